Context: an optimization exercise on an open-source flow, tuned for small area, a short achievable clock period and few clock cycles per item. The choices shown serve that exercise and are no tape-out recipe. RTL that was checked went through simulation tests only; none was proved equivalent to the original. Runs are listed by start time; runs that overlapped did not see each other's results, and the first one shown may already differ from the original design. The series may have gaps, and a smaller design here may also do less where the tests do not look. No functional check of the RTL was part of runs 3, 5 and 6. Power and IR drop assume default switching activity.

<file path="design/flow/config.mk">
export PLATFORM = sky130hd
export DESIGN_NAME = cpu_top
export DESIGN_NICKNAME = cpu_top
export VERILOG_FILES = /design/flow/design.v
export SDC_FILE = /design/flow/constraint.sdc
export NUM_CORES = 4
export LEC_CHECK = 0
export CAP_MARGIN = 20
export CORE_MARGIN = 2
export CORE_UTILIZATION = 40
export SLEW_MARGIN = 20
</file>
<file path="design/flow/constraint.sdc">
create_clock -name core_clock -period 8.0 [get_ports {clk}]
set_input_delay 1.6000 -clock core_clock [delete_from_list [all_inputs] [get_ports {clk}]]
set_output_delay 1.6000 -clock core_clock [all_outputs]
set_load 0.01 [all_outputs]
</file>
<file path="design/flow/run.sh">
#!/bin/bash
# synth_recipe.tcl (not shown) runs the flow's synth.tcl, then flattens the netlist and writes it again
# the make line also repeats each setting of config.mk as NAME=value (left out here)
make -C /OpenROAD-flow-scripts/flow DESIGN_CONFIG=/design/flow/config.mk WORK_HOME=/design/flow/orfs CLKGATE_MAP_FILE= SYNTH_SCRIPT=/design/flow/synth_recipe.tcl finish
</file>
<file path="design/flow/design.v">
package cpu_pkg;
  localparam int data_w    = 16;
  localparam int reg_idx_w = 4;
  typedef enum logic [2:0] {
    op_arith  = 3'b000,
    op_cmpmul = 3'b001,
    op_load   = 3'b010,
    op_store  = 3'b011,
    op_beq    = 3'b100,
    op_jump   = 3'b101
  } opcode_t;
  localparam logic funct_add = 1'b0;
  localparam logic funct_sub = 1'b1;
  localparam logic funct_slt = 1'b0;
  localparam logic funct_mul = 1'b1;
  typedef struct packed {
    opcode_t              opcode;
    logic [reg_idx_w-1:0] rs;
    logic [reg_idx_w-1:0] rt;
    logic [reg_idx_w-1:0] rd;
    logic                 funct;
  } r_fmt_t;
  typedef struct packed {
    opcode_t              opcode;
    logic [reg_idx_w-1:0] rs;
    logic [reg_idx_w-1:0] rt;
    logic signed [4:0]    imm;
  } i_fmt_t;
  typedef struct packed {
    opcode_t     opcode;
    logic [11:0] target;
    logic        unused;
  } j_fmt_t;
  typedef union packed {
    r_fmt_t r_fmt;
    i_fmt_t i_fmt;
    j_fmt_t j_fmt;
  } instr_t;
  typedef enum logic [2:0] {
    st_fetch,
    st_decode,
    st_execute,
    st_memory,
    st_writeback
  } core_state_t;
  localparam logic region_instr = 1'b0;
  localparam logic region_data  = 1'b1;
endpackage
module cpu_top #(
  parameter int addr_w = 12
) (
  input  logic                       clk,
  input  logic                       rst_n,
  output logic                       io_stall,
  output logic                       mem_req,
  output logic                       mem_we,
  output logic [addr_w:0]            mem_addr,
  output logic [cpu_pkg::data_w-1:0] mem_wdata,
  input  logic                       mem_ack,
  input  logic [cpu_pkg::data_w-1:0] mem_rdata
);
  localparam int dw = cpu_pkg::data_w;
  logic              run;       
  logic              ir_v;      
  logic [15:0]       ir;
  logic [addr_w-1:0] pc;        
  logic [dw-1:0]     op_a;      
  logic [dw-1:0]     op_b;      
  logic [dw-1:0]     regs [0:15];
  logic [2:0]        op;
  logic [3:0]        rs, rt, rd;
  logic              is_mem, is_load, is_store, is_alu;
  logic              take;
  logic [addr_w-1:0] imm_x;
  logic [addr_w-1:0] fetch_pc;
  logic              data_cyc;
  logic              fetch_ack;
  logic [dw-1:0]     alu_out;
  logic              wr_en;
  logic [3:0]        wr_idx;
  logic [dw-1:0]     wr_data;
  logic [3:0]        idx_a, idx_b;
  assign op       = ir[15:13];
  assign rs       = ir[12:9];
  assign rt       = ir[8:5];
  assign rd       = ir[4:1];
  assign is_load  = (op == 3'b010);
  assign is_store = (op == 3'b011);
  assign is_mem   = is_load || is_store;
  assign is_alu   = (op[2:1] == 2'b00);
  assign imm_x    = addr_w'($signed(ir[4:0]));
  assign take     = ir_v && ((op == 3'b101) || ((op == 3'b100) && (op_a == op_b)));
  assign fetch_pc = !take ? pc : (op[0] ? ir[12:1] : pc + imm_x);
  assign data_cyc  = ir_v && is_mem;
  assign mem_req   = run;
  assign mem_we    = data_cyc && is_store;
  assign mem_addr  = data_cyc ? {1'b1, op_a[addr_w-1:0] + imm_x} : {1'b0, fetch_pc};
  assign mem_wdata = op_b;
  assign fetch_ack = mem_ack && !data_cyc;
  always_comb begin
    case ({op[0], ir[0]})
      2'b00:   alu_out = op_a + op_b;
      2'b01:   alu_out = op_a - op_b;
      2'b10:   alu_out = {{(dw-1){1'b0}}, ($signed(op_a) < $signed(op_b))};
      default: alu_out = op_a * op_b;
    endcase
  end
  assign wr_en   = mem_ack && ir_v && (is_alu || is_load);
  assign wr_idx  = is_load ? rt : rd;
  assign wr_data = is_load ? mem_rdata : alu_out;
  always_ff @(posedge clk or negedge rst_n) begin
    if (!rst_n) begin
      for (int i = 0; i < 16; i++) regs[i] <= '0;
    end else if (wr_en) begin
      regs[wr_idx] <= wr_data;
    end
  end
  assign idx_a = fetch_ack ? mem_rdata[12:9] : rs;
  assign idx_b = fetch_ack ? mem_rdata[8:5]  : rt;
  always_ff @(posedge clk) begin
    op_a <= (wr_en && wr_idx == idx_a) ? wr_data : regs[idx_a];
    op_b <= (wr_en && wr_idx == idx_b) ? wr_data : regs[idx_b];
  end
  always_ff @(posedge clk or negedge rst_n) begin
    if (!rst_n) begin
      run      <= 1'b0;
      ir_v     <= 1'b0;
      ir       <= '0;
      pc       <= '0;
      io_stall <= 1'b1;
    end else begin
      run      <= 1'b1;
      io_stall <= !(mem_ack && ir_v);
      if (fetch_ack) begin
        ir   <= mem_rdata;
        ir_v <= 1'b1;
        pc   <= fetch_pc + addr_w'(1);
      end else if (mem_ack) begin
        ir_v <= 1'b0;
      end
    end
  end
endmodule
</file>
==> impl_metrics.yaml, run 1 <==
timing:
  fmax_mhz: 148.6
  hold_viol: 0
  relSlewSlack_pct: 15.97
  skew_ns: 0.03843
  post-route-min-period_ns: 6.729
  fin_crit_sh_pct: 84.11
  setup_tns_ns: 0
  worst_pin_slew_ns: 1.251
  setup_viol: 0
  rsz0062_at_grt: "false"
  slew_viol_final: 0
  fin_ws_ns: 1.271
place:
  io_buffer_count: 50
  dp_hpwl_mm: 56.20
  dpl_worst_slack_ns: 1.275
  routabilityCongestion: 0.9536
floorplan:
  row_count: 87
  die_y_um: 241.8
  io_pins: 51
  fp.dieW_um: 241.8
  core_area_um2: 56170
  start_util_pct: 40.27
  die_area_um2: 58470
setup_path:
  cp_common_cell: "fa_1"
  cpPeakStageDelay_ns: 0.78
  crit_fanout: 18
  cp_num_buf_inv: 3
  crit_slowest_cell: "dfxtp_1"
  required_ns: 8.50
  cp.arrival_ns: 7.23
  worstPathCellList: "nand2_1 -> fa_1 -> fa_1 -> inv_1 -> fa_1 -> fa_1 -> fa_1 -> inv_1 -> fa_1 -> inv_1 -> ha_1 -> nand2_1 -> o41ai_1 -> a31oi_1 -> xnor2_1 -> a22oi_1 -> a31oi_2 -> mux2_2"
  cp-start-kind: "flop"
  cp-end-kind: "flop"
  path_delay_family: "adder cells"
  critPathKind: "reg -> reg"
synthesis:
  synth_compound_area_share_pct: 19.35
  ys_seq_area_share_pct: 34.59
  synth_edf_count: 0
  synth_comb_area_leader: "compound AO/OA/AOI/OAI gates"
  syn-cell-area_um2: 22620
  yosys.area.top_type: "dfrtp_1"
  synthSimpleGateAreaFrac_pct: 15.23
  yosys-top-cells-count: "286 x dfrtp_1, 286 x nand2_1, 175 x a22oi_1"
  synth_warnings: 2
  ys_ff_latch: 319
  synth-xor-area-share_pct: 3.197
  synth_fa_ha_area_share_pct: 13.13
  synth_ff_type: "dfrtp_1"
  yosys-mux-area-fraction_pct: 8.496
  syn-num-nets: 2562
  synthArstFlopShare_pct: 89.97
  synth.area.top_cells: "dfrtp_1 32%, fa_1 7.4%, mux2_2 7.0%"
  synth_top_cell_area_share_pct: 31.64
  avgSynthCellArea_um2: 9.602
  synth_cell_type_count: 83
  syn_inst: 2356
power_and_ir_drop:
  seq_power_share_pct: 31.1
  irDropWorstVdd_uv: 196.9
  p_leak_nw: 11.11
  intPower_w: 0.004956
  combPwrFrac_pct: 49.2
  power_w: 0.009284
  p_sw_share_pct: 46.62
  power_density_nw_per_um2: 367.3
  clockPowerShare_pct: 19.8
  switchingPower_w: 0.004329
routing:
  route.vias.total: 19650
  drtIter0Drc: 2885
  first_pass_iters: 6
  via_per_inst: 6.218
  drc_errors: 0
  drt-wirelength-per-cell_um: 26.41
  ant_nets: 0
  wl_mm: 83.46
grt:
  grt_antenna_before_repair: 0
  grt_pass1_vias: 19330
  grt-ovfl-total: 0
  grt_max_degree: 77
  grt_use_total_pct: 27.97
  grt_pass1_wl_mm: 124.5
final_layout:
  drive_above_1_share_pct: 14.77
  multi_input_area_um2: 13520
  fin_nets: 2581
  syn2layout_area_growth_pct: 11.75
  seqCellArea_um2: 7824
  num-fill-cells: 5340
clocking:
  cts_inserted_buffers: 38
  path_clk_slew_ns: 0.06
  cts_sinks: 319
  clkLatencyLatePin_ns: 0.60
  htree_levels: 2
  post_cts.repair.setup_buffers: 0
  cts-root-buf: "clkbuf_16"
  ctsLongestPathBuffers: 3
  cts_hold_buffers: 0
  cts_resized: 0
  cts_tree: "built"
status:
  status: "timing/DRC/antenna clean"
flow_run:
  cap_violations: 0
worst_hold_path:
  min_path_type: "reg -> reg"
per-layer routing:
metal / up-vias / share of wire, % / GRT usage, %
met5: - / 0 / 0
met4: 0 / 5.5 / 13.44
met3: 315 / 11 / 7.159
met2: 1223 / 44 / 42.61
met1: 9626 / 40 / 37.08
li1: 8484 / - / -
logic make-up after synthesis:
family          count (synthesis)
compound gates                648
simple gates                  642
flops                         319
buf+inv                       306
fa+ha+maj                     187
mux                           172
xor+xnor                       81
other cells                     1
per-stage QoR:
stage	hold slack, ns	util (%)	cell area [µm²]	std cells
global placement	0.4877	42.57	23910	3088
CTS	0.5085	44.98	25260	3158
finish	0.5139	45.01	25280	3160
global route	0.5318	45.00	25280	3159
floorplan	0.4692	-	22620	2356
detailed placement	0.4954	42.63	23940	3090
worst min-delay path: stages, from the launching register on:
cell	delay, ns
dfrtp_1	0.37
nand2_1	0.06
nand2_1	0.06
cells in the final DEF (no fill, tap or decap), types with 38 or more instances in the layout:
| cell | netlist | layout |
|---|---|---|
| clkdlybuf4s50_1 | 0 | 49 |
| clkbuf_16 | 0 | 38 |
| buf_4 | 24 | 64 |
| a22oi_1 | 175 | 175 |
| nand4_1 | 48 | 48 |
| a21oi_1 | 88 | 88 |
| o21ai_0 | 166 | 166 |
| nor2_1 | 94 | 90 |
| ha_1 | 103 | 103 |
| xnor2_1 | 61 | 61 |
| inv_1 | 160 | 160 |
| mux2_2 | 140 | 140 |
| fa_1 | 84 | 84 |
| and2_1 | 50 | 50 |
| nand2_1 | 286 | 286 |
| dfrtp_1 | 286 | 286 |
| nand3_1 | 46 | 43 |
layout make-up:
type	instances	area share [%]
clock inverter	17	0.9107
tap	756	3.742
sequential	319	30.95
multi-input combinational	1731	53.48
clock buffer	51	4.311
inverter	169	2.608
antenna	1	0.009899
timing repair buffer	116	3.989
power groups by stage:
stage               clock, W  combinational, W  sequential [W]
floorplan                  0           0.00308         0.00261
global placement           0           0.00436         0.00285
detailed placement         0           0.00445         0.00288
CTS                  0.00186           0.00447         0.00285
global route         0.00192           0.00495         0.00294
finish               0.00183           0.00456         0.00289
path summary, 6_finish.rpt:
path / start / end / slack [ns] / depth (start not counted)
max reg2reg: op_b[1]$_DFF_P_ / regs[0][15]$_DFFE_PN0P_ / 1.27 / 18
max in group asynchronous: rst_n / ir[11]$_DFFE_PN0P_ / 5.59 / 2
min reg2reg: regs[8][0]$_DFFE_PN0P_ / regs[8][0]$_DFFE_PN0P_ / 0.51 / 2
min in group asynchronous: rst_n / regs[2][14]$_DFFE_PN0P_ / 0.96 / 1
max: op_b[1]$_DFF_P_ / regs[0][15]$_DFFE_PN0P_ / 1.27 / 18
min: regs[8][0]$_DFFE_PN0P_ / regs[8][0]$_DFFE_PN0P_ / 0.51 / 2
flip-flops by register name, summed over array words and instances (netlist names):
name and flops:
regs 256, ir 16, op_a 16, op_b 16
pc 12, io_stall 1, ir_v 1, run 1
Testbench counts, summed over its fixed seeds: cycles 31,297, instrs 24,000.
==> inputs of run 2 (changes only) <==
--- a/design/flow/design.v
+++ b/design/flow/design.v
@@ -60,43 +60,48 @@
   input  logic [cpu_pkg::data_w-1:0] mem_rdata
 );
   localparam int dw = cpu_pkg::data_w;
-  logic              run;       
-  logic              ir_v;      
+  logic              q_data;    
+  logic              q_ld;      
+  logic [3:0]        ld_rt;     
+  logic [addr_w-1:0] fpc;       
+  logic              ir_v;
   logic [15:0]       ir;
-  logic [addr_w-1:0] pc;        
+  logic              ir_jd;     
+  logic              ir_f;      
   logic [dw-1:0]     op_a;      
   logic [dw-1:0]     op_b;      
   logic [dw-1:0]     regs [0:15];
+  logic [1:0]        pend;      
   logic [2:0]        op;
   logic [3:0]        rs, rt, rd;
-  logic              is_mem, is_load, is_store, is_alu;
-  logic              take;
-  logic [addr_w-1:0] imm_x;
-  logic [addr_w-1:0] fetch_pc;
-  logic              data_cyc;
-  logic              fetch_ack;
+  logic              is_load, is_store, is_mem, is_alu, is_beq, is_jump;
+  logic              uses_rs, uses_rt;
+  logic              hazard, ex, redir, arr, w_jump, nxt_data, nxt_fetch;
+  logic [addr_w-1:0] beq_tgt, fetch_nx;
   logic [dw-1:0]     alu_out;
-  logic              wr_en;
+  logic              ld_wr, wr_en;
   logic [3:0]        wr_idx;
   logic [dw-1:0]     wr_data;
   logic [3:0]        idx_a, idx_b;
+  logic [1:0]        n_ret;
   assign op       = ir[15:13];
   assign rs       = ir[12:9];
   assign rt       = ir[8:5];
   assign rd       = ir[4:1];
   assign is_load  = (op == 3'b010);
   assign is_store = (op == 3'b011);
-  assign is_mem   = is_load || is_store;
+  assign is_mem   = (op[2:1] == 2'b01);
   assign is_alu   = (op[2:1] == 2'b00);
-  assign imm_x    = addr_w'($signed(ir[4:0]));
-  assign take     = ir_v && ((op == 3'b101) || ((op == 3'b100) && (op_a == op_b)));
-  assign fetch_pc = !take ? pc : (op[0] ? ir[12:1] : pc + imm_x);
-  assign data_cyc  = ir_v && is_mem;
-  assign mem_req   = run;
-  assign mem_we    = data_cyc && is_store;
-  assign mem_addr  = data_cyc ? {1'b1, op_a[addr_w-1:0] + imm_x} : {1'b0, fetch_pc};
-  assign mem_wdata = op_b;
-  assign fetch_ack = mem_ack && !data_cyc;
+  assign is_beq   = (op == 3'b100);
+  assign is_jump  = (op == 3'b101);
+  assign uses_rs  = is_alu || is_mem || is_beq;
+  assign uses_rt  = is_alu || is_store || is_beq;
+  assign hazard = q_data && q_ld &&
+                  (is_alu || is_load || (uses_rs && rs == ld_rt) || (uses_rt && rt == ld_rt));
+  assign ex     = ir_v && !hazard;
+  assign redir  = ex && ((is_beq && op_a == op_b) || (is_jump && !ir_jd));
+  assign arr    = mem_ack && !q_data && !redir;
+  assign w_jump = (mem_rdata[15:13] == 3'b101);
   always_comb begin
     case ({op[0], ir[0]})
       2'b00:   alu_out = op_a + op_b;
@@ -105,9 +110,10 @@
       default: alu_out = op_a * op_b;
     endcase
   end
-  assign wr_en   = mem_ack && ir_v && (is_alu || is_load);
-  assign wr_idx  = is_load ? rt : rd;
-  assign wr_data = is_load ? mem_rdata : alu_out;
+  assign ld_wr   = q_data && q_ld;
+  assign wr_en   = mem_ack && (ld_wr || (ex && is_alu));
+  assign wr_idx  = ld_wr ? ld_rt : rd;
+  assign wr_data = ld_wr ? mem_rdata : alu_out;
   always_ff @(posedge clk or negedge rst_n) begin
     if (!rst_n) begin
       for (int i = 0; i < 16; i++) regs[i] <= '0;
@@ -115,29 +121,70 @@
       regs[wr_idx] <= wr_data;
     end
   end
-  assign idx_a = fetch_ack ? mem_rdata[12:9] : rs;
-  assign idx_b = fetch_ack ? mem_rdata[8:5]  : rt;
+  assign idx_a = (mem_ack && !q_data) ? mem_rdata[12:9] : rs;
+  assign idx_b = (mem_ack && !q_data) ? mem_rdata[8:5]  : rt;
   always_ff @(posedge clk) begin
     op_a <= (wr_en && wr_idx == idx_a) ? wr_data : regs[idx_a];
     op_b <= (wr_en && wr_idx == idx_b) ? wr_data : regs[idx_b];
   end
+  assign beq_tgt   = fpc + addr_w'($signed({ir[4], ir[4:0]}) - $signed({5'b0, ir_f}));
+  assign nxt_data  = ex && is_mem;
+  assign nxt_fetch = !nxt_data;
+  assign fetch_nx  = redir ? (is_jump ? ir[12:1] : beq_tgt) :
+                     (arr && w_jump) ? mem_rdata[12:1] : fpc;
   always_ff @(posedge clk or negedge rst_n) begin
     if (!rst_n) begin
-      run      <= 1'b0;
-      ir_v     <= 1'b0;
-      ir       <= '0;
-      pc       <= '0;
-      io_stall <= 1'b1;
+      mem_req   <= 1'b0;
+      mem_we    <= 1'b0;
+      mem_addr  <= '0;
+      mem_wdata <= '0;
+      q_data    <= 1'b0;
+      q_ld      <= 1'b0;
+      ld_rt     <= '0;
+      fpc       <= addr_w'(1);
     end else begin
-      run      <= 1'b1;
-      io_stall <= !(mem_ack && ir_v);
-      if (fetch_ack) begin
-        ir   <= mem_rdata;
-        ir_v <= 1'b1;
-        pc   <= fetch_pc + addr_w'(1);
-      end else if (mem_ack) begin
-        ir_v <= 1'b0;
+      mem_req <= 1'b1;
+      if (mem_ack) begin
+        if (nxt_data) begin
+          mem_we    <= is_store;
+          mem_addr  <= {1'b1, op_a[addr_w-1:0] + addr_w'($signed(ir[4:0]))};
+          mem_wdata <= op_b;
+          q_data    <= 1'b1;
+          q_ld      <= is_load;
+          ld_rt     <= rt;
+        end else begin
+          mem_we    <= 1'b0;
+          mem_addr  <= {1'b0, fetch_nx};
+          q_data    <= 1'b0;
+          q_ld      <= 1'b0;
+          fpc       <= fetch_nx + addr_w'(1);
+        end
       end
     end
   end
+  assign n_ret = 2'(mem_ack && ex && !is_mem) + 2'(mem_ack && q_data);
+  always_ff @(posedge clk or negedge rst_n) begin
+    if (!rst_n) begin
+      ir_v  <= 1'b0;
+      ir    <= '0;
+      ir_jd <= 1'b0;
+      ir_f  <= 1'b0;
+      pend  <= '0;
+    end else begin
+      pend <= pend - 2'(pend != 2'd0) + n_ret;
+      if (mem_ack) begin
+        if (arr) begin
+          ir    <= mem_rdata;
+          ir_v  <= 1'b1;
+          ir_jd <= w_jump && nxt_fetch;
+          ir_f  <= nxt_fetch;
+        end else if (ex) begin
+          ir_v  <= 1'b0;
+        end else begin
+          ir_f  <= ir_f || nxt_fetch;
+        end
+      end
+    end
+  end
+  assign io_stall = (pend == 2'd0);
 endmodule
==> impl_metrics.yaml, run 2 <==
synthesis:
  synthArstFlopShare_pct: 91.04
  yosys-top-cells-count: "412 x nand2_1, 324 x dfrtp_1, 209 x a22oi_1"
  synth_fa_ha_area_share_pct: 12.65
  synth_edf_count: 0
  synth_ff_type: "dfrtp_1"
  synth_comb_area_leader: "compound AO/OA/AOI/OAI gates"
  ys_ff_latch: 357
  synth_cell_type_count: 85
  syn-cell-area_um2: 23940
  avgSynthCellArea_um2: 8.950
  ys_seq_area_share_pct: 36.65
  synth_compound_area_share_pct: 19.49
  syn-num-nets: 2885
  synthSimpleGateAreaFrac_pct: 15.94
  synth_top_cell_area_share_pct: 33.87
  synth_warnings: 2
  synth.most_common_cell: "nand2_1"
  yosys.area.top_type: "dfrtp_1"
  synth-xor-area-share_pct: 3.496
  yosys-mux-area-fraction_pct: 6.324
  synth.area.top_cells: "dfrtp_1 34%, fa_1 7.1%, a22oi_1 6.6%"
  syn_inst: 2675
power_and_ir_drop:
  irDropWorstVdd_uv: 180.2
  power_density_nw_per_um2: 363.5
  p_leak_nw: 11.93
floorplan:
  start_util_pct: 40.49
  row_count: 89
  die_y_um: 248.6
  core_area_um2: 59130
  fp.dieW_um: 248.6
  io_pins: 51
  die_area_um2: 61820
timing:
  post-route-min-period_ns: 6.871
  worst_pin_slew_ns: 1.057
  setup_tns_ns: 0
  slew_viol_final: 0
  fmax_mhz: 145.5
  hold_viol: 0
  relSlewSlack_pct: 29.56
  skew_ns: 0.04076
  setup_viol: 0
  fin_crit_sh_pct: 85.88
  rsz0062_at_grt: "false"
  fin_ws_ns: 1.129
setup_path:
  crit_slowest_cell: "dfxtp_1"
  cpPeakStageDelay_ns: 0.78
  cp-start-kind: "flop"
  critPathKind: "reg -> reg"
  cp_num_cells: 19
  crit_fanout: 18
  cp-end-kind: "flop"
  worstPathCellList: "clkinv_1 -> nor2_1 -> fa_1 -> fa_1 -> ha_1 -> fa_1 -> inv_1 -> fa_1 -> fa_1 -> inv_1 -> ha_1 -> nor3_1 -> o21a_1 -> nor3_1 -> o31ai_1 -> xnor2_1 -> a221oi_1 -> o22a_1 -> o21ai_0"
  cp.arrival_ns: 7.28
  path_delay_family: "adder cells"
  cp_common_cell: "fa_1"
  reg2reg_slack_ns: 1.13
  required_ns: 8.41
  cp_num_buf_inv: 3
  reg2reg_depth: 19
clocking:
  cts-root-buf: "clkbuf_16"
  cts_resized: 0
  htree_levels: 2
  cts_inserted_buffers: 42
  clkLatencyLatePin_ns: 0.60
  path_clk_slew_ns: 0.06
  ctsLongestPathBuffers: 3
  cts_hold_buffers: 0
  cts_tree: "built"
  cts_sinks: 357
  post_cts.repair.setup_buffers: 0
grt:
  grt_pass1_wl_mm: 133.9
  grt_antenna_before_repair: 4
  grt_max_degree: 149
  grt_pass1_vias: 21530
  grt-ovfl-total: 0
  grt_use_total_pct: 28.26
final_layout:
  final_common_cell: "nand2_1"
  final_cell_mix: "412 x nand2_1, 324 x dfrtp_1, 209 x a22oi_1"
  drive_above_1_share_pct: 9.989
  num_antenna_cells: 0
  largest_reg_flops: 256
  syn2layout_area_growth_pct: 11.82
  fin_nets: 2879
  top_register: "regs"
  final_cells: 3476
routing:
  first_pass_iters: 22
  wl_mm: 88.39
  route.vias.total: 21500
  via_per_inst: 6.186
  drt-wirelength-per-cell_um: 25.43
  drc_errors: 0
  ant_nets: 0
  drtIter0Drc: 2559
worst_hold_path:
  min_path_cells: 1
  min_path_type: "reg -> reg"
place:
  dp.cells: 3398
  routabilityCongestion: 0.9726
  dpl_worst_slack_ns: 1.215
  io_buffer_count: 50
  dp_hpwl_mm: 57.26
flow_run:
  cap_violations: 0
status:
  status: "timing/DRC/antenna clean"
[run 2: cell count changes in the layout (fill, tap and decap cells not counted), sizes merged, moves of 17 or more]
cell,before,now
nor2,95,151
dfrtp,286,324
nor4,37,9
o21ai,178,234
mux2,140,98
a21oi,91,109
nor3,22,48
a22oi,177,209
nand2,287,412
xor2,19,36
nand3,48,25
[run 2: metrics by stage]
| stage | utilization (%) | cell area [µm²] | total power [W] | hold WS (ns) |
|---|---|---|---|---|
| floorplan | - | 23940 | 0.005923 | 0.4383 |
| global placement | 42.75 | 25280 | 0.007434 | 0.4521 |
| detailed placement | 42.76 | 25280 | 0.007548 | 0.4634 |
| CTS | 45.27 | 26770 | 0.009641 | 0.4754 |
| global route | 45.27 | 26770 | 0.01029 | 0.4911 |
| finish | 45.27 | 26770 | 0.009730 | 0.4734 |
[run 2: worst paths after layout]
check	startpoint	end
setup / recovery	op_a[1]$_DFF_P_	regs[12][14]$_DFFE_PN0P_
hold / removal	pend[1]$_DFF_PN0_	pend[1]$_DFF_PN0_
setup reg to reg	op_a[1]$_DFF_P_	regs[12][14]$_DFFE_PN0P_
hold reg to reg	pend[1]$_DFF_PN0_	pend[1]$_DFF_PN0_
max in group asynchronous	rst_n	regs[9][7]$_DFFE_PN0P_
min in group asynchronous	rst_n	fpc[6]$_DFFE_PN0P_
[run 2: report_power, final]
| part | internal, W | total, W | switching, W |
|---|---|---|---|
| combinational | 0.00165 | 0.00438 | 0.00274 |
| clock | 0.00122 | 0.00207 | 0.000849 |
| sequential | 0.00251 | 0.00328 | 0.000775 |
| total | 0.00537 | 0.00973 | 0.00436 |
[run 2: kinds of logic (layout without fill, tap and decap cells)]
family | count (synthesis) | in the layout
other cells | 1 | 1
buf+inv | 335 | 363
xor+xnor | 94 | 94
fa+ha+maj | 191 | 191
flops | 357 | 357
mux | 139 | 139
simple gates | 833 | 833
compound gates | 725 | 725
[run 2: cell type report]
| cell class | count | area (µm²) |
|---|---|---|
| clock buffers | 63 | 1282 |
| clock inverters | 15 | 201.4 |
| fillers | 5616 | 32360 |
| inverters | 173 | 649.4 |
| multi-input cells | 1983 | 13910 |
| flip-flops and latches | 357 | 8775 |
| well taps | 773 | 967.2 |
| repair buffers | 112 | 983.4 |
[run 2: worst reg2reg max path, stage by stage (launching register included)]
cell,delay (ns)
dfxtp_1,0.78
clkinv_1,0.61
nor2_1,0.27
fa_1,0.46
fa_1,0.46
ha_1,0.22
fa_1,0.48
inv_1,0.05
fa_1,0.49
fa_1,0.50
inv_1,0.05
ha_1,0.22
nor3_1,0.19
o21a_1,0.18
nor3_1,0.08
o31ai_1,0.31
xnor2_1,0.20
a221oi_1,0.35
o22a_1,0.61
o21ai_0,0.18
[run 2: metal layers]
| layer | part of all wire [%] | wire, µm | up-vias | GRT usage, % |
|---|---|---|---|---|
| met5 | 0.043 | 38 | - | 0 |
| li1 | - | - | 9391 | - |
| met1 | 40 | 35490 | 10470 | 37.54 |
| met3 | 11 | 9597 | 326 | 6.312 |
| met4 | 5.3 | 4647 | 6 | 13.56 |
| met2 | 44 | 38610 | 1307 | 43.75 |
Testbench counts for the RTL of run 2, summed over its fixed seeds: cycles 32,594, instrs 24,000.
==> inputs of run 3 (changes only) <==
--- a/design/flow/design.v
+++ b/design/flow/design.v
@@ -46,6 +46,429 @@
   localparam logic region_instr = 1'b0;
   localparam logic region_data  = 1'b1;
 endpackage
+module mul16 (
+  input  logic [15:0] a,
+  input  logic [15:0] b,
+  output logic [15:0] p
+);
+  logic bs1_1;
+  logic bs2_2;
+  logic bng_3;
+  logic pp_4;
+  logic pp_5;
+  logic pp_6;
+  logic pp_7;
+  logic pp_8;
+  logic pp_9;
+  logic pp_10;
+  logic pp_11;
+  logic pp_12;
+  logic pp_13;
+  logic pp_14;
+  logic pp_15;
+  logic pp_16;
+  logic pp_17;
+  logic pp_18;
+  logic pp_19;
+  logic bs1_20;
+  logic bs2_21;
+  logic bng_22;
+  logic pp_23;
+  logic pp_24;
+  logic pp_25;
+  logic pp_26;
+  logic pp_27;
+  logic pp_28;
+  logic pp_29;
+  logic pp_30;
+  logic pp_31;
+  logic pp_32;
+  logic pp_33;
+  logic pp_34;
+  logic pp_35;
+  logic pp_36;
+  logic bs1_37;
+  logic bs2_38;
+  logic bng_39;
+  logic pp_40;
+  logic pp_41;
+  logic pp_42;
+  logic pp_43;
+  logic pp_44;
+  logic pp_45;
+  logic pp_46;
+  logic pp_47;
+  logic pp_48;
+  logic pp_49;
+  logic pp_50;
+  logic pp_51;
+  logic bs1_52;
+  logic bs2_53;
+  logic bng_54;
+  logic pp_55;
+  logic pp_56;
+  logic pp_57;
+  logic pp_58;
+  logic pp_59;
+  logic pp_60;
+  logic pp_61;
+  logic pp_62;
+  logic pp_63;
+  logic pp_64;
+  logic bs1_65;
+  logic bs2_66;
+  logic bng_67;
+  logic pp_68;
+  logic pp_69;
+  logic pp_70;
+  logic pp_71;
+  logic pp_72;
+  logic pp_73;
+  logic pp_74;
+  logic pp_75;
+  logic bs1_76;
+  logic bs2_77;
+  logic bng_78;
+  logic pp_79;
+  logic pp_80;
+  logic pp_81;
+  logic pp_82;
+  logic pp_83;
+  logic pp_84;
+  logic bs1_85;
+  logic bs2_86;
+  logic bng_87;
+  logic pp_88;
+  logic pp_89;
+  logic pp_90;
+  logic pp_91;
+  logic bs1_92;
+  logic bs2_93;
+  logic bng_94;
+  logic pp_95;
+  logic pp_96;
+  logic s_97;
+  logic c_98;
+  logic s_99;
+  logic c_100;
+  logic s_101;
+  logic c_102;
+  logic s_103;
+  logic c_104;
+  logic s_105;
+  logic c_106;
+  logic s_107;
+  logic c_108;
+  logic s_109;
+  logic c_110;
+  logic s_111;
+  logic c_112;
+  logic s_113;
+  logic c_114;
+  logic s_115;
+  logic c_116;
+  logic s_117;
+  logic c_118;
+  logic s_119;
+  logic c_120;
+  logic s_121;
+  logic c_122;
+  logic s_123;
+  logic c_124;
+  logic s_125;
+  logic c_126;
+  logic s_127;
+  logic c_128;
+  logic s_129;
+  logic c_130;
+  logic s_131;
+  logic c_132;
+  logic s_133;
+  logic c_134;
+  logic s_135;
+  logic c_136;
+  logic s_137;
+  logic c_138;
+  logic s_139;
+  logic c_140;
+  logic s_141;
+  logic c_142;
+  logic s_143;
+  logic c_144;
+  logic s_145;
+  logic c_146;
+  logic s_147;
+  logic c_148;
+  logic s_149;
+  logic c_150;
+  logic s_151;
+  logic c_152;
+  logic s_153;
+  logic c_154;
+  logic s_155;
+  logic c_156;
+  logic s_157;
+  logic c_158;
+  logic s_159;
+  logic c_160;
+  logic s_161;
+  logic c_162;
+  logic s_163;
+  logic c_164;
+  logic s_165;
+  logic c_166;
+  logic s_167;
+  logic c_168;
+  logic s_169;
+  logic c_170;
+  logic s_171;
+  logic c_172;
+  logic s_173;
+  logic c_174;
+  logic s_175;
+  logic c_176;
+  logic s_177;
+  logic c_178;
+  logic s_179;
+  logic c_180;
+  logic s_181;
+  logic c_182;
+  logic s_183;
+  logic c_184;
+  logic s_185;
+  logic c_186;
+  logic s_187;
+  logic c_188;
+  logic s_189;
+  logic c_190;
+  logic s_191;
+  logic c_192;
+  logic s_193;
+  logic c_194;
+  logic s_195;
+  logic c_196;
+  logic s_197;
+  logic c_198;
+  logic s_199;
+  logic c_200;
+  logic s_201;
+  logic c_202;
+  logic s_203;
+  logic c_204;
+  logic s_205;
+  logic c_206;
+  logic s_207;
+  logic c_208;
+  assign bs1_1 = b[0] ^ 1'b0;
+  assign bs2_2 = (b[1] & ~b[0] & ~1'b0) | (~b[1] & b[0] & 1'b0);
+  assign bng_3 = b[1];
+  assign pp_4 = ((bs1_1 & a[0]) | (bs2_2 & 1'b0)) ^ bng_3;
+  assign pp_5 = ((bs1_1 & a[1]) | (bs2_2 & a[0])) ^ bng_3;
+  assign pp_6 = ((bs1_1 & a[2]) | (bs2_2 & a[1])) ^ bng_3;
+  assign pp_7 = ((bs1_1 & a[3]) | (bs2_2 & a[2])) ^ bng_3;
+  assign pp_8 = ((bs1_1 & a[4]) | (bs2_2 & a[3])) ^ bng_3;
+  assign pp_9 = ((bs1_1 & a[5]) | (bs2_2 & a[4])) ^ bng_3;
+  assign pp_10 = ((bs1_1 & a[6]) | (bs2_2 & a[5])) ^ bng_3;
+  assign pp_11 = ((bs1_1 & a[7]) | (bs2_2 & a[6])) ^ bng_3;
+  assign pp_12 = ((bs1_1 & a[8]) | (bs2_2 & a[7])) ^ bng_3;
+  assign pp_13 = ((bs1_1 & a[9]) | (bs2_2 & a[8])) ^ bng_3;
+  assign pp_14 = ((bs1_1 & a[10]) | (bs2_2 & a[9])) ^ bng_3;
+  assign pp_15 = ((bs1_1 & a[11]) | (bs2_2 & a[10])) ^ bng_3;
+  assign pp_16 = ((bs1_1 & a[12]) | (bs2_2 & a[11])) ^ bng_3;
+  assign pp_17 = ((bs1_1 & a[13]) | (bs2_2 & a[12])) ^ bng_3;
+  assign pp_18 = ((bs1_1 & a[14]) | (bs2_2 & a[13])) ^ bng_3;
+  assign pp_19 = ((bs1_1 & a[15]) | (bs2_2 & a[14])) ^ bng_3;
+  assign bs1_20 = b[2] ^ b[1];
+  assign bs2_21 = (b[3] & ~b[2] & ~b[1]) | (~b[3] & b[2] & b[1]);
+  assign bng_22 = b[3];
+  assign pp_23 = ((bs1_20 & a[0]) | (bs2_21 & 1'b0)) ^ bng_22;
+  assign pp_24 = ((bs1_20 & a[1]) | (bs2_21 & a[0])) ^ bng_22;
+  assign pp_25 = ((bs1_20 & a[2]) | (bs2_21 & a[1])) ^ bng_22;
+  assign pp_26 = ((bs1_20 & a[3]) | (bs2_21 & a[2])) ^ bng_22;
+  assign pp_27 = ((bs1_20 & a[4]) | (bs2_21 & a[3])) ^ bng_22;
+  assign pp_28 = ((bs1_20 & a[5]) | (bs2_21 & a[4])) ^ bng_22;
+  assign pp_29 = ((bs1_20 & a[6]) | (bs2_21 & a[5])) ^ bng_22;
+  assign pp_30 = ((bs1_20 & a[7]) | (bs2_21 & a[6])) ^ bng_22;
+  assign pp_31 = ((bs1_20 & a[8]) | (bs2_21 & a[7])) ^ bng_22;
+  assign pp_32 = ((bs1_20 & a[9]) | (bs2_21 & a[8])) ^ bng_22;
+  assign pp_33 = ((bs1_20 & a[10]) | (bs2_21 & a[9])) ^ bng_22;
+  assign pp_34 = ((bs1_20 & a[11]) | (bs2_21 & a[10])) ^ bng_22;
+  assign pp_35 = ((bs1_20 & a[12]) | (bs2_21 & a[11])) ^ bng_22;
+  assign pp_36 = ((bs1_20 & a[13]) | (bs2_21 & a[12])) ^ bng_22;
+  assign bs1_37 = b[4] ^ b[3];
+  assign bs2_38 = (b[5] & ~b[4] & ~b[3]) | (~b[5] & b[4] & b[3]);
+  assign bng_39 = b[5];
+  assign pp_40 = ((bs1_37 & a[0]) | (bs2_38 & 1'b0)) ^ bng_39;
+  assign pp_41 = ((bs1_37 & a[1]) | (bs2_38 & a[0])) ^ bng_39;
+  assign pp_42 = ((bs1_37 & a[2]) | (bs2_38 & a[1])) ^ bng_39;
+  assign pp_43 = ((bs1_37 & a[3]) | (bs2_38 & a[2])) ^ bng_39;
+  assign pp_44 = ((bs1_37 & a[4]) | (bs2_38 & a[3])) ^ bng_39;
+  assign pp_45 = ((bs1_37 & a[5]) | (bs2_38 & a[4])) ^ bng_39;
+  assign pp_46 = ((bs1_37 & a[6]) | (bs2_38 & a[5])) ^ bng_39;
+  assign pp_47 = ((bs1_37 & a[7]) | (bs2_38 & a[6])) ^ bng_39;
+  assign pp_48 = ((bs1_37 & a[8]) | (bs2_38 & a[7])) ^ bng_39;
+  assign pp_49 = ((bs1_37 & a[9]) | (bs2_38 & a[8])) ^ bng_39;
+  assign pp_50 = ((bs1_37 & a[10]) | (bs2_38 & a[9])) ^ bng_39;
+  assign pp_51 = ((bs1_37 & a[11]) | (bs2_38 & a[10])) ^ bng_39;
+  assign bs1_52 = b[6] ^ b[5];
+  assign bs2_53 = (b[7] & ~b[6] & ~b[5]) | (~b[7] & b[6] & b[5]);
+  assign bng_54 = b[7];
+  assign pp_55 = ((bs1_52 & a[0]) | (bs2_53 & 1'b0)) ^ bng_54;
+  assign pp_56 = ((bs1_52 & a[1]) | (bs2_53 & a[0])) ^ bng_54;
+  assign pp_57 = ((bs1_52 & a[2]) | (bs2_53 & a[1])) ^ bng_54;
+  assign pp_58 = ((bs1_52 & a[3]) | (bs2_53 & a[2])) ^ bng_54;
+  assign pp_59 = ((bs1_52 & a[4]) | (bs2_53 & a[3])) ^ bng_54;
+  assign pp_60 = ((bs1_52 & a[5]) | (bs2_53 & a[4])) ^ bng_54;
+  assign pp_61 = ((bs1_52 & a[6]) | (bs2_53 & a[5])) ^ bng_54;
+  assign pp_62 = ((bs1_52 & a[7]) | (bs2_53 & a[6])) ^ bng_54;
+  assign pp_63 = ((bs1_52 & a[8]) | (bs2_53 & a[7])) ^ bng_54;
+  assign pp_64 = ((bs1_52 & a[9]) | (bs2_53 & a[8])) ^ bng_54;
+  assign bs1_65 = b[8] ^ b[7];
+  assign bs2_66 = (b[9] & ~b[8] & ~b[7]) | (~b[9] & b[8] & b[7]);
+  assign bng_67 = b[9];
+  assign pp_68 = ((bs1_65 & a[0]) | (bs2_66 & 1'b0)) ^ bng_67;
+  assign pp_69 = ((bs1_65 & a[1]) | (bs2_66 & a[0])) ^ bng_67;
+  assign pp_70 = ((bs1_65 & a[2]) | (bs2_66 & a[1])) ^ bng_67;
+  assign pp_71 = ((bs1_65 & a[3]) | (bs2_66 & a[2])) ^ bng_67;
+  assign pp_72 = ((bs1_65 & a[4]) | (bs2_66 & a[3])) ^ bng_67;
+  assign pp_73 = ((bs1_65 & a[5]) | (bs2_66 & a[4])) ^ bng_67;
+  assign pp_74 = ((bs1_65 & a[6]) | (bs2_66 & a[5])) ^ bng_67;
+  assign pp_75 = ((bs1_65 & a[7]) | (bs2_66 & a[6])) ^ bng_67;
+  assign bs1_76 = b[10] ^ b[9];
+  assign bs2_77 = (b[11] & ~b[10] & ~b[9]) | (~b[11] & b[10] & b[9]);
+  assign bng_78 = b[11];
+  assign pp_79 = ((bs1_76 & a[0]) | (bs2_77 & 1'b0)) ^ bng_78;
+  assign pp_80 = ((bs1_76 & a[1]) | (bs2_77 & a[0])) ^ bng_78;
+  assign pp_81 = ((bs1_76 & a[2]) | (bs2_77 & a[1])) ^ bng_78;
+  assign pp_82 = ((bs1_76 & a[3]) | (bs2_77 & a[2])) ^ bng_78;
+  assign pp_83 = ((bs1_76 & a[4]) | (bs2_77 & a[3])) ^ bng_78;
+  assign pp_84 = ((bs1_76 & a[5]) | (bs2_77 & a[4])) ^ bng_78;
+  assign bs1_85 = b[12] ^ b[11];
+  assign bs2_86 = (b[13] & ~b[12] & ~b[11]) | (~b[13] & b[12] & b[11]);
+  assign bng_87 = b[13];
+  assign pp_88 = ((bs1_85 & a[0]) | (bs2_86 & 1'b0)) ^ bng_87;
+  assign pp_89 = ((bs1_85 & a[1]) | (bs2_86 & a[0])) ^ bng_87;
+  assign pp_90 = ((bs1_85 & a[2]) | (bs2_86 & a[1])) ^ bng_87;
+  assign pp_91 = ((bs1_85 & a[3]) | (bs2_86 & a[2])) ^ bng_87;
+  assign bs1_92 = b[14] ^ b[13];
+  assign bs2_93 = (b[15] & ~b[14] & ~b[13]) | (~b[15] & b[14] & b[13]);
+  assign bng_94 = b[15];
+  assign pp_95 = ((bs1_92 & a[0]) | (bs2_93 & 1'b0)) ^ bng_94;
+  assign pp_96 = ((bs1_92 & a[1]) | (bs2_93 & a[0])) ^ bng_94;
+  assign s_97 = pp_14 ^ pp_31;
+  assign c_98 = pp_14 & pp_31;
+  assign s_99 = pp_15 ^ pp_32;
+  assign c_100 = pp_15 & pp_32;
+  assign s_101 = pp_16 ^ pp_33 ^ pp_48;
+  assign c_102 = (pp_16 & pp_33) | (pp_48 & (pp_16 ^ pp_33));
+  assign s_103 = pp_61 ^ pp_72;
+  assign c_104 = pp_61 & pp_72;
+  assign s_105 = pp_17 ^ pp_34 ^ pp_49;
+  assign c_106 = (pp_17 & pp_34) | (pp_49 & (pp_17 ^ pp_34));
+  assign s_107 = pp_62 ^ pp_73;
+  assign c_108 = pp_62 & pp_73;
+  assign s_109 = pp_18 ^ pp_35 ^ pp_50;
+  assign c_110 = (pp_18 & pp_35) | (pp_50 & (pp_18 ^ pp_35));
+  assign s_111 = pp_63 ^ pp_74 ^ pp_83;
+  assign c_112 = (pp_63 & pp_74) | (pp_83 & (pp_63 ^ pp_74));
+  assign s_113 = pp_90 ^ pp_95;
+  assign c_114 = pp_90 & pp_95;
+  assign s_115 = pp_19 ^ pp_36 ^ pp_51;
+  assign c_116 = (pp_19 & pp_36) | (pp_51 & (pp_19 ^ pp_36));
+  assign s_117 = pp_64 ^ pp_75 ^ pp_84;
+  assign c_118 = (pp_64 & pp_75) | (pp_84 & (pp_64 ^ pp_75));
+  assign s_119 = pp_91 ^ pp_96;
+  assign c_120 = pp_91 & pp_96;
+  assign s_121 = pp_10 ^ pp_27;
+  assign c_122 = pp_10 & pp_27;
+  assign s_123 = pp_11 ^ pp_28;
+  assign c_124 = pp_11 & pp_28;
+  assign s_125 = pp_12 ^ pp_29 ^ pp_44;
+  assign c_126 = (pp_12 & pp_29) | (pp_44 & (pp_12 ^ pp_29));
+  assign s_127 = pp_57 ^ pp_68;
+  assign c_128 = pp_57 & pp_68;
+  assign s_129 = pp_13 ^ pp_30 ^ pp_45;
+  assign c_130 = (pp_13 & pp_30) | (pp_45 & (pp_13 ^ pp_30));
+  assign s_131 = pp_58 ^ pp_69;
+  assign c_132 = pp_58 & pp_69;
+  assign s_133 = pp_46 ^ pp_59 ^ pp_70;
+  assign c_134 = (pp_46 & pp_59) | (pp_70 & (pp_46 ^ pp_59));
+  assign s_135 = pp_79 ^ bng_78 ^ s_97;
+  assign c_136 = (pp_79 & bng_78) | (s_97 & (pp_79 ^ bng_78));
+  assign s_137 = pp_47 ^ pp_60 ^ pp_71;
+  assign c_138 = (pp_47 & pp_60) | (pp_71 & (pp_47 ^ pp_60));
+  assign s_139 = pp_80 ^ s_99 ^ c_98;
+  assign c_140 = (pp_80 & s_99) | (c_98 & (pp_80 ^ s_99));
+  assign s_141 = pp_81 ^ pp_88 ^ bng_87;
+  assign c_142 = (pp_81 & pp_88) | (bng_87 & (pp_81 ^ pp_88));
+  assign s_143 = s_101 ^ s_103 ^ c_100;
+  assign c_144 = (s_101 & s_103) | (c_100 & (s_101 ^ s_103));
+  assign s_145 = pp_82 ^ pp_89 ^ s_105;
+  assign c_146 = (pp_82 & pp_89) | (s_105 & (pp_82 ^ pp_89));
+  assign s_147 = s_107 ^ c_102 ^ c_104;
+  assign c_148 = (s_107 & c_102) | (c_104 & (s_107 ^ c_102));
+  assign s_149 = bng_94 ^ s_109 ^ s_111;
+  assign c_150 = (bng_94 & s_109) | (s_111 & (bng_94 ^ s_109));
+  assign s_151 = s_113 ^ c_106 ^ c_108;
+  assign c_152 = (s_113 & c_106) | (c_108 & (s_113 ^ c_106));
+  assign s_153 = s_115 ^ s_117 ^ s_119;
+  assign c_154 = (s_115 & s_117) | (s_119 & (s_115 ^ s_117));
+  assign s_155 = c_110 ^ c_112 ^ c_114;
+  assign c_156 = (c_110 & c_112) | (c_114 & (c_110 ^ c_112));
+  assign s_157 = pp_8 ^ pp_25;
+  assign c_158 = pp_8 & pp_25;
+  assign s_159 = pp_9 ^ pp_26;
+  assign c_160 = pp_9 & pp_26;
+  assign s_161 = pp_42 ^ pp_55 ^ bng_54;
+  assign c_162 = (pp_42 & pp_55) | (bng_54 & (pp_42 ^ pp_55));
+  assign s_163 = pp_43 ^ pp_56 ^ s_123;
+  assign c_164 = (pp_43 & pp_56) | (s_123 & (pp_43 ^ pp_56));
+  assign s_165 = bng_67 ^ s_125 ^ s_127;
+  assign c_166 = (bng_67 & s_125) | (s_127 & (bng_67 ^ s_125));
+  assign s_167 = s_129 ^ s_131 ^ c_126;
+  assign c_168 = (s_129 & s_131) | (c_126 & (s_129 ^ s_131));
+  assign s_169 = s_133 ^ s_135 ^ c_130;
+  assign c_170 = (s_133 & s_135) | (c_130 & (s_133 ^ s_135));
+  assign s_171 = s_137 ^ s_139 ^ c_134;
+  assign c_172 = (s_137 & s_139) | (c_134 & (s_137 ^ s_139));
+  assign s_173 = s_141 ^ s_143 ^ c_138;
+  assign c_174 = (s_141 & s_143) | (c_138 & (s_141 ^ s_143));
+  assign s_175 = s_145 ^ s_147 ^ c_142;
+  assign c_176 = (s_145 & s_147) | (c_142 & (s_145 ^ s_147));
+  assign s_177 = s_149 ^ s_151 ^ c_146;
+  assign c_178 = (s_149 & s_151) | (c_146 & (s_149 ^ s_151));
+  assign s_179 = s_153 ^ s_155 ^ c_150;
+  assign c_180 = (s_153 & s_155) | (c_150 & (s_153 ^ s_155));
+  assign s_181 = pp_6 ^ pp_23;
+  assign c_182 = pp_6 & pp_23;
+  assign s_183 = pp_7 ^ pp_24;
+  assign c_184 = pp_7 & pp_24;
+  assign s_185 = pp_40 ^ bng_39 ^ s_157;
+  assign c_186 = (pp_40 & bng_39) | (s_157 & (pp_40 ^ bng_39));
+  assign s_187 = pp_41 ^ s_159 ^ c_158;
+  assign c_188 = (pp_41 & s_159) | (c_158 & (pp_41 ^ s_159));
+  assign s_189 = s_121 ^ s_161 ^ c_160;
+  assign c_190 = (s_121 & s_161) | (c_160 & (s_121 ^ s_161));
+  assign s_191 = c_122 ^ s_163 ^ c_162;
+  assign c_192 = (c_122 & s_163) | (c_162 & (c_122 ^ s_163));
+  assign s_193 = c_124 ^ s_165 ^ c_164;
+  assign c_194 = (c_124 & s_165) | (c_164 & (c_124 ^ s_165));
+  assign s_195 = c_128 ^ s_167 ^ c_166;
+  assign c_196 = (c_128 & s_167) | (c_166 & (c_128 ^ s_167));
+  assign s_197 = c_132 ^ s_169 ^ c_168;
+  assign c_198 = (c_132 & s_169) | (c_168 & (c_132 ^ s_169));
+  assign s_199 = c_136 ^ s_171 ^ c_170;
+  assign c_200 = (c_136 & s_171) | (c_170 & (c_136 ^ s_171));
+  assign s_201 = c_140 ^ s_173 ^ c_172;
+  assign c_202 = (c_140 & s_173) | (c_172 & (c_140 ^ s_173));
+  assign s_203 = c_144 ^ s_175 ^ c_174;
+  assign c_204 = (c_144 & s_175) | (c_174 & (c_144 ^ s_175));
+  assign s_205 = c_148 ^ s_177 ^ c_176;
+  assign c_206 = (c_148 & s_177) | (c_176 & (c_148 ^ s_177));
+  assign s_207 = c_152 ^ s_179 ^ c_178;
+  assign c_208 = (c_152 & s_179) | (c_178 & (c_152 ^ s_179));
+  assign p = {s_207, s_205, s_203, s_201, s_199, s_197, s_195, s_193, s_191, s_189, s_187, s_185, s_183, bng_22, pp_5, pp_4} + {c_206, c_204, c_202, c_200, c_198, c_196, c_194, c_192, c_190, c_188, c_186, c_184, c_182, s_181, 1'b0, bng_3};
+endmodule
 module cpu_top #(
   parameter int addr_w = 12
 ) (
@@ -79,6 +502,7 @@
   logic              hazard, ex, redir, arr, w_jump, nxt_data, nxt_fetch;
   logic [addr_w-1:0] beq_tgt, fetch_nx;
   logic [dw-1:0]     alu_out;
+  logic [dw-1:0]     mul_out;
   logic              ld_wr, wr_en;
   logic [3:0]        wr_idx;
   logic [dw-1:0]     wr_data;
@@ -102,12 +526,13 @@
   assign redir  = ex && ((is_beq && op_a == op_b) || (is_jump && !ir_jd));
   assign arr    = mem_ack && !q_data && !redir;
   assign w_jump = (mem_rdata[15:13] == 3'b101);
+  mul16 u_mul (.a(op_a), .b(op_b), .p(mul_out));
   always_comb begin
     case ({op[0], ir[0]})
       2'b00:   alu_out = op_a + op_b;
       2'b01:   alu_out = op_a - op_b;
       2'b10:   alu_out = {{(dw-1){1'b0}}, ($signed(op_a) < $signed(op_b))};
-      default: alu_out = op_a * op_b;
+      default: alu_out = mul_out;
     endcase
   end
   assign ld_wr   = q_data && q_ld;
--- a/design/flow/config.mk
+++ b/design/flow/config.mk
@@ -8,4 +8,5 @@
 export CAP_MARGIN = 20
 export CORE_MARGIN = 2
 export CORE_UTILIZATION = 40
+export SETUP_SLACK_MARGIN = 3.5
 export SLEW_MARGIN = 20
==> impl_metrics.yaml, run 3 <==
clocking:
  path_clk_slew_ns: 0.07
  cts_hold_buffers: 0
  cts_sinks: 357
  ctsLongestPathBuffers: 3
  cts_tree: "built"
  cts_inserted_buffers: 40
  htree_levels: 2
  clkLatencyLatePin_ns: 0.61
  cts-root-buf: "clkbuf_16"
final_layout:
  final_common_cell: "nand2_1"
  top_register: "regs"
  num_antenna_cells: 0
  largest_reg_flops: 256
  final_cell_mix: "452 x nand2_1, 324 x dfrtp_1, 183 x a21oi_1"
  syn2layout_area_growth_pct: 20.49
  fin_nets: 3062
  drive_above_1_share_pct: 18.42
setup_path:
  reg2reg_depth: 20
  cp-start-kind: "flop"
  rr_endpoint: "regs[11][15]$_DFFE_PN0P_"
  crit_fanout: 7
  rr_startpoint: "op_b[1]$_DFF_P_"
  cpPeakStageDelay_ns: 0.54
  critPathKind: "reg -> reg"
  cp.arrival_ns: 5.78
  cp-startpoint: "op_b[1]$_DFF_P_"
  cp-end-kind: "flop"
  worstPathCellList: "buf_4 -> maj3_2 -> o22ai_2 -> a21oi_2 -> fa_1 -> fa_1 -> fa_1 -> inv_1 -> fa_1 -> inv_2 -> ha_4 -> nand2_4 -> a2bb2oi_4 -> o31ai_4 -> nor4_2 -> nor3_2 -> xnor2_2 -> o21ai_4 -> o32a_4 -> mux2_2"
  reg2reg_slack_ns: 2.71
  crit_slowest_cell: "fa_1"
  cp_common_cell: "fa_1"
  required_ns: 8.49
routing:
  route.vias.total: 24280
  wl_mm: 102.6
  ant_nets: 0
  via_per_inst: 6.501
  first_pass_iters: 7
  drtIter0Drc: 3652
  drc_errors: 0
  drt-wirelength-per-cell_um: 27.48
floorplan:
  row_count: 90
  io_pins: 51
  die_area_um2: 62550
  core_area_um2: 60130
  die_y_um: 250.1
  fp.dieW_um: 250.1
  start_util_pct: 40.29
synthesis:
  yosys.area.top_type: "dfrtp_1"
  synth_cell_type_count: 84
  syn_inst: 2868
  avgSynthCellArea_um2: 8.447
  synth_edf_count: 0
  syn-cell-area_um2: 24230
  synth.most_common_cell: "nand2_1"
  synthArstFlopShare_pct: 91.04
  yosys-top-cells-count: "459 x nand2_1, 324 x dfrtp_1, 212 x o21ai_0"
  ys_ff_latch: 357
  synth_warnings: 2
  ys_seq_area_share_pct: 36.22
  synth.area.top_cells: "dfrtp_1 33%, nand2_1 7.1%, mux2_2 5.0%"
  syn-num-nets: 3009
  synth_top_cell_area_share_pct: 33.47
  synth_ff_type: "dfrtp_1"
worst_hold_path:
  min_path_cells: 1
  worstHoldStart: "pend[1]$_DFF_PN0_"
  min_path_type: "reg -> reg"
  min_to: "pend[1]$_DFF_PN0_"
grt:
  grt_use_total_pct: 31.35
  grt_pass1_vias: 23140
  grt-ovfl-total: 0
  grt_antenna_before_repair: 2
  grt_max_degree: 181
  grt_pass1_wl_mm: 148.3
power_and_ir_drop:
  combPwrFrac_pct: 66.7
  p_leak_nw: 12.63
  power_density_nw_per_um2: 535.5
  seq_power_share_pct: 20.2
  intPower_w: 0.007728
  irDropWorstVdd_uv: 454.9
  clockPowerShare_pct: 13.1
  switchingPower_w: 0.007904
  p_sw_share_pct: 50.56
place:
  routabilityCongestion: 0.9771
  dp_hpwl_mm: 61.89
  dpl_worst_slack_ns: 1.798
  io_buffer_count: 50
timing:
  fin_crit_sh_pct: 66.18
  relSlewSlack_pct: 7.682
  setup_viol: 0
  skew_ns: 0.05158
  hold_ws_ns: 0.4720
  worst_pin_slew_ns: 1.380
  fin_ws_ns: 2.706
  post-route-min-period_ns: 5.294
  fmax_mhz: 188.9
  setup_tns_ns: 0
  rsz0062_at_grt: "true"
  slew_viol_final: 0
  hold_viol: 0
flow_run:
  cap_violations: 0
status:
  status: "timing/DRC/antenna clean"
[run 3: cells by family (layout without fill, tap and decap cells)]
kind of cell             after synthesis  count (layout)  synth area share [%]
AO/OA/AOI/OAI                        898             910                 23.78
XOR/XNOR                             123             123                 4.504
adder cells (fa/ha/maj)              125             125                 7.572
buffers and inverters                331             402                 5.361
flip-flops                           357             357                 36.22
multiplexers                         133             133                 6.048
other                                  1               1               0.01548
AND/OR/NAND/NOR                      900             902                 16.50
[run 3: metrics by stage]
step / std cells / total power, W / utilization [%] / cell area [µm²]
finish: 3735 / 0.01563 / 48.54 / 29190
global placement: 3557 / 0.01096 / 42.57 / 25600
detailed placement: 3557 / 0.01106 / 42.57 / 25600
CTS: 3703 / 0.01458 / 47.28 / 28430
floorplan: 2868 / 0.008653 / - / 24500
global route: 3735 / 0.01640 / 48.54 / 29190
[run 3: per-layer routing]
metal | GRT usage (%) | up-vias | part of all wire, %
met1 | 40.61 | 11640 | 38
met5 | 0 | - | 0.050
met4 | 17.50 | 2 | 6.4
met2 | 46.89 | 1793 | 42
met3 | 9.155 | 441 | 13
li1 | - | 10410 | -
[run 3: final cells by class]
class | count | area, µm²
Timing Repair Buffer | 217 | 2187
Clock buffer | 51 | 1082
Clock inverter | 23 | 342.8
Multi-Input combinational cell | 2194 | 15300
Inverter | 111 | 456.7
Fill cell | 5687 | 30940
Sequential cell | 357 | 8840
Tap cell | 782 | 978.4
[run 3: critical path, delay by kind of cell (launching register included)]
kind                     cells  cell delay, ns
adder cells (fa/ha/maj)      6            2.54
AO/OA/AOI/OAI                6            1.08
AND/OR/NAND/NOR              3            0.47
flip-flops                   1            0.39
buffers and inverters        3            0.27
multiplexers                 1            0.26
XOR/XNOR                     1            0.19
[run 3: timing repair]
item | 4_1_cts | 5_1_grt
endpoints found under the setup margin | 217 | 205
resized for setup | 164 | 110
gates cloned | 13 | 7
pin swaps | 26 | 52
endpoints found under the hold margin | 0 | 0
setup buffers | 59 | 25
[run 3: worst max-delay path by stage]
stage,slack [ns],to,cells past startpoint
floorplan,2.74,regs[0][15]$_DFFE_PN0P_,22
global placement,1.85,regs[5][15]$_DFFE_PN0P_,21
detailed placement,1.80,regs[5][15]$_DFFE_PN0P_,21
CTS,2.65,regs[10][15]$_DFFE_PN0P_,22
global route,2.57,regs[15][15]$_DFFE_PN0P_,21
finish,2.71,regs[11][15]$_DFFE_PN0P_,20
[run 3: power by group through the flow]
stage / clock network (W) / registers [W] / logic, W
2_1_floorplan: 0 / 0.00286 / 0.00579
3_3_place_gp: 0 / 0.00315 / 0.00781
3_5_place_dp: 0 / 0.00318 / 0.00788
4_1_cts: 0.00207 / 0.00312 / 0.00939
6_report: 0.00205 / 0.00316 / 0.0104
5_1_grt: 0.00214 / 0.00323 / 0.0110
==> inputs of run 4 (changes only) <==
--- a/design/flow/design.v
+++ b/design/flow/design.v
@@ -46,10 +46,11 @@
   localparam logic region_instr = 1'b0;
   localparam logic region_data  = 1'b1;
 endpackage
-module mul16 (
+module mul16_cs (
   input  logic [15:0] a,
   input  logic [15:0] b,
-  output logic [15:0] p
+  output logic [15:0] x,
+  output logic [15:0] y
 );
   logic bs1_1;
   logic bs2_2;
@@ -467,7 +468,8 @@
   assign c_206 = (c_148 & s_177) | (c_176 & (c_148 ^ s_177));
   assign s_207 = c_152 ^ s_179 ^ c_178;
   assign c_208 = (c_152 & s_179) | (c_178 & (c_152 ^ s_179));
-  assign p = {s_207, s_205, s_203, s_201, s_199, s_197, s_195, s_193, s_191, s_189, s_187, s_185, s_183, bng_22, pp_5, pp_4} + {c_206, c_204, c_202, c_200, c_198, c_196, c_194, c_192, c_190, c_188, c_186, c_184, c_182, s_181, 1'b0, bng_3};
+  assign x = {s_207, s_205, s_203, s_201, s_199, s_197, s_195, s_193, s_191, s_189, s_187, s_185, s_183, bng_22, pp_5, pp_4};
+  assign y = {c_206, c_204, c_202, c_200, c_198, c_196, c_194, c_192, c_190, c_188, c_186, c_184, c_182, s_181, 1'b0, bng_3};
 endmodule
 module cpu_top #(
   parameter int addr_w = 12
@@ -485,7 +487,6 @@
   localparam int dw = cpu_pkg::data_w;
   logic              q_data;    
   logic              q_ld;      
-  logic [3:0]        ld_rt;     
   logic [addr_w-1:0] fpc;       
   logic              ir_v;
   logic [15:0]       ir;
@@ -494,20 +495,23 @@
   logic [dw-1:0]     op_a;      
   logic [dw-1:0]     op_b;      
   logic [dw-1:0]     regs [0:15];
-  logic [1:0]        pend;      
+  logic [2:0]        pend;      
+  logic              m2;
+  logic [3:0]        wb_rt;
+  logic [dw-1:0]     cs_x, cs_y, cs_x_d, cs_y_d;
   logic [2:0]        op;
   logic [3:0]        rs, rt, rd;
-  logic              is_load, is_store, is_mem, is_alu, is_beq, is_jump;
+  logic              is_load, is_store, is_mem, is_alu, is_mul, is_beq, is_jump;
   logic              uses_rs, uses_rt;
-  logic              hazard, ex, redir, arr, w_jump, nxt_data, nxt_fetch;
+  logic              adv, f_busy, ld_busy, wbusy, hazard, ex, redir, arr, w_jump;
+  logic              nxt_data, nxt_none, nxt_fetch;
   logic [addr_w-1:0] beq_tgt, fetch_nx;
   logic [dw-1:0]     alu_out;
-  logic [dw-1:0]     mul_out;
-  logic              ld_wr, wr_en;
+  logic              ld_wr, alu_wr, wr_en;
   logic [3:0]        wr_idx;
   logic [dw-1:0]     wr_data;
   logic [3:0]        idx_a, idx_b;
-  logic [1:0]        n_ret;
+  logic [2:0]        n_ret;
   assign op       = ir[15:13];
   assign rs       = ir[12:9];
   assign rt       = ir[8:5];
@@ -516,29 +520,38 @@
   assign is_store = (op == 3'b011);
   assign is_mem   = (op[2:1] == 2'b01);
   assign is_alu   = (op[2:1] == 2'b00);
+  assign is_mul   = (op == 3'b001) && ir[0];
   assign is_beq   = (op == 3'b100);
   assign is_jump  = (op == 3'b101);
   assign uses_rs  = is_alu || is_mem || is_beq;
   assign uses_rt  = is_alu || is_store || is_beq;
-  assign hazard = q_data && q_ld &&
-                  (is_alu || is_load || (uses_rs && rs == ld_rt) || (uses_rt && rt == ld_rt));
+  assign adv     = mem_ack || !mem_req;
+  assign f_busy  = mem_req && !q_data;
+  assign ld_busy = q_data && q_ld;
+  assign wbusy  = ld_busy || m2;
+  assign hazard = wbusy &&
+                  (is_alu || is_load || (uses_rs && rs == wb_rt) || (uses_rt && rt == wb_rt));
   assign ex     = ir_v && !hazard;
   assign redir  = ex && ((is_beq && op_a == op_b) || (is_jump && !ir_jd));
-  assign arr    = mem_ack && !q_data && !redir;
+  assign arr    = mem_ack && f_busy && !redir;
   assign w_jump = (mem_rdata[15:13] == 3'b101);
-  mul16 u_mul (.a(op_a), .b(op_b), .p(mul_out));
   always_comb begin
     case ({op[0], ir[0]})
       2'b00:   alu_out = op_a + op_b;
       2'b01:   alu_out = op_a - op_b;
-      2'b10:   alu_out = {{(dw-1){1'b0}}, ($signed(op_a) < $signed(op_b))};
-      default: alu_out = mul_out;
+      default: alu_out = {{(dw-1){1'b0}}, ($signed(op_a) < $signed(op_b))};
     endcase
   end
-  assign ld_wr   = q_data && q_ld;
-  assign wr_en   = mem_ack && (ld_wr || (ex && is_alu));
-  assign wr_idx  = ld_wr ? ld_rt : rd;
-  assign wr_data = ld_wr ? mem_rdata : alu_out;
+  mul16_cs u_mul (.a(op_a), .b(op_b), .x(cs_x_d), .y(cs_y_d));
+  always_ff @(posedge clk) begin
+    cs_x <= cs_x_d;
+    cs_y <= cs_y_d;
+  end
+  assign ld_wr   = adv && ld_busy;
+  assign alu_wr  = adv && ex && is_alu && !is_mul;
+  assign wr_en   = ld_wr || m2 || alu_wr;
+  assign wr_idx  = (ld_wr || m2) ? wb_rt : rd;
+  assign wr_data = ld_busy ? mem_rdata : m2 ? (cs_x + cs_y) : alu_out;
   always_ff @(posedge clk or negedge rst_n) begin
     if (!rst_n) begin
       for (int i = 0; i < 16; i++) regs[i] <= '0;
@@ -546,15 +559,16 @@
       regs[wr_idx] <= wr_data;
     end
   end
-  assign idx_a = (mem_ack && !q_data) ? mem_rdata[12:9] : rs;
-  assign idx_b = (mem_ack && !q_data) ? mem_rdata[8:5]  : rt;
+  assign idx_a = (mem_ack && f_busy) ? mem_rdata[12:9] : rs;
+  assign idx_b = (mem_ack && f_busy) ? mem_rdata[8:5]  : rt;
   always_ff @(posedge clk) begin
     op_a <= (wr_en && wr_idx == idx_a) ? wr_data : regs[idx_a];
     op_b <= (wr_en && wr_idx == idx_b) ? wr_data : regs[idx_b];
   end
   assign beq_tgt   = fpc + addr_w'($signed({ir[4], ir[4:0]}) - $signed({5'b0, ir_f}));
   assign nxt_data  = ex && is_mem;
-  assign nxt_fetch = !nxt_data;
+  assign nxt_none  = ex && is_mul && mem_ack && f_busy;
+  assign nxt_fetch = !nxt_data && !nxt_none;
   assign fetch_nx  = redir ? (is_jump ? ir[12:1] : beq_tgt) :
                      (arr && w_jump) ? mem_rdata[12:1] : fpc;
   always_ff @(posedge clk or negedge rst_n) begin
@@ -565,29 +579,22 @@
       mem_wdata <= '0;
       q_data    <= 1'b0;
       q_ld      <= 1'b0;
-      ld_rt     <= '0;
-      fpc       <= addr_w'(1);
-    end else begin
-      mem_req <= 1'b1;
-      if (mem_ack) begin
-        if (nxt_data) begin
-          mem_we    <= is_store;
-          mem_addr  <= {1'b1, op_a[addr_w-1:0] + addr_w'($signed(ir[4:0]))};
-          mem_wdata <= op_b;
-          q_data    <= 1'b1;
-          q_ld      <= is_load;
-          ld_rt     <= rt;
-        end else begin
-          mem_we    <= 1'b0;
-          mem_addr  <= {1'b0, fetch_nx};
-          q_data    <= 1'b0;
-          q_ld      <= 1'b0;
-          fpc       <= fetch_nx + addr_w'(1);
-        end
+      fpc       <= '0;
+    end else if (adv) begin
+      mem_req <= !nxt_none;
+      q_data  <= nxt_data;
+      q_ld    <= nxt_data && is_load;
+      mem_we  <= nxt_data && is_store;
+      if (nxt_data) begin
+        mem_addr  <= {1'b1, op_a[addr_w-1:0] + addr_w'($signed(ir[4:0]))};
+        mem_wdata <= op_b;
+      end else if (nxt_fetch) begin
+        mem_addr  <= {1'b0, fetch_nx};
+        fpc       <= fetch_nx + addr_w'(1);
       end
     end
   end
-  assign n_ret = 2'(mem_ack && ex && !is_mem) + 2'(mem_ack && q_data);
+  assign n_ret = 3'(adv && ex && !is_mem && !is_mul) + 3'(adv && q_data) + 3'(m2);
   always_ff @(posedge clk or negedge rst_n) begin
     if (!rst_n) begin
       ir_v  <= 1'b0;
@@ -595,9 +602,14 @@
       ir_jd <= 1'b0;
       ir_f  <= 1'b0;
       pend  <= '0;
+      m2    <= 1'b0;
+      wb_rt <= '0;
     end else begin
-      pend <= pend - 2'(pend != 2'd0) + n_ret;
-      if (mem_ack) begin
+      pend <= pend - 3'(pend != 3'd0) + n_ret;
+      m2   <= adv && ex && is_mul;
+      if (adv) begin
+        if (nxt_data && is_load) wb_rt <= rt;
+        if (ex && is_mul)        wb_rt <= rd;
         if (arr) begin
           ir    <= mem_rdata;
           ir_v  <= 1'b1;
@@ -611,5 +623,5 @@
       end
     end
   end
-  assign io_stall = (pend == 2'd0);
+  assign io_stall = (pend == 3'd0);
 endmodule
--- a/design/flow/config.mk
+++ b/design/flow/config.mk
@@ -8,5 +8,4 @@
 export CAP_MARGIN = 20
 export CORE_MARGIN = 2
 export CORE_UTILIZATION = 40
-export SETUP_SLACK_MARGIN = 3.5
 export SLEW_MARGIN = 20
==> impl_metrics.yaml, run 4 <==
status:
  status: "timing/DRC/antenna clean"
routing:
  drc_errors: 0
  ant_nets: 0
  wl_mm: 97.49
  via_per_inst: 6.283
  drtIter0Drc: 3039
  route.vias.total: 23280
  first_pass_iters: 6
  drt-wirelength-per-cell_um: 26.30
setup_path:
  critPathKind: "reg -> reg"
  cp_num_buf_inv: 1
  crit_slowest_cell: "dfrtp_1"
  required_ns: 8.52
  cp_num_cells: 15
  endpoint: "mem_addr[11]$_DFFE_PN0P_"
  path_delay_family: "compound AO/OA/AOI/OAI gates"
  worstPathCellList: "inv_1 -> ha_1 -> nand2b_1 -> nor3_1 -> xor2_1 -> ha_1 -> or2_2 -> a21o_1 -> a31oi_1 -> o21ai_0 -> a31oi_1 -> mux2i_1 -> o311ai_0 -> mux2_2 -> o21ai_0"
  cp-start-kind: "flop"
  rr_startpoint: "ir[0]$_DFFE_PN0P_"
  rr_endpoint: "mem_addr[11]$_DFFE_PN0P_"
  cpPeakStageDelay_ns: 1.08
  crit_fanout: 30
  cp.arrival_ns: 5.63
  reg2reg_slack_ns: 2.88
  cp-end-kind: "flop"
  cp-startpoint: "ir[0]$_DFFE_PN0P_"
  reg2reg_depth: 15
synthesis:
  synth.most_common_cell: "nand2_1"
  synth_top_cell_area_share_pct: 32.40
  synthSimpleGateAreaFrac_pct: 13.60
  yosys-mux-area-fraction_pct: 8.400
  synth_edf_count: 0
  ys_ff_latch: 391
  synth.area.top_cells: "dfrtp_1 32%, o21ai_0 5.7%, nand2_1 5.5%"
  syn-cell-area_um2: 25340
  ys_seq_area_share_pct: 37.37
  synth_ff_type: "dfrtp_1"
  yosys-top-cells-count: "370 x nand2_1, 328 x dfrtp_1, 287 x o21ai_0"
  synthArstFlopShare_pct: 83.89
  synth_comb_area_leader: "compound AO/OA/AOI/OAI gates"
  yosys.area.top_type: "dfrtp_1"
  synth_compound_area_share_pct: 23.95
  synth_cell_type_count: 97
  syn-num-nets: 2993
  synth_fa_ha_area_share_pct: 7.664
  avgSynthCellArea_um2: 8.896
  synth_warnings: 2
  syn_inst: 2848
  synth-xor-area-share_pct: 4.079
grt:
  grt_pass1_wl_mm: 144.8
  grt_max_degree: 172
  grt_antenna_before_repair: 0
  grt-ovfl-total: 0
  grt_use_total_pct: 29.02
  grt_pass1_vias: 22410
timing:
  setup_viol: 0
  rsz0062_at_grt: "false"
  hold_ws_ns: 0.4792
  fmax_mhz: 195.4
  worst_pin_slew_ns: 1.220
  fin_crit_sh_pct: 63.97
  slew_viol_final: 0
  fin_ws_ns: 2.882
  setup_tns_ns: 0
  post-route-min-period_ns: 5.118
  skew_ns: 0.02775
  relSlewSlack_pct: 18.60
  hold_viol: 0
final_layout:
  final_cells: 3706
  fin_nets: 2969
  syn2layout_area_growth_pct: 11.41
  largest_reg_flops: 256
  final_cell_mix: "368 x nand2_1, 328 x dfrtp_1, 287 x o21ai_0"
  drive_above_1_share_pct: 11.58
  top_register: "regs"
  final_common_cell: "nand2_1"
floorplan:
  die_area_um2: 65370
  die_y_um: 255.7
  start_util_pct: 40.31
  row_count: 92
  io_pins: 51
  core_area_um2: 62850
  fp.dieW_um: 255.7
clocking:
  ctsLongestPathBuffers: 3
  cts-root-buf: "clkbuf_16"
  post_cts.repair.setup_buffers: 0
  clkLatencyLatePin_ns: 0.61
  htree_levels: 2
  cts_tree: "built"
  path_clk_slew_ns: 0.06
  cts_resized: 0
  cts_hold_buffers: 0
  cts_inserted_buffers: 43
  cts_sinks: 391
place:
  io_buffer_count: 50
  dp.cells: 3625
  dpl_worst_slack_ns: 2.307
  dp_hpwl_mm: 63.99
  routabilityCongestion: 0.9675
worst_hold_path:
  min_path_type: "reg -> reg"
power_and_ir_drop:
  irDropWorstVdd_uv: 195.3
  power_density_nw_per_um2: 390.8
  p_leak_nw: 11.85
flow_run:
  cap_violations: 0
## run 4: changes by cell type after synthesis, moves of 16 or more
cell / previous run / this run
a22o_1: 40 / 23
a31oi_1: 33 / 17
nor2_1: 188 / 141
nand2_1: 459 / 370
o21ai_0: 212 / 287
a22oi_1: 158 / 179
clkbuf_1: 179 / 140
mux2i_1: 26 / 72
a221oi_1: 50 / 31
buf_2: 12 / 43
dfxtp_1: 32 / 63
a21oi_1: 198 / 163
## run 4: logic make-up after synthesis
family / Yosys count
AO/OA/AOI/OAI: 944
AND/OR/NAND/NOR: 762
flip-flops: 391
buffers and inverters: 307
multiplexers: 192
adder cells (fa/ha/maj): 134
XOR/XNOR: 118
## run 4: routing by layer
metal	track usage [%]	share of wire, %	up-vias
met4	13.01	4.8	0
met1	39.67	41	11290
met3	6.516	11	327
li1	-	-	10290
met5	0	0	-
met2	43.87	43	1378
## run 4: layout make-up
cell class	count	area, µm²
clock buffers	57	1209
well taps	846	1059
clock inverters	22	265.3
fillers	6148	34620
flip-flops and latches	391	9472
inverters	106	397.9
repair buffers	132	1145
diodes	2	5.005
multi-input cells	2150	14680
## run 4: how the worst min path moves through the flow
stage / cells after the start / endpoint / startpoint / slack [ns]
floorplan: 0 / cs_x[2]$_DFF_P_ / op_b[3]$_DFF_P_ / 0.35
global placement: 2 / mem_wdata[5]$_DFFE_PN0P_ / mem_wdata[5]$_DFFE_PN0P_ / 0.46
detailed placement: 2 / mem_wdata[11]$_DFFE_PN0P_ / mem_wdata[11]$_DFFE_PN0P_ / 0.47
CTS: 2 / mem_wdata[11]$_DFFE_PN0P_ / mem_wdata[11]$_DFFE_PN0P_ / 0.48
global route: 2 / mem_wdata[11]$_DFFE_PN0P_ / mem_wdata[11]$_DFFE_PN0P_ / 0.50
finish: 2 / mem_addr[3]$_DFFE_PN0P_ / mem_addr[3]$_DFFE_PN0P_ / 0.48
## run 4: per-stage QoR
stage,util (%),instance area (µm²),power (W)
after floorplan,-,25340,0.006921
after global placement,42.47,26690,0.008635
after detailed placement,42.53,26730,0.008787
after CTS,44.88,28210,0.01092
after global routing,44.91,28220,0.01168
final,44.91,28230,0.01103
## run 4: power breakdown
part | internal [W] | switching (W) | leakage (nW) | total (W)
combinational | 0.00204 | 0.00330 | 6.20 | 0.00534
clock | 0.00123 | 0.000887 | 0.729 | 0.00212
sequential | 0.00271 | 0.000868 | 4.92 | 0.00358
total | 0.00597 | 0.00506 | 11.8 | 0.0110
## run 4: worst reg2reg max path: cells and delay by family (launching register included)
| family | cells | cell delay [ns] |
|---|---|---|
| AO/OA/AOI/OAI | 6 | 1.36 |
| XOR/XNOR | 1 | 0.17 |
| AND/OR/NAND/NOR | 3 | 0.51 |
| flip-flops | 1 | 1.08 |
| adder cells (fa/ha/maj) | 2 | 0.75 |
| buffers and inverters | 1 | 0.58 |
| multiplexers | 2 | 0.58 |
Testbench counts for the RTL of run 4, summed over its fixed seeds: cycles 34,645, instrs 24,000.
==> inputs of run 5 (changes only) <==
--- a/design/flow/design.v
+++ b/design/flow/design.v
@@ -494,7 +494,10 @@
   logic              ir_f;      
   logic [dw-1:0]     op_a;      
   logic [dw-1:0]     op_b;      
-  logic [dw-1:0]     regs [0:15];
+  logic [15:0]       rv;        
+  logic [dw-1:0]     t_a [0:15];    
+  logic [dw-1:0]     t_b [0:15];
+  logic [dw-1:0]     rd_a, rd_b;
   logic [2:0]        pend;      
   logic              m2;
   logic [3:0]        wb_rt;
@@ -552,18 +555,34 @@
   assign wr_en   = ld_wr || m2 || alu_wr;
   assign wr_idx  = (ld_wr || m2) ? wb_rt : rd;
   assign wr_data = ld_busy ? mem_rdata : m2 ? (cs_x + cs_y) : alu_out;
+  for (genvar i = 0; i < 16; i++) begin : g_rf
+    logic [dw-1:0] q;
+    always_ff @(posedge clk) begin
+      if (wr_en && wr_idx == 4'(i)) q <= wr_data;
+    end
+    assign t_a[i] = q & {dw{rv[i] && idx_a == 4'(i)}};
+    assign t_b[i] = q & {dw{rv[i] && idx_b == 4'(i)}};
+  end
   always_ff @(posedge clk or negedge rst_n) begin
     if (!rst_n) begin
-      for (int i = 0; i < 16; i++) regs[i] <= '0;
+      rv <= '0;
     end else if (wr_en) begin
-      regs[wr_idx] <= wr_data;
+      rv[wr_idx] <= 1'b1;
+    end
+  end
+  always_comb begin
+    rd_a = '0;
+    rd_b = '0;
+    for (int i = 0; i < 16; i++) begin
+      rd_a = rd_a | t_a[i];
+      rd_b = rd_b | t_b[i];
     end
   end
   assign idx_a = (mem_ack && f_busy) ? mem_rdata[12:9] : rs;
   assign idx_b = (mem_ack && f_busy) ? mem_rdata[8:5]  : rt;
   always_ff @(posedge clk) begin
-    op_a <= (wr_en && wr_idx == idx_a) ? wr_data : regs[idx_a];
-    op_b <= (wr_en && wr_idx == idx_b) ? wr_data : regs[idx_b];
+    op_a <= (wr_en && wr_idx == idx_a) ? wr_data : rd_a;
+    op_b <= (wr_en && wr_idx == idx_b) ? wr_data : rd_b;
   end
   assign beq_tgt   = fpc + addr_w'($signed({ir[4], ir[4:0]}) - $signed({5'b0, ir_f}));
   assign nxt_data  = ex && is_mem;
--- a/design/flow/config.mk
+++ b/design/flow/config.mk
@@ -8,4 +8,5 @@
 export CAP_MARGIN = 20
 export CORE_MARGIN = 2
 export CORE_UTILIZATION = 40
+export SETUP_SLACK_MARGIN = 4.5
 export SLEW_MARGIN = 20
==> impl_metrics.yaml, run 5 <==
routing:
  route.vias.total: 21640
  drt-wirelength-per-cell_um: 28.78
  drc_errors: 0
  drtIter0Drc: 3201
  ant_nets: 0
  via_per_inst: 6.560
  wl_mm: 94.92
  first_pass_iters: 8
clocking:
  cts_tree: "built"
  cts_sinks: 407
  htree_levels: 2
  clkLatencyLatePin_ns: 0.60
  path_clk_slew_ns: 0.06
  cts_inserted_buffers: 44
  cts-root-buf: "clkbuf_16"
  ctsLongestPathBuffers: 3
synthesis:
  synth_cell_type_count: 89
  synth_warnings: 3
  yosys-top-cells-count: "256 x edfxtp_1, 167 x a22oi_1, 167 x nand2_1"
  ys_seq_area_share_pct: 46.19
  synthArstFlopShare_pct: 21.62
  synth_edf_count: 256
  synth.most_common_cell: "edfxtp_1"
  syn-num-nets: 2534
  avgSynthCellArea_um2: 10.12
  syn_inst: 2385
  synth_ff_type: "edfxtp_1"
  yosys.area.top_type: "edfxtp_1"
  synth_top_cell_area_share_pct: 31.84
  syn-cell-area_um2: 24140
  synth.area.top_cells: "edfxtp_1 32%, dfrtp_1 9.1%, dfxtp_1 5.2%"
  ys_ff_latch: 407
status:
  status: "timing/DRC/antenna clean"
timing:
  fin_crit_sh_pct: 46.40
  setup_tns_ns: 0
  fmax_mhz: 269.4
  post-route-min-period_ns: 3.712
  skew_ns: 0.02081
  slew_viol_final: 0
  relSlewSlack_pct: 34.73
  rsz0062_at_grt: "true"
  worst_pin_slew_ns: 0.9688
  setup_viol: 0
  hold_viol: 0
place:
  dpl_cell_area_um2: 25500
  dp.cells: 3056
  routabilityCongestion: 0.9162
  dp_hpwl_mm: 55.05
  io_buffer_count: 50
worst_hold_path:
  min_path_type: "reg -> reg"
final_layout:
  num-fill-cells: 5206
  drive_above_1_share_pct: 22.07
  top_register: "g_rf.q"
  syn2layout_area_growth_pct: 24.30
  largest_reg_flops: 256
  fin_nets: 2630
  final_cell_mix: "256 x edfxtp_1, 165 x a22oi_1, 158 x nand2_1"
  final_common_cell: "edfxtp_1"
  final_cell_area_um2: 30010
  final_cells: 3298
setup_path:
  required_ns: 8.51
  crit_fanout: 15
  cp-start-kind: "flop"
  critPathKind: "reg -> reg"
  cp-end-kind: "flop"
  cp.arrival_ns: 4.22
power_and_ir_drop:
  power_density_nw_per_um2: 381.2
  irDropWorstVdd_uv: 177.0
  p_leak_nw: 11.23
floorplan:
  start_util_pct: 40.23
  fp.dieW_um: 249.7
  core_area_um2: 60020
  io_pins: 51
  row_count: 90
  die_area_um2: 62340
  die_y_um: 249.7
grt:
  grt_pass1_wl_mm: 136.1
  grt_antenna_before_repair: 2
  grt-ovfl-total: 0
  grt_use_total_pct: 29.21
  grt_max_degree: 89
  grt_pass1_vias: 20660
flow_run:
  cap_violations: 0
==> run 5: changes by cell type after synthesis, moves of 86 or more <==
cell	change
nand2_1	-203
mux2_2	-86
edfxtp_1	+256
dfrtp_1	-240
o21ai_0	-152
==> run 5: kinds of logic (layout without fill, tap and decap cells) <==
kind of cell | after synthesis | count (layout) | synth area share, %
AO/OA/AOI/OAI | 777 | 777 | 21.95
adder cells (fa/ha/maj) | 134 | 134 | 8.085
flip-flops | 407 | 407 | 46.19
multiplexers | 63 | 63 | 2.752
XOR/XNOR | 120 | 120 | 4.353
other | 0 | 1 | 0
AND/OR/NAND/NOR | 585 | 592 | 11.76
buffers and inverters | 299 | 422 | 4.913
==> run 5: path summary, 6_finish.rpt <==
check / start / end / slack [ns] / cells after the start
min in group asynchronous: rst_n / mem_addr[0]$_DFFE_PN0P_ / 1.06 / 1
hold / removal: mem_addr[7]$_DFFE_PN0P_ / mem_addr[7]$_DFFE_PN0P_ / 0.48 / 2
setup reg to reg: op_b[1]$_DFF_P_ / cs_x[15]$_DFF_P_ / 4.29 / 14
setup / recovery: op_b[1]$_DFF_P_ / cs_x[15]$_DFF_P_ / 4.29 / 14
hold reg to reg: mem_addr[7]$_DFFE_PN0P_ / mem_addr[7]$_DFFE_PN0P_ / 0.48 / 2
max in group asynchronous: rst_n / ir[0]$_DFFE_PN0P_ / 6.29 / 1
==> run 5: timing repair <==
action	4_1_cts	5_1_grt
pin swaps	53	43
gates resized for setup	235	105
endpoints found under the setup margin	573	265
hold buffers	0	0
setup buffers	106	37
gates cloned	14	4
==> run 5: per-layer routing <==
metal  vias to the layer above  global-route usage, %  wire (µm)
li1                       9161                      -          -
met1                     10370                  38.04      36260
met3                       391                  8.479      11930
met4                         2                  13.65       5073
met5                         -                      0         12
met2                      1713                  44.79      41640
==> run 5: layout make-up <==
cell class / instances / area (µm²) / share of cell area (%)
inverters: 115 / 495.5 / 1.651
clock buffers: 61 / 1185 / 3.948
repair buffers: 223 / 2623 / 8.739
flip-flops and latches: 407 / 11200 / 37.33
repair inverters: 4 / 25.02 / 0.08339
multi-input cells: 1686 / 13250 / 44.16
diodes: 1 / 2.502 / 0.008339
clock inverters: 19 / 245.2 / 0.8172
well taps: 782 / 978.4 / 3.261
==> run 5: worst max-delay path, stage by stage (launching register included) <==
cell      delay (ns)
dfxtp_4         0.41
buf_12          0.19
nor2_1          0.07
buf_4           0.21
a221oi_4        0.37
fa_1            0.49
fa_1            0.49
inv_1           0.05
fa_2            0.33
xor2_1          0.16
xnor2_1         0.14
xnor2_1         0.14
xnor2_1         0.26
xnor2_1         0.18
xnor2_1         0.13
==> run 5: through the flow <==
stage | total power [W] | setup slack [ns] | hold WS (ns) | util, %
2_1_floorplan | 0.006654 | 4.413 | 0.3771 | -
3_3_place_gp | 0.007997 | 3.094 | 0.4604 | 42.48
3_5_place_dp | 0.008102 | 2.942 | 0.4727 | 42.48
4_1_cts | 0.01089 | 4.318 | 0.4851 | 48.65
5_1_grt | 0.01200 | 4.134 | 0.4920 | 49.99
6_report | 0.01144 | 4.288 | 0.4800 | 50.00
==> run 5: where the power goes <==
part	switching [W]	internal, W
Sequential	0.000437	0.00293
Combinational	0.00357	0.00245
Clock	0.000883	0.00118
==> inputs of run 6 (changes only) <==
--- a/design/flow/config.mk
+++ b/design/flow/config.mk
@@ -8,5 +8,5 @@
 export CAP_MARGIN = 20
 export CORE_MARGIN = 2
 export CORE_UTILIZATION = 40
-export SETUP_SLACK_MARGIN = 4.5
+export SETUP_SLACK_MARGIN = 3.5
 export SLEW_MARGIN = 20
==> impl_metrics.yaml, run 6 <==
final_layout:
  fin_nets: 2511
  syn2layout_area_growth_pct: 12.11
  num_antenna_cells: 0
  final_cell_mix: "256 x edfxtp_1, 167 x a22oi_1, 166 x nand2_1"
  largest_reg_flops: 256
  final_cell_area_um2: 27070
  drive_above_1_share_pct: 9.846
  final_cells: 3179
  final_common_cell: "edfxtp_1"
  top_register: "g_rf.q"
synthesis:
  synth_fa_ha_area_share_pct: 8.085
  ys_seq_area_share_pct: 46.19
  ys_ff_latch: 407
  syn_inst: 2385
  yosys.area.top_type: "edfxtp_1"
  synthSimpleGateAreaFrac_pct: 11.76
  yosys-mux-area-fraction_pct: 2.752
  synth_warnings: 3
  synth_ff_type: "edfxtp_1"
  synth_edf_count: 256
  synthArstFlopShare_pct: 21.62
  synth-xor-area-share_pct: 4.353
  syn-num-nets: 2534
  synth_compound_area_share_pct: 21.95
  synth_comb_area_leader: "compound AO/OA/AOI/OAI gates"
  synth_top_cell_area_share_pct: 31.84
  yosys-top-cells-count: "256 x edfxtp_1, 167 x a22oi_1, 167 x nand2_1"
  syn-cell-area_um2: 24140
  synth.most_common_cell: "edfxtp_1"
  avgSynthCellArea_um2: 10.12
  synth_cell_type_count: 89
  synth.area.top_cells: "edfxtp_1 32%, dfrtp_1 9.1%, dfxtp_1 5.2%"
routing:
  route.vias.total: 20580
  drc_errors: 0
  via_per_inst: 6.474
  first_pass_iters: 10
  wl_mm: 87.10
  drtIter0Drc: 2753
  drt-wirelength-per-cell_um: 27.40
  ant_nets: 0
setup_path:
  cp-end-kind: "flop"
  cp-start-kind: "input pin"
  worstPathCellList: "clkdlybuf4s50_1 -> nand2b_1 -> a21oi_4 -> mux2i_2 -> nand2b_1 -> nor2_2 -> buf_4"
  critPathKind: "in -> reg"
  crit_fanout: 9
  cpPeakStageDelay_ns: 0.63
  required_ns: 8.28
  reg2reg_slack_ns: 3.70
  cp_common_cell: "nand2b_1"
  crit_slowest_cell: "nor2_2"
  cp.arrival_ns: 4.80
status:
  status: "timing/DRC/antenna clean"
power_and_ir_drop:
  irDropWorstVdd_uv: 215.8
  power_w: 0.01024
  power_density_nw_per_um2: 378.2
  p_leak_nw: 10.30
timing:
  setup_viol: 0
  fmax_mhz: 221.1
  rsz0062_at_grt: "true"
  setup_tns_ns: 0
  skew_ns: 0.03879
  slew_viol_final: 0
  relSlewSlack_pct: 20.74
  worst_pin_slew_ns: 1.189
  fin_crit_sh_pct: 56.53
  post-route-min-period_ns: 4.522
  hold_viol: 0
floorplan:
  core_area_um2: 60020
  fp.dieW_um: 249.7
  start_util_pct: 40.23
  io_pins: 51
  die_y_um: 249.7
  row_count: 90
  die_area_um2: 62340
grt:
  grt-ovfl-total: 0
  grt_pass1_wl_mm: 127.7
  grt_use_total_pct: 27.28
  grt_pass1_vias: 19740
  grt_antenna_before_repair: 0
  grt_max_degree: 50
clocking:
  cts-root-buf: "clkbuf_16"
  cts_inserted_buffers: 44
  cts_sinks: 407
  cts_hold_buffers: 0
  cts_tree: "built"
  clkLatencyLatePin_ns: 0.61
  htree_levels: 2
  ctsLongestPathBuffers: 3
  path_clk_slew_ns: 0.06
worst_hold_path:
  min_path_type: "reg -> reg"
flow_run:
  cap_violations: 0
place:
  io_buffer_count: 50
  dp_hpwl_mm: 56.39
  routabilityCongestion: 0.9588
  dpl_cell_area_um2: 25400
  dp.cells: 3095
run 6: through the flow:
step	utilization (%)	worst slack, ns	hold slack [ns]
2_1_floorplan	-	3.670	0.3768
3_3_place_gp	42.26	2.568	0.4613
3_5_place_dp	42.32	2.445	0.4700
4_1_cts	44.92	3.524	0.4824
5_1_grt	45.09	3.386	0.5077
6_report	45.09	3.478	0.4744
run 6: what timing repair did:
item,in CTS,in global routing
gates resized for setup,25,23
endpoints found under the setup margin,245,263
pin swaps,0,2
setup buffers,0,3
run 6: worst paths after layout:
path | start | endpoint | cells past startpoint
hold reg to reg | mem_wdata[4]$_DFFE_PN0P_ | mem_wdata[4]$_DFFE_PN0P_ | 2
max in group asynchronous | rst_n | ir[0]$_DFFE_PN0P_ | 2
min in group asynchronous | rst_n | mem_addr[3]$_DFFE_PN0P_ | 1
setup reg to reg | op_b[1]$_DFF_P_ | cs_x[15]$_DFF_P_ | 14
hold / removal | mem_wdata[4]$_DFFE_PN0P_ | mem_wdata[4]$_DFFE_PN0P_ | 2
setup / recovery | mem_ack | g_rf[7].q[15]$_DFFE_PP_ | 7
run 6: layout make-up:
class                      count  area, µm²
clock buffer                  55       1162
clock inverter                26      300.3
fill                        5473      32950
inverter                     115      441.7
multi-input combinational   1679      12020
sequential                   407      11160
tap                          782      978.4
timing repair buffer         115       1003
run 6: cells by family (layout without fill, tap and decap cells):
group | after synthesis | after routing
AO/OA/AOI/OAI | 777 | 777
AND/OR/NAND/NOR | 585 | 585
flip-flops | 407 | 407
buffers and inverters | 299 | 311
adder cells (fa/ha/maj) | 134 | 134
XOR/XNOR | 120 | 120
multiplexers | 63 | 63
run 6: worst max-delay path, delay by kind of cell:
family	cells	cell delay (ns)
buf+inv	2	0.86
simple gates	3	1.33
mux	1	0.55
compound gates	1	0.45
run 6: where the power goes:
| part | total (W) | internal (W) | switching (W) |
|---|---|---|---|
| clock network | 0.00209 | 0.00118 | 0.000912 |
| logic | 0.00479 | 0.00177 | 0.00302 |
| registers | 0.00335 | 0.00292 | 0.000429 |
run 6: metal layers:
metal / GRT usage (%) / vias to the layer above / share of wire, %
met5: 0 / - / 0
met4: 12.99 / 0 / 5.7
met3: 6.206 / 367 / 11
met2: 41.02 / 1335 / 42
met1: 37.21 / 9972 / 41
li1: - / 8908 / -
==> inputs of run 7 (changes only) <==
--- a/design/flow/design.v
+++ b/design/flow/design.v
@@ -506,7 +506,8 @@
   logic [3:0]        rs, rt, rd;
   logic              is_load, is_store, is_mem, is_alu, is_mul, is_beq, is_jump;
   logic              uses_rs, uses_rt;
-  logic              adv, f_busy, ld_busy, wbusy, hazard, ex, redir, arr, w_jump;
+  logic              adv, f_busy, ld_busy, wbusy, hazard, ex, redir, arr, w_jump, w_beqs, w_wait;
+  logic [addr_w-1:0] w_tgt;
   logic              nxt_data, nxt_none, nxt_fetch;
   logic [addr_w-1:0] beq_tgt, fetch_nx;
   logic [dw-1:0]     alu_out;
@@ -533,11 +534,16 @@
   assign ld_busy = q_data && q_ld;
   assign wbusy  = ld_busy || m2;
   assign hazard = wbusy &&
-                  (is_alu || is_load || (uses_rs && rs == wb_rt) || (uses_rt && rt == wb_rt));
+                  (is_alu || (uses_rs && rs == wb_rt) || (uses_rt && rt == wb_rt));
   assign ex     = ir_v && !hazard;
-  assign redir  = ex && ((is_beq && op_a == op_b) || (is_jump && !ir_jd));
+  assign redir  = ex && !ir_jd && ((is_beq && op_a == op_b) || is_jump);
   assign arr    = mem_ack && f_busy && !redir;
   assign w_jump = (mem_rdata[15:13] == 3'b101);
+  assign w_beqs = (mem_rdata[15:13] == 3'b100) && (mem_rdata[12:9] == mem_rdata[8:5]);
+  assign w_tgt  = w_jump ? mem_rdata[12:1] : fpc + addr_w'($signed(mem_rdata[4:0]));
+  assign w_wait = (mem_rdata[15:14] == 2'b00) ||
+                  (mem_rdata[15] ^ mem_rdata[14]) && (mem_rdata[12:9] == rd) ||
+                  ((mem_rdata[15:13] == 3'b011) || (mem_rdata[15:13] == 3'b100)) && (mem_rdata[8:5] == rd);
   always_comb begin
     case ({op[0], ir[0]})
       2'b00:   alu_out = op_a + op_b;
@@ -586,10 +592,10 @@
   end
   assign beq_tgt   = fpc + addr_w'($signed({ir[4], ir[4:0]}) - $signed({5'b0, ir_f}));
   assign nxt_data  = ex && is_mem;
-  assign nxt_none  = ex && is_mul && mem_ack && f_busy;
+  assign nxt_none  = ex && is_mul && mem_ack && f_busy && w_wait;
   assign nxt_fetch = !nxt_data && !nxt_none;
   assign fetch_nx  = redir ? (is_jump ? ir[12:1] : beq_tgt) :
-                     (arr && w_jump) ? mem_rdata[12:1] : fpc;
+                     (arr && (w_jump || w_beqs)) ? w_tgt : fpc;
   always_ff @(posedge clk or negedge rst_n) begin
     if (!rst_n) begin
       mem_req   <= 1'b0;
@@ -632,7 +638,7 @@
         if (arr) begin
           ir    <= mem_rdata;
           ir_v  <= 1'b1;
-          ir_jd <= w_jump && nxt_fetch;
+          ir_jd <= (w_jump || w_beqs) && nxt_fetch;
           ir_f  <= nxt_fetch;
         end else if (ex) begin
           ir_v  <= 1'b0;
--- a/design/flow/config.mk
+++ b/design/flow/config.mk
@@ -8,5 +8,5 @@
 export CAP_MARGIN = 20
 export CORE_MARGIN = 2
 export CORE_UTILIZATION = 40
-export SETUP_SLACK_MARGIN = 3.5
+export SETUP_SLACK_MARGIN = 4.5
 export SLEW_MARGIN = 20
==> impl_metrics.yaml, run 7 <==
status:
  status: "timing/DRC/antenna clean"
grt:
  grt_use_total_pct: 29.32
  grt_pass1_vias: 21460
  grt_antenna_before_repair: 2
  grt-ovfl-total: 0
  grt_pass1_wl_mm: 139.2
  grt_max_degree: 73
clocking:
  cts_hold_buffers: 0
  cts_sinks: 407
  cts-root-buf: "clkbuf_16"
  clkLatencyLatePin_ns: 0.63
  cts_inserted_buffers: 44
  ctsLongestPathBuffers: 3
  htree_levels: 2
  cts_tree: "built"
  path_clk_slew_ns: 0.06
final_layout:
  num_antenna_cells: 0
  largest_reg_flops: 256
  fin_nets: 2825
  final_cell_mix: "256 x edfxtp_1, 212 x nand2_1, 188 x a22oi_1"
  syn2layout_area_growth_pct: 27.11
  drive_above_1_share_pct: 23.24
  top_register: "g_rf.q"
  fin_util_pct: 51.28
  num-fill-cells: 5352
  final_common_cell: "edfxtp_1"
  final_cells: 3535
synthesis:
  ys_seq_area_share_pct: 44.87
  synth_top_cell_area_share_pct: 30.93
  synth_ff_type: "edfxtp_1"
  ys_ff_latch: 407
  yosys.area.top_type: "edfxtp_1"
  syn-num-nets: 2670
  synth_warnings: 3
  synth_cell_type_count: 86
  synthArstFlopShare_pct: 21.62
  synth.most_common_cell: "edfxtp_1"
  syn_inst: 2508
  syn-cell-area_um2: 24850
  synth_edf_count: 256
  yosys-top-cells-count: "256 x edfxtp_1, 222 x nand2_1, 192 x a22oi_1"
  avgSynthCellArea_um2: 9.909
  synth.area.top_cells: "edfxtp_1 31%, dfrtp_1 8.9%, a22oi_1 5.8%"
power_and_ir_drop:
  irDropWorstVdd_uv: 201.2
  p_leak_nw: 12.14
  power_density_nw_per_um2: 413.6
  power_w: 0.01306
routing:
  drt-wirelength-per-cell_um: 27.59
  drtIter0Drc: 2816
  via_per_inst: 6.424
  first_pass_iters: 8
  drc_errors: 0
  ant_nets: 0
  route.vias.total: 22710
  wl_mm: 97.54
setup_path:
  cp-start-kind: "input pin"
  cp-end-kind: "flop"
  cp.arrival_ns: 4.25
  critPathKind: "in -> reg"
  required_ns: 8.49
  crit_fanout: 4
timing:
  setup_viol: 0
  setup_tns_ns: 0
  worst_pin_slew_ns: 1.144
  skew_ns: 0.03196
  hold_viol: 0
  slew_viol_final: 0
  rsz0062_at_grt: "true"
  fmax_mhz: 265.8
  relSlewSlack_pct: 23.57
  fin_ws_ns: 4.238
  fin_crit_sh_pct: 47.02
  post-route-min-period_ns: 3.762
flow_run:
  cap_violations: 0
floorplan:
  start_util_pct: 40.35
  io_pins: 51
  fp.dieW_um: 253.3
  die_y_um: 253.3
  die_area_um2: 64140
  row_count: 91
  core_area_um2: 61600
place:
  io_buffer_count: 50
  dp_hpwl_mm: 57.45
  dpl_worst_slack_ns: 2.190
  dp.cells: 3253
  routabilityCongestion: 0.9567
worst_hold_path:
  min_path_type: "reg -> reg"
==> run 7: cell count changes after synthesis, moves of 16 or more <==
| cell | previous run | this run |
|---|---|---|
| nand2_1 | 167 | 222 |
| nor2_1 | 134 | 113 |
| a22oi_1 | 167 | 192 |
| xnor2_1 | 62 | 80 |
| o21ai_0 | 135 | 163 |
| a21oi_1 | 159 | 143 |
==> run 7: kinds of logic after synthesis <==
family          synth area share [%]
flops                          44.87
xor+xnor                       5.160
compound gates                 22.15
fa+ha+maj                      8.780
simple gates                   12.37
mux                            1.661
buf+inv                        5.009
==> run 7: power by group <==
part	internal (W)	total (W)	switching, W	leakage [nW]
registers	0.00307	0.00354	0.000470	3.98
logic	0.00304	0.00733	0.00428	7.42
clock network	0.00127	0.00220	0.000925	0.745
==> run 7: critical path, cell delays in order <==
cell and delay [ns]:
buf_12 0.10, ha_4 0.15, fa_2 0.36, a211o_4 0.37, buf_4 0.15, a21oi_4 0.12, o31a_1 0.14, xor2_1 0.09
o211a_1 0.24, o31ai_4 0.27, nor2b_4 0.25, nor2b_4 0.19, xnor2_2 0.13, o21ai_1 0.08
==> run 7: area by class of cell <==
type | count | area [µm²] | share of cell area, %
Tap cell | 837 | 1047 | 3.315
Multi-Input combinational cell | 1787 | 13910 | 44.03
Timing Repair Buffer | 298 | 3367 | 10.66
Clock buffer | 51 | 1147 | 3.632
Inverter | 125 | 516.7 | 1.636
Clock inverter | 30 | 409.1 | 1.295
Sequential cell | 407 | 11190 | 35.44
==> run 7: final timing paths <==
check | startpoint | to | slack [ns] | cells past startpoint
setup / recovery | mem_rdata[0] | fpc[9]$_DFFE_PN0P_ | 4.24 | 14
min in group asynchronous | rst_n | rv[12]$_DFFE_PN0P_ | 0.84 | 1
hold / removal | ir_jd$_DFFE_PN0P_ | ir_jd$_DFFE_PN0P_ | 0.48 | 2
hold reg to reg | ir_jd$_DFFE_PN0P_ | ir_jd$_DFFE_PN0P_ | 0.48 | 2
max in group asynchronous | rst_n | ir[0]$_DFFE_PN0P_ | 5.85 | 2
setup reg to reg | op_b[3]$_DFF_P_ | cs_x[15]$_DFF_P_ | 4.29 | 15
==> run 7: layer usage <==
layer	share of wire [%]	vias to the layer above	track usage (%)	routed length, µm
li1	-	9694	-	-
met1	38	10990	38.00	37100
met2	44	1621	45.40	42620
met3	12	398	7.319	12060
met4	5.9	4	15.03	5733
met5	0.029	-	0	28
==> run 7: metrics by stage <==
| stage | area (µm²) | hold WS [ns] |
|---|---|---|
| after detailed placement | 26460 | 0.4648 |
| after CTS | 30210 | 0.4777 |
| after global placement | 26440 | 0.4620 |
| after global routing | 31590 | 0.5069 |
| after floorplan | 25450 | 0.3942 |
| final | 31590 | 0.4751 |
==> run 7: what timing repair did <==
item,CTS,global route
gates resized for setup,312,127
pin swaps,64,65
cloned,12,7
endpoints found under the setup margin,609,394
setup buffers,109,73
Testbench counts for the RTL of run 7, summed over its fixed seeds: cycles 33,391, instrs 24,000.
==> inputs of run 8 (changes only) <==
--- a/design/flow/config.mk
+++ b/design/flow/config.mk
@@ -8,5 +8,5 @@
 export CAP_MARGIN = 20
 export CORE_MARGIN = 2
 export CORE_UTILIZATION = 40
-export SETUP_SLACK_MARGIN = 4.5
+export SETUP_SLACK_MARGIN = 5.0
 export SLEW_MARGIN = 20
==> impl_metrics.yaml, run 8 <==
status:
  status: "timing/DRC/antenna clean"
power_and_ir_drop:
  seq_power_share_pct: 24.6
  intPower_w: 0.008053
  switchingPower_w: 0.006345
  combPwrFrac_pct: 60.4
  p_leak_nw: 13.86
  power_density_nw_per_um2: 405.3
  p_sw_share_pct: 44.07
  power_w: 0.01440
  irDropWorstVdd_uv: 191.0
  clockPowerShare_pct: 15.0
setup_path:
  cp_num_buf_inv: 2
  worstPathCellList: "clkinv_2 -> ha_1 -> nor2b_1 -> o21ai_0 -> a21oi_2 -> o221ai_2 -> o21ai_0 -> a211oi_2 -> o22ai_1 -> and3b_1 -> o32ai_4 -> inv_2"
  critPathKind: "reg -> reg"
  rr_startpoint: "op_b[1]$_DFF_P_"
  crit_fanout: 16
  cp-startpoint: "op_b[1]$_DFF_P_"
  cp-start-kind: "flop"
  reg2reg_depth: 12
  crit_slowest_cell: "dfxtp_4"
  cp_common_cell: "o21ai_0"
  required_ns: 8.32
  cp-end-kind: "flop"
  reg2reg_slack_ns: 4.22
  cp.arrival_ns: 4.09
  cpPeakStageDelay_ns: 0.43
  rr_endpoint: "g_rf[4].q[13]$_DFFE_PP_"
  path_delay_family: "compound AO/OA/AOI/OAI gates"
grt:
  grt_pass1_wl_mm: 154.1
  grt_antenna_before_repair: 0
  grt-ovfl-total: 0
  grt_pass1_vias: 23220
  grt_max_degree: 67
  grt_use_total_pct: 32.57
synthesis:
  syn-cell-area_um2: 24850
  syn_inst: 2508
  synth_ff_type: "edfxtp_1"
  ys_ff_latch: 407
  synth_edf_count: 256
  synth_comb_area_leader: "compound AO/OA/AOI/OAI gates"
  synthArstFlopShare_pct: 21.62
  synth_cell_type_count: 86
  synth_compound_area_share_pct: 22.15
  synth.area.top_cells: "edfxtp_1 31%, dfrtp_1 8.9%, a22oi_1 5.8%"
  synth.most_common_cell: "edfxtp_1"
  yosys-top-cells-count: "256 x edfxtp_1, 222 x nand2_1, 192 x a22oi_1"
  yosys.area.top_type: "edfxtp_1"
  synth_fa_ha_area_share_pct: 8.780
  yosys-mux-area-fraction_pct: 1.661
  synth_warnings: 3
  ys_seq_area_share_pct: 44.87
  synth_top_cell_area_share_pct: 30.93
  avgSynthCellArea_um2: 9.909
  synthSimpleGateAreaFrac_pct: 12.37
  syn-num-nets: 2670
  synth-xor-area-share_pct: 5.160
routing:
  via_per_inst: 6.439
  ant_nets: 0
  drc_errors: 0
  drtIter0Drc: 3399
  first_pass_iters: 6
  drt-wirelength-per-cell_um: 28.95
  wl_mm: 108.0
  route.vias.total: 24020
clocking:
  htree_levels: 2
  cts_hold_buffers: 0
  clkLatencyLatePin_ns: 0.63
  cts-root-buf: "clkbuf_16"
  cts_inserted_buffers: 45
  path_clk_slew_ns: 0.06
  cts_tree: "built"
  cts_sinks: 407
  ctsLongestPathBuffers: 3
timing:
  rsz0062_at_grt: "true"
  setup_viol: 0
  fmax_mhz: 264.8
  skew_ns: 0.03673
  post-route-min-period_ns: 3.776
  fin_crit_sh_pct: 47.20
  worst_pin_slew_ns: 0.9600
  hold_viol: 0
  relSlewSlack_pct: 35.32
  slew_viol_final: 0
  setup_tns_ns: 0
worst_hold_path:
  min_path_cells: 2
  worstHoldStart: "mem_wdata[1]$_DFFE_PN0P_"
  min_to: "mem_wdata[1]$_DFFE_PN0P_"
  min_path_type: "reg -> reg"
floorplan:
  fp.dieW_um: 253.3
  die_y_um: 253.3
  io_pins: 51
  die_area_um2: 64140
  core_area_um2: 61600
  row_count: 91
  start_util_pct: 40.35
flow_run:
  cap_violations: 0
place:
  dp_hpwl_mm: 58.05
  routabilityCongestion: 0.9278
  dp.cells: 3247
  io_buffer_count: 50
final_layout:
  largest_reg_flops: 256
  top_register: "g_rf.q"
  num_antenna_cells: 0
  fin_util_pct: 57.67
  fin_nets: 3018
  final_common_cell: "edfxtp_1"
  final_cells: 3730
  syn2layout_area_growth_pct: 42.94
  drive_above_1_share_pct: 35.43
  final_cell_mix: "256 x edfxtp_1, 210 x nand2_1, 189 x buf_4"
-- run 8: cell counts after synthesis --
No cell type changed its count.
-- run 8: worst reg2reg max path, delay by kind of cell, from the launching register on --
kind                       cells  cell delay, ns
AOI/OAI and AO/OA              7            1.71
DFF                            1            0.43
buffers and inverters          2            0.53
adders and majority gates      1            0.43
and+or+nand+nor                2            0.37
-- run 8: final cells by class --
type | count | area [µm²]
repair inverters | 6 | 45.04
clock inverters | 27 | 309.0
multi-input cells | 1789 | 15170
fillers | 4872 | 26070
well taps | 837 | 1047
clock buffers | 57 | 1201
inverters | 125 | 545.5
flip-flops and latches | 407 | 11200
repair buffers | 482 | 6008
-- run 8: power by group through the flow --
stage	logic, W	registers, W	clock network [W]
after floorplan	0.00435	0.00334	0
after global placement	0.00586	0.00352	0
after detailed placement	0.00596	0.00353	0
after CTS	0.00792	0.00352	0.00215
after global routing	0.00925	0.00358	0.00224
final	0.00870	0.00355	0.00215
-- run 8: per-stage QoR --
stage | hold WS (ns) | setup slack (ns) | cell area, µm²
after CTS | 0.4736 | 4.261 | 34360
after global routing | 0.5026 | 4.126 | 35530
after global placement | 0.4571 | 2.830 | 26750
after floorplan | 0.3790 | 3.874 | 26030
after detailed placement | 0.4617 | 2.653 | 26760
final | 0.4743 | 4.224 | 35530
-- run 8: how the worst max path moves through the flow --
stage	end	slack, ns	cells after the start
2_1_floorplan	fpc[11]$_DFFE_PN0P_	3.87	12
3_3_place_gp	op_b[15]$_DFF_P_	2.83	10
3_5_place_dp	op_b[15]$_DFF_P_	2.65	9
4_1_cts	cs_x[15]$_DFF_P_	4.26	16
5_1_grt	cs_x[15]$_DFF_P_	4.13	17
6_report	g_rf[4].q[13]$_DFFE_PP_	4.22	12
-- run 8: timing repair --
action	CTS	global route
cloned	34	6
setup buffers	300	59
pin swaps	255	100
gates resized for setup	755	142
setup endpoints to repair	663	595
hold endpoints to repair	0	0
-- run 8: kinds of logic (layout without fill, tap and decap cells) --
| logic type | Yosys count | count (layout) |
|---|---|---|
| buf+inv | 318 | 697 |
| simple gates | 637 | 643 |
| mux | 39 | 39 |
| fa+ha+maj | 153 | 153 |
| compound gates | 811 | 811 |
| xor+xnor | 143 | 143 |
| flops | 407 | 407 |
-- run 8: metal layers --
layer  up-vias  wire length, µm  track usage (%)  part of all wire, %
met3       516            13160            8.542                   12
met1     11630            39760            41.64                   37
met2      1801            47340            50.24                   44
met5         -                0                0                    0
li1      10070                -                -                    -
met4         0             7705            17.90                  7.1
==> inputs of run 9 (changes only) <==
--- a/design/flow/design.v
+++ b/design/flow/design.v
@@ -487,7 +487,7 @@
   localparam int dw = cpu_pkg::data_w;
   logic              q_data;    
   logic              q_ld;      
-  logic [addr_w-1:0] fpc;       
+  logic [addr_w-1:0] fa;        
   logic              ir_v;
   logic [15:0]       ir;
   logic              ir_jd;     
@@ -509,7 +509,7 @@
   logic              adv, f_busy, ld_busy, wbusy, hazard, ex, redir, arr, w_jump, w_beqs, w_wait;
   logic [addr_w-1:0] w_tgt;
   logic              nxt_data, nxt_none, nxt_fetch;
-  logic [addr_w-1:0] beq_tgt, fetch_nx;
+  logic [addr_w-1:0] beq_tgt, fetch_nx, fa_inc;
   logic [dw-1:0]     alu_out;
   logic              ld_wr, alu_wr, wr_en;
   logic [3:0]        wr_idx;
@@ -540,7 +540,7 @@
   assign arr    = mem_ack && f_busy && !redir;
   assign w_jump = (mem_rdata[15:13] == 3'b101);
   assign w_beqs = (mem_rdata[15:13] == 3'b100) && (mem_rdata[12:9] == mem_rdata[8:5]);
-  assign w_tgt  = w_jump ? mem_rdata[12:1] : fpc + addr_w'($signed(mem_rdata[4:0]));
+  assign w_tgt  = w_jump ? mem_rdata[12:1] : fa + addr_w'($signed(mem_rdata[4:0])) + addr_w'(1);
   assign w_wait = (mem_rdata[15:14] == 2'b00) ||
                   (mem_rdata[15] ^ mem_rdata[14]) && (mem_rdata[12:9] == rd) ||
                   ((mem_rdata[15:13] == 3'b011) || (mem_rdata[15:13] == 3'b100)) && (mem_rdata[8:5] == rd);
@@ -559,7 +559,7 @@
   assign ld_wr   = adv && ld_busy;
   assign alu_wr  = adv && ex && is_alu && !is_mul;
   assign wr_en   = ld_wr || m2 || alu_wr;
-  assign wr_idx  = (ld_wr || m2) ? wb_rt : rd;
+  assign wr_idx  = (ld_busy || m2) ? wb_rt : rd;
   assign wr_data = ld_busy ? mem_rdata : m2 ? (cs_x + cs_y) : alu_out;
   for (genvar i = 0; i < 16; i++) begin : g_rf
     logic [dw-1:0] q;
@@ -590,24 +590,28 @@
     op_a <= (wr_en && wr_idx == idx_a) ? wr_data : rd_a;
     op_b <= (wr_en && wr_idx == idx_b) ? wr_data : rd_b;
   end
-  assign beq_tgt   = fpc + addr_w'($signed({ir[4], ir[4:0]}) - $signed({5'b0, ir_f}));
+  assign beq_tgt   = fa + addr_w'($signed(ir[4:0])) + addr_w'(!ir_f);
+  assign fa_inc    = fa + addr_w'(1);
   assign nxt_data  = ex && is_mem;
   assign nxt_none  = ex && is_mul && mem_ack && f_busy && w_wait;
   assign nxt_fetch = !nxt_data && !nxt_none;
   assign fetch_nx  = redir ? (is_jump ? ir[12:1] : beq_tgt) :
-                     (arr && (w_jump || w_beqs)) ? w_tgt : fpc;
+                     (arr && (w_jump || w_beqs)) ? w_tgt : fa_inc;
   always_ff @(posedge clk or negedge rst_n) begin
     if (!rst_n) begin
       mem_req   <= 1'b0;
-      mem_we    <= 1'b0;
-      mem_addr  <= '0;
-      mem_wdata <= '0;
       q_data    <= 1'b0;
-      q_ld      <= 1'b0;
-      fpc       <= '0;
+      fa        <= '1;
     end else if (adv) begin
       mem_req <= !nxt_none;
       q_data  <= nxt_data;
+      if (nxt_fetch) begin
+        fa <= fetch_nx;
+      end
+    end
+  end
+  always_ff @(posedge clk) begin
+    if (adv) begin
       q_ld    <= nxt_data && is_load;
       mem_we  <= nxt_data && is_store;
       if (nxt_data) begin
@@ -615,7 +619,6 @@
         mem_wdata <= op_b;
       end else if (nxt_fetch) begin
         mem_addr  <= {1'b0, fetch_nx};
-        fpc       <= fetch_nx + addr_w'(1);
       end
     end
   end
@@ -623,30 +626,32 @@
   always_ff @(posedge clk or negedge rst_n) begin
     if (!rst_n) begin
       ir_v  <= 1'b0;
-      ir    <= '0;
-      ir_jd <= 1'b0;
-      ir_f  <= 1'b0;
       pend  <= '0;
       m2    <= 1'b0;
-      wb_rt <= '0;
     end else begin
       pend <= pend - 3'(pend != 3'd0) + n_ret;
       m2   <= adv && ex && is_mul;
       if (adv) begin
-        if (nxt_data && is_load) wb_rt <= rt;
-        if (ex && is_mul)        wb_rt <= rd;
         if (arr) begin
-          ir    <= mem_rdata;
-          ir_v  <= 1'b1;
-          ir_jd <= (w_jump || w_beqs) && nxt_fetch;
-          ir_f  <= nxt_fetch;
+          ir_v <= 1'b1;
         end else if (ex) begin
-          ir_v  <= 1'b0;
-        end else begin
-          ir_f  <= ir_f || nxt_fetch;
+          ir_v <= 1'b0;
         end
       end
     end
   end
+  always_ff @(posedge clk) begin
+    if (adv) begin
+      if (nxt_data && is_load) wb_rt <= rt;
+      if (ex && is_mul)        wb_rt <= rd;
+      if (arr) begin
+        ir    <= mem_rdata;
+        ir_jd <= (w_jump || w_beqs) && nxt_fetch;
+        ir_f  <= nxt_fetch;
+      end else begin
+        ir_f  <= ir_f || nxt_fetch;
+      end
+    end
+  end
   assign io_stall = (pend == 3'd0);
 endmodule
--- a/design/flow/config.mk
+++ b/design/flow/config.mk
@@ -8,5 +8,5 @@
 export CAP_MARGIN = 20
 export CORE_MARGIN = 2
 export CORE_UTILIZATION = 40
-export SETUP_SLACK_MARGIN = 5.0
+export SETUP_SLACK_MARGIN = 4.5
 export SLEW_MARGIN = 20
==> impl_metrics.yaml, run 9 <==
timing:
  worst_pin_slew_ns: 1.065
  hold_viol: 0
  setup_tns_ns: 0
  slew_viol_final: 0
  rsz0062_at_grt: "true"
  hold_ws_ns: 0.4978
  setup_viol: 0
  fin_crit_sh_pct: 46.33
  fmax_mhz: 269.8
  skew_ns: 0.02390
  post-route-min-period_ns: 3.707
  relSlewSlack_pct: 28.24
routing:
  drt-wirelength-per-cell_um: 28.07
  first_pass_iters: 8
  drc_errors: 0
  ant_nets: 0
  drtIter0Drc: 2906
  via_per_inst: 6.482
  route.vias.total: 22140
  wl_mm: 95.87
grt:
  grt-ovfl-total: 0
  grt_pass1_vias: 20840
  grt_pass1_wl_mm: 135.8
  grt_use_total_pct: 28.37
  grt_antenna_before_repair: 2
  grt_max_degree: 36
setup_path:
  required_ns: 8.48
  cp_common_cell: "xnor2_1"
  worstPathCellList: "buf_12 -> clkinvlp_4 -> buf_6 -> a21oi_2 -> o22ai_2 -> a21oi_2 -> fa_1 -> fa_1 -> inv_2 -> fa_2 -> xor2_2 -> xnor2_1 -> xnor2_1 -> xnor2_1 -> xnor2_1 -> xnor2_1"
  rr_startpoint: "op_b[4]$_DFF_P_"
  endpoint: "cs_x[15]$_DFF_P_"
  reg2reg_slack_ns: 4.29
  crit_fanout: 5
  critPathKind: "reg -> reg"
  cp-end-kind: "flop"
  path_delay_family: "adder cells"
  cp-start-kind: "flop"
  cp_num_buf_inv: 4
  crit_slowest_cell: "fa_1"
  cp.arrival_ns: 4.19
  reg2reg_depth: 16
  rr_endpoint: "cs_x[15]$_DFF_P_"
  cp_num_cells: 16
  cp-startpoint: "op_b[4]$_DFF_P_"
  cpPeakStageDelay_ns: 0.54
status:
  status: "timing/DRC/antenna clean"
synthesis:
  ys_seq_area_share_pct: 45.63
  synth.area.top_cells: "edfxtp_1 37%, a22oi_1 6.4%, ha_1 5.0%"
  synthArstFlopShare_pct: 8.600
  synth_ff_type: "edfxtp_1"
  yosys-top-cells-count: "309 x edfxtp_1, 215 x a22oi_1, 185 x nand2_1"
  yosys.area.top_type: "edfxtp_1"
  avgSynthCellArea_um2: 10.29
  synth.most_common_cell: "edfxtp_1"
  syn-cell-area_um2: 25050
  synth_warnings: 3
  synth_top_cell_area_share_pct: 37.04
  syn-num-nets: 2594
  syn_inst: 2434
  synth_cell_type_count: 89
  synth_edf_count: 309
  ys_ff_latch: 407
final_layout:
  fin_nets: 2700
  syn2layout_area_growth_pct: 20.77
  num_antenna_cells: 0
  final_common_cell: "edfxtp_1"
  final_cell_mix: "309 x edfxtp_1, 210 x a22oi_1, 180 x nand2_1"
  drive_above_1_share_pct: 20.05
  largest_reg_flops: 256
  top_register: "g_rf.q"
clocking:
  cts_inserted_buffers: 46
  clkLatencyLatePin_ns: 0.61
  cts_hold_buffers: 0
  path_clk_slew_ns: 0.07
  cts_tree: "built"
  htree_levels: 2
  cts-root-buf: "clkbuf_16"
  ctsLongestPathBuffers: 3
  cts_sinks: 407
floorplan:
  die_y_um: 254.3
  core_area_um2: 61830
  die_area_um2: 64650
  start_util_pct: 40.52
  row_count: 91
  fp.dieW_um: 254.3
  io_pins: 51
flow_run:
  cap_violations: 0
power_and_ir_drop:
  power_density_nw_per_um2: 351.3
  p_leak_nw: 11.36
  irDropWorstVdd_uv: 185.7
worst_hold_path:
  worstHoldStart: "ir_v$_DFFE_PN0P_"
  min_path_type: "reg -> reg"
place:
  dp_hpwl_mm: 59.56
  routabilityCongestion: 0.9340
  io_buffer_count: 50
run 9: cell count changes after synthesis, sizes merged, moves of 28 or more:
| cell | before | now |
|---|---|---|
| dfrtp | 88 | 23 |
| clkbuf | 152 | 98 |
| edfxtp | 256 | 309 |
| o21ai | 171 | 121 |
| nor2 | 113 | 160 |
| nand2 | 222 | 185 |
| a221oi | 58 | 30 |
run 9: routing by layer:
layer  global-route usage [%]  routed length [µm]  up-vias
li1                         -                   -     9458
met4                    14.97                5919        2
met1                    36.67               36530    10650
met2                    44.28               42250     1603
met3                    6.583               11160      421
met5                        0                  10        -
run 9: worst min-delay path by stage:
stage,endpoint,slack [ns],depth (start not counted)
3_3_place_gp,ir_v$_DFFE_PN0P_,0.47,1
3_5_place_dp,ir_v$_DFFE_PN0P_,0.48,1
4_1_cts,ir_v$_DFFE_PN0P_,0.49,1
5_1_grt,ir_v$_DFFE_PN0P_,0.52,1
2_1_floorplan,cs_x[2]$_DFF_P_,0.36,0
6_report,ir_v$_DFFE_PN0P_,0.50,1
run 9: report_power, final:
part	total, W	switching (W)	internal (W)
clock network	0.00214	0.000924	0.00122
registers	0.00322	0.000363	0.00286
logic	0.00526	0.00309	0.00218
total	0.0106	0.00437	0.00625
run 9: what timing repair did:
| action | CTS | global route |
|---|---|---|
| pin swaps | 19 | 43 |
| cloned | 11 | 5 |
| setup buffers | 40 | 42 |
| setup endpoints to repair | 489 | 281 |
| endpoints found under the hold margin | 0 | 0 |
| gates resized for setup | 203 | 114 |
run 9: layout make-up:
cell class | instances | area [µm²]
clock buffers | 56 | 1199
clock inverters | 30 | 324.1
fillers | 5487 | 31570
inverters | 125 | 518.0
multi-input cells | 1753 | 13450
flip-flops and latches | 407 | 11480
well taps | 837 | 1047
repair buffers | 207 | 2236
run 9: metrics by stage:
step / total power [W] / std cells / cell area (µm²) / utilization, % / worst slack [ns]
floorplan: 0.006339 / 2434 / 25340 / - / 4.389
global placement: 0.007610 / 3231 / 26670 / 43.14 / 2.305
detailed placement: 0.007698 / 3231 / 26680 / 43.15 / 2.318
CTS: 0.01027 / 3368 / 29460 / 47.65 / 4.257
global route: 0.01121 / 3415 / 30260 / 48.94 / 4.175
finish: 0.01063 / 3415 / 30260 / 48.94 / 4.293
run 9: kinds of logic (layout without fill, tap and decap cells):
group,after synthesis,count (layout),synth area share (%)
buf+inv,280,418,4.555
compound gates,768,768,21.21
xor+xnor,136,136,4.755
simple gates,628,634,12.34
mux,67,67,2.997
fa+ha+maj,148,148,8.520
flops,407,407,45.63
Testbench counts for the RTL of run 9, summed over its fixed seeds: cycles 33,391, instrs 24,000.
==> inputs of run 10 (changes only) <==
--- a/design/flow/config.mk
+++ b/design/flow/config.mk
@@ -8,5 +8,5 @@
 export CAP_MARGIN = 20
 export CORE_MARGIN = 2
 export CORE_UTILIZATION = 40
-export SETUP_SLACK_MARGIN = 4.5
+export SETUP_SLACK_MARGIN = 4.0
 export SLEW_MARGIN = 20
==> impl_metrics.yaml, run 10 <==
timing:
  fin_crit_sh_pct: 49.76
  hold_ws_ns: 0.4972
  relSlewSlack_pct: 29.24
  skew_ns: 0.01617
  fmax_mhz: 251.2
  rsz0062_at_grt: "false"
  slew_viol_final: 0
  post-route-min-period_ns: 3.981
  worst_pin_slew_ns: 1.057
  hold_viol: 0
  setup_viol: 0
  setup_tns_ns: 0
power_and_ir_drop:
  combPwrFrac_pct: 47.5
  switchingPower_w: 0.004151
  seq_power_share_pct: 32.0
  p_leak_nw: 10.75
  power_density_nw_per_um2: 349.3
  clockPowerShare_pct: 20.6
  irDropWorstVdd_uv: 163.1
  intPower_w: 0.005857
  p_sw_share_pct: 41.48
floorplan:
  core_area_um2: 61830
  row_count: 91
  fp.dieW_um: 254.3
  die_area_um2: 64650
  start_util_pct: 40.52
  die_y_um: 254.3
  io_pins: 51
synthesis:
  yosys-top-cells-count: "309 x edfxtp_1, 215 x a22oi_1, 185 x nand2_1"
  syn-cell-area_um2: 25050
  synth.most_common_cell: "edfxtp_1"
  ys_ff_latch: 407
  avgSynthCellArea_um2: 10.29
  synth_top_cell_area_share_pct: 37.04
  yosys.area.top_type: "edfxtp_1"
  synthArstFlopShare_pct: 8.600
  ys_seq_area_share_pct: 45.63
  syn-num-nets: 2594
  syn_inst: 2434
  synth_warnings: 3
  synth_edf_count: 309
  synth.area.top_cells: "edfxtp_1 37%, a22oi_1 6.4%, ha_1 5.0%"
  synth_ff_type: "edfxtp_1"
  synth_cell_type_count: 89
final_layout:
  syn2layout_area_growth_pct: 14.37
  largest_reg_flops: 256
  drive_above_1_share_pct: 13.02
  top_register: "g_rf.q"
  num_antenna_cells: 0
  num-fill-cells: 5693
  fin_nets: 2626
  final_cell_mix: "309 x edfxtp_1, 215 x a22oi_1, 183 x nand2_1"
  final_common_cell: "edfxtp_1"
setup_path:
  cp.arrival_ns: 4.51
  cp-end-kind: "flop"
  critPathKind: "in -> reg"
  required_ns: 8.53
  cp-start-kind: "input pin"
  crit_fanout: 12
grt:
  grt_pass1_vias: 20630
  grt_use_total_pct: 28.40
  grt_max_degree: 61
  grt_antenna_before_repair: 2
  grt-ovfl-total: 0
  grt_pass1_wl_mm: 135.6
routing:
  first_pass_iters: 9
  drt-wirelength-per-cell_um: 27.92
  drc_errors: 0
  wl_mm: 93.29
  drtIter0Drc: 2651
  ant_nets: 0
  via_per_inst: 6.438
  route.vias.total: 21510
clocking:
  cts_inserted_buffers: 47
  cts_tree: "built"
  cts-root-buf: "clkbuf_16"
  clkLatencyLatePin_ns: 0.61
  path_clk_slew_ns: 0.06
  cts_sinks: 407
  htree_levels: 2
  ctsLongestPathBuffers: 3
place:
  dp_hpwl_mm: 59.90
  routabilityCongestion: 0.9483
  io_buffer_count: 50
flow_run:
  cap_violations: 0
status:
  status: "timing/DRC/antenna clean"
worst_hold_path:
  min_path_type: "reg -> reg"
-- run 10: cell counts after synthesis --
No cell type changed its count.
-- run 10: kinds of logic after synthesis --
group	count (synthesis)	share of synthesized area [%]
AND/OR/NAND/NOR	628	12.34
AO/OA/AOI/OAI	768	21.21
XOR/XNOR	136	4.755
multiplexers	67	2.997
buffers and inverters	280	4.555
adder cells (fa/ha/maj)	148	8.520
flip-flops	407	45.63
-- run 10: per-stage QoR --
| step | worst slack (ns) | cells | area, µm² | utilization, % | power, W |
|---|---|---|---|---|---|
| 5_1_grt | 3.979 | 3341 | 28650 | 46.35 | 0.01065 |
| 2_1_floorplan | 4.009 | 2434 | 25060 | - | 0.006298 |
| 4_1_cts | 3.909 | 3328 | 28360 | 45.87 | 0.009872 |
| 6_report | 4.019 | 3341 | 28650 | 46.35 | 0.01001 |
| 3_3_place_gp | 2.550 | 3230 | 26530 | 42.91 | 0.007608 |
| 3_5_place_dp | 2.480 | 3230 | 26530 | 42.91 | 0.007713 |
-- run 10: cell type report --
type                    count  area, µm²  share of cell area, %
well taps                 837       1047                  3.655
repair buffers            137       1340                  4.677
multi-input cells        1748      12850                  44.86
clock inverters            23      165.2                 0.5764
clock buffers              64       1301                  4.541
inverters                 125      486.7                  1.699
flip-flops and latches    407      11460                  39.99
-- run 10: worst paths after layout --
check | startpoint | endpoint | slack (ns) | cells past startpoint
setup reg to reg | op_b[6]$_DFF_P_ | g_rf[13].q[7]$_DFFE_PP_ | 4.05 | 10
hold / removal | ir_v$_DFFE_PN0P_ | ir_v$_DFFE_PN0P_ | 0.50 | 1
max in group asynchronous | rst_n | q_data$_DFFE_PN0N_ | 6.32 | 1
hold reg to reg | ir_v$_DFFE_PN0P_ | ir_v$_DFFE_PN0P_ | 0.50 | 1
setup / recovery | mem_rdata[8] | op_b[9]$_DFF_P_ | 4.02 | 9
min in group asynchronous | rst_n | rv[6]$_DFFE_PN0P_ | 1.11 | 1
-- run 10: critical path, cell delays in order --
cell,delay [ns]
clkdlybuf4s50_1,0.70
mux2_2,0.50
nor4_1,0.47
buf_4,0.23
and2_2,0.49
a22oi_1,0.18
nand4_1,0.14
nor4_1,0.06
a21oi_1,0.11
-- run 10: layer usage --
layer	GRT usage (%)	share of wire [%]	up-vias	routed length [µm]
met3	6.481	11	355	10020
met4	13.09	5.4	2	4998
met1	37.14	39	10500	36830
met2	44.79	44	1366	41430
li1	-	-	9286	-
met5	0	0.017	-	16
-- run 10: power groups by stage --
| stage | combinational (W) | clock (W) | sequential, W |
|---|---|---|---|
| 5_1_grt | 0.00526 | 0.00218 | 0.00322 |
| 3_3_place_gp | 0.00440 | 0 | 0.00321 |
| 2_1_floorplan | 0.00322 | 0 | 0.00308 |
| 3_5_place_dp | 0.00450 | 0 | 0.00321 |
| 6_report | 0.00475 | 0.00206 | 0.00320 |
| 4_1_cts | 0.00461 | 0.00209 | 0.00318 |
-- run 10: timing repair --
| item | 4_1_cts | 5_1_grt |
|---|---|---|
| setup buffers | 10 | 10 |
| resized for setup | 69 | 49 |
| cloned | 1 | 3 |
| hold buffers | 0 | 0 |
| pin swaps | 5 | 5 |
| setup endpoints to repair | 201 | 132 |
==> inputs of run 11 (changes only) <==
--- a/design/flow/design.v
+++ b/design/flow/design.v
@@ -494,7 +494,7 @@
   logic              ir_f;      
   logic [dw-1:0]     op_a;      
   logic [dw-1:0]     op_b;      
-  logic [15:0]       rv;        
+  logic [15:0]       zr;        
   logic [dw-1:0]     t_a [0:15];    
   logic [dw-1:0]     t_b [0:15];
   logic [dw-1:0]     rd_a, rd_b;
@@ -506,6 +506,8 @@
   logic [3:0]        rs, rt, rd;
   logic              is_load, is_store, is_mem, is_alu, is_mul, is_beq, is_jump;
   logic              uses_rs, uses_rt;
+  logic [3:0]        w_rs, w_rt;
+  logic              w_pnd;
   logic              adv, f_busy, ld_busy, wbusy, hazard, ex, redir, arr, w_jump, w_beqs, w_wait;
   logic [addr_w-1:0] w_tgt;
   logic              nxt_data, nxt_none, nxt_fetch;
@@ -514,6 +516,7 @@
   logic              ld_wr, alu_wr, wr_en;
   logic [3:0]        wr_idx;
   logic [dw-1:0]     wr_data;
+  logic              a_eq_b, alu_zero, wr_zero;
   logic [3:0]        idx_a, idx_b;
   logic [2:0]        n_ret;
   assign op       = ir[15:13];
@@ -536,10 +539,16 @@
   assign hazard = wbusy &&
                   (is_alu || (uses_rs && rs == wb_rt) || (uses_rt && rt == wb_rt));
   assign ex     = ir_v && !hazard;
-  assign redir  = ex && !ir_jd && ((is_beq && op_a == op_b) || is_jump);
+  assign redir  = ex && !ir_jd && ((is_beq && a_eq_b) || is_jump);
   assign arr    = mem_ack && f_busy && !redir;
   assign w_jump = (mem_rdata[15:13] == 3'b101);
-  assign w_beqs = (mem_rdata[15:13] == 3'b100) && (mem_rdata[12:9] == mem_rdata[8:5]);
+  assign w_rs   = mem_rdata[12:9];
+  assign w_rt   = mem_rdata[8:5];
+  assign w_pnd  = (m2 && (wb_rt == w_rs || wb_rt == w_rt)) ||
+                  (ir_v && is_alu && (rd == w_rs || rd == w_rt)) ||
+                  (ir_v && is_load && (rt == w_rs || rt == w_rt));
+  assign w_beqs = (mem_rdata[15:13] == 3'b100) &&
+                  ((w_rs == w_rt) || (zr[w_rs] && zr[w_rt] && !w_pnd));
   assign w_tgt  = w_jump ? mem_rdata[12:1] : fa + addr_w'($signed(mem_rdata[4:0])) + addr_w'(1);
   assign w_wait = (mem_rdata[15:14] == 2'b00) ||
                   (mem_rdata[15] ^ mem_rdata[14]) && (mem_rdata[12:9] == rd) ||
@@ -561,19 +570,28 @@
   assign wr_en   = ld_wr || m2 || alu_wr;
   assign wr_idx  = (ld_busy || m2) ? wb_rt : rd;
   assign wr_data = ld_busy ? mem_rdata : m2 ? (cs_x + cs_y) : alu_out;
+  assign a_eq_b = (op_a == op_b);
+  always_comb begin
+    case ({op[0], ir[0]})
+      2'b00:   alu_zero = 1'b0;
+      2'b01:   alu_zero = a_eq_b;
+      default: alu_zero = !($signed(op_a) < $signed(op_b));
+    endcase
+  end
+  assign wr_zero = ld_busy ? (mem_rdata == '0) : !m2 && alu_zero;
   for (genvar i = 0; i < 16; i++) begin : g_rf
     logic [dw-1:0] q;
     always_ff @(posedge clk) begin
       if (wr_en && wr_idx == 4'(i)) q <= wr_data;
     end
-    assign t_a[i] = q & {dw{rv[i] && idx_a == 4'(i)}};
-    assign t_b[i] = q & {dw{rv[i] && idx_b == 4'(i)}};
+    assign t_a[i] = q & {dw{!zr[i] && idx_a == 4'(i)}};
+    assign t_b[i] = q & {dw{!zr[i] && idx_b == 4'(i)}};
   end
   always_ff @(posedge clk or negedge rst_n) begin
     if (!rst_n) begin
-      rv <= '0;
+      zr <= '1;
     end else if (wr_en) begin
-      rv[wr_idx] <= 1'b1;
+      zr[wr_idx] <= wr_zero;
     end
   end
   always_comb begin
--- a/design/flow/config.mk
+++ b/design/flow/config.mk
@@ -8,5 +8,5 @@
 export CAP_MARGIN = 20
 export CORE_MARGIN = 2
 export CORE_UTILIZATION = 40
-export SETUP_SLACK_MARGIN = 4.0
+export SETUP_SLACK_MARGIN = 4.5
 export SLEW_MARGIN = 20
==> impl_metrics.yaml, run 11 <==
status:
  status: "timing/DRC/antenna clean"
place:
  routabilityCongestion: 0.9552
  dp_hpwl_mm: 60.93
  io_buffer_count: 50
  dp.cells: 3326
  dpl_cell_area_um2: 27790
timing:
  hold_ws_ns: 0.5511
  relSlewSlack_pct: 26.08
  post-route-min-period_ns: 3.650
  fmax_mhz: 274.0
  fin_crit_sh_pct: 45.62
  rsz0062_at_grt: "true"
  setup_tns_ns: 0
  setup_viol: 0
  slew_viol_final: 0
  worst_pin_slew_ns: 1.097
  skew_ns: 0.02957
  hold_viol: 0
synthesis:
  synth_warnings: 3
  synth_cell_type_count: 107
  syn-cell-area_um2: 26260
  syn_inst: 2512
  synth_top_cell_area_share_pct: 35.33
  synth.area.top_cells: "edfxtp_1 35%, ha_1 4.8%, dfxtp_1 4.8%"
  yosys.area.top_type: "edfxtp_1"
  yosys-top-cells-count: "309 x edfxtp_1, 220 x nand2_1, 160 x a22oi_1"
  synth_ff_type: "edfxtp_1"
  synth.most_common_cell: "edfxtp_1"
  avgSynthCellArea_um2: 10.45
  synthArstFlopShare_pct: 8.600
  ys_ff_latch: 407
  syn-num-nets: 2672
  ys_seq_area_share_pct: 43.60
  synth_edf_count: 309
clocking:
  cts_sinks: 407
  clkLatencyLatePin_ns: 0.63
  path_clk_slew_ns: 0.06
  htree_levels: 2
  cts_inserted_buffers: 46
  cts-root-buf: "clkbuf_16"
  ctsLongestPathBuffers: 3
  cts_tree: "built"
final_layout:
  final_common_cell: "edfxtp_1"
  final_cells: 3554
  final_cell_area_um2: 32130
  num_antenna_cells: 0
  syn2layout_area_growth_pct: 22.32
  final_cell_mix: "309 x edfxtp_1, 214 x nand2_1, 159 x a22oi_1"
  top_register: "g_rf.q"
  drive_above_1_share_pct: 22.42
  fin_nets: 2821
  largest_reg_flops: 256
floorplan:
  core_area_um2: 64700
  start_util_pct: 40.59
  io_pins: 51
  row_count: 93
  die_y_um: 260.2
  die_area_um2: 67720
  fp.dieW_um: 260.2
setup_path:
  critPathKind: "reg -> reg"
  cp.arrival_ns: 4.19
  cp-end-kind: "flop"
  reg2reg_slack_ns: 4.35
  crit_fanout: 17
  cp-start-kind: "flop"
  required_ns: 8.54
power_and_ir_drop:
  power_density_nw_per_um2: 346.5
  p_leak_nw: 11.61
  irDropWorstVdd_uv: 207.5
  power_w: 0.01113
routing:
  drtIter0Drc: 3183
  drt-wirelength-per-cell_um: 28.24
  via_per_inst: 6.577
  first_pass_iters: 8
  drc_errors: 0
  ant_nets: 0
  wl_mm: 100.4
  route.vias.total: 23380
grt:
  grt-ovfl-total: 0
  grt_max_degree: 38
  grt_use_total_pct: 29.10
  grt_pass1_wl_mm: 147.0
  grt_pass1_vias: 22910
  grt_antenna_before_repair: 2
flow_run:
  cap_violations: 0
worst_hold_path:
  min_path_type: "reg -> reg"
==> run 11: worst paths after layout <==
check | from | endpoint | cells after the start
worst max register to register | op_b[1]$_DFF_P_ | cs_x[15]$_DFF_P_ | 14
worst max-delay path | op_b[1]$_DFF_P_ | cs_x[15]$_DFF_P_ | 14
min in group asynchronous | rst_n | mem_req$_DFFE_PN0N_ | 1
worst min-delay path | fa[11]$_DFFE_PN1P_ | fa[11]$_DFFE_PN1P_ | 2
max in group asynchronous | rst_n | m2$_DFF_PN0_ | 1
worst min register to register | fa[11]$_DFFE_PN1P_ | fa[11]$_DFFE_PN1P_ | 2
==> run 11: layer usage <==
layer	share of wire, %	track usage, %	routed length [µm]	vias up
li1	-	-	-	9932
met1	38	37.22	38390	11350
met2	45	45.80	44920	1656
met3	11	6.657	11250	435
met4	5.8	15.63	5779	2
met5	0.010	0	10	-
==> run 11: kinds of logic after synthesis <==
family                   after synthesis  synth area share, %
buffers and inverters                285                4.640
AO/OA/AOI/OAI                        763                21.13
XOR/XNOR                             141                4.702
adder cells (fa/ha/maj)              168                8.890
multiplexers                          70                3.821
AND/OR/NAND/NOR                      678                13.21
flip-flops                           407                43.60
==> run 11: repair_timing <==
action                                  CTS  global route
setup buffers                            91            34
endpoints found under the setup margin  584           240
hold buffers                              0             0
gates resized for setup                 217           100
endpoints found under the hold margin     0             0
pin swaps                                47            37
cloned                                   16             1
==> run 11: where the power goes <==
group          total (W)  switching [W]  leakage (nW)  internal, W
Sequential       0.00318       0.000345          3.75      0.00284
Clock            0.00228       0.000924         0.788      0.00136
Combinational    0.00567        0.00326          7.08      0.00241
==> run 11: final cells by class <==
cell class                 count  area, µm²
inverter                     114      488.0
timing repair buffer         270       2957
sequential                   407      11500
clock buffer                  63       1319
tap                          855       1070
clock inverter                23      316.6
fill                        5713      32570
multi-input combinational   1822      14480
==> run 11: metrics by stage <==
| step | utilization (%) | worst slack [ns] |
|---|---|---|
| after detailed placement | 42.96 | 2.699 |
| after CTS | 48.61 | 4.316 |
| after floorplan | - | 4.327 |
| after global routing | 49.66 | 4.197 |
| final | 49.66 | 4.350 |
| after global placement | 42.96 | 2.791 |
==> run 11: worst max-delay path: stages (launching register included) <==
cell and delay (ns):
dfxtp_4 0.39, buf_12 0.16, maj3_1 0.35, o22ai_1 0.15, a21oi_1 0.08, fa_1 0.53
fa_1 0.51, inv_2 0.04, fa_2 0.40, xor2_2 0.16, xnor2_1 0.13, xnor2_1 0.14
xnor2_1 0.23, xnor2_1 0.16, xnor2_1 0.13
Testbench counts for the RTL of run 11, summed over its fixed seeds: cycles 32,621, instrs 24,000.
==> inputs of run 12 (changes only) <==
--- a/design/flow/design.v
+++ b/design/flow/design.v
@@ -50,7 +50,8 @@
   input  logic [15:0] a,
   input  logic [15:0] b,
   output logic [15:0] x,
-  output logic [15:0] y
+  output logic [15:0] y,
+  output logic [15:0] z
 );
   logic bs1_1;
   logic bs2_2;
@@ -232,34 +233,6 @@
   logic c_178;
   logic s_179;
   logic c_180;
-  logic s_181;
-  logic c_182;
-  logic s_183;
-  logic c_184;
-  logic s_185;
-  logic c_186;
-  logic s_187;
-  logic c_188;
-  logic s_189;
-  logic c_190;
-  logic s_191;
-  logic c_192;
-  logic s_193;
-  logic c_194;
-  logic s_195;
-  logic c_196;
-  logic s_197;
-  logic c_198;
-  logic s_199;
-  logic c_200;
-  logic s_201;
-  logic c_202;
-  logic s_203;
-  logic c_204;
-  logic s_205;
-  logic c_206;
-  logic s_207;
-  logic c_208;
   assign bs1_1 = b[0] ^ 1'b0;
   assign bs2_2 = (b[1] & ~b[0] & ~1'b0) | (~b[1] & b[0] & 1'b0);
   assign bng_3 = b[1];
@@ -440,36 +413,9 @@
   assign c_178 = (s_149 & s_151) | (c_146 & (s_149 ^ s_151));
   assign s_179 = s_153 ^ s_155 ^ c_150;
   assign c_180 = (s_153 & s_155) | (c_150 & (s_153 ^ s_155));
-  assign s_181 = pp_6 ^ pp_23;
-  assign c_182 = pp_6 & pp_23;
-  assign s_183 = pp_7 ^ pp_24;
-  assign c_184 = pp_7 & pp_24;
-  assign s_185 = pp_40 ^ bng_39 ^ s_157;
-  assign c_186 = (pp_40 & bng_39) | (s_157 & (pp_40 ^ bng_39));
-  assign s_187 = pp_41 ^ s_159 ^ c_158;
-  assign c_188 = (pp_41 & s_159) | (c_158 & (pp_41 ^ s_159));
-  assign s_189 = s_121 ^ s_161 ^ c_160;
-  assign c_190 = (s_121 & s_161) | (c_160 & (s_121 ^ s_161));
-  assign s_191 = c_122 ^ s_163 ^ c_162;
-  assign c_192 = (c_122 & s_163) | (c_162 & (c_122 ^ s_163));
-  assign s_193 = c_124 ^ s_165 ^ c_164;
-  assign c_194 = (c_124 & s_165) | (c_164 & (c_124 ^ s_165));
-  assign s_195 = c_128 ^ s_167 ^ c_166;
-  assign c_196 = (c_128 & s_167) | (c_166 & (c_128 ^ s_167));
-  assign s_197 = c_132 ^ s_169 ^ c_168;
-  assign c_198 = (c_132 & s_169) | (c_168 & (c_132 ^ s_169));
-  assign s_199 = c_136 ^ s_171 ^ c_170;
-  assign c_200 = (c_136 & s_171) | (c_170 & (c_136 ^ s_171));
-  assign s_201 = c_140 ^ s_173 ^ c_172;
-  assign c_202 = (c_140 & s_173) | (c_172 & (c_140 ^ s_173));
-  assign s_203 = c_144 ^ s_175 ^ c_174;
-  assign c_204 = (c_144 & s_175) | (c_174 & (c_144 ^ s_175));
-  assign s_205 = c_148 ^ s_177 ^ c_176;
-  assign c_206 = (c_148 & s_177) | (c_176 & (c_148 ^ s_177));
-  assign s_207 = c_152 ^ s_179 ^ c_178;
-  assign c_208 = (c_152 & s_179) | (c_178 & (c_152 ^ s_179));
-  assign x = {s_207, s_205, s_203, s_201, s_199, s_197, s_195, s_193, s_191, s_189, s_187, s_185, s_183, bng_22, pp_5, pp_4};
-  assign y = {c_206, c_204, c_202, c_200, c_198, c_196, c_194, c_192, c_190, c_188, c_186, c_184, c_182, s_181, 1'b0, bng_3};
+  assign x = {c_152, c_148, c_144, c_140, c_136, c_132, c_128, c_124, c_122, s_121, pp_41, pp_40, pp_7, pp_6, pp_5, pp_4};
+  assign y = {s_179, s_177, s_175, s_173, s_171, s_169, s_167, s_165, s_163, s_161, s_159, bng_39, pp_24, pp_23, 1'b0, bng_3};
+  assign z = {c_178, c_176, c_174, c_172, c_170, c_168, c_166, c_164, c_162, c_160, c_158, s_157, 1'b0, bng_22, 1'b0, 1'b0};
 endmodule
 module cpu_top #(
   parameter int addr_w = 12
@@ -494,20 +440,19 @@
   logic              ir_f;      
   logic [dw-1:0]     op_a;      
   logic [dw-1:0]     op_b;      
-  logic [15:0]       zr;        
+  logic [15:0]       rv;        
   logic [dw-1:0]     t_a [0:15];    
   logic [dw-1:0]     t_b [0:15];
   logic [dw-1:0]     rd_a, rd_b;
   logic [2:0]        pend;      
   logic              m2;
   logic [3:0]        wb_rt;
-  logic [dw-1:0]     cs_x, cs_y, cs_x_d, cs_y_d;
+  logic [dw-1:0]     cs_x, cs_y, cs_z, cs_x_d, cs_y_d, cs_z_d;
+  logic [dw-1:0]     cs_s, cs_c;
   logic [2:0]        op;
   logic [3:0]        rs, rt, rd;
   logic              is_load, is_store, is_mem, is_alu, is_mul, is_beq, is_jump;
   logic              uses_rs, uses_rt;
-  logic [3:0]        w_rs, w_rt;
-  logic              w_pnd;
   logic              adv, f_busy, ld_busy, wbusy, hazard, ex, redir, arr, w_jump, w_beqs, w_wait;
   logic [addr_w-1:0] w_tgt;
   logic              nxt_data, nxt_none, nxt_fetch;
@@ -516,9 +461,9 @@
   logic              ld_wr, alu_wr, wr_en;
   logic [3:0]        wr_idx;
   logic [dw-1:0]     wr_data;
-  logic              a_eq_b, alu_zero, wr_zero;
   logic [3:0]        idx_a, idx_b;
-  logic [2:0]        n_ret;
+  logic              r_e, r_d, r_one, r_two;
+  logic [2:0]        p_dec;
   assign op       = ir[15:13];
   assign rs       = ir[12:9];
   assign rt       = ir[8:5];
@@ -539,16 +484,10 @@
   assign hazard = wbusy &&
                   (is_alu || (uses_rs && rs == wb_rt) || (uses_rt && rt == wb_rt));
   assign ex     = ir_v && !hazard;
-  assign redir  = ex && !ir_jd && ((is_beq && a_eq_b) || is_jump);
+  assign redir  = ex && !ir_jd && ((is_beq && op_a == op_b) || is_jump);
   assign arr    = mem_ack && f_busy && !redir;
   assign w_jump = (mem_rdata[15:13] == 3'b101);
-  assign w_rs   = mem_rdata[12:9];
-  assign w_rt   = mem_rdata[8:5];
-  assign w_pnd  = (m2 && (wb_rt == w_rs || wb_rt == w_rt)) ||
-                  (ir_v && is_alu && (rd == w_rs || rd == w_rt)) ||
-                  (ir_v && is_load && (rt == w_rs || rt == w_rt));
-  assign w_beqs = (mem_rdata[15:13] == 3'b100) &&
-                  ((w_rs == w_rt) || (zr[w_rs] && zr[w_rt] && !w_pnd));
+  assign w_beqs = (mem_rdata[15:13] == 3'b100) && (mem_rdata[12:9] == mem_rdata[8:5]);
   assign w_tgt  = w_jump ? mem_rdata[12:1] : fa + addr_w'($signed(mem_rdata[4:0])) + addr_w'(1);
   assign w_wait = (mem_rdata[15:14] == 2'b00) ||
                   (mem_rdata[15] ^ mem_rdata[14]) && (mem_rdata[12:9] == rd) ||
@@ -560,38 +499,32 @@
       default: alu_out = {{(dw-1){1'b0}}, ($signed(op_a) < $signed(op_b))};
     endcase
   end
-  mul16_cs u_mul (.a(op_a), .b(op_b), .x(cs_x_d), .y(cs_y_d));
+  mul16_cs u_mul (.a(op_a), .b(op_b), .x(cs_x_d), .y(cs_y_d), .z(cs_z_d));
   always_ff @(posedge clk) begin
     cs_x <= cs_x_d;
     cs_y <= cs_y_d;
+    cs_z <= cs_z_d;
   end
+  assign cs_s = cs_x ^ cs_y ^ cs_z;
+  assign cs_c = {(cs_x[dw-2:0] & cs_y[dw-2:0]) | (cs_z[dw-2:0] & (cs_x[dw-2:0] ^ cs_y[dw-2:0])), 1'b0};
   assign ld_wr   = adv && ld_busy;
   assign alu_wr  = adv && ex && is_alu && !is_mul;
   assign wr_en   = ld_wr || m2 || alu_wr;
   assign wr_idx  = (ld_busy || m2) ? wb_rt : rd;
-  assign wr_data = ld_busy ? mem_rdata : m2 ? (cs_x + cs_y) : alu_out;
-  assign a_eq_b = (op_a == op_b);
-  always_comb begin
-    case ({op[0], ir[0]})
-      2'b00:   alu_zero = 1'b0;
-      2'b01:   alu_zero = a_eq_b;
-      default: alu_zero = !($signed(op_a) < $signed(op_b));
-    endcase
-  end
-  assign wr_zero = ld_busy ? (mem_rdata == '0) : !m2 && alu_zero;
+  assign wr_data = ld_busy ? mem_rdata : m2 ? (cs_s + cs_c) : alu_out;
   for (genvar i = 0; i < 16; i++) begin : g_rf
     logic [dw-1:0] q;
     always_ff @(posedge clk) begin
       if (wr_en && wr_idx == 4'(i)) q <= wr_data;
     end
-    assign t_a[i] = q & {dw{!zr[i] && idx_a == 4'(i)}};
-    assign t_b[i] = q & {dw{!zr[i] && idx_b == 4'(i)}};
+    assign t_a[i] = q & {dw{rv[i] && idx_a == 4'(i)}};
+    assign t_b[i] = q & {dw{rv[i] && idx_b == 4'(i)}};
   end
   always_ff @(posedge clk or negedge rst_n) begin
     if (!rst_n) begin
-      zr <= '1;
+      rv <= '0;
     end else if (wr_en) begin
-      zr[wr_idx] <= wr_zero;
+      rv[wr_idx] <= 1'b1;
     end
   end
   always_comb begin
@@ -640,14 +573,18 @@
       end
     end
   end
-  assign n_ret = 3'(adv && ex && !is_mem && !is_mul) + 3'(adv && q_data) + 3'(m2);
+  assign r_e   = adv && ex && !is_mem && !is_mul;
+  assign r_d   = adv && q_data;
+  assign r_one = r_e || r_d || m2;
+  assign r_two = (r_e && r_d) || (r_e && m2) || (r_d && m2);
+  assign p_dec = pend - 3'(pend != 3'd0);
   always_ff @(posedge clk or negedge rst_n) begin
     if (!rst_n) begin
       ir_v  <= 1'b0;
       pend  <= '0;
       m2    <= 1'b0;
     end else begin
-      pend <= pend - 3'(pend != 3'd0) + n_ret;
+      pend <= r_two ? p_dec + 3'd2 : r_one ? p_dec + 3'd1 : p_dec;
       m2   <= adv && ex && is_mul;
       if (adv) begin
         if (arr) begin
==> impl_metrics.yaml, run 12 <==
synthesis:
  syn_inst: 2410
  syn-num-nets: 2569
  avgSynthCellArea_um2: 10.57
  synthArstFlopShare_pct: 8.333
  yosys.area.top_type: "edfxtp_1"
  synth_ff_type: "edfxtp_1"
  synth_top_cell_area_share_pct: 36.44
  ys_seq_area_share_pct: 45.91
  syn-cell-area_um2: 25460
  synth_warnings: 3
  synth_cell_type_count: 92
  ys_ff_latch: 420
  synth.area.top_cells: "edfxtp_1 36%, dfxtp_1 6.0%, ha_1 4.9%"
  synth_edf_count: 309
  synth.most_common_cell: "edfxtp_1"
  yosys-top-cells-count: "309 x edfxtp_1, 206 x nand2_1, 144 x nor2_1"
final_layout:
  final_cell_mix: "309 x edfxtp_1, 204 x nand2_1, 122 x nor2_1"
  num-fill-cells: 5645
  fin_util_pct: 47.17
  num_antenna_cells: 0
  fin_nets: 2610
  final_common_cell: "edfxtp_1"
  drive_above_1_share_pct: 16.92
  top_register: "g_rf.q"
  final_cell_area_um2: 29700
  largest_reg_flops: 256
  syn2layout_area_growth_pct: 16.65
routing:
  drc_errors: 0
  first_pass_iters: 8
  ant_nets: 0
  wl_mm: 89.18
  via_per_inst: 6.337
  route.vias.total: 21130
  drt-wirelength-per-cell_um: 26.75
  drtIter0Drc: 2529
floorplan:
  fp.dieW_um: 256.3
  row_count: 92
  die_area_um2: 65690
  core_area_um2: 62970
  io_pins: 51
  start_util_pct: 40.44
  die_y_um: 256.3
flow_run:
  cap_violations: 0
power_and_ir_drop:
  p_leak_nw: 10.92
  seq_power_share_pct: 31.9
  combPwrFrac_pct: 45.6
  power_density_nw_per_um2: 340.6
  switchingPower_w: 0.003993
  p_sw_share_pct: 39.47
  clockPowerShare_pct: 22.5
  intPower_w: 0.006124
  irDropWorstVdd_uv: 251.5
status:
  status: "timing/DRC/antenna clean"
setup_path:
  cp-start-kind: "flop"
  required_ns: 8.46
  cp-end-kind: "flop"
  critPathKind: "reg -> reg"
  crit_fanout: 16
  cp.arrival_ns: 3.98
clocking:
  cts_inserted_buffers: 48
  clkLatencyLatePin_ns: 0.61
  htree_levels: 2
  path_clk_slew_ns: 0.06
  cts-root-buf: "clkbuf_16"
  cts_hold_buffers: 0
  cts_sinks: 420
  cts_tree: "built"
  ctsLongestPathBuffers: 3
timing:
  post-route-min-period_ns: 3.521
  worst_pin_slew_ns: 1.132
  relSlewSlack_pct: 23.75
  rsz0062_at_grt: "true"
  slew_viol_final: 0
  fmax_mhz: 284.0
  fin_crit_sh_pct: 44.01
  setup_viol: 0
  hold_viol: 0
  skew_ns: 0.02114
  hold_ws_ns: 0.5091
  setup_tns_ns: 0
grt:
  grt_pass1_wl_mm: 131.9
  grt_use_total_pct: 26.46
  grt_antenna_before_repair: 2
  grt-ovfl-total: 0
  grt_pass1_vias: 20740
  grt_max_degree: 83
place:
  dpl_cell_area_um2: 26920
  dp_hpwl_mm: 56.08
  routabilityCongestion: 0.9423
  io_buffer_count: 50
worst_hold_path:
  min_path_type: "reg -> reg"
## run 12: changes by cell type after synthesis, moves of 24 or more
cell,delta
a221oi_1,+65
a222oi_1,-32
a22o_1,+39
a22oi_1,-50
inv_1,-26
nor2b_1,-24
xor2_1,-38
## run 12: area by class of cell
cell class / instances / area, µm² / area share [%]
well taps: 846 / 1059 / 3.564
multi-input cells: 1736 / 13380 / 45.05
repair buffers: 157 / 1583 / 5.329
flip-flops and latches: 420 / 11710 / 39.41
repair inverters: 1 / 7.507 / 0.02527
inverters: 87 / 352.8 / 1.188
clock buffers: 64 / 1314 / 4.423
clock inverters: 23 / 299.0 / 1.007
## run 12: power groups by stage
stage | registers, W | clock network, W | logic, W
global placement | 0.00325 | 0 | 0.00416
finish | 0.00323 | 0.00228 | 0.00461
global route | 0.00325 | 0.00240 | 0.00508
floorplan | 0.00311 | 0 | 0.00312
CTS | 0.00321 | 0.00231 | 0.00438
detailed placement | 0.00325 | 0 | 0.00427
## run 12: path summary, 6_finish.rpt
path	start	endpoint	slack (ns)	cells past startpoint
worst max-delay path	cs_x[4]$_DFF_P_	g_rf[2].q[13]$_DFFE_PP_	4.48	12
worst min-delay path	rv[9]$_DFFE_PN0P_	rv[9]$_DFFE_PN0P_	0.51	2
worst max register to register	cs_x[4]$_DFF_P_	g_rf[2].q[13]$_DFFE_PP_	4.48	12
worst min register to register	rv[9]$_DFFE_PN0P_	rv[9]$_DFFE_PN0P_	0.51	2
max in group asynchronous	rst_n	pend[2]$_DFF_PN0_	6.31	1
min in group asynchronous	rst_n	rv[13]$_DFFE_PN0P_	1.12	1
## run 12: per-stage QoR
| step | cells | setup slack (ns) | power, W |
|---|---|---|---|
| after global routing | 3334 | 4.381 | 0.01073 |
| after global placement | 3204 | 2.753 | 0.007408 |
| after floorplan | 2410 | 4.364 | 0.006230 |
| final | 3334 | 4.479 | 0.01012 |
| after detailed placement | 3204 | 2.629 | 0.007516 |
| after CTS | 3312 | 4.435 | 0.009908 |
## run 12: layer usage
| metal | routed length, µm | part of all wire, % | vias to the layer above | track usage [%] |
|---|---|---|---|---|
| met3 | 9183 | 10 | 346 | 5.862 |
| met5 | 0 | 0 | - | 0 |
| met2 | 40030 | 45 | 1291 | 41.76 |
| met1 | 35330 | 40 | 10250 | 34.57 |
| met4 | 4631 | 5.2 | 0 | 12.44 |
| li1 | - | - | 9243 | - |
## run 12: timing repair
action	CTS	global route
resized for setup	117	120
endpoints found under the setup margin	461	271
pin swaps	15	31
gates cloned	1	2
setup buffers	20	20
endpoints found under the hold margin	0	0
## run 12: worst max-delay path: stages, from the launching register on
cell       delay [ns]
dfxtp_1          0.32
fa_1             0.50
ha_1             0.35
o21a_1           0.26
a2111oi_4        0.46
o311ai_4         0.17
o41ai_4          0.35
buf_4            0.17
xnor2_1          0.15
and2_4           0.25
nor2_2           0.06
a21oi_4          0.19
buf_12           0.15
## run 12: cells by family (layout without fill, tap and decap cells)
family                   after synthesis  count (layout)  synth area share (%)
AO/OA/AOI/OAI                        718             718                 20.28
AND/OR/NAND/NOR                      664             665                 13.19
adder cells (fa/ha/maj)              159             159                 8.805
buffers and inverters                255             332                 4.241
flip-flops                           420             420                 45.91
multiplexers                          72              72                 3.258
XOR/XNOR                             122             122                 4.314
Testbench counts for the RTL of run 12, summed over its fixed seeds: cycles 33,391, instrs 24,000.
==> inputs of run 13 (changes only) <==
--- a/design/flow/config.mk
+++ b/design/flow/config.mk
@@ -7,6 +7,6 @@
 export LEC_CHECK = 0
 export CAP_MARGIN = 20
 export CORE_MARGIN = 2
-export CORE_UTILIZATION = 40
+export CORE_UTILIZATION = 55
 export SETUP_SLACK_MARGIN = 4.5
 export SLEW_MARGIN = 20
==> impl_metrics.yaml, run 13 <==
status:
  status: "timing/DRC/antenna clean"
setup_path:
  required_ns: 8.46
  path_delay_family: "simple AND/OR/NAND/NOR gates"
  crit_slowest_cell: "and3_2"
  cp.arrival_ns: 3.94
  cp-startpoint: "mem_ack"
  cp_num_buf_inv: 2
  cp-start-kind: "input pin"
  cpPeakStageDelay_ns: 0.72
  cp-end-kind: "flop"
  worstPathCellList: "clkdlybuf4s15_2 -> nand3b_4 -> buf_12 -> mux2i_1 -> and3_2 -> a22oi_1 -> nand3_1 -> nor3_1 -> a21oi_1"
  critPathKind: "in -> reg"
  rr_startpoint: "cs_z[4]$_DFF_P_"
  crit_fanout: 16
worst_hold_path:
  worstHoldStart: "rv[1]$_DFFE_PN0P_"
  min_path_type: "reg -> reg"
timing:
  setup_viol: 0
  setup_tns_ns: 0
  worst_pin_slew_ns: 1.049
  rsz0062_at_grt: "true"
  relSlewSlack_pct: 29.32
  post-route-min-period_ns: 3.484
  fmax_mhz: 287.0
  skew_ns: 0.02418
  fin_crit_sh_pct: 43.55
  hold_viol: 0
  fin_ws_ns: 4.516
  slew_viol_final: 0
floorplan:
  start_util_pct: 55.87
  io_pins: 51
  core_area_um2: 45580
  fp.dieW_um: 219.2
  row_count: 78
  die_area_um2: 48030
  die_y_um: 219.2
final_layout:
  drive_above_1_share_pct: 16.08
  num_antenna_cells: 0
  largest_reg_flops: 256
  fin_util_pct: 63.92
  fin_nets: 2597
  syn2layout_area_growth_pct: 14.41
  multi_input_area_um2: 13280
  final_cell_mix: "309 x edfxtp_1, 204 x nand2_1, 124 x nor2_1"
  num-fill-cells: 3624
  seqCellArea_um2: 11710
  final_common_cell: "edfxtp_1"
  top_register: "g_rf.q"
synthesis:
  synth_ff_type: "edfxtp_1"
  synth.area.top_cells: "edfxtp_1 36%, dfxtp_1 6.0%, ha_1 4.9%"
  synth_top_cell_area_share_pct: 36.44
  syn_inst: 2410
  synth_edf_count: 309
  syn-cell-area_um2: 25460
  synth.most_common_cell: "edfxtp_1"
  synthArstFlopShare_pct: 8.333
  yosys-top-cells-count: "309 x edfxtp_1, 206 x nand2_1, 144 x nor2_1"
  ys_seq_area_share_pct: 45.91
  synth_cell_type_count: 92
  synth_warnings: 3
  ys_ff_latch: 420
  yosys.area.top_type: "edfxtp_1"
  avgSynthCellArea_um2: 10.57
  syn-num-nets: 2569
grt:
  grt-ovfl-total: 0
  grt_pass1_vias: 20060
  grt_use_total_pct: 36.50
  grt_max_degree: 66
  grt_antenna_before_repair: 0
  grt_pass1_wl_mm: 128.5
clocking:
  cts_inserted_buffers: 46
  htree_levels: 2
  cts-root-buf: "clkbuf_16"
  ctsLongestPathBuffers: 3
  cts_sinks: 420
  cts_tree: "built"
  path_clk_slew_ns: 0.06
  clkLatencyLatePin_ns: 0.60
power_and_ir_drop:
  seq_power_share_pct: 31.9
  clockPowerShare_pct: 22.0
  irDropWorstVdd_uv: 244.9
  p_sw_share_pct: 39.52
  combPwrFrac_pct: 46.1
  switchingPower_w: 0.003983
  p_leak_nw: 10.80
  intPower_w: 0.006094
  power_density_nw_per_um2: 345.9
routing:
  via_per_inst: 6.828
  drtIter0Drc: 2767
  wl_mm: 88.02
  first_pass_iters: 8
  drt-wirelength-per-cell_um: 28.62
  ant_nets: 0
  drc_errors: 0
  route.vias.total: 21000
place:
  routabilityCongestion: 0.9445
  io_buffer_count: 50
  dp_hpwl_mm: 54.85
  dpl_worst_slack_ns: 2.600
flow_run:
  cap_violations: 0
## run 13: cell counts after synthesis
Identical to the previous run, type by type.
## run 13: stage by stage
stage | hold slack, ns | cell area (µm²) | power [W] | instances
2_1_floorplan | 0.3634 | 25550 | 0.006230 | 2410
3_3_place_gp | 0.4880 | 26580 | 0.007394 | 2952
3_5_place_dp | 0.4879 | 26580 | 0.007480 | 2952
4_1_cts | 0.5022 | 28660 | 0.009846 | 3057
5_1_grt | 0.5220 | 29130 | 0.01066 | 3075
6_report | 0.5121 | 29130 | 0.01008 | 3075
## run 13: cell families after synthesis
kind of cell             Yosys count  synth area share (%)
AO/OA/AOI/OAI                    718                 20.28
AND/OR/NAND/NOR                  664                 13.19
flip-flops                       420                 45.91
buffers and inverters            255                 4.241
adder cells (fa/ha/maj)          159                 8.805
XOR/XNOR                         122                 4.314
multiplexers                      72                 3.258
## run 13: per-layer routing
metal	wire (µm)	track usage (%)	vias up	share of wire, %
met2	40190	58.04	1295	46
li1	-	-	9215	-
met5	0	0	-	0
met3	9271	8.358	320	11
met1	34140	47.77	10170	39
met4	4411	16.37	0	5.0
## run 13: path summary, 6_finish.rpt
check / depth (start not counted) / slack (ns) / endpoint
worst max-delay path: 9 / 4.52 / op_a[1]$_DFF_P_
worst min register to register: 2 / 0.51 / rv[1]$_DFFE_PN0P_
min in group asynchronous: 1 / 1.13 / rv[15]$_DFFE_PN0P_
worst max register to register: 11 / 4.62 / g_rf[15].q[15]$_DFFE_PP_
max in group asynchronous: 1 / 6.27 / pend[2]$_DFF_PN0_
worst min-delay path: 2 / 0.51 / rv[1]$_DFFE_PN0P_
## run 13: worst register-to-register path, cell delays in order (launching register included)
cell and delay [ns]:
dfxtp_1 0.31, fa_1 0.60, ha_4 0.23, o21a_4 0.23, a2111oi_4 0.43, o311ai_4 0.15, o21ai_2 0.20, o211a_1 0.20
a31oi_4 0.11, a211oi_2 0.28, buf_6 0.19, clkinvlp_4 0.17
## run 13: repair_timing
item	4_1_cts	5_1_grt
hold buffers	0	0
gates resized for setup	134	78
gates cloned	4	2
setup endpoints to repair	602	224
pin swaps	10	20
setup buffers	16	16
## run 13: final cells by class
| type | count | share of cell area, % |
|---|---|---|
| clock buffer | 55 | 4.321 |
| clock inverter | 30 | 1.138 |
| inverter | 87 | 1.224 |
| multi-input combinational | 1736 | 45.58 |
| sequential | 420 | 40.18 |
| tap | 600 | 2.577 |
| timing repair buffer | 145 | 4.926 |
| timing repair inverter | 2 | 0.05154 |
## run 13: power by group through the flow
stage | clock network (W) | logic [W] | registers [W]
floorplan | 0 | 0.00312 | 0.00311
global placement | 0 | 0.00417 | 0.00323
detailed placement | 0 | 0.00425 | 0.00323
CTS | 0.00223 | 0.00442 | 0.00320
global route | 0.00233 | 0.00510 | 0.00323
finish | 0.00222 | 0.00465 | 0.00321
==> inputs of run 14 (changes only) <==
--- a/design/flow/config.mk
+++ b/design/flow/config.mk
@@ -7,6 +7,6 @@
 export LEC_CHECK = 0
 export CAP_MARGIN = 20
 export CORE_MARGIN = 2
-export CORE_UTILIZATION = 55
-export SETUP_SLACK_MARGIN = 4.5
+export CORE_UTILIZATION = 40
+export SETUP_SLACK_MARGIN = 4.75
 export SLEW_MARGIN = 20
==> impl_metrics.yaml, run 14 <==
final_layout:
  largest_reg_flops: 256
  num_antenna_cells: 0
  final_common_cell: "edfxtp_1"
  fin_util_pct: 50.15
  final_cell_mix: "309 x edfxtp_1, 204 x nand2_1, 120 x buf_4"
  fin_nets: 2697
  drive_above_1_share_pct: 23.84
  syn2layout_area_growth_pct: 24.00
  top_register: "g_rf.q"
synthesis:
  yosys-top-cells-count: "309 x edfxtp_1, 206 x nand2_1, 144 x nor2_1"
  syn-num-nets: 2569
  ys_seq_area_share_pct: 45.91
  synth_ff_type: "edfxtp_1"
  synth.area.top_cells: "edfxtp_1 36%, dfxtp_1 6.0%, ha_1 4.9%"
  synthArstFlopShare_pct: 8.333
  ys_ff_latch: 420
  synth_warnings: 3
  yosys.area.top_type: "edfxtp_1"
  synth_cell_type_count: 92
  syn_inst: 2410
  synth.most_common_cell: "edfxtp_1"
  syn-cell-area_um2: 25460
  synth_top_cell_area_share_pct: 36.44
  synth_edf_count: 309
  avgSynthCellArea_um2: 10.57
place:
  routabilityCongestion: 0.9525
  dpl_worst_slack_ns: 2.479
  io_buffer_count: 50
  dp_hpwl_mm: 56.91
setup_path:
  cp-start-kind: "input pin"
  cp.arrival_ns: 3.73
  critPathKind: "in -> reg"
  crit_fanout: 3
  cp-end-kind: "flop"
  required_ns: 8.36
routing:
  ant_nets: 0
  drtIter0Drc: 2873
  route.vias.total: 21880
  drt-wirelength-per-cell_um: 27.81
  drc_errors: 0
  via_per_inst: 6.395
  wl_mm: 95.17
  first_pass_iters: 6
clocking:
  cts_inserted_buffers: 46
  path_clk_slew_ns: 0.07
  ctsLongestPathBuffers: 3
  htree_levels: 2
  cts-root-buf: "clkbuf_16"
  clkLatencyLatePin_ns: 0.63
  cts_tree: "built"
  cts_sinks: 420
timing:
  fin_crit_sh_pct: 42.05
  rsz0062_at_grt: "true"
  skew_ns: 0.05220
  setup_tns_ns: 0
  fin_ws_ns: 4.636
  slew_viol_final: 0
  worst_pin_slew_ns: 1.036
  setup_viol: 0
  post-route-min-period_ns: 3.364
  fmax_mhz: 297.2
  relSlewSlack_pct: 30.20
  hold_viol: 0
power_and_ir_drop:
  irDropWorstVdd_uv: 197.9
  p_leak_nw: 11.63
  power_density_nw_per_um2: 333.9
floorplan:
  die_area_um2: 65690
  fp.dieW_um: 256.3
  start_util_pct: 40.44
  io_pins: 51
  row_count: 92
  core_area_um2: 62970
  die_y_um: 256.3
grt:
  grt_pass1_wl_mm: 135.2
  grt-ovfl-total: 0
  grt_pass1_vias: 21060
  grt_use_total_pct: 27.25
  grt_max_degree: 83
  grt_antenna_before_repair: 2
flow_run:
  cap_violations: 0
worst_hold_path:
  min_path_type: "reg -> reg"
status:
  status: "timing/DRC/antenna clean"
==> run 14: cell counts after synthesis <==
Identical to the previous run, type by type.
==> run 14: routing by layer <==
layer | GRT usage [%] | part of all wire (%) | vias up
met1 | 35.21 | 39 | 10750
li1 | - | - | 9446
met3 | 5.733 | 11 | 339
met2 | 43.77 | 45 | 1349
met4 | 12.70 | 5.0 | 4
met5 | 0 | 0.028 | -
==> run 14: cell type report <==
| type | count | area, µm² |
|---|---|---|
| Sequential cell | 420 | 11720 |
| Timing Repair inverter | 3 | 22.52 |
| Tap cell | 846 | 1059 |
| Clock inverter | 31 | 344.1 |
| Inverter | 87 | 367.9 |
| Fill cell | 5541 | 31390 |
| Clock buffer | 55 | 1206 |
| Timing Repair Buffer | 243 | 2749 |
| Multi-Input combinational cell | 1737 | 14110 |
==> run 14: cell families after synthesis <==
logic type / synth area share [%]
buffers and inverters: 4.241
AOI/OAI and AO/OA: 20.28
and+or+nand+nor: 13.19
muxes: 3.258
adders and majority gates: 8.805
xor gates and xnor gates: 4.314
DFF: 45.91
==> run 14: final timing paths <==
| kind | startpoint | to | slack, ns | cells past startpoint |
|---|---|---|---|---|
| setup / recovery | mem_rdata[0] | mem_addr[6]$_DFFE_PP_ | 4.64 | 13 |
| hold / removal | rv[14]$_DFFE_PN0P_ | rv[14]$_DFFE_PN0P_ | 0.53 | 1 |
| setup reg to reg | cs_x[4]$_DFF_P_ | g_rf[6].q[15]$_DFFE_PP_ | 4.64 | 11 |
| hold reg to reg | rv[14]$_DFFE_PN0P_ | rv[14]$_DFFE_PN0P_ | 0.53 | 1 |
| max in group asynchronous | rst_n | mem_req$_DFFE_PN0N_ | 6.25 | 1 |
| min in group asynchronous | rst_n | rv[3]$_DFFE_PN0P_ | 1.10 | 1 |
==> run 14: what timing repair did <==
action,in CTS,in global routing
hold buffers,0,0
gates cloned,8,5
setup buffers,42,76
endpoints found under the setup margin,579,267
gates resized for setup,227,178
pin swaps,36,63
==> run 14: critical path, stage by stage <==
cell and delay [ns]:
buf_12 0.11, inv_12 0.04, ha_4 0.12, inv_2 0.03
fa_2 0.33, a21o_1 0.19, a21oi_4 0.17, o21bai_1 0.10
a21oi_1 0.19, xor2_1 0.17, o211ai_1 0.10, a31o_2 0.29
mux2_2 0.26
==> run 14: stage by stage <==
stage / area [µm²] / instances / total power, W / hold slack, ns
after global placement: 27330 / 3205 / 0.007461 / 0.5027
after CTS: 30050 / 3341 / 0.01011 / 0.5128
after global routing: 31570 / 3422 / 0.01112 / 0.5233
after detailed placement: 27330 / 3205 / 0.007573 / 0.4992
after floorplan: 26220 / 2410 / 0.006287 / 0.3634
final: 31570 / 3422 / 0.01054 / 0.5279
==> run 14: report_power, final <==
group          internal, W  switching (W)
clock              0.00123       0.000962
combinational      0.00220        0.00293
sequential         0.00289       0.000328
total              0.00632        0.00422
==> inputs of run 15 (changes only) <==
--- a/design/flow/config.mk
+++ b/design/flow/config.mk
@@ -7,6 +7,6 @@
 export LEC_CHECK = 0
 export CAP_MARGIN = 20
 export CORE_MARGIN = 2
-export CORE_UTILIZATION = 40
-export SETUP_SLACK_MARGIN = 4.75
+export CORE_UTILIZATION = 70
+export SETUP_SLACK_MARGIN = 4.5
 export SLEW_MARGIN = 20
==> impl_metrics.yaml, run 15 <==
setup_path:
  cp-end-kind: "flop"
  critPathKind: "in -> reg"
  required_ns: 8.48
  reg2reg_depth: 12
  crit_fanout: 16
  reg2reg_slack_ns: 4.58
  rr_startpoint: "cs_z[4]$_DFF_P_"
  rr_endpoint: "op_a[15]$_DFF_P_"
  cp-start-kind: "input pin"
  cp.arrival_ns: 3.99
floorplan:
  core_area_um2: 35660
  row_count: 69
  start_util_pct: 71.41
  die_area_um2: 37920
  die_y_um: 194.7
  io_pins: 51
  fp.dieW_um: 194.7
routing:
  ant_nets: 0
  drtIter0Drc: 3236
  first_pass_iters: 8
  wl_mm: 85.20
  route.vias.total: 21800
  drc_errors: 0
  via_per_inst: 7.452
  drt-wirelength-per-cell_um: 29.13
timing:
  fmax_mhz: 284.5
  rsz0062_at_grt: "true"
  hold_viol: 0
  worst_pin_slew_ns: 1.133
  setup_tns_ns: 0
  fin_crit_sh_pct: 43.93
  skew_ns: 0.01861
  relSlewSlack_pct: 23.69
  post-route-min-period_ns: 3.515
  setup_viol: 0
  slew_viol_final: 0
clocking:
  cts-root-buf: "clkbuf_16"
  ctsLongestPathBuffers: 3
  cts_sinks: 420
  cts_tree: "built"
  clkLatencyLatePin_ns: 0.59
  htree_levels: 2
  path_clk_slew_ns: 0.07
  cts_inserted_buffers: 43
power_and_ir_drop:
  power_density_nw_per_um2: 347.1
  irDropWorstVdd_uv: 249.2
  p_leak_nw: 10.67
  power_w: 0.009931
final_layout:
  seqCellArea_um2: 11710
  num-fill-cells: 2142
  final_cells: 2925
  drive_above_1_share_pct: 15.54
  final_common_cell: "edfxtp_1"
  final_cell_mix: "309 x edfxtp_1, 205 x nand2_1, 121 x nor2_1"
  syn2layout_area_growth_pct: 12.37
  multi_input_area_um2: 13250
  fin_nets: 2589
  num_antenna_cells: 0
  largest_reg_flops: 256
  final_cell_area_um2: 28610
  top_register: "g_rf.q"
status:
  status: "timing/DRC/antenna clean"
synthesis:
  syn_inst: 2410
  yosys-top-cells-count: "309 x edfxtp_1, 206 x nand2_1, 144 x nor2_1"
  synth.area.top_cells: "edfxtp_1 36%, dfxtp_1 6.0%, ha_1 4.9%"
  synthArstFlopShare_pct: 8.333
  avgSynthCellArea_um2: 10.57
  synth_edf_count: 309
  synth_ff_type: "edfxtp_1"
  syn-cell-area_um2: 25460
  syn-num-nets: 2569
  yosys.area.top_type: "edfxtp_1"
  synth_warnings: 3
  synth_top_cell_area_share_pct: 36.44
  synth_cell_type_count: 92
  ys_seq_area_share_pct: 45.91
  ys_ff_latch: 420
  synth.most_common_cell: "edfxtp_1"
place:
  dpl_cell_area_um2: 26340
  io_buffer_count: 50
  dp.cells: 2806
  dp_hpwl_mm: 52.86
  routabilityCongestion: 0.9799
worst_hold_path:
  min_path_cells: 1
  min_to: "rv[5]$_DFFE_PN0P_"
  worstHoldStart: "rv[5]$_DFFE_PN0P_"
  min_path_type: "reg -> reg"
flow_run:
  cap_violations: 0
grt:
  grt_use_total_pct: 44.66
  grt_pass1_vias: 21370
  grt_max_degree: 83
  grt_pass1_wl_mm: 127.1
  grt_antenna_before_repair: 0
  grt-ovfl-total: 0
run 15: cell counts after synthesis:
Identical to the previous run, type by type.
run 15: cell families (layout without fill, tap and decap cells):
group | count (synthesis) | count (layout) | share of synthesized area, %
buf+inv | 255 | 308 | 4.241
flops | 420 | 420 | 45.91
compound gates | 718 | 718 | 20.28
fa+ha+maj | 159 | 159 | 8.805
simple gates | 664 | 665 | 13.19
xor+xnor | 122 | 122 | 4.314
mux | 72 | 72 | 3.258
run 15: cell type report:
class                   instances  share of cell area, %
clock buffers                  61                  4.172
flip-flops and latches        420                  40.91
inverters                      87                  1.238
clock inverters                18                 0.8965
well taps                     461                  2.016
repair buffers                140                  4.425
repair inverters                2                0.05248
multi-input cells            1736                  46.29
run 15: layer usage:
metal / vias to the layer above / routed length, µm / track usage (%)
li1: 9194 / - / -
met1: 10250 / 29380 / 55.83
met2: 1814 / 37750 / 69.59
met3: 542 / 11430 / 11.63
met4: 0 / 6634 / 28.26
met5: - / 0 / 0
run 15: how the worst max path moves through the flow:
| stage | from | end | cells past startpoint |
|---|---|---|---|
| floorplan | mem_rdata[0] | mem_addr[6]$_DFFE_PP_ | 12 |
| global placement | mem_ack | op_b[11]$_DFF_P_ | 8 |
| detailed placement | mem_ack | op_b[13]$_DFF_P_ | 9 |
| CTS | op_b[11]$_DFF_P_ | ir_f$_DFFE_PN_ | 11 |
| global route | mem_rdata[0] | mem_addr[6]$_DFFE_PP_ | 13 |
| finish | mem_ack | op_a[7]$_DFF_P_ | 11 |
run 15: worst max-delay path, stage by stage:
cell	delay, ns
buf_2	0.17
nand3b_4	0.13
clkbuf_16	0.20
buf_4	0.14
mux2i_1	0.18
and3_1	0.21
buf_4	0.26
a22o_1	0.25
a221oi_1	0.30
nand4_1	0.22
mux2_2	0.31
run 15: power breakdown:
group / switching, W / internal, W
clock network: 0.000871 / 0.00121
registers: 0.000341 / 0.00289
logic: 0.00273 / 0.00189
total: 0.00394 / 0.00599
run 15: through the flow:
step                util [%]  setup WS, ns  hold slack [ns]
global placement       73.86         2.853           0.4922
finish                 80.25         4.485           0.5255
global route           80.25         4.414           0.5217
floorplan                  -         4.364           0.3634
detailed placement     73.86         2.681           0.4859
CTS                    79.26         4.493           0.5086
run 15: timing repair:
| item | 4_1_cts | 5_1_grt |
|---|---|---|
| cloned | 2 | 2 |
| pin swaps | 13 | 30 |
| hold buffers | 0 | 0 |
| setup buffers | 24 | 12 |
| setup endpoints to repair | 525 | 247 |
| gates resized for setup | 121 | 94 |
==> inputs of run 16 (changes only) <==
--- a/design/flow/config.mk
+++ b/design/flow/config.mk
@@ -5,8 +5,9 @@
 export SDC_FILE = /design/flow/constraint.sdc
 export NUM_CORES = 4
 export LEC_CHECK = 0
+export ABC_AREA = 1
 export CAP_MARGIN = 20
 export CORE_MARGIN = 2
-export CORE_UTILIZATION = 70
+export CORE_UTILIZATION = 55
 export SETUP_SLACK_MARGIN = 4.5
 export SLEW_MARGIN = 20
==> impl_metrics.yaml, run 16 <==
status:
  status: "timing/DRC/antenna clean"
setup_path:
  worstPathCellList: "clkbuf_2 -> nand3_4 -> buf_12 -> nand2_1 -> o21ai_4 -> nor2_4 -> nand3_4 -> o21ai_1 -> nor2_1 -> nand4_1 -> nand2_1 -> nand2_1"
  cp_common_cell: "nand2_1"
  path_delay_family: "simple AND/OR/NAND/NOR gates"
  crit_fanout: 16
  cp.arrival_ns: 3.98
  cp-end-kind: "flop"
  cp_num_buf_inv: 2
  cp-start-kind: "input pin"
  required_ns: 8.52
  crit_slowest_cell: "nand3_4"
  critPathKind: "in -> reg"
  cpPeakStageDelay_ns: 0.45
timing:
  setup_tns_ns: 0
  worst_pin_slew_ns: 1.089
  fmax_mhz: 289.5
  slew_viol_final: 0
  fin_crit_sh_pct: 43.17
  hold_viol: 0
  skew_ns: 0.02548
  rsz0062_at_grt: "true"
  setup_viol: 0
  relSlewSlack_pct: 27.31
  post-route-min-period_ns: 3.454
  fin_ws_ns: 4.546
floorplan:
  core_area_um2: 46260
  start_util_pct: 55.39
  die_y_um: 219.8
  io_pins: 51
  row_count: 79
  die_area_um2: 48330
  fp.dieW_um: 219.8
final_layout:
  drive_above_1_share_pct: 8.838
  multi_input_area_um2: 12270
  top_register: "g_rf.q"
  largest_reg_flops: 256
  final_common_cell: "nand2_1"
  fin_nets: 3289
  final_cell_mix: "696 x nand2_1, 439 x inv_1, 309 x edfxtp_1"
  seqCellArea_um2: 11700
  syn2layout_area_growth_pct: 13.40
  num-fill-cells: 4023
synthesis:
  synth.most_common_cell: "nand2_1"
  syn-num-nets: 3229
  synthArstFlopShare_pct: 8.333
  synth_ff_type: "edfxtp_1"
  synth_edf_count: 309
  yosys-top-cells-count: "721 x nand2_1, 451 x inv_1, 309 x edfxtp_1"
  ys_ff_latch: 420
  syn_inst: 3070
  ys_seq_area_share_pct: 45.63
  avgSynthCellArea_um2: 8.346
  synth_warnings: 3
  synth_top_cell_area_share_pct: 36.21
  synth_cell_type_count: 49
  synth.area.top_cells: "edfxtp_1 36%, nand2_1 11%, inv_1 6.6%"
  syn-cell-area_um2: 25620
  yosys.area.top_type: "edfxtp_1"
routing:
  drc_errors: 0
  drt-wirelength-per-cell_um: 24.82
  first_pass_iters: 7
  wl_mm: 93.72
  route.vias.total: 23390
  via_per_inst: 6.194
  ant_nets: 0
  drtIter0Drc: 3172
place:
  dp_hpwl_mm: 65.95
  routabilityCongestion: 1.040
  dpl_worst_slack_ns: 2.954
  io_buffer_count: 50
power_and_ir_drop:
  irDropWorstVdd_uv: 439.7
  power_density_nw_per_um2: 355.8
  p_leak_nw: 13.32
flow_run:
  cap_violations: 0
grt:
  grt_use_total_pct: 38.84
  grt_pass1_vias: 22530
  grt_antenna_before_repair: 1
  grt_pass1_wl_mm: 138.5
  grt_max_degree: 36
  grt-ovfl-total: 0
clocking:
  cts_inserted_buffers: 46
  ctsLongestPathBuffers: 3
  cts_tree: "built"
  cts_sinks: 420
  htree_levels: 2
  clkLatencyLatePin_ns: 0.60
  cts_hold_buffers: 0
  cts-root-buf: "clkbuf_16"
  path_clk_slew_ns: 0.06
worst_hold_path:
  min_path_type: "reg -> reg"
-- run 16: cells by family (layout without fill, tap and decap cells) --
logic type,count (synthesis),in the layout,share of synthesized area [%]
compound gates,568,568,12.99
flops,420,420,45.63
mux,1,1,0.03907
xor+xnor,118,118,4.034
buf+inv,553,650,8.707
other cells,0,1,0
fa+ha+maj,140,140,8.009
simple gates,1270,1271,20.59
-- run 16: final timing paths --
kind / cells after the start / startpoint / endpoint / slack [ns]
setup / recovery: 12 / mem_ack / op_b[9]$_DFF_P_ / 4.55
hold / removal: 2 / rv[6]$_DFFE_PN0P_ / rv[6]$_DFFE_PN0P_ / 0.49
setup reg to reg: 7 / op_a[7]$_DFF_P_ / cs_y[14]$_DFF_P_ / 4.62
hold reg to reg: 2 / rv[6]$_DFFE_PN0P_ / rv[6]$_DFFE_PN0P_ / 0.49
max in group asynchronous: 1 / rst_n / m2$_DFF_PN0_ / 6.19
min in group asynchronous: 1 / rst_n / rv[4]$_DFFE_PN0P_ / 1.13
-- run 16: layer usage --
metal / GRT usage (%) / wire (µm) / up-vias
met5: 0 / 0 / -
met4: 20.22 / 5653 / 0
met3: 9.027 / 10500 / 401
met2: 60.37 / 41070 / 1570
met1: 50.74 / 36500 / 10980
li1: - / - / 10440
-- run 16: repair_timing --
item,4_1_cts,5_1_grt
endpoints found under the setup margin,365,293
gates cloned,1,0
resized for setup,94,61
pin swaps,9,4
setup buffers,11,8
-- run 16: cell type report --
class	instances	area share, %
inverter	465	6.072
timing repair buffer	99	3.475
multi-input combinational	2098	42.23
tap	607	2.614
antenna	1	0.008612
clock buffer	61	4.371
clock inverter	25	0.9861
sequential	420	40.25
-- run 16: where the power goes --
group	switching, W	leakage, nW	internal, W
registers	0.000298	3.84	0.00288
logic	0.00327	8.74	0.00168
clock network	0.000916	0.745	0.00129
total	0.00449	13.3	0.00585
-- run 16: stage by stage --
step | util (%) | cell area (µm²) | hold slack [ns] | std cells | total power [W]
3_3_place_gp | 57.63 | 26660 | 0.4666 | 3666 | 0.007752
5_1_grt | 62.81 | 29050 | 0.5278 | 3775 | 0.01099
3_5_place_dp | 57.77 | 26720 | 0.4717 | 3669 | 0.007917
2_1_floorplan | - | 25620 | 0.3634 | 3070 | 0.006443
6_report | 62.81 | 29060 | 0.4923 | 3776 | 0.01034
4_1_cts | 62.30 | 28820 | 0.4856 | 3767 | 0.01017
-- run 16: worst min-delay path: stages (launching register included) --
cell and delay (ns):
dfrtp_1 0.32, inv_1 0.06, o21ai_0 0.07
==> inputs of run 17 (changes only) <==
==> design/flow/flow/run.sh (new file) <==
#!/bin/bash
# The standard layout, with plain buffers (buf_2) on the ports instead of the
# delay buffers that buffer_ports picks by default. Everything else is the standard flow's
# own flow (standard.sh), unchanged.
set -euo pipefail
bash standard.sh BUFFER_PORTS_ARGS="-buffer_cell sky130_fd_sc_hd__buf_2" finish > orfs_make.log 2>&1
==> design/flow/standard.sh (new file) <==
#!/bin/bash
# synth_recipe.tcl (not shown) runs the flow's synth.tcl, then flattens the netlist and writes it again
# the make line also repeats each setting of config.mk as NAME=value (left out here)
make -C /OpenROAD-flow-scripts/flow DESIGN_CONFIG=/design/flow/config.mk WORK_HOME=/design/flow/orfs CLKGATE_MAP_FILE= SYNTH_SCRIPT=/design/flow/synth_recipe.tcl "${@:-finish}"
--- a/design/flow/config.mk
+++ b/design/flow/config.mk
@@ -5,7 +5,6 @@
 export SDC_FILE = /design/flow/constraint.sdc
 export NUM_CORES = 4
 export LEC_CHECK = 0
-export ABC_AREA = 1
 export CAP_MARGIN = 20
 export CORE_MARGIN = 2
 export CORE_UTILIZATION = 55
removed: design/flow/run.sh
==> impl_metrics.yaml, run 17 <==
synthesis:
  yosys.area.top_type: "edfxtp_1"
  syn-num-nets: 2569
  synth.most_common_cell: "edfxtp_1"
  syn_inst: 2410
  synthArstFlopShare_pct: 8.333
  synth_ff_type: "edfxtp_1"
  synth_top_cell_area_share_pct: 36.44
  yosys-top-cells-count: "309 x edfxtp_1, 206 x nand2_1, 144 x nor2_1"
  ys_seq_area_share_pct: 45.91
  avgSynthCellArea_um2: 10.57
  ys_ff_latch: 420
  synth.area.top_cells: "edfxtp_1 36%, dfxtp_1 6.0%, ha_1 4.9%"
  syn-cell-area_um2: 25460
  synth_edf_count: 309
  synth_warnings: 3
  synth_cell_type_count: 92
final_layout:
  largest_reg_flops: 256
  final_cell_mix: "309 x edfxtp_1, 205 x nand2_1, 120 x nor2_1"
  fin_nets: 2599
  num-fill-cells: 3642
  top_register: "g_rf.q"
  drive_above_1_share_pct: 16.65
  final_common_cell: "edfxtp_1"
  final_cells: 3075
  syn2layout_area_growth_pct: 12.40
  num_antenna_cells: 0
routing:
  drtIter0Drc: 2518
  ant_nets: 0
  first_pass_iters: 9
  drt-wirelength-per-cell_um: 28.39
  wl_mm: 87.29
  via_per_inst: 6.842
  route.vias.total: 21040
  drc_errors: 0
timing:
  slew_viol_final: 0
  fmax_mhz: 281.0
  relSlewSlack_pct: 28.60
  skew_ns: 0.02766
  rsz0062_at_grt: "true"
  hold_ws_ns: 0.5078
  hold_viol: 0
  worst_pin_slew_ns: 1.060
  setup_viol: 0
  setup_tns_ns: 0
  fin_ws_ns: 4.441
  fin_crit_sh_pct: 44.49
  post-route-min-period_ns: 3.559
place:
  dp_hpwl_mm: 55.47
  io_buffer_count: 50
  dp.cells: 2959
  routabilityCongestion: 0.9667
  dpl_worst_slack_ns: 3.129
setup_path:
  cpPeakStageDelay_ns: 0.34
  crit_slowest_cell: "buf_2"
  cp.arrival_ns: 4.03
  cp-start-kind: "input pin"
  critPathKind: "in -> reg"
  path_delay_family: "compound AO/OA/AOI/OAI gates"
  cp_num_buf_inv: 2
  worstPathCellList: "buf_2 -> nor2_1 -> mux2_2 -> and3_1 -> buf_4 -> a22o_1 -> a221oi_1 -> nand4_1 -> o21ai_0 -> a41oi_1"
  required_ns: 8.47
  crit_fanout: 16
  cp-end-kind: "flop"
clocking:
  cts_hold_buffers: 0
  cts_tree: "built"
  path_clk_slew_ns: 0.06
  htree_levels: 2
  clkLatencyLatePin_ns: 0.61
  ctsLongestPathBuffers: 3
  cts_sinks: 420
  cts_inserted_buffers: 45
  cts-root-buf: "clkbuf_16"
power_and_ir_drop:
  p_leak_nw: 10.72
  irDropWorstVdd_uv: 227.6
  power_density_nw_per_um2: 346.2
floorplan:
  die_y_um: 219.2
  io_pins: 51
  fp.dieW_um: 219.2
  core_area_um2: 45580
  row_count: 78
  start_util_pct: 55.87
  die_area_um2: 48030
flow_run:
  cap_violations: 0
grt:
  grt_antenna_before_repair: 1
  grt-ovfl-total: 0
  grt_pass1_wl_mm: 128.5
  grt_max_degree: 66
  grt_use_total_pct: 36.34
  grt_pass1_vias: 20240
worst_hold_path:
  min_path_type: "reg -> reg"
status:
  status: "timing/DRC/antenna clean"
[run 17: final cells by class]
class,count,area [µm²],share of cell area [%]
Clock inverter,26,345.3,1.207
Inverter,87,356.6,1.246
Tap cell,600,750.7,2.623
Timing Repair inverter,2,15.01,0.05246
Timing Repair Buffer,147,1085,3.790
Sequential cell,420,11710,40.90
Clock buffer,56,1220,4.262
Multi-Input combinational cell,1737,13140,45.92
[run 17: stage by stage]
| stage | area [µm²] | util, % | power [W] |
|---|---|---|---|
| 3_5_place_dp | 26380 | 57.87 | 0.007438 |
| 2_1_floorplan | 25550 | - | 0.006230 |
| 4_1_cts | 28180 | 61.84 | 0.009724 |
| 5_1_grt | 28620 | 62.80 | 0.01049 |
| 6_report | 28620 | 62.80 | 0.009910 |
| 3_3_place_gp | 26380 | 57.87 | 0.007341 |
[run 17: worst paths after layout]
kind / depth (start not counted) / startpoint / slack (ns) / end
setup / recovery: 10 / mem_rdata[9] / 4.44 / op_a[11]$_DFF_P_
hold / removal: 2 / rv[11]$_DFFE_PN0P_ / 0.51 / rv[11]$_DFFE_PN0P_
setup reg to reg: 11 / op_a[0]$_DFF_P_ / 4.52 / g_rf[10].q[12]$_DFFE_PP_
hold reg to reg: 2 / rv[11]$_DFFE_PN0P_ / 0.51 / rv[11]$_DFFE_PN0P_
max in group asynchronous: 1 / rst_n / 6.31 / pend[2]$_DFF_PN0_
min in group asynchronous: 1 / rst_n / 1.10 / rv[5]$_DFFE_PN0P_
[run 17: cells by family (layout without fill, tap and decap cells)]
kind of cell             count (synthesis)  count (layout)  share of synthesized area [%]
flip-flops                             420             420                          45.91
multiplexers                            72              72                          3.258
AO/OA/AOI/OAI                          718             718                          20.28
AND/OR/NAND/NOR                        664             666                          13.19
adder cells (fa/ha/maj)                159             159                          8.805
XOR/XNOR                               122             122                          4.314
buffers and inverters                  255             318                          4.241
[run 17: what timing repair did]
item	in CTS	in global routing
endpoints found under the setup margin	389	277
pin swaps	4	15
resized for setup	38	58
cloned	2	2
setup buffers	9	21
[run 17: routing by layer]
layer	up-vias	routed length, µm	share of wire (%)	global-route usage [%]
li1	9222	-	-	-
met1	10170	34170	39	47.40
met2	1295	39480	45	58.06
met3	352	8645	9.9	7.374
met4	2	4978	5.7	17.55
met5	-	13	0.015	0
[run 17: report_power, final]
group	total, W	switching (W)	internal, W	leakage [nW]
sequential	0.00323	0.000340	0.00289	3.87
clock	0.00221	0.000918	0.00129	0.754
combinational	0.00447	0.00267	0.00180	6.10
total	0.00991	0.00393	0.00598	10.7
[run 17: worst reg2reg max path, cell delays in order, from the launching register on]
cell	delay [ns]
dfxtp_1	0.30
buf_4	0.24
ha_1	0.32
fa_1	0.40
nor2b_1	0.16
o211ai_1	0.26
nand4_1	0.24
a311oi_1	0.35
a211oi_1	0.09
mux2_2	0.26
a31o_2	0.31
clkinvlp_4	0.25
==> inputs of run 18 (changes only) <==
--- a/design/flow/design.v
+++ b/design/flow/design.v
@@ -440,7 +440,7 @@
   logic              ir_f;      
   logic [dw-1:0]     op_a;      
   logic [dw-1:0]     op_b;      
-  logic [15:0]       rv;        
+  logic [15:0]       zr;        
   logic [dw-1:0]     t_a [0:15];    
   logic [dw-1:0]     t_b [0:15];
   logic [dw-1:0]     rd_a, rd_b;
@@ -452,6 +452,8 @@
   logic [2:0]        op;
   logic [3:0]        rs, rt, rd;
   logic              is_load, is_store, is_mem, is_alu, is_mul, is_beq, is_jump;
+  logic [3:0]        w_rs, w_rt;
+  logic              w_pnd;
   logic              uses_rs, uses_rt;
   logic              adv, f_busy, ld_busy, wbusy, hazard, ex, redir, arr, w_jump, w_beqs, w_wait;
   logic [addr_w-1:0] w_tgt;
@@ -460,6 +462,7 @@
   logic [dw-1:0]     alu_out;
   logic              ld_wr, alu_wr, wr_en;
   logic [3:0]        wr_idx;
+  logic              a_eq_b, alu_zero, wr_zero;
   logic [dw-1:0]     wr_data;
   logic [3:0]        idx_a, idx_b;
   logic              r_e, r_d, r_one, r_two;
@@ -484,10 +487,16 @@
   assign hazard = wbusy &&
                   (is_alu || (uses_rs && rs == wb_rt) || (uses_rt && rt == wb_rt));
   assign ex     = ir_v && !hazard;
-  assign redir  = ex && !ir_jd && ((is_beq && op_a == op_b) || is_jump);
+  assign redir  = ex && !ir_jd && ((is_beq && a_eq_b) || is_jump);
   assign arr    = mem_ack && f_busy && !redir;
   assign w_jump = (mem_rdata[15:13] == 3'b101);
-  assign w_beqs = (mem_rdata[15:13] == 3'b100) && (mem_rdata[12:9] == mem_rdata[8:5]);
+  assign w_rs   = mem_rdata[12:9];
+  assign w_rt   = mem_rdata[8:5];
+  assign w_pnd  = (m2 && (wb_rt == w_rs || wb_rt == w_rt)) ||
+                  (ir_v && is_alu && (rd == w_rs || rd == w_rt)) ||
+                  (ir_v && is_load && (rt == w_rs || rt == w_rt));
+  assign w_beqs = (mem_rdata[15:13] == 3'b100) &&
+                  ((w_rs == w_rt) || (zr[w_rs] && zr[w_rt] && !w_pnd));
   assign w_tgt  = w_jump ? mem_rdata[12:1] : fa + addr_w'($signed(mem_rdata[4:0])) + addr_w'(1);
   assign w_wait = (mem_rdata[15:14] == 2'b00) ||
                   (mem_rdata[15] ^ mem_rdata[14]) && (mem_rdata[12:9] == rd) ||
@@ -512,19 +521,28 @@
   assign wr_en   = ld_wr || m2 || alu_wr;
   assign wr_idx  = (ld_busy || m2) ? wb_rt : rd;
   assign wr_data = ld_busy ? mem_rdata : m2 ? (cs_s + cs_c) : alu_out;
+  assign a_eq_b = (op_a == op_b);
+  always_comb begin
+    case ({op[0], ir[0]})
+      2'b00:   alu_zero = 1'b0;
+      2'b01:   alu_zero = a_eq_b;
+      default: alu_zero = !($signed(op_a) < $signed(op_b));
+    endcase
+  end
+  assign wr_zero = ld_busy ? (mem_rdata == '0) : !m2 && alu_zero;
   for (genvar i = 0; i < 16; i++) begin : g_rf
     logic [dw-1:0] q;
     always_ff @(posedge clk) begin
       if (wr_en && wr_idx == 4'(i)) q <= wr_data;
     end
-    assign t_a[i] = q & {dw{rv[i] && idx_a == 4'(i)}};
-    assign t_b[i] = q & {dw{rv[i] && idx_b == 4'(i)}};
+    assign t_a[i] = q & {dw{!zr[i] && idx_a == 4'(i)}};
+    assign t_b[i] = q & {dw{!zr[i] && idx_b == 4'(i)}};
   end
   always_ff @(posedge clk or negedge rst_n) begin
     if (!rst_n) begin
-      rv <= '0;
+      zr <= '1;
     end else if (wr_en) begin
-      rv[wr_idx] <= 1'b1;
+      zr[wr_idx] <= wr_zero;
     end
   end
   always_comb begin
==> design/flow/run.sh (new file) <==
#!/bin/bash
# synth_recipe.tcl (not shown) runs the flow's synth.tcl, then flattens the netlist and writes it again
# the make line also repeats each setting of config.mk as NAME=value (left out here)
make -C /OpenROAD-flow-scripts/flow DESIGN_CONFIG=/design/flow/config.mk WORK_HOME=/design/flow/orfs CLKGATE_MAP_FILE= SYNTH_SCRIPT=/design/flow/synth_recipe.tcl finish
removed: design/flow/flow/run.sh
removed: design/flow/standard.sh
==> impl_metrics.yaml, run 18 <==
status:
  status: "timing/DRC/antenna clean"
timing:
  fmax_mhz: 278.8
  relSlewSlack_pct: 28.37
  setup_tns_ns: 0
  fin_crit_sh_pct: 44.83
  slew_viol_final: 0
  rsz0062_at_grt: "true"
  setup_viol: 0
  hold_viol: 0
  worst_pin_slew_ns: 1.071
  hold_ws_ns: 0.5450
  post-route-min-period_ns: 3.587
  skew_ns: 0.02643
power_and_ir_drop:
  irDropWorstVdd_uv: 414.4
  p_leak_nw: 11.58
  power_density_nw_per_um2: 359.1
synthesis:
  synthArstFlopShare_pct: 8.333
  synthSimpleGateAreaFrac_pct: 12.63
  yosys.area.top_type: "edfxtp_1"
  syn-num-nets: 2693
  synth_edf_count: 309
  synth-xor-area-share_pct: 4.710
  yosys-mux-area-fraction_pct: 3.350
  ys_seq_area_share_pct: 45.31
  synth_cell_type_count: 92
  synth_comb_area_leader: "compound AO/OA/AOI/OAI gates"
  avgSynthCellArea_um2: 10.20
  syn_inst: 2534
  synth_ff_type: "edfxtp_1"
  synth_top_cell_area_share_pct: 35.90
  yosys-top-cells-count: "309 x edfxtp_1, 259 x nand2_1, 245 x a22oi_1"
  synth_warnings: 3
  synth.most_common_cell: "edfxtp_1"
  syn-cell-area_um2: 25850
  ys_ff_latch: 420
  synth_compound_area_share_pct: 21.01
  synth_fa_ha_area_share_pct: 8.985
  synth.area.top_cells: "edfxtp_1 36%, a22oi_1 7.1%, dfxtp_1 5.9%"
setup_path:
  cp_num_buf_inv: 3
  crit_fanout: 7
  cp-end-kind: "flop"
  crit_slowest_cell: "or3_4"
  cpPeakStageDelay_ns: 0.43
  critPathKind: "in -> reg"
  required_ns: 8.34
  path_delay_family: "compound AO/OA/AOI/OAI gates"
  reg2reg_slack_ns: 4.51
  cp-start-kind: "input pin"
  cp.arrival_ns: 3.93
  worstPathCellList: "buf_12 -> buf_6 -> xor2_1 -> nor4_1 -> o2111a_1 -> a2111oi_4 -> o31ai_4 -> buf_4 -> or3_4 -> mux2i_2 -> a311o_1"
final_layout:
  fin_nets: 2824
  final_cell_area_um2: 31530
  top_register: "g_rf.q"
  seqCellArea_um2: 11750
  final_common_cell: "edfxtp_1"
  largest_reg_flops: 256
  num-fill-cells: 3498
  syn2layout_area_growth_pct: 21.99
  num_antenna_cells: 0
  multi_input_area_um2: 14500
  final_cell_mix: "309 x edfxtp_1, 246 x nand2_1, 243 x a22oi_1"
  drive_above_1_share_pct: 21.05
floorplan:
  io_pins: 51
  core_area_um2: 46460
  start_util_pct: 55.63
  fp.dieW_um: 220.8
  row_count: 79
  die_y_um: 220.8
  die_area_um2: 48740
grt:
  grt-ovfl-total: 0
  grt_pass1_wl_mm: 140.6
  grt_pass1_vias: 21940
  grt_use_total_pct: 39.40
  grt_max_degree: 60
  grt_antenna_before_repair: 1
place:
  routabilityCongestion: 0.9724
  dp_hpwl_mm: 60.29
  dpl_cell_area_um2: 27340
  io_buffer_count: 50
clocking:
  cts_inserted_buffers: 46
  cts-root-buf: "clkbuf_16"
  ctsLongestPathBuffers: 3
  cts_hold_buffers: 0
  clkLatencyLatePin_ns: 0.61
  path_clk_slew_ns: 0.06
  cts_sinks: 420
  cts_tree: "built"
  htree_levels: 2
routing:
  drtIter0Drc: 3224
  via_per_inst: 7.069
  ant_nets: 0
  wl_mm: 98.06
  first_pass_iters: 7
  drc_errors: 0
  drt-wirelength-per-cell_um: 29.63
  route.vias.total: 23400
worst_hold_path:
  min_path_type: "reg -> reg"
flow_run:
  cap_violations: 0
## run 18: cell count changes in the layout (fill, tap and decap cells not counted), moves of 41 or more
cell	previous run	this run
a22o_1	82	10
buf_4	87	136
a221oi_1	104	17
a22oi_1	110	243
buf_2	47	2
nand2_1	205	246
## run 18: metal layers
metal | global-route usage [%] | up-vias | part of all wire, %
li1 | - | 9928 | -
met1 | 51.56 | 11220 | 37
met2 | 62.29 | 1766 | 45
met3 | 7.162 | 488 | 11
met4 | 21.44 | 0 | 6.9
met5 | 0 | - | 0
## run 18: report_power, final
part	internal, W	leakage (nW)	switching [W]
sequential	0.00293	3.85	0.000383
combinational	0.00243	7.00	0.00342
clock	0.00120	0.724	0.000958
## run 18: kinds of logic after synthesis
group | after synthesis
AOI/OAI and AO/OA | 790
xor gates and xnor gates | 139
adders and majority gates | 167
buffers and inverters | 261
DFF | 420
muxes | 70
and+or+nand+nor | 687
## run 18: tightest hold or removal path: stages (launching register included)
cell and delay (ns):
dfstp_2 0.42, nand2_1 0.07, o21ai_1 0.05
## run 18: cell type report
class / instances / share of cell area [%]
Clock buffer: 57 / 3.881
Multi-Input combinational cell: 1854 / 46.00
Tap cell: 607 / 2.409
Timing Repair Buffer: 245 / 8.183
Sequential cell: 420 / 37.25
Clock inverter: 29 / 0.9365
Timing Repair inverter: 2 / 0.04762
Inverter: 96 / 1.294
## run 18: what timing repair did
| item | in CTS | in global routing |
|---|---|---|
| endpoints found under the hold margin | 0 | 0 |
| pin swaps | 52 | 34 |
| cloned | 6 | 5 |
| resized for setup | 255 | 115 |
| setup buffers | 106 | 22 |
| setup endpoints to repair | 457 | 294 |
## run 18: worst paths after layout
path / from / endpoint / depth (start not counted)
worst max-delay path: mem_rdata[5] / mem_addr[5]$_DFFE_PP_ / 11
worst min-delay path: fa[2]$_DFFE_PN1P_ / fa[2]$_DFFE_PN1P_ / 2
worst max register to register: m2$_DFF_PN0_ / g_rf[10].q[12]$_DFFE_PP_ / 5
worst min register to register: fa[2]$_DFFE_PN1P_ / fa[2]$_DFFE_PN1P_ / 2
max in group asynchronous: rst_n / pend[1]$_DFF_PN0_ / 1
min in group asynchronous: rst_n / mem_req$_DFFE_PN0N_ / 1
## run 18: through the flow
stage	setup WS [ns]	power [W]	utilization, %	cells
final	4.413	0.01132	67.87	3310
after floorplan	3.912	0.006828	-	2534
after global routing	4.333	0.01192	67.87	3310
after global placement	2.430	0.008211	58.80	3085
after CTS	4.325	0.01088	66.20	3283
after detailed placement	2.344	0.008334	58.84	3085
Testbench counts for the RTL of run 18, summed over its fixed seeds: cycles 32,621, instrs 24,000.
==> inputs of run 19 (changes only) <==
--- a/design/flow/design.v
+++ b/design/flow/design.v
@@ -440,7 +440,7 @@
   logic              ir_f;      
   logic [dw-1:0]     op_a;      
   logic [dw-1:0]     op_b;      
-  logic [15:0]       zr;        
+  logic [15:0]       rv;        
   logic [dw-1:0]     t_a [0:15];    
   logic [dw-1:0]     t_b [0:15];
   logic [dw-1:0]     rd_a, rd_b;
@@ -452,21 +452,20 @@
   logic [2:0]        op;
   logic [3:0]        rs, rt, rd;
   logic              is_load, is_store, is_mem, is_alu, is_mul, is_beq, is_jump;
-  logic [3:0]        w_rs, w_rt;
-  logic              w_pnd;
   logic              uses_rs, uses_rt;
   logic              adv, f_busy, ld_busy, wbusy, hazard, ex, redir, arr, w_jump, w_beqs, w_wait;
   logic [addr_w-1:0] w_tgt;
   logic              nxt_data, nxt_none, nxt_fetch;
   logic [addr_w-1:0] beq_tgt, fetch_nx, fa_inc;
-  logic [dw-1:0]     alu_out;
+  logic [dw-1:0]     alu_out, alu_sum;
+  logic              alu_sub, alu_lt;
   logic              ld_wr, alu_wr, wr_en;
   logic [3:0]        wr_idx;
-  logic              a_eq_b, alu_zero, wr_zero;
   logic [dw-1:0]     wr_data;
   logic [3:0]        idx_a, idx_b;
   logic              r_e, r_d, r_one, r_two;
-  logic [2:0]        p_dec;
+  logic [2:0]        p_dec, p_nxt;
+  logic              io_stall_q;    
   assign op       = ir[15:13];
   assign rs       = ir[12:9];
   assign rt       = ir[8:5];
@@ -487,27 +486,18 @@
   assign hazard = wbusy &&
                   (is_alu || (uses_rs && rs == wb_rt) || (uses_rt && rt == wb_rt));
   assign ex     = ir_v && !hazard;
-  assign redir  = ex && !ir_jd && ((is_beq && a_eq_b) || is_jump);
+  assign redir  = ex && !ir_jd && ((is_beq && op_a == op_b) || is_jump);
   assign arr    = mem_ack && f_busy && !redir;
   assign w_jump = (mem_rdata[15:13] == 3'b101);
-  assign w_rs   = mem_rdata[12:9];
-  assign w_rt   = mem_rdata[8:5];
-  assign w_pnd  = (m2 && (wb_rt == w_rs || wb_rt == w_rt)) ||
-                  (ir_v && is_alu && (rd == w_rs || rd == w_rt)) ||
-                  (ir_v && is_load && (rt == w_rs || rt == w_rt));
-  assign w_beqs = (mem_rdata[15:13] == 3'b100) &&
-                  ((w_rs == w_rt) || (zr[w_rs] && zr[w_rt] && !w_pnd));
+  assign w_beqs = (mem_rdata[15:13] == 3'b100) && (mem_rdata[12:9] == mem_rdata[8:5]);
   assign w_tgt  = w_jump ? mem_rdata[12:1] : fa + addr_w'($signed(mem_rdata[4:0])) + addr_w'(1);
   assign w_wait = (mem_rdata[15:14] == 2'b00) ||
                   (mem_rdata[15] ^ mem_rdata[14]) && (mem_rdata[12:9] == rd) ||
                   ((mem_rdata[15:13] == 3'b011) || (mem_rdata[15:13] == 3'b100)) && (mem_rdata[8:5] == rd);
-  always_comb begin
-    case ({op[0], ir[0]})
-      2'b00:   alu_out = op_a + op_b;
-      2'b01:   alu_out = op_a - op_b;
-      default: alu_out = {{(dw-1){1'b0}}, ($signed(op_a) < $signed(op_b))};
-    endcase
-  end
+  assign alu_sub = op[0] || ir[0];
+  assign alu_sum = op_a + (op_b ^ {dw{alu_sub}}) + dw'(alu_sub);
+  assign alu_lt  = (op_a[dw-1] ^ op_b[dw-1]) ? op_a[dw-1] : alu_sum[dw-1];
+  assign alu_out = op[0] ? {{(dw-1){1'b0}}, alu_lt} : alu_sum;
   mul16_cs u_mul (.a(op_a), .b(op_b), .x(cs_x_d), .y(cs_y_d), .z(cs_z_d));
   always_ff @(posedge clk) begin
     cs_x <= cs_x_d;
@@ -521,28 +511,19 @@
   assign wr_en   = ld_wr || m2 || alu_wr;
   assign wr_idx  = (ld_busy || m2) ? wb_rt : rd;
   assign wr_data = ld_busy ? mem_rdata : m2 ? (cs_s + cs_c) : alu_out;
-  assign a_eq_b = (op_a == op_b);
-  always_comb begin
-    case ({op[0], ir[0]})
-      2'b00:   alu_zero = 1'b0;
-      2'b01:   alu_zero = a_eq_b;
-      default: alu_zero = !($signed(op_a) < $signed(op_b));
-    endcase
-  end
-  assign wr_zero = ld_busy ? (mem_rdata == '0) : !m2 && alu_zero;
   for (genvar i = 0; i < 16; i++) begin : g_rf
     logic [dw-1:0] q;
     always_ff @(posedge clk) begin
       if (wr_en && wr_idx == 4'(i)) q <= wr_data;
     end
-    assign t_a[i] = q & {dw{!zr[i] && idx_a == 4'(i)}};
-    assign t_b[i] = q & {dw{!zr[i] && idx_b == 4'(i)}};
+    assign t_a[i] = q & {dw{rv[i] && idx_a == 4'(i)}};
+    assign t_b[i] = q & {dw{rv[i] && idx_b == 4'(i)}};
   end
   always_ff @(posedge clk or negedge rst_n) begin
     if (!rst_n) begin
-      zr <= '1;
+      rv <= '0;
     end else if (wr_en) begin
-      zr[wr_idx] <= wr_zero;
+      rv[wr_idx] <= 1'b1;
     end
   end
   always_comb begin
@@ -596,13 +577,16 @@
   assign r_one = r_e || r_d || m2;
   assign r_two = (r_e && r_d) || (r_e && m2) || (r_d && m2);
   assign p_dec = pend - 3'(pend != 3'd0);
+  assign p_nxt = r_two ? p_dec + 3'd2 : r_one ? p_dec + 3'd1 : p_dec;
   always_ff @(posedge clk or negedge rst_n) begin
     if (!rst_n) begin
       ir_v  <= 1'b0;
       pend  <= '0;
+      io_stall_q <= 1'b1;
       m2    <= 1'b0;
     end else begin
-      pend <= r_two ? p_dec + 3'd2 : r_one ? p_dec + 3'd1 : p_dec;
+      pend <= p_nxt;
+      io_stall_q <= (p_nxt == 3'd0);
       m2   <= adv && ex && is_mul;
       if (adv) begin
         if (arr) begin
@@ -626,5 +610,5 @@
       end
     end
   end
-  assign io_stall = (pend == 3'd0);
+  assign io_stall = io_stall_q;
 endmodule
==> impl_metrics.yaml, run 19 <==
routing:
  first_pass_iters: 7
  wl_mm: 85.84
  drc_errors: 0
  via_per_inst: 6.847
  drtIter0Drc: 2717
  route.vias.total: 20680
  ant_nets: 0
  drt-wirelength-per-cell_um: 28.42
floorplan:
  fp.dieW_um: 215.8
  core_area_um2: 44220
  io_pins: 51
  start_util_pct: 55.79
  row_count: 77
  die_y_um: 215.8
  die_area_um2: 46570
timing:
  relSlewSlack_pct: 27.75
  fin_crit_sh_pct: 43.78
  worst_pin_slew_ns: 1.082
  setup_tns_ns: 0
  fmax_mhz: 285.5
  setup_viol: 0
  rsz0062_at_grt: "true"
  post-route-min-period_ns: 3.502
  hold_viol: 0
  skew_ns: 0.02719
  slew_viol_final: 0
synthesis:
  syn_inst: 2344
  yosys-top-cells-count: "309 x edfxtp_1, 211 x nand2_1, 160 x nor2_1"
  synth_warnings: 3
  synth-xor-area-share_pct: 5.538
  synth_edf_count: 309
  yosys.area.top_type: "edfxtp_1"
  synthArstFlopShare_pct: 8.551
  synth_cell_type_count: 85
  ys_seq_area_share_pct: 47.50
  synth_comb_area_leader: "compound AO/OA/AOI/OAI gates"
  synth.area.top_cells: "edfxtp_1 38%, dfxtp_1 6.2%, a22oi_1 4.8%"
  synth_compound_area_share_pct: 19.70
  avgSynthCellArea_um2: 10.52
  synth_fa_ha_area_share_pct: 7.831
  ys_ff_latch: 421
  synth.most_common_cell: "edfxtp_1"
  synthSimpleGateAreaFrac_pct: 12.24
  syn-cell-area_um2: 24670
  synth_top_cell_area_share_pct: 37.61
  yosys-mux-area-fraction_pct: 3.591
  synth_ff_type: "edfxtp_1"
  syn-num-nets: 2486
grt:
  grt_antenna_before_repair: 0
  grt_pass1_vias: 19760
  grt-ovfl-total: 0
  grt_pass1_wl_mm: 126.5
  grt_use_total_pct: 36.35
  grt_max_degree: 40
worst_hold_path:
  worstHoldStart: "rv[6]$_DFFE_PN0P_"
  min_path_type: "reg -> reg"
clocking:
  cts_tree: "built"
  cts_hold_buffers: 0
  cts_sinks: 421
  htree_levels: 2
  clkLatencyLatePin_ns: 0.61
  ctsLongestPathBuffers: 3
  cts_inserted_buffers: 45
  path_clk_slew_ns: 0.06
  cts-root-buf: "clkbuf_16"
flow_run:
  cap_violations: 0
setup_path:
  crit_fanout: 16
  required_ns: 8.32
  cp-startpoint: "ir[0]$_DFFE_PP_"
  critPathKind: "reg -> reg"
  cp-start-kind: "flop"
  cp-end-kind: "flop"
  rr_startpoint: "ir[0]$_DFFE_PP_"
  cp.arrival_ns: 3.82
final_layout:
  final_common_cell: "edfxtp_1"
  syn2layout_area_growth_pct: 16.09
  num-fill-cells: 3417
  largest_reg_flops: 256
  multi_input_area_um2: 12760
  fin_util_pct: 64.77
  final_cells: 3020
  num_antenna_cells: 0
  seqCellArea_um2: 11720
  final_cell_mix: "309 x edfxtp_1, 207 x nand2_1, 157 x a22oi_1"
  top_register: "g_rf.q"
  drive_above_1_share_pct: 16.31
  fin_nets: 2534
status:
  status: "timing/DRC/antenna clean"
power_and_ir_drop:
  irDropWorstVdd_uv: 228.4
  power_density_nw_per_um2: 367.1
  p_leak_nw: 10.46
place:
  io_buffer_count: 50
  dp_hpwl_mm: 54.48
  routabilityCongestion: 0.9781
  dp.cells: 2882
[run 19: changes by cell type after synthesis, moves of 35 or more]
cell / previous run / this run
inv_1: 94 / 51
a22oi_1: 245 / 157
nand2_1: 259 / 211
nor2_1: 122 / 160
a221oi_1: 23 / 65
nor3_1: 55 / 20
[run 19: path summary, 6_finish.rpt]
check / endpoint / slack (ns) / cells past startpoint
min reg2reg: rv[6]$_DFFE_PN0P_ / 0.49 / 1
min in group asynchronous: mem_req$_DFFE_PN0N_ / 1.14 / 1
max reg2reg: g_rf[0].q[14]$_DFFE_PP_ / 4.50 / 13
min: rv[6]$_DFFE_PN0P_ / 0.49 / 1
max: g_rf[0].q[14]$_DFFE_PP_ / 4.50 / 13
max in group asynchronous: pend[0]$_DFF_PN0_ / 6.27 / 1
[run 19: worst max-delay path, stage by stage (launching register included)]
cell and delay [ns]:
edfxtp_1 0.50, nor2_4 0.18, buf_4 0.15, xnor2_1 0.06
ha_1 0.36, nor2b_2 0.19, o31a_1 0.34, o41ai_4 0.42
o31ai_4 0.15, a21oi_2 0.18, mux2i_2 0.10, o32ai_4 0.31
buf_12 0.16, clkinv_4 0.11
[run 19: kinds of logic after synthesis]
kind of cell | count (synthesis)
AOI/OAI and AO/OA | 683
xor gates and xnor gates | 156
adders and majority gates | 133
buffers and inverters | 226
DFF | 421
muxes | 82
and+or+nand+nor | 643
[run 19: metrics by stage]
step | setup slack (ns) | power, W | instance area [µm²] | hold WS (ns)
5_1_grt | 4.376 | 0.01107 | 28640 | 0.5283
3_5_place_dp | 2.841 | 0.007748 | 25880 | 0.4783
4_1_cts | 4.459 | 0.01015 | 28030 | 0.4887
6_report | 4.498 | 0.01051 | 28640 | 0.4926
2_1_floorplan | 4.309 | 0.006418 | 24800 | 0.3450
3_3_place_gp | 2.919 | 0.007655 | 25870 | 0.4815
[run 19: routing by layer]
layer  global-route usage, %  part of all wire [%]  up-vias
met4                   19.52                   5.6        0
met5                       0                     0        -
met3                   5.666                   9.7      279
met1                   47.71                    38    10100
li1                        -                     -     9019
met2                   58.24                    46     1281
[run 19: layout make-up]
class                      count  area share, %
timing repair inverter         1        0.02621
inverter                      53         0.7820
clock buffer                  54          4.194
tap                          592          2.586
sequential                   421          40.92
clock inverter                29          1.346
multi-input combinational   1699          44.55
timing repair buffer         171          5.592
[run 19: repair_timing]
action                                  CTS  global route
setup buffers                            21            28
endpoints found under the setup margin  464           304
resized for setup                       110            96
gates cloned                              4             1
pin swaps                                15            30
[run 19: power by group]
group | total, W | switching, W | internal, W
Clock | 0.00224 | 0.000928 | 0.00131
Sequential | 0.00338 | 0.000355 | 0.00303
Combinational | 0.00489 | 0.00290 | 0.00199
Testbench counts for the RTL of run 19, summed over its fixed seeds: cycles 33,391, instrs 24,000.
==> inputs of run 20 (changes only) <==
--- a/design/flow/config.mk
+++ b/design/flow/config.mk
@@ -10,3 +10,4 @@
 export CORE_UTILIZATION = 55
 export SETUP_SLACK_MARGIN = 4.5
 export SLEW_MARGIN = 20
+export TNS_END_PERCENT = 10
==> impl_metrics.yaml, run 20 <==
clocking:
  cts_hold_buffers: 0
  cts_inserted_buffers: 45
  cts_tree: "built"
  cts-root-buf: "clkbuf_16"
  path_clk_slew_ns: 0.06
  cts_sinks: 421
  clkLatencyLatePin_ns: 0.62
  htree_levels: 2
  ctsLongestPathBuffers: 3
floorplan:
  die_y_um: 215.8
  core_area_um2: 44220
  start_util_pct: 55.79
  io_pins: 51
  die_area_um2: 46570
  fp.dieW_um: 215.8
  row_count: 77
place:
  dp_hpwl_mm: 53.75
  io_buffer_count: 50
  routabilityCongestion: 0.9314
routing:
  drc_errors: 0
  first_pass_iters: 9
  drtIter0Drc: 3015
  via_per_inst: 6.848
  wl_mm: 85.09
  route.vias.total: 20550
  ant_nets: 0
  drt-wirelength-per-cell_um: 28.35
synthesis:
  synth_ff_type: "edfxtp_1"
  synth.most_common_cell: "edfxtp_1"
  synth_edf_count: 309
  ys_seq_area_share_pct: 47.50
  syn_inst: 2344
  yosys-top-cells-count: "309 x edfxtp_1, 211 x nand2_1, 160 x nor2_1"
  synth_warnings: 3
  synth_top_cell_area_share_pct: 37.61
  synth_cell_type_count: 85
  ys_ff_latch: 421
  syn-cell-area_um2: 24670
  syn-num-nets: 2486
  synthArstFlopShare_pct: 8.551
  avgSynthCellArea_um2: 10.52
  synth.area.top_cells: "edfxtp_1 38%, dfxtp_1 6.2%, a22oi_1 4.8%"
  yosys.area.top_type: "edfxtp_1"
setup_path:
  critPathKind: "reg -> reg"
  cp-start-kind: "flop"
  cp-end-kind: "flop"
  required_ns: 8.29
  cp.arrival_ns: 3.95
  crit_fanout: 17
power_and_ir_drop:
  combPwrFrac_pct: 45.9
  p_leak_nw: 10.28
  seq_power_share_pct: 32.9
  p_sw_share_pct: 39.99
  power_w: 0.01025
  power_density_nw_per_um2: 364.0
  switchingPower_w: 0.004098
  irDropWorstVdd_uv: 204.2
  clockPowerShare_pct: 21.2
  intPower_w: 0.006148
grt:
  busiest_layer: "met2"
  grt_pass1_wl_mm: 125.8
  grt_pass1_vias: 19790
  grt_antenna_before_repair: 0
  grtUsageMet3_pct: 6.004
  grt-ovfl-total: 0
  grt_use_total_pct: 36.14
  grt_max_degree: 40
  grtUsageMet2_pct: 57.34
  grt_use_met1_pct: 48.44
flow_run:
  cap_violations: 0
timing:
  skew_ns: 0.03466
  setup_tns_ns: 0
  fmax_mhz: 273.1
  fin_crit_sh_pct: 45.76
  hold_viol: 0
  relSlewSlack_pct: 28.38
  rsz0062_at_grt: "true"
  worst_pin_slew_ns: 1.073
  slew_viol_final: 0
  post-route-min-period_ns: 3.661
  setup_viol: 0
  hold_ws_ns: 0.4884
status:
  status: "timing/DRC/antenna clean"
final_layout:
  num_antenna_cells: 0
  top_register: "g_rf.q"
  largest_reg_flops: 256
  fin_nets: 2515
  final_cell_mix: "309 x edfxtp_1, 209 x nand2_1, 157 x a22oi_1"
  drive_above_1_share_pct: 14.24
  syn2layout_area_growth_pct: 14.11
  final_common_cell: "edfxtp_1"
worst_hold_path:
  min_path_type: "reg -> reg"
run 20: cell count changes in the layout (fill, tap and decap cells not counted), sizes merged:
cell           change
clkbuf             -6
clkinv             +1
and3               -1
dlygate4sd2        +2
bufinv             -1
dlymetal6s2s       +1
bufbuf             -1
buf               -17
inv                +1
clkdlybuf4s15      +2
run 20: path summary, 6_finish.rpt:
check / start / end / slack, ns / depth (start not counted)
worst max-delay path: q_data$_DFFE_PN0N_ / g_rf[8].q[9]$_DFFE_PP_ / 4.34 / 8
worst min-delay path: rv[5]$_DFFE_PN0P_ / rv[5]$_DFFE_PN0P_ / 0.49 / 1
worst max register to register: q_data$_DFFE_PN0N_ / g_rf[8].q[9]$_DFFE_PP_ / 4.34 / 8
worst min register to register: rv[5]$_DFFE_PN0P_ / rv[5]$_DFFE_PN0P_ / 0.49 / 1
max in group asynchronous: rst_n / pend[2]$_DFF_PN0_ / 6.22 / 1
min in group asynchronous: rst_n / rv[15]$_DFFE_PN0P_ / 1.16 / 1
run 20: per-stage QoR:
| step | instance area (µm²) | util, % | cells | setup slack [ns] |
|---|---|---|---|---|
| after global placement | 25830 | 58.40 | 2883 | 2.946 |
| after CTS | 27880 | 63.04 | 2991 | 4.335 |
| final | 28150 | 63.66 | 3001 | 4.339 |
| after floorplan | 24700 | - | 2344 | 4.143 |
| after detailed placement | 25830 | 58.40 | 2883 | 2.830 |
| after global routing | 28150 | 63.66 | 3001 | 4.241 |
run 20: logic make-up (layout without fill, tap and decap cells):
logic type / count (synthesis) / in the layout / share of synthesized area [%]
simple gates: 643 / 644 / 12.24
xor+xnor: 156 / 156 / 5.538
mux: 82 / 82 / 3.591
fa+ha+maj: 133 / 133 / 7.831
buf+inv: 226 / 290 / 3.596
compound gates: 683 / 683 / 19.70
flops: 421 / 421 / 47.50
run 20: final cells by class:
class / instances / area, µm²
timing repair inverter: 1 / 6.256
tap: 592 / 740.7
multi-input combinational: 1698 / 12540
fill: 3579 / 16070
clock buffer: 53 / 1166
clock inverter: 30 / 345.3
timing repair buffer: 153 / 1420
inverter: 53 / 214.0
sequential: 421 / 11720
run 20: layer usage:
metal	part of all wire, %	wire (µm)
met3	10	8661
met4	5.0	4289
met2	46	39070
met5	0	0
met1	39	33070
run 20: critical path: stages, from the launching register on:
cell	delay, ns
dfrtp_1	0.58
and2_2	0.43
nor2_4	0.38
o21ai_2	0.13
and2_4	0.21
o31ai_4	0.52
nand2_1	0.31
nor2_4	0.45
buf_4	0.31
run 20: what timing repair did:
action | in CTS | in global routing
gates resized for setup | 99 | 60
cloned | 3 | 1
pin swaps | 13 | 25
setup buffers | 22 | 9
setup endpoints to repair | 560 | 381
run 20: power by group through the flow:
stage          combinational, W  clock, W  sequential (W)
2_1_floorplan           0.00315         0         0.00325
3_3_place_gp            0.00423         0         0.00340
3_5_place_dp            0.00431         0         0.00340
4_1_cts                 0.00449   0.00218         0.00336
5_1_grt                 0.00517   0.00227         0.00340
6_report                0.00470   0.00217         0.00337
==> inputs of run 21 (changes only) <==
--- a/design/flow/config.mk
+++ b/design/flow/config.mk
@@ -8,6 +8,5 @@
 export CAP_MARGIN = 20
 export CORE_MARGIN = 2
 export CORE_UTILIZATION = 55
-export SETUP_SLACK_MARGIN = 4.5
+export SETUP_SLACK_MARGIN = 4.3
 export SLEW_MARGIN = 20
-export TNS_END_PERCENT = 10
==> impl_metrics.yaml, run 21 <==
timing:
  fin_crit_sh_pct: 45.95
  hold_viol: 0
  skew_ns: 0.03027
  setup_tns_ns: 0
  hold_ws_ns: 0.5285
  post-route-min-period_ns: 3.676
  worst_pin_slew_ns: 1.148
  fmax_mhz: 272.1
  slew_viol_final: 0
  relSlewSlack_pct: 23.35
  setup_viol: 0
  rsz0062_at_grt: "true"
setup_path:
  cp-startpoint: "mem_ack"
  crit_slowest_cell: "clkdlybuf4s50_1"
  required_ns: 8.48
  cp-end-kind: "flop"
  worstPathCellList: "clkdlybuf4s50_1 -> nand3b_1 -> buf_12 -> mux2_2 -> and3_2 -> a222oi_1 -> nand2_1 -> nor2_1 -> nand3_1 -> mux2_2"
  path_delay_family: "simple AND/OR/NAND/NOR gates"
  critPathKind: "in -> reg"
  cp.arrival_ns: 4.15
  cp-start-kind: "input pin"
  crit_fanout: 24
  cp_num_buf_inv: 2
  cpPeakStageDelay_ns: 0.44
  rr_startpoint: "op_a[1]$_DFF_P_"
  cp_common_cell: "mux2_2"
grt:
  grt_max_degree: 49
  grt_antenna_before_repair: 0
  grt_pass1_wl_mm: 124.4
  grt_use_total_pct: 35.76
  grt-ovfl-total: 0
  grt_pass1_vias: 19680
final_layout:
  top_register: "g_rf.q"
  final_cell_area_um2: 27880
  largest_reg_flops: 256
  fin_nets: 2505
  final_cell_mix: "309 x edfxtp_1, 209 x nand2_1, 157 x a22oi_1"
  syn2layout_area_growth_pct: 13.03
  final_common_cell: "edfxtp_1"
  drive_above_1_share_pct: 13.43
  final_cells: 2990
  num_antenna_cells: 0
routing:
  ant_nets: 0
  drtIter0Drc: 2564
  wl_mm: 84.45
  route.vias.total: 20440
  first_pass_iters: 7
  drt-wirelength-per-cell_um: 28.25
  drc_errors: 0
  via_per_inst: 6.836
power_and_ir_drop:
  power_density_nw_per_um2: 362.3
  p_leak_nw: 10.18
  power_w: 0.01010
  irDropWorstVdd_uv: 237.7
synthesis:
  synth_cell_type_count: 85
  avgSynthCellArea_um2: 10.52
  yosys-mux-area-fraction_pct: 3.591
  synth_warnings: 3
  synthArstFlopShare_pct: 8.551
  synth_compound_area_share_pct: 19.70
  yosys.area.top_type: "edfxtp_1"
  synth_ff_type: "edfxtp_1"
  synthSimpleGateAreaFrac_pct: 12.24
  yosys-top-cells-count: "309 x edfxtp_1, 211 x nand2_1, 160 x nor2_1"
  synth.area.top_cells: "edfxtp_1 38%, dfxtp_1 6.2%, a22oi_1 4.8%"
  synth_fa_ha_area_share_pct: 7.831
  syn_inst: 2344
  synth-xor-area-share_pct: 5.538
  syn-cell-area_um2: 24670
  synth_top_cell_area_share_pct: 37.61
  synth.most_common_cell: "edfxtp_1"
  ys_ff_latch: 421
  ys_seq_area_share_pct: 47.50
  synth_comb_area_leader: "compound AO/OA/AOI/OAI gates"
  synth_edf_count: 309
  syn-num-nets: 2486
clocking:
  cts_inserted_buffers: 45
  htree_levels: 2
  ctsLongestPathBuffers: 3
  cts-root-buf: "clkbuf_16"
  cts_tree: "built"
  cts_sinks: 421
  clkLatencyLatePin_ns: 0.61
  cts_hold_buffers: 0
  path_clk_slew_ns: 0.06
place:
  dpl_cell_area_um2: 25890
  dp.cells: 2888
  dp_hpwl_mm: 53.71
  io_buffer_count: 50
  routabilityCongestion: 0.9381
worst_hold_path:
  worstHoldStart: "rv[3]$_DFFE_PN0P_"
  min_path_type: "reg -> reg"
floorplan:
  fp.dieW_um: 215.8
  die_y_um: 215.8
  die_area_um2: 46570
  io_pins: 51
  start_util_pct: 55.79
  core_area_um2: 44220
  row_count: 77
flow_run:
  cap_violations: 0
status:
  status: "timing/DRC/antenna clean"
run 21: cell counts after synthesis:
Identical to the previous run, type by type.
run 21: layer usage:
metal | part of all wire [%] | track usage, %
met5 | 0 | 0
met4 | 5.3 | 17.61
met3 | 10 | 6.258
met2 | 46 | 57.70
met1 | 38 | 46.79
run 21: where the power goes:
part           total [W]  switching, W  internal, W
Clock            0.00208      0.000891      0.00119
Sequential       0.00338      0.000349      0.00303
Combinational    0.00464       0.00282      0.00182
run 21: worst paths after layout:
kind	endpoint	slack [ns]	cells after the start
min in group asynchronous	rv[10]$_DFFE_PN0P_	1.16	1
hold / removal	rv[3]$_DFFE_PN0P_	0.53	1
setup reg to reg	g_rf[14].q[2]$_DFFE_PP_	4.41	7
max in group asynchronous	pend[2]$_DFF_PN0_	6.19	1
hold reg to reg	rv[3]$_DFFE_PN0P_	0.53	1
setup / recovery	op_a[15]$_DFF_P_	4.32	10
run 21: metrics by stage:
step | setup slack (ns) | utilization (%)
6_report | 4.324 | 63.06
5_1_grt | 4.276 | 63.06
4_1_cts | 4.260 | 62.21
3_5_place_dp | 3.091 | 58.55
3_3_place_gp | 3.147 | 58.55
2_1_floorplan | 4.303 | -
run 21: repair_timing:
item | 4_1_cts | 5_1_grt
endpoints found under the hold margin | 0 | 0
endpoints found under the setup margin | 295 | 177
pin swaps | 7 | 14
setup buffers | 9 | 9
gates resized for setup | 52 | 65
gates cloned | 0 | 1
run 21: cell families (layout without fill, tap and decap cells):
kind of cell,count (synthesis),count (layout)
DFF,421,421
adders and majority gates,133,133
buffers and inverters,226,280
and+or+nand+nor,643,643
xor gates and xnor gates,156,156
muxes,82,82
AOI/OAI and AO/OA,683,683
run 21: worst reg2reg max path: stages, from the launching register on:
cell and delay [ns]:
dfxtp_1 0.40, buf_6 0.34, inv_1 0.29, fa_1 0.48, nor2b_1 0.14, o311ai_0 0.60, o21ai_0 0.54, inv_1 0.53
run 21: cell type report:
cell class              count  area, µm²
clock buffers              61       1206
clock inverters            21      229.0
fillers                  3589      16340
inverters                  53      211.5
multi-input cells        1697      12500
flip-flops and latches    421      11720
well taps                 592      740.7
repair buffers            145       1275
==> inputs of run 22 (changes only) <==
--- a/design/flow/config.mk
+++ b/design/flow/config.mk
@@ -8,5 +8,7 @@
 export CAP_MARGIN = 20
 export CORE_MARGIN = 2
 export CORE_UTILIZATION = 55
-export SETUP_SLACK_MARGIN = 4.3
+export CTS_BUF_LIST = sky130_fd_sc_hd__clkbuf_4 sky130_fd_sc_hd__clkbuf_8
+export CTS_CLUSTER_SIZE = 24
+export SETUP_SLACK_MARGIN = 4.5
 export SLEW_MARGIN = 20
==> impl_metrics.yaml, run 22 <==
timing:
  fin_crit_sh_pct: 44.06
  skew_ns: 0.03428
  hold_viol: 0
  slew_viol_final: 0
  relSlewSlack_pct: 30.58
  rsz0062_at_grt: "true"
  fmax_mhz: 283.7
  setup_tns_ns: 0
  post-route-min-period_ns: 3.525
  setup_viol: 0
  worst_pin_slew_ns: 1.040
clocking:
  cts_inserted_buffers: 73
  htree_levels: 3
  cts-root-buf: "clkbuf_8"
  path_clk_slew_ns: 0.06
  ctsLongestPathBuffers: 3
  clkLatencyLatePin_ns: 0.67
  cts_tree: "built"
  cts_sinks: 421
grt:
  grt_antenna_before_repair: 1
  grt_pass1_wl_mm: 126.9
  grt_max_degree: 40
  grt-ovfl-total: 0
  grt_use_total_pct: 36.62
  grt_pass1_vias: 20050
floorplan:
  core_area_um2: 44220
  die_area_um2: 46570
  die_y_um: 215.8
  start_util_pct: 55.79
  row_count: 77
  fp.dieW_um: 215.8
  io_pins: 51
routing:
  ant_nets: 0
  drt-wirelength-per-cell_um: 28.21
  route.vias.total: 20700
  drc_errors: 0
  wl_mm: 86.06
  drtIter0Drc: 2883
  first_pass_iters: 9
  via_per_inst: 6.784
final_layout:
  syn2layout_area_growth_pct: 14.75
  fin_nets: 2542
  num-fill-cells: 3488
  top_register: "g_rf.q"
  final_cells: 3051
  multi_input_area_um2: 12680
  largest_reg_flops: 256
  drive_above_1_share_pct: 17.05
  final_common_cell: "edfxtp_1"
  seqCellArea_um2: 11720
  final_cell_mix: "309 x edfxtp_1, 207 x nand2_1, 157 x a22oi_1"
synthesis:
  ys_ff_latch: 421
  yosys-top-cells-count: "309 x edfxtp_1, 211 x nand2_1, 160 x nor2_1"
  ys_seq_area_share_pct: 47.50
  syn-cell-area_um2: 24670
  synth.area.top_cells: "edfxtp_1 38%, dfxtp_1 6.2%, a22oi_1 4.8%"
  synth.most_common_cell: "edfxtp_1"
  synth_warnings: 3
  syn-num-nets: 2486
  synth_ff_type: "edfxtp_1"
  synthArstFlopShare_pct: 8.551
  synth_top_cell_area_share_pct: 37.61
  avgSynthCellArea_um2: 10.52
  synth_edf_count: 309
  syn_inst: 2344
  synth_cell_type_count: 85
  yosys.area.top_type: "edfxtp_1"
setup_path:
  cp-start-kind: "input pin"
  cp-end-kind: "flop"
  cp.arrival_ns: 4.03
  critPathKind: "in -> reg"
  required_ns: 8.51
  crit_fanout: 16
place:
  dp.cells: 2882
  io_buffer_count: 50
  routabilityCongestion: 0.9781
  dp_hpwl_mm: 54.48
power_and_ir_drop:
  p_leak_nw: 10.37
  irDropWorstVdd_uv: 206.0
  power_density_nw_per_um2: 365.5
  power_w: 0.01035
worst_hold_path:
  min_path_type: "reg -> reg"
flow_run:
  cap_violations: 0
status:
  status: "timing/DRC/antenna clean"
[run 22: final timing paths]
check                                  start            endpoint  slack [ns]  depth (start not counted)
min in group asynchronous              rst_n  rv[10]$_DFFE_PN0P_        1.08                          1
min reg2reg                rv[7]$_DFFE_PN0P_   rv[7]$_DFFE_PN0P_        0.48                          1
min                        rv[7]$_DFFE_PN0P_   rv[7]$_DFFE_PN0P_        0.48                          1
max in group asynchronous              rst_n   pend[0]$_DFF_PN0_        6.31                          1
max                             mem_rdata[7]     op_b[2]$_DFF_P_        4.48                         10
max reg2reg                  ir[0]$_DFFE_PP_     op_b[0]$_DFF_P_        4.48                         14
[run 22: cell type report]
| cell class | instances | share of cell area [%] |
|---|---|---|
| antenna | 1 | 0.008840 |
| timing repair buffer | 152 | 4.778 |
| timing repair inverter | 1 | 0.02652 |
| clock buffer | 96 | 4.292 |
| inverter | 53 | 0.7823 |
| tap | 592 | 2.617 |
| sequential | 421 | 41.41 |
| multi-input combinational | 1698 | 44.78 |
| clock inverter | 37 | 1.308 |
[run 22: logic make-up (layout without fill, tap and decap cells)]
family	Yosys count	after routing	share of synthesized area [%]
DFF	421	421	47.50
buffers and inverters	226	339	3.596
adders and majority gates	133	133	7.831
muxes	82	82	3.591
xor gates and xnor gates	156	156	5.538
other	0	1	0
and+or+nand+nor	643	644	12.24
AOI/OAI and AO/OA	683	683	19.70
[run 22: report_power, final]
part | switching, W | total (W) | internal (W)
registers | 0.000352 | 0.00338 | 0.00303
clock network | 0.000948 | 0.00215 | 0.00120
logic | 0.00289 | 0.00482 | 0.00193
[run 22: worst max-delay path, stage by stage]
cell           delay, ns
dlygate4sd2_1       0.44
nor2b_1             0.29
nand3_1             0.13
a21boi_2            0.06
buf_4               0.25
a22o_1              0.27
a221oi_1            0.21
nand3_1             0.18
nor4_1              0.49
a21oi_1             0.09
[run 22: repair_timing]
action | 4_1_cts | 5_1_grt
pin swaps | 10 | 21
gates cloned | 2 | 1
endpoints found under the setup margin | 401 | 258
setup buffers | 19 | 12
gates resized for setup | 94 | 85
hold buffers | 0 | 0
[run 22: stage by stage]
stage	area, µm²	util [%]	hold WS [ns]	setup slack, ns
detailed placement	25880	58.53	0.4783	2.841
global route	28310	64.01	0.5248	4.334
finish	28310	64.02	0.4827	4.475
floorplan	24800	-	0.3450	4.309
global placement	25870	58.51	0.4815	2.919
CTS	27930	63.16	0.4883	4.503
[run 22: layer usage]
metal	part of all wire, %	vias up	GRT usage [%]
met1	38	10040	47.73
met3	10	315	6.723
li1	-	9032	-
met5	0	-	0
met4	5.8	0	20.64
met2	46	1314	57.82
==> inputs of run 23 (changes only) <==
--- a/design/flow/design.v
+++ b/design/flow/design.v
@@ -459,6 +459,7 @@
   logic [addr_w-1:0] beq_tgt, fetch_nx, fa_inc;
   logic [dw-1:0]     alu_out, alu_sum;
   logic              alu_sub, alu_lt;
+  logic              ir_sub;    
   logic              ld_wr, alu_wr, wr_en;
   logic [3:0]        wr_idx;
   logic [dw-1:0]     wr_data;
@@ -494,7 +495,7 @@
   assign w_wait = (mem_rdata[15:14] == 2'b00) ||
                   (mem_rdata[15] ^ mem_rdata[14]) && (mem_rdata[12:9] == rd) ||
                   ((mem_rdata[15:13] == 3'b011) || (mem_rdata[15:13] == 3'b100)) && (mem_rdata[8:5] == rd);
-  assign alu_sub = op[0] || ir[0];
+  assign alu_sub = ir_sub;
   assign alu_sum = op_a + (op_b ^ {dw{alu_sub}}) + dw'(alu_sub);
   assign alu_lt  = (op_a[dw-1] ^ op_b[dw-1]) ? op_a[dw-1] : alu_sum[dw-1];
   assign alu_out = op[0] ? {{(dw-1){1'b0}}, alu_lt} : alu_sum;
@@ -603,6 +604,7 @@
       if (ex && is_mul)        wb_rt <= rd;
       if (arr) begin
         ir    <= mem_rdata;
+        ir_sub <= mem_rdata[13] || mem_rdata[0];
         ir_jd <= (w_jump || w_beqs) && nxt_fetch;
         ir_f  <= nxt_fetch;
       end else begin
--- a/design/flow/config.mk
+++ b/design/flow/config.mk
@@ -8,7 +8,5 @@
 export CAP_MARGIN = 20
 export CORE_MARGIN = 2
 export CORE_UTILIZATION = 55
-export CTS_BUF_LIST = sky130_fd_sc_hd__clkbuf_4 sky130_fd_sc_hd__clkbuf_8
-export CTS_CLUSTER_SIZE = 24
 export SETUP_SLACK_MARGIN = 4.5
 export SLEW_MARGIN = 20
==> impl_metrics.yaml, run 23 <==
status:
  status: "timing/DRC/antenna clean"
grt:
  grt-ovfl-total: 0
  grt_pass1_vias: 19500
  grt_use_total_pct: 35.87
  grt_antenna_before_repair: 0
  grt_pass1_wl_mm: 124.8
  grt_max_degree: 47
synthesis:
  avgSynthCellArea_um2: 10.55
  synth_ff_type: "edfxtp_1"
  syn-cell-area_um2: 24640
  synth_cell_type_count: 82
  synthArstFlopShare_pct: 8.531
  syn-num-nets: 2477
  synth.area.top_cells: "edfxtp_1 38%, a22oi_1 7.0%, dfxtp_1 6.2%"
  ys_ff_latch: 422
  synth.most_common_cell: "edfxtp_1"
  yosys.area.top_type: "edfxtp_1"
  synth_edf_count: 310
  synth_top_cell_area_share_pct: 37.78
  synth_warnings: 3
  yosys-top-cells-count: "310 x edfxtp_1, 235 x nand2_1, 231 x a22oi_1"
  syn_inst: 2335
  ys_seq_area_share_pct: 47.67
place:
  dp_hpwl_mm: 53.45
  routabilityCongestion: 0.9160
  dpl_cell_area_um2: 25730
  io_buffer_count: 50
clocking:
  cts_sinks: 422
  cts-root-buf: "clkbuf_16"
  ctsLongestPathBuffers: 3
  cts_tree: "built"
  path_clk_slew_ns: 0.06
  htree_levels: 2
  cts_inserted_buffers: 46
  clkLatencyLatePin_ns: 0.61
  cts_hold_buffers: 0
power_and_ir_drop:
  intPower_w: 0.006117
  p_sw_share_pct: 40.02
  clockPowerShare_pct: 21.7
  irDropWorstVdd_uv: 241.2
  power_density_nw_per_um2: 363.1
  seq_power_share_pct: 33.0
  combPwrFrac_pct: 45.3
  p_leak_nw: 10.56
  switchingPower_w: 0.004082
routing:
  route.vias.total: 20330
  first_pass_iters: 6
  drt-wirelength-per-cell_um: 28.37
  drc_errors: 0
  drtIter0Drc: 2613
  via_per_inst: 6.824
  ant_nets: 0
  wl_mm: 84.51
floorplan:
  die_y_um: 215.7
  core_area_um2: 44220
  io_pins: 51
  row_count: 77
  fp.dieW_um: 215.7
  die_area_um2: 46510
  start_util_pct: 55.73
setup_path:
  required_ns: 8.46
  cp-end-kind: "flop"
  cp-start-kind: "input pin"
  crit_fanout: 16
  cp.arrival_ns: 3.91
  critPathKind: "in -> reg"
final_layout:
  num_antenna_cells: 0
  fin_nets: 2491
  syn2layout_area_growth_pct: 13.99
  num-fill-cells: 3509
  final_cell_mix: "310 x edfxtp_1, 231 x nand2_1, 229 x a22oi_1"
  final_cell_area_um2: 28090
  top_register: "g_rf.q"
  final_common_cell: "edfxtp_1"
  largest_reg_flops: 256
  drive_above_1_share_pct: 14.58
timing:
  relSlewSlack_pct: 31.81
  hold_ws_ns: 0.4976
  setup_tns_ns: 0
  fmax_mhz: 289.7
  post-route-min-period_ns: 3.451
  skew_ns: 0.02880
  rsz0062_at_grt: "true"
  fin_crit_sh_pct: 43.14
  hold_viol: 0
  worst_pin_slew_ns: 1.019
  slew_viol_final: 0
  setup_viol: 0
worst_hold_path:
  min_path_type: "reg -> reg"
flow_run:
  cap_violations: 0
[run 23: cell types whose count changed in the layout (fill, tap and decap cells not counted), moves of 26 or more]
cell / before / now
clkbuf_16: 0 / 47
clkbuf_8: 80 / 7
a221oi_1: 63 / 37
nand3_1: 91 / 33
a22oi_1: 157 / 229
a222oi_1: 32 / 0
[run 23: final cells by class]
cell class	instances	area (µm²)	area share (%)
Timing Repair inverter	1	7.507	0.02672
Timing Repair Buffer	139	1225	4.361
Inverter	63	259.0	0.9220
Clock buffer	62	1292	4.601
Sequential cell	422	11760	41.85
Clock inverter	24	282.8	1.007
Multi-Input combinational cell	1676	12530	44.59
Tap cell	592	740.7	2.637
[run 23: per-layer routing]
layer,GRT usage (%),vias to the layer above,share of wire [%]
li1,-,8833,-
met2,57.53,1277,46
met1,47.47,9903,39
met4,16.97,0,5.4
met5,0,-,0
met3,6.342,317,9.8
[run 23: worst paths after layout]
| kind | start | slack [ns] | end | cells past startpoint |
|---|---|---|---|---|
| max | mem_ack | 4.55 | op_a[12]$_DFF_P_ | 10 |
| min | rv[4]$_DFFE_PN0P_ | 0.50 | rv[4]$_DFFE_PN0P_ | 1 |
| max reg2reg | op_a[0]$_DFF_P_ | 4.57 | ir[13]$_DFFE_PP_ | 11 |
| min reg2reg | rv[4]$_DFFE_PN0P_ | 0.50 | rv[4]$_DFFE_PN0P_ | 1 |
| max in group asynchronous | rst_n | 6.23 | pend[1]$_DFF_PN0_ | 1 |
| min in group asynchronous | rst_n | 1.14 | rv[9]$_DFFE_PN0P_ | 1 |
[run 23: stage by stage]
step	util (%)	cells	worst slack [ns]	power, W
final	63.52	2979	4.549	0.01020
after global routing	63.52	2979	4.463	0.01077
after CTS	62.76	2966	4.502	0.01003
after detailed placement	58.18	2865	3.095	0.007719
after global placement	58.16	2865	3.115	0.007613
after floorplan	-	2335	4.219	0.006424
[run 23: worst max-delay path: stages]
cell             delay [ns]
clkdlybuf4s15_1        0.25
nand3b_4               0.14
buf_12                 0.17
mux2_1                 0.37
and2_2                 0.25
and3_4                 0.31
a22oi_1                0.22
nand2_1                0.07
nor4_1                 0.38
mux2i_1                0.12
[run 23: power groups by stage]
stage | combinational, W | clock (W) | sequential [W]
finish | 0.00462 | 0.00221 | 0.00337
floorplan | 0.00319 | 0 | 0.00323
global route | 0.00507 | 0.00231 | 0.00339
CTS | 0.00446 | 0.00222 | 0.00335
global placement | 0.00423 | 0 | 0.00339
detailed placement | 0.00433 | 0 | 0.00339
[run 23: logic make-up after synthesis]
kind of cell	share of synthesized area (%)
and+or+nand+nor	11.87
adders and majority gates	8.083
AOI/OAI and AO/OA	18.95
xor gates and xnor gates	5.641
muxes	3.803
DFF	47.67
buffers and inverters	3.981
[run 23: timing repair]
| item | in CTS | in global routing |
|---|---|---|
| pin swaps | 11 | 11 |
| setup buffers | 14 | 12 |
| endpoints found under the setup margin | 540 | 233 |
| cloned | 1 | 1 |
| resized for setup | 113 | 78 |
| hold endpoints to repair | 0 | 0 |
Testbench counts for the RTL of run 23, summed over its fixed seeds: cycles 33,391, instrs 24,000.
==> inputs of run 24 (changes only) <==
--- a/design/flow/config.mk
+++ b/design/flow/config.mk
@@ -8,5 +8,5 @@
 export CAP_MARGIN = 20
 export CORE_MARGIN = 2
 export CORE_UTILIZATION = 55
-export SETUP_SLACK_MARGIN = 4.5
+export SETUP_SLACK_MARGIN = 4.6
 export SLEW_MARGIN = 20
==> impl_metrics.yaml, run 24 <==
setup_path:
  cp-start-kind: "input pin"
  cp.arrival_ns: 3.85
  cp-end-kind: "flop"
  crit_fanout: 2
  cp-startpoint: "mem_rdata[0]"
  critPathKind: "in -> reg"
  required_ns: 8.34
  rr_startpoint: "ir_sub$_DFFE_PP_"
synthesis:
  yosys-top-cells-count: "310 x edfxtp_1, 235 x nand2_1, 231 x a22oi_1"
  synth_ff_type: "edfxtp_1"
  synth.most_common_cell: "edfxtp_1"
  ys_seq_area_share_pct: 47.67
  synth.area.top_cells: "edfxtp_1 38%, a22oi_1 7.0%, dfxtp_1 6.2%"
  synth_cell_type_count: 82
  avgSynthCellArea_um2: 10.55
  synth_edf_count: 310
  yosys.area.top_type: "edfxtp_1"
  synth_warnings: 3
  syn_inst: 2335
  syn-num-nets: 2477
  synth_top_cell_area_share_pct: 37.78
  syn-cell-area_um2: 24640
  ys_ff_latch: 422
  synthArstFlopShare_pct: 8.531
worst_hold_path:
  worstHoldStart: "rv[11]$_DFFE_PN0P_"
  min_path_type: "reg -> reg"
final_layout:
  drive_above_1_share_pct: 17.47
  top_register: "g_rf.q"
  final_common_cell: "edfxtp_1"
  final_cell_mix: "310 x edfxtp_1, 232 x nand2_1, 231 x a22oi_1"
  fin_nets: 2531
  syn2layout_area_growth_pct: 17.19
  largest_reg_flops: 256
  num-fill-cells: 3427
grt:
  grt_antenna_before_repair: 0
  grt_use_total_pct: 35.80
  grt_max_degree: 47
  grt-ovfl-total: 0
  grt_pass1_vias: 19680
  grt_pass1_wl_mm: 124.8
place:
  dp_hpwl_mm: 53.76
  dpl_worst_slack_ns: 3.034
  routabilityCongestion: 0.9570
  io_buffer_count: 50
floorplan:
  io_pins: 51
  start_util_pct: 55.73
  die_area_um2: 46510
  die_y_um: 215.7
  core_area_um2: 44220
  fp.dieW_um: 215.7
  row_count: 77
power_and_ir_drop:
  p_leak_nw: 10.94
  clockPowerShare_pct: 22.4
  switchingPower_w: 0.004217
  power_density_nw_per_um2: 370.5
  p_sw_share_pct: 39.42
  combPwrFrac_pct: 45.9
  seq_power_share_pct: 31.7
  intPower_w: 0.006482
  irDropWorstVdd_uv: 296.1
timing:
  fmax_mhz: 285.1
  fin_ws_ns: 4.493
  setup_tns_ns: 0
  hold_viol: 0
  post-route-min-period_ns: 3.507
  slew_viol_final: 0
  skew_ns: 0.02195
  rsz0062_at_grt: "true"
  fin_crit_sh_pct: 43.84
  worst_pin_slew_ns: 0.9585
  relSlewSlack_pct: 36.10
  setup_viol: 0
clocking:
  cts_inserted_buffers: 47
  cts_tree: "built"
  path_clk_slew_ns: 0.06
  cts-root-buf: "clkbuf_16"
  ctsLongestPathBuffers: 3
  htree_levels: 2
  clkLatencyLatePin_ns: 0.60
  cts_sinks: 422
  cts_hold_buffers: 0
routing:
  route.vias.total: 20460
  ant_nets: 0
  drc_errors: 0
  drt-wirelength-per-cell_um: 28.09
  via_per_inst: 6.773
  wl_mm: 84.82
  first_pass_iters: 6
  drtIter0Drc: 2565
flow_run:
  cap_violations: 0
status:
  status: "timing/DRC/antenna clean"
-- run 24: cell count changes in the layout (fill, tap and decap cells not counted), moves of 5 or more --
| cell | before | now |
|---|---|---|
| buf_2 | 2 | 10 |
| clkbuf_2 | 6 | 1 |
| bufinv_16 | 4 | 10 |
| buf_4 | 75 | 99 |
| buf_6 | 10 | 17 |
| a21oi_2 | 4 | 12 |
| nor4_1 | 14 | 20 |
| ha_4 | 3 | 8 |
| and3_4 | 14 | 9 |
| ha_1 | 81 | 74 |
| a21oi_1 | 102 | 94 |
| nor4_2 | 10 | 5 |
-- run 24: cells by family after synthesis --
family,share of synthesized area [%]
compound gates,18.95
flops,47.67
fa+ha+maj,8.083
simple gates,11.87
buf+inv,3.981
mux,3.803
xor+xnor,5.641
-- run 24: area by class of cell --
cell class	instances	area (µm²)	area share (%)
diodes	1	2.502	0.008666
clock buffers	58	1269	4.393
clock inverters	29	454.2	1.573
inverters	63	264.0	0.9142
multi-input cells	1678	12790	44.31
flip-flops and latches	422	11760	40.72
well taps	592	740.7	2.565
repair buffers	176	1587	5.494
repair inverters	1	6.256	0.02166
-- run 24: what timing repair did --
| item | in CTS | in global routing |
|---|---|---|
| setup endpoints to repair | 577 | 318 |
| gates resized for setup | 164 | 109 |
| setup buffers | 36 | 21 |
| cloned | 5 | 2 |
| pin swaps | 26 | 35 |
-- run 24: critical path, cell delays in order --
cell and delay, ns:
buf_12 0.11, inv_12 0.04, ha_4 0.13, inv_2 0.04, fa_2 0.35, a21o_1 0.19, a211o_1 0.30, a21oi_2 0.18
xor2_2 0.22, a21oi_2 0.08, a211oi_2 0.21, a21oi_2 0.10, mux2_4 0.29
-- run 24: worst paths after layout --
check	depth (start not counted)	endpoint	slack, ns
worst max register to register	11	g_rf[13].q[7]$_DFFE_PP_	4.56
worst min register to register	1	rv[11]$_DFFE_PN0P_	0.52
worst min-delay path	1	rv[11]$_DFFE_PN0P_	0.52
min in group asynchronous	1	rv[15]$_DFFE_PN0P_	1.15
max in group asynchronous	1	q_data$_DFFE_PN0N_	6.24
worst max-delay path	13	mem_addr[6]$_DFFE_PP_	4.49
-- run 24: power by group through the flow --
stage | Sequential (W) | Clock, W | Combinational, W
after floorplan | 0.00323 | 0 | 0.00320
after global placement | 0.00342 | 0 | 0.00422
after detailed placement | 0.00342 | 0 | 0.00431
after CTS | 0.00338 | 0.00242 | 0.00457
after global routing | 0.00341 | 0.00251 | 0.00537
final | 0.00339 | 0.00240 | 0.00491
-- run 24: layer usage --
layer / up-vias / track usage, % / wire length [µm]
met2: 1266 / 56.91 / 39020
met5: - / 0 / 0
met1: 9946 / 46.56 / 32930
li1: 8922 / - / -
met4: 0 / 18.94 / 4812
met3: 321 / 6.963 / 8056
-- run 24: metrics by stage --
step	power (W)	area [µm²]	hold slack [ns]	utilization, %	instances
4_1_cts	0.01037	28280	0.5119	63.96	2995
3_3_place_gp	0.007632	25770	0.4993	58.27	2867
3_5_place_dp	0.007730	25780	0.5028	58.29	2867
2_1_floorplan	0.006429	24750	0.3450	-	2335
6_report	0.01070	28880	0.5158	65.30	3020
5_1_grt	0.01129	28880	0.5241	65.30	3019
==> inputs of run 25 (changes only) <==
==> design/flow/config.mk (replaced) <==
export PLATFORM = sky130hd
export DESIGN_NAME = cpu_top
export DESIGN_NICKNAME = cpu_top
export VERILOG_FILES = /design/flow/design.v
export SDC_FILE = /design/flow/constraint.sdc
export NUM_CORES = 4
export LEC_CHECK = 0
export ABC_AREA = 1
export CAP_MARGIN = 20
export CORE_MARGIN = 2
export CORE_UTILIZATION = 65
export SETUP_SLACK_MARGIN = 4.5
export SLEW_MARGIN = 20
==> impl_metrics.yaml, run 25 <==
synthesis:
  syn-num-nets: 3037
  yosys-top-cells-count: "707 x nand2_1, 398 x inv_1, 310 x edfxtp_1"
  synth_edf_count: 310
  synth_warnings: 3
  synth_cell_type_count: 53
  synth_ff_type: "edfxtp_1"
  syn-cell-area_um2: 24800
  yosys.area.top_type: "edfxtp_1"
  synth.area.top_cells: "edfxtp_1 38%, nand2_1 11%, dfxtp_1 6.1%"
  avgSynthCellArea_um2: 8.567
  synth.most_common_cell: "nand2_1"
  syn_inst: 2895
  synthArstFlopShare_pct: 8.531
  ys_seq_area_share_pct: 47.37
  ys_ff_latch: 422
  synth_top_cell_area_share_pct: 37.54
final_layout:
  largest_reg_flops: 256
  final_cell_mix: "680 x nand2_1, 386 x inv_1, 310 x edfxtp_1"
  top_register: "g_rf.q"
  final_cell_area_um2: 28330
  syn2layout_area_growth_pct: 14.23
  drive_above_1_share_pct: 9.993
  final_common_cell: "nand2_1"
  fin_nets: 3129
setup_path:
  critPathKind: "in -> reg"
  cp-start-kind: "input pin"
  crit_fanout: 11
  cp-startpoint: "mem_rdata[7]"
  reg2reg_slack_ns: 4.54
  cp.arrival_ns: 4.03
  required_ns: 8.54
  rr_startpoint: "op_b[0]$_DFF_P_"
  cp-end-kind: "flop"
timing:
  skew_ns: 0.01877
  slew_viol_final: 0
  setup_viol: 0
  relSlewSlack_pct: 34.41
  hold_ws_ns: 0.5021
  post-route-min-period_ns: 3.484
  rsz0062_at_grt: "true"
  fmax_mhz: 287.0
  hold_viol: 0
  worst_pin_slew_ns: 0.9839
  fin_crit_sh_pct: 43.56
  setup_tns_ns: 0
grt:
  grt_pass1_vias: 22040
  grt_antenna_before_repair: 0
  grt-ovfl-total: 0
  grt_use_total_pct: 46.33
  grt_max_degree: 37
  grt_pass1_wl_mm: 133.2
power_and_ir_drop:
  power_density_nw_per_um2: 366.3
  irDropWorstVdd_uv: 259.7
  p_leak_nw: 12.64
routing:
  route.vias.total: 23150
  wl_met2_mm: 38.61
  drt-wirelength-per-cell_um: 25.73
  first_pass_iters: 9
  ant_nets: 0
  top_layer: "met4"
  drtIter0Drc: 3477
  via_per_inst: 6.550
  drc_errors: 0
  wl_mm: 90.94
  wl_met3_mm: 13.49
  wl_met1_mm: 30.63
place:
  dp_hpwl_mm: 59.58
  io_buffer_count: 50
  routabilityCongestion: 1.002
  dpl_cell_area_um2: 25860
floorplan:
  die_area_um2: 39730
  row_count: 71
  die_y_um: 199.3
  core_area_um2: 37580
  io_pins: 51
  start_util_pct: 66.00
  fp.dieW_um: 199.3
clocking:
  cts_tree: "built"
  cts_sinks: 422
  cts_inserted_buffers: 44
  clkLatencyLatePin_ns: 0.61
  cts-root-buf: "clkbuf_16"
  htree_levels: 2
  ctsLongestPathBuffers: 3
  path_clk_slew_ns: 0.06
status:
  status: "timing/DRC/antenna clean"
worst_hold_path:
  worstHoldStart: "fa[9]$_DFFE_PN1P_"
  min_path_type: "reg -> reg"
flow_run:
  cap_violations: 0
## run 25: layout make-up
class / instances / area [µm²]
Clock buffer: 60 / 1181
Tap cell: 511 / 639.4
Clock inverter: 21 / 214.0
Inverter: 417 / 1607
Sequential cell: 422 / 11760
Timing Repair Buffer: 122 / 1247
Antenna cell: 1 / 2.502
Multi-Input combinational cell: 1980 / 11680
Fill cell: 2650 / 9249
## run 25: report_power, final
part	leakage [nW]	switching, W	internal, W
combinational	8.11	0.00327	0.00176
sequential	3.85	0.000358	0.00294
clock	0.670	0.000916	0.00114
## run 25: cell families after synthesis
group / synth area share (%)
adders and majority gates: 7.386
buffers and inverters: 7.810
and+or+nand+nor: 20.42
xor gates and xnor gates: 5.050
DFF: 47.37
muxes: 0.04036
AOI/OAI and AO/OA: 11.92
## run 25: metrics by stage
step | setup slack, ns | total power [W] | cells | util [%]
after floorplan | 4.561 | 0.006433 | 2895 | -
after global placement | 3.010 | 0.007636 | 3407 | 68.74
after detailed placement | 3.089 | 0.007889 | 3407 | 68.82
after CTS | 4.400 | 0.01003 | 3518 | 74.62
after global routing | 4.464 | 0.01094 | 3533 | 75.38
final | 4.516 | 0.01038 | 3534 | 75.39
## run 25: path summary, 6_finish.rpt
path                                endpoint  cells past startpoint
max                          op_b[2]$_DFF_P_                     11
min                        fa[9]$_DFFE_PN1P_                      2
max reg2reg                 cs_y[13]$_DFF_P_                      8
min reg2reg                fa[9]$_DFFE_PN1P_                      2
max in group asynchronous  pend[1]$_DFF_PN0_                      1
min in group asynchronous  rv[5]$_DFFE_PN0P_                      1
## run 25: routing by layer
layer  vias up  GRT usage, %
met5         -             0
met4         0         32.65
met3       614         15.56
met2      2015         69.70
met1     10570         56.24
li1       9950             -
## run 25: repair_timing
item / in CTS / in global routing
hold buffers: 0 / 0
gates resized for setup: 103 / 58
setup buffers: 28 / 15
pin swaps: 15 / 3
cloned: 2 / 0
endpoints found under the setup margin: 411 / 250
## run 25: worst max-delay path: stages
cell,delay [ns]
clkdlybuf4s50_1,0.65
inv_2,0.15
o21ai_2,0.23
nand2_1,0.21
nor2_1,0.24
nand2_4,0.23
o21ai_0,0.33
nor2_1,0.09
nand2_1,0.07
o21ai_0,0.13
nand2_1,0.10

[port drivers added, routing unchanged]
Ports are ideal in the flow. The routed layouts listed here were re-timed in OpenROAD. Step 1 assumes that a clkbuf_16 drives the clock port and a buf_2 every other input. Step 2, shift: input delay + t, output delay - t, t = (earliest + latest rising clock arrival at the registers) / 2. This alone moves slack from input paths to output paths. Slacks: ideal / step 1 / step 2; pairs: ideal / step 1.
| run | shift t [ns] | slack for setup (ns) | worst slew at a driven data input, ns |
|---|---|---|---|
| run 1 | 0.640 | 1.271 / 1.271 / 1.271 | 0.06 |
| run 2 | 0.641 | 1.129 / 1.129 / 1.129 | 0.05 |
| run 3 | 0.641 | 2.706 / 2.706 / 2.706 | 0.05 |
| run 4 | 0.652 | 2.882 / 2.882 / 2.497 | 0.05 |
| run 5 | 0.643 | 4.288 / 4.288 / 3.896 | 0.04 |
| run 6 | 0.651 | 3.478 / 3.509 / 2.857 | 0.04 |
| run 7 | 0.669 | 4.238 / 4.244 / 3.575 | 0.12 |
| run 8 | 0.669 | 4.224 / 4.224 / 3.598 | 0.17 |
| run 9 | 0.660 | 4.293 / 4.293 / 3.900 | 0.04 |
| run 10 | 0.661 | 4.019 / 4.047 / 3.394 | 0.04 |
| run 11 | 0.676 | 4.350 / 4.350 / 3.846 | 0.07 |
| run 12 | 0.657 | 4.479 / 4.479 / 3.886 | 0.06 |
| run 13 | 0.650 | 4.516 / 4.555 / 3.905 | 0.03 |
| run 14 | 0.663 | 4.636 / 4.641 / 3.978 | 0.07 |
| run 15 | 0.635 | 4.485 / 4.514 / 3.880 | 0.06 |
| run 16 | 0.647 | 4.546 / 4.567 / 3.921 | 0.04 |
| run 17 | 0.659 | 4.441 / 4.478 / 3.819 | 0.04 |
| run 18 | 0.657 | 4.413 / 4.406 / 3.750 | 0.06 |
| run 19 | 0.659 | 4.498 / 4.498 / 3.883 | 0.06 |
| run 20 | 0.655 | 4.339 / 4.339 / 3.734 | 0.05 |
| run 21 | 0.651 | 4.324 / 4.360 / 3.709 | 0.04 |
| run 22 | 0.713 | 4.475 / 4.477 / 3.803 | 0.04 |
| run 23 | 0.659 | 4.549 / 4.575 / 3.924 | 0.04 |
| run 24 | 0.651 | 4.493 / 4.498 / 3.847 | 0.07 |
| run 25 | 0.659 | 4.516 / 4.544 / 3.887 | 0.04 |
After both steps every run listed still meets setup and hold. The setup slack of run 22, which loses most, moves by +0.002 ns with the drivers and by -0.672 ns with both steps.
